This is an optimization exercise on Yosys and OpenROAD, whose aim is small area, not a production implementation.
Where RTL was checked, it was by simulation tests only, not by an equivalence proof against the original.
Order is by start time. A run may have started before the one above it ended, and the first run may already hold edits.
Some runs may be left out. An edit can pass the tests and still lose a function that they never use.
The RTL of runs 2 to 5 was laid out without a check of its function.

[design.v]
package udp_proto_pkg;
    typedef logic [31:0] ip_addr_t;
    typedef logic [15:0] udp_port_t;
    typedef logic [15:0] udp_len_t;
    localparam udp_port_t ECHO_PORT = 16'd1234;
    localparam udp_len_t UDP_HDR_BYTES = 16'd8;
endpackage
package echo_buf_pkg;
    localparam int PAYLOAD_DEPTH = 64;
    localparam int HDR_DEPTH = 4;
    localparam int PAYLOAD_CNT_W = $clog2(PAYLOAD_DEPTH + 1);
    localparam int LEN_W = 7;
endpackage
`timescale 1ns/1ps
module udp_echo_top (
    input  logic                     clk,
    input  logic                     rst,
    input  logic                     i_hdr_valid,
    input  udp_proto_pkg::ip_addr_t  i_src_ip,
    input  udp_proto_pkg::udp_port_t i_src_port,
    input  udp_proto_pkg::udp_port_t i_dst_port,
    input  udp_proto_pkg::udp_len_t  i_length,
    input  logic                     i_pay_valid,
    input  logic [7:0]               i_pay_data,
    input  logic                     i_pay_last,
    input  logic                     i_hdr_ready,
    input  logic                     i_pay_ready,
    output logic                     o_hdr_valid,
    output udp_proto_pkg::ip_addr_t  o_dst_ip,
    output udp_proto_pkg::udp_port_t o_src_port,
    output udp_proto_pkg::udp_port_t o_dst_port,
    output udp_proto_pkg::udp_len_t  o_length,
    output logic                     o_pay_valid,
    output logic [7:0]               o_pay_data,
    output logic                     o_pay_last
);
    localparam int LEN_W = echo_buf_pkg::LEN_W;
    localparam int HW    = 32 + 16 + LEN_W;    
    logic                 pass;      
    logic                 hdr_wr;    
    logic                 admit;
    logic                 len_ok;
    logic                 queue_ok;
    logic                 pay_wr;
    logic [2:0]           hn;
    logic [3:0][HW-1:0]   hq;
    logic                 pending;
    logic                 hdr_empty;
    logic                 hdr_rd;
    logic [HW-1:0]        hq_head;
    logic [echo_buf_pkg::PAYLOAD_CNT_W-1:0] pn;
    logic [63:0][7:0]     pq;
    logic                 pay_rd;
    logic [LEN_W-1:0]     len_q;     
    logic                 tx_idle;
    assign len_ok   = (i_length[15:LEN_W] == '0) && (i_length[LEN_W-1:3] != '0) &&
                      ({1'b0, i_length[LEN_W-1:0]} + {1'b0, pn} <= 8'd72);
    assign queue_ok = (hn != 3'd4) || (hdr_wr && tx_idle);
    assign admit    = i_hdr_valid && (i_dst_port == udp_proto_pkg::ECHO_PORT) &&
                      len_ok && queue_ok;
    assign pay_wr    = pass && i_pay_valid;
    assign pending   = pass || hdr_wr;
    assign hdr_empty = (hn == 3'd0) || (hn == 3'd1 && pending);
    assign tx_idle   = !o_hdr_valid && !o_pay_valid;
    assign hdr_rd    = tx_idle && !hdr_empty;
    assign pay_rd    = o_pay_valid && i_pay_ready;
    always_ff @(posedge clk) begin
        if (rst) begin
            pass        <= 1'b0;
            hdr_wr      <= 1'b0;
            hn          <= '0;
            pn          <= '0;
            o_hdr_valid <= 1'b0;
            o_pay_valid <= 1'b0;
        end else begin
            if (i_hdr_valid) begin
                pass <= admit;
            end else if (i_pay_valid && i_pay_last) begin
                pass <= 1'b0;
            end
            hdr_wr <= pass && i_pay_valid && i_pay_last;
            hn     <= hn + 3'(admit) - 3'(hdr_rd);
            pn     <= pn + 7'(pay_wr) - 7'(pay_rd);
            if (hdr_rd) begin
                o_hdr_valid <= 1'b1;
            end else if (o_hdr_valid && i_hdr_ready) begin
                o_hdr_valid <= 1'b0;
                o_pay_valid <= 1'b1;
            end else if (pay_rd && o_pay_last) begin
                o_pay_valid <= 1'b0;
            end
        end
    end
    always_ff @(posedge clk) begin
        if (admit) begin
            hq <= {hq[2:0], hq[3]};
            hq[1] <= {i_src_ip, i_src_port, i_length[LEN_W-1:0]};
        end
        if (pay_wr) begin
            pq <= {pq[62:0], pq[63]};
            pq[1] <= i_pay_data;
        end
    end
    assign hq_head = hq[hn[1:0]];
    always_ff @(posedge clk) begin
        if (hdr_rd) begin
            o_dst_ip   <= hq_head[HW-1 -: 32];
            o_dst_port <= hq_head[LEN_W +: 16];
            len_q      <= hq_head[LEN_W-1:0];
        end else if (pay_rd) begin
            len_q      <= len_q - 1'b1;
        end
    end
    assign o_src_port = udp_proto_pkg::ECHO_PORT;
    assign o_length   = {{(16 - LEN_W){1'b0}}, len_q};
    assign o_pay_data = pq[pn[5:0]];
    assign o_pay_last = (len_q == LEN_W'(9));
endmodule
[run.sh]
#!/bin/bash
# synth_recipe.tcl (not shown) runs the flow's synth.tcl, then flattens the netlist and writes it again
# the make line also repeats each setting of config.mk as NAME=value (left out here)
make -C /OpenROAD-flow-scripts/flow DESIGN_CONFIG=/design/flow/config.mk WORK_HOME=/design/flow/orfs CLKGATE_MAP_FILE= SYNTH_SCRIPT=/design/flow/synth_recipe.tcl finish
[config.mk]
export PLATFORM = sky130hd
export DESIGN_NAME = udp_echo_top
export DESIGN_NICKNAME = udp_echo_top
export VERILOG_FILES = /design/flow/design.v
export SDC_FILE = /design/flow/constraint.sdc
export NUM_CORES = 4
export LEC_CHECK = 0
export CAP_MARGIN = 20
export CORE_MARGIN = 2
export CORE_UTILIZATION = 40
export SLEW_MARGIN = 20
[constraint.sdc]
create_clock -name core_clock -period 8.0 [get_ports {clk}]
set_input_delay 1.6000 -clock core_clock [delete_from_list [all_inputs] [get_ports {clk}]]
set_output_delay 1.6000 -clock core_clock [all_outputs]
set_load 0.01 [all_outputs]
==> flow_metrics.env, run 1 <==
export IMPL_drc=0
export IMPL_status="complete, no violations"
export IMPL_fp_dieArea_um2=78600
export IMPL_yosysWarnings=1
export IMPL_route_vias_total=14300
export IMPL_setup_viol=0
export IMPL_arrival_ns=4.36
export IMPL_drive_above_1_share_pct=18.8
export IMPL_maxCapViolCount=0
export IMPL_synth_cell_area_um2=30600
export IMPL_rsz0062_at_grt="no"
export IMPL_antenna_found_initial=2
export IMPL_via_per_inst=5.40
export IMPL_wire_per_inst_um=22.0
export IMPL_port_buffers=160
export IMPL_root_buffer="clkbuf_16"
export IMPL_reg2reg_to="hn[2]$_SDFF_PP0_"
export IMPL_setup_tns_final_ns=0
export IMPL_htreeDepth=3
export IMPL_clock_fmax_mhz=168
export IMPL_place_congestion=0.764
export IMPL_grt_ovfl_total=0
export IMPL_maxSlewHeadroom_pct=26.0
export IMPL_synth_cell_types=53
export IMPL_clk_path_buf_depth=3
export IMPL_pin_count=186
export IMPL_row_count=101
export IMPL_yosys_area_top_type="edfxtp_1"
export IMPL_wl_um=58500
export IMPL_grt_max_degree=194
export IMPL_drtIter0Drc=1444
export IMPL_cts_resized=0
export IMPL_firstDrtPassIters=5
export IMPL_clock_latency_ns=0.62
export IMPL_cts_setup_buffers=0
export IMPL_hpwl_um=33500
export IMPL_holdCritPathClass="reg -> reg"
export IMPL_cp_max_fo=48
export IMPL_synth_edf_count=787
export IMPL_clock_sinks=801
export IMPL_fin_crit_sh_pct=74.5
export IMPL_cts_tree="done"
export IMPL_ctsHoldBuffers=0
export IMPL_ant_nets=0
export IMPL_grt_pass1_vias=14900
export IMPL_synthCells=1410
export IMPL_die_height_um=280
export IMPL_nNetsFinal=1729
export IMPL_worst_pin_slew_ns=1.11
export IMPL_fin_skew_ns=0.0170
export IMPL_worstHoldPathCells=0
export IMPL_synthArstFlopShare_pct=0
export IMPL_min_from="pq[113]$_DFFE_PP_"
export IMPL_synth_area_leaders="edfxtp_1 (77%), mux4_2 (12%), mux2i_1 (1.4%)"
export IMPL_grt_pass1_wl_um=89100
export IMPL_cp_start_kind="flop"
export IMPL_r2r_start="pn[0]$_SDFF_PP0_"
export IMPL_ff2ff_path_depth=15
export IMPL_syn_avg_cell_area_um2=21.7
export IMPL_area_growth_syn_to_layout_pct=17.2
export IMPL_layout_min_cycle_time_ns=5.96
export IMPL_clk_pin_slew_ns=0.06
export IMPL_synth_ff_type="edfxtp_1"
export IMPL_path_class="reg -> out"
export IMPL_fillers=6275
export IMPL_core_um2=75800
export IMPL_hold_violations=0
export IMPL_yosysSeqAreaShare_pct=78.2
export IMPL_regToRegSetupSlack_ns=2.99
export IMPL_start_util_pct=40.3
export IMPL_grt_util_all_layers_pct=14.8
export IMPL_drv_slew=0
export IMPL_die_x_um=280
export IMPL_holdPathEnd="pq[121]$_DFFE_PP_"
export IMPL_end_kind="output pin"
export IMPL_synth_seq_cells=801
export IMPL_synth_top_area_share_pct=77.3
export IMPL_cp_data_required_time_ns=6.40
export IMPL_cts_buffers=84
-- cell usage after synthesis (2+ instances only) --
library cell  instances
a211oi_1              5
a21oi_1              29
a221o_1               2
a22oi_1              34
a311oi_1              3
a31oi_1               6
a32oi_1               4
and2_1                2
and3_1                3
and3b_1               2
buf_1                 3
buf_2                24
buf_4                33
buf_6                 6
clkbuf_1             18
conb_1                2
dfxtp_1              14
edfxtp_1            787
fa_1                  3
ha_1                 18
inv_1                19
mux2_2                3
mux2i_1              42
mux4_2              165
nand2_1              29
nand2b_1              4
nand3_1              18
nand4_1               5
nor2_1               36
nor2b_1               7
nor3_1               13
nor3b_1               5
nor4_1                6
nor4b_1               3
o211ai_1              3
o21ai_0              12
o21ai_1               6
o221ai_1              4
o22ai_1               7
o31ai_1               2
xnor2_1               5
xor2_1                7
-- metrics by stage --
step	cell area [µm²]	utilization (%)	std cells	setup WS (ns)	hold WS, ns
global placement	33200	43.8	2505	2.13	0.423
detailed placement	33200	43.8	2505	2.09	0.428
global route	35800	47.2	2651	1.78	0.443
floorplan	30700	-	1433	0.349	0.421
finish	35800	47.2	2653	2.04	0.433
CTS	35800	47.2	2651	2.02	0.426
-- flip-flops by register name, indices dropped and copies added, names as in the netlist, 3 cells and up --
name and cells:
hn 3, len_q 7, o_dst_ip 32, pq 512
o_dst_port 16, hq 220, pn 7
-- kinds of logic after synthesis --
kind of cell | after synthesis | synth area share, %
buffers and inverters | 104 | 1.93
AOI/OAI and AO/OA | 121 | 2.61
other | 2 | 0.0246
adders and majority gates | 21 | 0.933
DFF | 801 | 78.2
and+or+nand+nor | 139 | 2.29
muxes | 210 | 13.6
xor gates and xnor gates | 12 | 0.344
-- how the worst max path moves through the flow --
stage,startpoint,end,slack (ns),cells past startpoint
2_1_floorplan,i_length[0],hn[2]$_SDFF_PP0_,0.35,14
3_3_place_gp,i_length[0],hn[2]$_SDFF_PP0_,2.13,15
3_5_place_dp,i_length[0],hn[2]$_SDFF_PP0_,2.09,15
4_1_cts,pn[2]$_SDFF_PP0_,o_pay_data[3],2.02,8
5_1_grt,pn[2]$_SDFF_PP0_,o_pay_data[3],1.78,8
6_report,pn[2]$_SDFF_PP0_,o_pay_data[3],2.04,8
-- final cells by class --
type	count	area, µm²	share of cell area (%)
multi-input combinational	528	6160	17.2
clock buffer	103	2210	6.18
antenna	2	5.00	0.0140
tap	978	1220	3.42
sequential	801	23900	66.8
clock inverter	43	415	1.16
timing repair buffer	178	1790	5.00
inverter	20	78.8	0.220
-- cell usage in the layout, fill, tap and decap left out, types with 16 or more instances in the layout --
master	Yosys	final
inv_1	19	17
nand2_1	29	29
edfxtp_1	787	787
clkdlybuf4s50_1	0	160
ha_1	18	18
a21oi_1	29	29
nor2_1	36	36
nand3_1	18	18
clkbuf_16	0	85
conb_1	2	25
mux4_2	165	165
clkbuf_1	18	16
a22oi_1	34	34
mux2i_1	42	42
-- metal layers --
layer | share of wire (%) | track usage (%) | wire [µm] | vias to the layer above
met2 | 45 | 22.2 | 26400 | 453
met1 | 46 | 21.7 | 27100 | 7523
met5 | 0.022 | 0 | 13 | -
li1 | - | - | - | 6235
met3 | 6.2 | 3.24 | 3650 | 101
met4 | 2.3 | 4.31 | 1330 | 2
-- critical path, stage by stage (launching register included) --
cell and delay (ns):
dfxtp_4 0.80, buf_4 0.72, nand2_1 0.34, nor2_1 0.61
a22oi_1 0.18, nand4_1 0.12, nor2_1 0.04, a21oi_1 0.28
clkdlybuf4s50_1 0.61
Power of run 1 is not shown: the default activity estimate is doubtful for this run.
==> run 2, diff against run 1 <==
--- a/design.v
+++ b/design.v
@@ -11,3 +11,3 @@
     localparam int PAYLOAD_CNT_W = $clog2(PAYLOAD_DEPTH + 1);
-    localparam int LEN_W = 7;
+    localparam int LEN_W = 6;
 endpackage
@@ -36,3 +36,3 @@
 );
-    localparam int LEN_W = echo_buf_pkg::LEN_W;
+    localparam int LEN_W = echo_buf_pkg::LEN_W;    
     localparam int HW    = 32 + 16 + LEN_W;    
@@ -55,4 +55,4 @@
     logic                 tx_idle;
-    assign len_ok   = (i_length[15:LEN_W] == '0) && (i_length[LEN_W-1:3] != '0) &&
-                      ({1'b0, i_length[LEN_W-1:0]} + {1'b0, pn} <= 8'd72);
+    assign len_ok   = (i_length[15:7] == '0) && (i_length[6:3] != '0) &&
+                      ({1'b0, i_length[6:0]} + {1'b0, pn} <= 8'd72);
     assign queue_ok = (hn != 3'd4) || (hdr_wr && tx_idle);
@@ -114,3 +114,3 @@
     assign o_src_port = udp_proto_pkg::ECHO_PORT;
-    assign o_length   = {{(16 - LEN_W){1'b0}}, len_q};
+    assign o_length   = {9'b0, (len_q <= LEN_W'(8)), len_q};
     assign o_pay_data = pq[pn[5:0]];
--- a/config.mk
+++ b/config.mk
@@ -9,3 +9,5 @@
 export CORE_MARGIN = 2
-export CORE_UTILIZATION = 40
+export CORE_UTILIZATION = 65
+export CTS_BUF_LIST = sky130_fd_sc_hd__clkbuf_4
+export CTS_CLUSTER_SIZE = 20
 export SLEW_MARGIN = 20
==> flow_metrics.env, run 2 <==
export IMPL_regToRegSetupSlack_ns=4.03
export IMPL_fin_skew_ns=0.0358
export IMPL_cp_start_kind="flop"
export IMPL_setup_viol=0
export IMPL_fin_crit_sh_pct=75.8
export IMPL_drc=0
export IMPL_pin_count=186
export IMPL_drive_above_1_share_pct=29.2
export IMPL_area_growth_syn_to_layout_pct=15.3
export IMPL_synth_seq_cells=796
export IMPL_synth_cell_types=49
export IMPL_holdCritPathClass="reg -> reg"
export IMPL_drv_slew=0
export IMPL_die_height_um=220
export IMPL_synth_xor_area_share_pct=0.318
export IMPL_arrival_ns=4.47
export IMPL_worst_pin_slew_ns=1.05
export IMPL_yosysMostFrequentCell="edfxtp_1"
export IMPL_synthCells=1320
export IMPL_port_buffers=160
export IMPL_clk_path_buf_depth=3
export IMPL_final_cells=2389
export IMPL_yosysSeqAreaShare_pct=78.6
export IMPL_path_class="reg -> out"
export IMPL_hold_violations=0
export IMPL_synth_ff_type="edfxtp_1"
export IMPL_cts_tree="done"
export IMPL_seq_area_um2=23800
export IMPL_mostFrequentLayoutCell="edfxtp_1"
export IMPL_cts_setup_buffers=0
export IMPL_synth_top_area_share_pct=77.6
export IMPL_route_vias_total=14500
export IMPL_start_util_pct=65.4
export IMPL_synth_area_leaders="edfxtp_1 (78%), mux4_2 (14%), dfxtp_1 (0.93%)"
export IMPL_synthAdderAreaFrac_pct=0.943
export IMPL_nNetsFinal=1755
export IMPL_fin_area_um2=34900
export IMPL_clock_fmax_mhz=165
export IMPL_fp_dieArea_um2=48300
export IMPL_dp_cells=2053
export IMPL_antenna_found_initial=2
export IMPL_htreeDepth=4
export IMPL_grt_max_degree=217
export IMPL_cts_buffers=190
export IMPL_synth_mux_area_fraction_pct=14.9
export IMPL_status="complete, no violations"
export IMPL_setup_tns_final_ns=0
export IMPL_drtIter0Drc=1531
export IMPL_clock_sinks=796
export IMPL_cp_max_fo=67
export IMPL_row_count=79
export IMPL_grt_ovfl_total=0
export IMPL_ys_top_cells_by_count="edfxtp_1 (782), mux4_2 (190), nor2_1 (32), buf_4 (31), nand2_1 (27)"
export IMPL_root_buffer="clkbuf_4"
export IMPL_cp_data_required_time_ns=6.40
export IMPL_clock_latency_ns=1.05
export IMPL_end_kind="output pin"
export IMPL_syn_avg_cell_area_um2=22.9
export IMPL_rsz0062_at_grt="no"
export IMPL_place_congestion=0.794
export IMPL_maxCapViolCount=0
export IMPL_synth_compound_area_share_pct=1.93
export IMPL_layout_min_cycle_time_ns=6.07
export IMPL_synth_cell_area_um2=30200
export IMPL_wl_um=55500
export IMPL_grt_pass1_vias=14700
export IMPL_ant_nets=0
export IMPL_grt_pass1_wl_um=84400
export IMPL_fillers=2661
export IMPL_whs_ns=0.429
export IMPL_largest_register_ffs=512
export IMPL_multiInputGateArea_um2=6020
export IMPL_yosys_area_share_simple_pct=1.44
export IMPL_clk_pin_slew_ns=0.07
export IMPL_synth_edf_count=782
export IMPL_yosys_area_top_type="edfxtp_1"
export IMPL_die_x_um=220
export IMPL_via_per_inst=6.09
export IMPL_placed_cell_area_um2=32400
export IMPL_synth_comb_area_leader="multiplexers"
export IMPL_cts_resized=0
export IMPL_ctsHoldBuffers=0
export IMPL_regMostFlops="pq"
export IMPL_synthArstFlopShare_pct=0
export IMPL_most_common_layout_cells="edfxtp_1 (782), clkbuf_4 (285), mux4_2 (190), clkdlybuf4s50_1 (160), nor2_1 (31)"
export IMPL_firstDrtPassIters=5
export IMPL_top_regs="pq (512), hq (216), o_dst_ip (32)"
export IMPL_yosysWarnings=1
export IMPL_core_um2=46300
export IMPL_hpwl_um=31800
export IMPL_wire_per_inst_um=23.2
export IMPL_maxSlewHeadroom_pct=29.9
export IMPL_grt_util_all_layers_pct=23.8
run 2: cell types whose count changed in the layout (fill, tap and decap cells not counted), moves of 18 or more:
cell / change
a221oi_1: +19
a22oi_1: -33
clkbuf_16: -85
clkbuf_4: +285
mux4_2: +25
mux2i_1: -18
run 2: logic make-up after synthesis:
family / count (synthesis)
compound gates: 88
xor+xnor: 11
fa+ha+maj: 21
buf+inv: 96
flops: 796
mux: 214
other cells: 2
simple gates: 92
run 2: metal layers:
layer | vias up | part of all wire [%] | global-route usage [%]
li1 | 6284 | - | -
met1 | 7570 | 43 | 34.7
met2 | 613 | 48 | 34.8
met3 | 73 | 7.3 | 7.32
met4 | 0 | 1.9 | 8.55
met5 | - | 0 | 0
run 2: layout make-up:
cell class	instances	area share (%)
flip-flops and latches	796	68.2
multi-input cells	451	17.3
clock buffers	285	6.14
repair buffers	180	5.24
well taps	607	2.18
clock inverters	37	0.660
inverters	20	0.215
diodes	13	0.0933
run 2: path summary, 6_finish.rpt:
kind | start | end | depth (start not counted)
worst max register to register | pn[1]$_SDFF_PP0_ | hq[16]$_DFFE_PN_ | 9
worst max-delay path | pn[1]$_SDFF_PP0_ | o_pay_data[5] | 6
worst min register to register | hq[58]$_DFFE_PN_ | hq[112]$_DFFE_PN_ | 0
worst min-delay path | hq[58]$_DFFE_PN_ | hq[112]$_DFFE_PN_ | 0
run 2: metrics by stage:
stage | utilization, % | worst slack (ns)
6_report | 75.4 | 1.93
5_1_grt | 75.3 | 1.77
2_1_floorplan | - | 0.387
3_5_place_dp | 70.1 | 2.95
3_3_place_gp | 70.1 | 2.97
4_1_cts | 75.2 | 1.83
run 2: critical path, stage by stage, from the launching register on:
cell             delay (ns)
dfxtp_4                1.03
buf_4                  0.62
mux4_2                 0.40
mux4_2                 0.49
o21ai_1                0.24
nor2_1                 0.12
clkdlybuf4s50_1        0.50
Power of run 2 is not shown: the default activity estimate is doubtful for this run.
==> run 3, diff against run 2 <==
--- a/config.mk
+++ b/config.mk
@@ -9,5 +9,6 @@
 export CORE_MARGIN = 2
-export CORE_UTILIZATION = 65
-export CTS_BUF_LIST = sky130_fd_sc_hd__clkbuf_4
-export CTS_CLUSTER_SIZE = 20
+export CORE_UTILIZATION = 75
+export CTS_BUF_LIST = sky130_fd_sc_hd__clkbuf_8
+export CTS_CLUSTER_SIZE = 30
+export PLACE_DENSITY = 0.8
 export SLEW_MARGIN = 20
==> flow_metrics.env, run 3 <==
export IMPL_cp_data_required_time_ns=6.40
export IMPL_fillers=1501
export IMPL_via_per_inst=6.63
export IMPL_crit_chain="clkinv_1 > nor2_2 > a221oi_1 > o21ai_1 > o21ai_1 > nor2_1 > clkdlybuf4s50_1"
export IMPL_yosysWarnings=1
export IMPL_pin_count=186
export IMPL_clock_latency_ns=0.68
export IMPL_synth_edf_count=782
export IMPL_synth_comb_area_leader="multiplexers"
export IMPL_htreeDepth=3
export IMPL_yosysMostFrequentCell="edfxtp_1"
export IMPL_fin_area_um2=34500
export IMPL_synthCells=1320
export IMPL_worst_pin_slew_ns=0.961
export IMPL_synth_ff_type="edfxtp_1"
export IMPL_path_class="reg -> out"
export IMPL_wire_per_inst_um=26.4
export IMPL_area_growth_syn_to_layout_pct=14.0
export IMPL_route_vias_total=14500
export IMPL_synth_compound_area_share_pct=1.93
export IMPL_top_regs="pq (512), hq (216), o_dst_ip (32)"
export IMPL_antenna_found_initial=1
export IMPL_nNetsFinal=1679
export IMPL_clk_pin_slew_ns=0.07
export IMPL_mostFrequentLayoutCell="edfxtp_1"
export IMPL_drv_slew=0
export IMPL_rsz0062_at_grt="no"
export IMPL_most_common_layout_cells="edfxtp_1 (782), mux4_2 (190), clkdlybuf4s50_1 (160), clkbuf_8 (119), inv_1 (55)"
export IMPL_clock_fmax_mhz=185
export IMPL_start_util_pct=76.1
export IMPL_grt_ovfl_total=0
export IMPL_regMostFlops="pq"
export IMPL_cts_buffers=115
export IMPL_end_kind="output pin"
export IMPL_status="complete, no violations"
export IMPL_row_count=73
export IMPL_cp_start_kind="flop"
export IMPL_synth_xor_area_share_pct=0.318
export IMPL_synth_mux_area_fraction_pct=14.9
export IMPL_drive_above_1_share_pct=21.8
export IMPL_grt_pass1_wl_um=84900
export IMPL_yosys_area_share_simple_pct=1.44
export IMPL_clock_sinks=796
export IMPL_holdPathEnd="pq[95]$_DFFE_PP_"
export IMPL_ctsHoldBuffers=0
export IMPL_critPathMostFrequentCell="o21ai_1"
export IMPL_ys_top_cells_by_count="edfxtp_1 (782), mux4_2 (190), nor2_1 (32), buf_4 (31), nand2_1 (27)"
export IMPL_regToRegSetupSlack_ns=4.31
export IMPL_die_height_um=205
export IMPL_cts_resized=0
export IMPL_root_buffer="clkbuf_8"
export IMPL_fin_skew_ns=0.0260
export IMPL_setup_viol=0
export IMPL_yosys_area_top_type="edfxtp_1"
export IMPL_synth_cell_area_um2=30200
export IMPL_ant_nets=0
export IMPL_placed_cell_area_um2=32300
export IMPL_min_from="pq[87]$_DFFE_PP_"
export IMPL_hold_violations=0
export IMPL_clk_path_buf_depth=3
export IMPL_maxSlewHeadroom_pct=35.9
export IMPL_cts_tree="done"
export IMPL_grt_util_all_layers_pct=27.7
export IMPL_max_stage_delay_ns=0.77
export IMPL_place_congestion=0.774
export IMPL_drtIter0Drc=1601
export IMPL_largest_register_ffs=512
export IMPL_cts_setup_buffers=0
export IMPL_synth_cell_types=49
export IMPL_layout_min_cycle_time_ns=5.39
export IMPL_drc=0
export IMPL_cp_max_fo=11
export IMPL_die_x_um=205
export IMPL_grt_pass1_vias=14600
export IMPL_maxCapViolCount=0
export IMPL_firstDrtPassIters=6
export IMPL_syn_avg_cell_area_um2=22.9
export IMPL_critPathSlowestCell="dfxtp_1"
export IMPL_yosysSeqAreaShare_pct=78.6
export IMPL_setup_tns_final_ns=0
export IMPL_reg2reg_to="hq[71]$_DFFE_PN_"
export IMPL_r2r_start="pn[0]$_SDFF_PP0_"
export IMPL_synth_seq_cells=796
export IMPL_synthArstFlopShare_pct=0
export IMPL_hpwl_um=31300
export IMPL_core_um2=39700
export IMPL_arrival_ns=3.79
export IMPL_synth_top_area_share_pct=77.6
export IMPL_holdCritPathClass="reg -> reg"
export IMPL_synth_area_leaders="edfxtp_1 (78%), mux4_2 (14%), dfxtp_1 (0.93%)"
export IMPL_grt_max_degree=217
export IMPL_fp_dieArea_um2=42000
export IMPL_port_buffers=160
export IMPL_whs_ns=0.435
export IMPL_wl_um=57700
export IMPL_synthAdderAreaFrac_pct=0.943
export IMPL_worstHoldPathCells=0
export IMPL_ff2ff_path_depth=9
export IMPL_fin_crit_sh_pct=67.4
## run 3: cell types whose count changed in the layout (fill, tap and decap cells not counted), sizes merged
cell and delta:
buf -1, clkbuf -166, clkinv +21, clkinvlp +2
diode -12, inv +33
## run 3: cells by family (layout without fill, tap and decap cells)
family	Yosys count	after routing
compound gates	88	88
xor+xnor	11	11
fa+ha+maj	21	21
buf+inv	96	411
flops	796	796
mux	214	214
other cells	2	26
simple gates	92	92
## run 3: critical path, delay by kind of cell, from the launching register on
kind	cells	cell delay (ns)
compound gates	3	0.47
flops	1	0.77
simple gates	2	1.02
buf+inv	2	0.86
## run 3: area by class of cell
type,instances,area [µm²],share of cell area (%)
sequential,796,23800,68.9
multi-input combinational,451,6030,17.5
timing repair buffer,179,1850,5.38
clock buffer,119,1640,4.75
tap,525,657,1.90
clock inverter,93,458,1.33
inverter,20,75.1,0.218
antenna,1,2.50,0.00726
## run 3: worst max path at each step
stage                           startpoint           endpoint  slack (ns)  cells past startpoint
after floorplan                i_length[0]   hn[2]$_SDFF_PP0_        0.39                     13
after global placement         i_length[0]  hq[121]$_DFFE_PN_        2.98                      9
after detailed placement       i_length[0]  hq[121]$_DFFE_PN_        2.93                      9
after CTS                 pn[0]$_SDFF_PP0_      o_pay_data[0]        2.56                      6
after global routing      pn[0]$_SDFF_PP0_      o_pay_data[0]        2.45                      6
final                     pn[4]$_SDFF_PP0_      o_pay_data[4]        2.61                      7
## run 3: per-stage QoR
stage,util [%],std cells,worst slack (ns)
floorplan,-,1343,0.387
global placement,81.3,1968,2.98
detailed placement,81.3,1968,2.93
CTS,86.6,2180,2.56
global route,86.8,2184,2.45
finish,86.8,2184,2.61
## run 3: metal layers
| layer | wire length [µm] | share of wire (%) | GRT usage [%] | vias to the layer above |
|---|---|---|---|---|
| li1 | - | - | - | 6036 |
| met1 | 21900 | 38 | 39.9 | 7480 |
| met2 | 29000 | 50 | 43.6 | 842 |
| met3 | 5070 | 8.8 | 6.12 | 122 |
| met4 | 1700 | 2.9 | 9.39 | 0 |
| met5 | 0 | 0 | 0 | - |
Power of run 3 is not shown: the default activity estimate is doubtful for this run.
==> run 4, diff against run 3 <==
--- a/config.mk
+++ b/config.mk
@@ -9,6 +9,7 @@
 export CORE_MARGIN = 2
-export CORE_UTILIZATION = 75
-export CTS_BUF_LIST = sky130_fd_sc_hd__clkbuf_8
-export CTS_CLUSTER_SIZE = 30
-export PLACE_DENSITY = 0.8
+export CORE_UTILIZATION = 80
+export CTS_BUF_LIST = sky130_fd_sc_hd__clkbuf_4 sky130_fd_sc_hd__clkbuf_8
+export CTS_CLUSTER_DIAMETER = 100
+export CTS_CLUSTER_SIZE = 25
+export PLACE_DENSITY = 0.85
 export SLEW_MARGIN = 20
==> flow_metrics.env, run 4 <==
export IMPL_syn_avg_cell_area_um2=22.9
export IMPL_place_congestion=0.839
export IMPL_error="[ERROR DPL-0033] detailed placement checks failed during check placement."
export IMPL_synth_ff_type="edfxtp_1"
export IMPL_synth_top_area_share_pct=77.6
export IMPL_synthCells=1320
export IMPL_synth_cell_area_um2=30200
export IMPL_pin_count=186
export IMPL_port_buffers=160
export IMPL_row_count=71
export IMPL_ys_top_cells_by_count="edfxtp_1 (782), mux4_2 (190), nor2_1 (32), buf_4 (31), nand2_1 (27)"
export IMPL_haltStage="detailed placement (3_5_place_dp)"
export IMPL_synth_xor_area_share_pct=0.318
export IMPL_die_height_um=198
export IMPL_synthArstFlopShare_pct=0
export IMPL_synthAdderAreaFrac_pct=0.943
export IMPL_status="stopped before the end"
export IMPL_synth_cell_types=49
export IMPL_yosys_area_share_simple_pct=1.44
export IMPL_yosysMostFrequentCell="edfxtp_1"
export IMPL_yosysSeqAreaShare_pct=78.6
export IMPL_synth_seq_cells=796
export IMPL_die_x_um=198
export IMPL_yosys_area_top_type="edfxtp_1"
export IMPL_synth_compound_area_share_pct=1.93
export IMPL_hpwl_um=39800
export IMPL_synth_mux_area_fraction_pct=14.9
export IMPL_start_util_pct=80.7
export IMPL_yosysWarnings=1
export IMPL_synth_edf_count=782
export IMPL_synth_comb_area_leader="multiplexers"
export IMPL_synth_area_leaders="edfxtp_1 (78%), mux4_2 (14%), dfxtp_1 (0.93%)"
-- run 4: cell counts after synthesis --
Identical to the previous run, type by type.
-- run 4: worst min-delay path by stage --
stage	startpoint	endpoint	slack (ns)
2_1_floorplan	hq[108]$_DFFE_PN_	hq[162]$_DFFE_PN_	0.42
3_3_place_gp	pq[96]$_DFFE_PP_	pq[104]$_DFFE_PP_	0.42
-- run 4: per-stage QoR --
stage	hold WS [ns]	instance area (µm²)	std cells	worst slack [ns]
2_1_floorplan	0.421	30300	1343	0.387
3_3_place_gp	0.424	32300	1954	3.04
-- run 4: cells by family after synthesis --
family          after synthesis
simple gates                 92
xor+xnor                     11
flops                       796
fa+ha+maj                    21
buf+inv                      96
compound gates               88
mux                         214
other cells                   2
==> run 5, diff against run 4 <==
--- a/config.mk
+++ b/config.mk
@@ -10,5 +10,5 @@
 export CORE_UTILIZATION = 80
-export CTS_BUF_LIST = sky130_fd_sc_hd__clkbuf_4 sky130_fd_sc_hd__clkbuf_8
-export CTS_CLUSTER_DIAMETER = 100
-export CTS_CLUSTER_SIZE = 25
+export CTS_BUF_LIST = sky130_fd_sc_hd__clkbuf_8
+export CTS_CLUSTER_DIAMETER = 150
+export CTS_CLUSTER_SIZE = 40
 export PLACE_DENSITY = 0.85
==> flow_metrics.env, run 5 <==
export IMPL_synth_cell_area_um2=30200
export IMPL_synth_cell_types=49
export IMPL_yosys_area_top_type="edfxtp_1"
export IMPL_row_count=71
export IMPL_yosysWarnings=1
export IMPL_yosysMostFrequentCell="edfxtp_1"
export IMPL_ys_top_cells_by_count="edfxtp_1 (782), mux4_2 (190), nor2_1 (32), buf_4 (31), nand2_1 (27)"
export IMPL_syn_avg_cell_area_um2=22.9
export IMPL_status="stopped before the end"
export IMPL_synth_area_leaders="edfxtp_1 (78%), mux4_2 (14%), dfxtp_1 (0.93%)"
export IMPL_synth_top_area_share_pct=77.6
export IMPL_haltStage="detailed placement (3_5_place_dp)"
export IMPL_start_util_pct=80.7
export IMPL_synth_seq_cells=796
export IMPL_synthAdderAreaFrac_pct=0.943
export IMPL_synth_comb_area_leader="multiplexers"
export IMPL_pin_count=186
export IMPL_synthArstFlopShare_pct=0
export IMPL_die_x_um=198
export IMPL_synth_mux_area_fraction_pct=14.9
export IMPL_synth_compound_area_share_pct=1.93
export IMPL_yosysSeqAreaShare_pct=78.6
export IMPL_port_buffers=160
export IMPL_hpwl_um=39800
export IMPL_synth_ff_type="edfxtp_1"
export IMPL_error="[ERROR DPL-0033] detailed placement checks failed during check placement."
export IMPL_synth_xor_area_share_pct=0.318
export IMPL_place_congestion=0.839
export IMPL_synth_edf_count=782
export IMPL_yosys_area_share_simple_pct=1.44
export IMPL_synthCells=1320
export IMPL_die_height_um=198
-- run 5: cells by family after synthesis --
| kind of cell | count (synthesis) |
|---|---|
| AO/OA/AOI/OAI | 88 |
| XOR/XNOR | 11 |
| adder cells (fa/ha/maj) | 21 |
| buffers and inverters | 96 |
| flip-flops | 796 |
| multiplexers | 214 |
| other | 2 |
| AND/OR/NAND/NOR | 92 |
-- run 5: worst max-delay path by stage --
stage	from	to	cells past startpoint
3_3_place_gp	i_pay_valid	pq[135]$_DFFE_PP_	4
2_1_floorplan	i_length[0]	hn[2]$_SDFF_PP0_	13
-- run 5: metrics by stage --
step	setup WS, ns	hold slack (ns)	area (µm²)
floorplan	0.387	0.421	30300
global placement	3.04	0.424	32300
==> run 6, diff against run 5 <==
--- a/design.v
+++ b/design.v
@@ -103,3 +103,29 @@
     end
-    assign hq_head = hq[hn[1:0]];
+    logic [3:0]  hsel;
+    logic [7:0]  psel_lo;
+    logic [7:0]  psel_hi;
+    logic [7:0][7:0] pgrp;
+    logic [7:0]  pay_head;
+    always_comb begin
+        hsel = '0;
+        hsel[hn[1:0]] = 1'b1;
+        hq_head = '0;
+        for (int k = 0; k < 4; k++) begin
+            hq_head = hq_head | (hq[k] & {HW{hsel[k]}});
+        end
+    end
+    always_comb begin
+        psel_lo = '0;
+        psel_hi = '0;
+        psel_lo[pn[2:0]] = 1'b1;
+        psel_hi[pn[5:3]] = 1'b1;
+        pay_head = '0;
+        for (int g = 0; g < 8; g++) begin
+            pgrp[g] = '0;
+            for (int k = 0; k < 8; k++) begin
+                pgrp[g] = pgrp[g] | (pq[8*g+k] & {8{psel_lo[k]}});
+            end
+            pay_head = pay_head | (pgrp[g] & {8{psel_hi[g]}});
+        end
+    end
     always_ff @(posedge clk) begin
@@ -115,3 +141,3 @@
     assign o_length   = {9'b0, (len_q <= LEN_W'(8)), len_q};
-    assign o_pay_data = pq[pn[5:0]];
+    assign o_pay_data = pay_head;
     assign o_pay_last = (len_q == LEN_W'(9));
--- a/config.mk
+++ b/config.mk
@@ -9,7 +9,6 @@
 export CORE_MARGIN = 2
-export CORE_UTILIZATION = 80
+export CORE_UTILIZATION = 60
 export CTS_BUF_LIST = sky130_fd_sc_hd__clkbuf_8
-export CTS_CLUSTER_DIAMETER = 150
-export CTS_CLUSTER_SIZE = 40
-export PLACE_DENSITY = 0.85
+export CTS_CLUSTER_DIAMETER = 80
+export CTS_CLUSTER_SIZE = 18
 export SLEW_MARGIN = 20
==> flow_metrics.env, run 6 <==
export IMPL_root_buffer="clkbuf_8"
export IMPL_die_height_um=227
export IMPL_synth_cell_types=61
export IMPL_critPathSlowestCell="clkdlybuf4s50_1"
export IMPL_crit_chain="inv_1 > ha_1 > nor3b_2 > buf_4 > buf_4 > a222oi_1 > mux2_2 > nand4_1 > nand3_1 > o211ai_1 > clkdlybuf4s50_1"
export IMPL_cts_buffers=50
export IMPL_wl_um=58800
export IMPL_hold_violations=0
export IMPL_placed_cell_area_um2=32200
export IMPL_layout_min_cycle_time_ns=6.18
export IMPL_antenna_found_initial=4
export IMPL_hpwl_um=33200
export IMPL_wire_per_inst_um=24.1
export IMPL_yosysMostFrequentCell="edfxtp_1"
export IMPL_die_x_um=227
export IMPL_cts_resized=0
export IMPL_regMostFlops="pq"
export IMPL_cts_setup_buffers=0
export IMPL_setup_viol=0
export IMPL_synth_cell_area_um2=29900
export IMPL_status="complete, no violations"
export IMPL_antenna_diode_count=0
export IMPL_cts_tree="done"
export IMPL_grt_pass1_vias=15000
export IMPL_grt_ovfl_total=0
export IMPL_rsz0062_at_grt="no"
export IMPL_area_growth_syn_to_layout_pct=10.6
export IMPL_yosysWarnings=1
export IMPL_cp_data_required_time_ns=6.40
export IMPL_drtIter0Drc=2194
export IMPL_layout_setup_ws_ns=1.82
export IMPL_maxCapViolCount=0
export IMPL_drc=0
export IMPL_yosys_area_top_type="edfxtp_1"
export IMPL_ys_top_cells_by_count="edfxtp_1 (782), nand2_1 (144), a222oi_1 (114), nand3_1 (60), mux4_2 (54)"
export IMPL_critPathMostFrequentCell="buf_4"
export IMPL_path_class="reg -> out"
export IMPL_dpl_worst_slack_ns=2.59
export IMPL_firstDrtPassIters=9
export IMPL_clock_fmax_mhz=162
export IMPL_clk_pin_slew_ns=0.11
export IMPL_start_util_pct=60.9
export IMPL_clk_path_buf_depth=3
export IMPL_grt_pass1_wl_um=88300
export IMPL_fin_area_um2=33100
export IMPL_worst_pin_slew_ns=1.15
export IMPL_yosysSeqAreaShare_pct=79.5
export IMPL_arrival_ns=4.58
export IMPL_drive_above_1_share_pct=9.13
export IMPL_holdCritPathClass="reg -> reg"
export IMPL_synth_ff_type="edfxtp_1"
export IMPL_synth_top_area_share_pct=78.6
export IMPL_fp_dieArea_um2=51600
export IMPL_ctsHoldBuffers=0
export IMPL_syn_avg_cell_area_um2=18.6
export IMPL_setup_tns_final_ns=0
export IMPL_cp_max_fo=40
export IMPL_utilization_pct=67.4
export IMPL_row_count=81
export IMPL_maxSlewHeadroom_pct=23.5
export IMPL_clock_sinks=796
export IMPL_drv_slew=0
export IMPL_htreeDepth=2
export IMPL_core_um2=49100
export IMPL_grt_util_all_layers_pct=22.6
export IMPL_regToRegSetupSlack_ns=4.44
export IMPL_nNetsFinal=1880
export IMPL_place_congestion=0.777
export IMPL_grt_max_degree=217
export IMPL_max_stage_delay_ns=0.62
export IMPL_ant_nets=0
export IMPL_route_vias_total=15600
export IMPL_largest_register_ffs=512
export IMPL_via_per_inst=6.38
export IMPL_mostFrequentLayoutCell="edfxtp_1"
export IMPL_most_common_layout_cells="edfxtp_1 (782), clkdlybuf4s50_1 (160), nand2_1 (144), a222oi_1 (114), nand3_1 (60)"
export IMPL_synthCells=1605
export IMPL_pin_count=186
export IMPL_synth_area_leaders="edfxtp_1 (79%), mux4_2 (4.1%), a222oi_1 (3.8%)"
export IMPL_port_buffers=160
export IMPL_fin_skew_ns=0.0360
export IMPL_top_regs="pq (512), hq (216), o_dst_ip (32)"
export IMPL_end_kind="output pin"
export IMPL_cp_start_kind="flop"
export IMPL_synth_edf_count=782
export IMPL_fin_crit_sh_pct=77.3
export IMPL_clock_latency_ns=0.70
export IMPL_synth_seq_cells=796
export IMPL_synthArstFlopShare_pct=0
-- run 6: worst paths after layout --
check | from | to | cells past startpoint
worst max-delay path | pn[0]$_SDFF_PP0_ | o_pay_data[1] | 11
worst min-delay path | pq[306]$_DFFE_PP_ | pq[314]$_DFFE_PP_ | 0
worst max register to register | pn[2]$_SDFF_PP0_ | hq[198]$_DFFE_PN_ | 9
worst min register to register | pq[306]$_DFFE_PP_ | pq[314]$_DFFE_PP_ | 0
-- run 6: layer usage --
metal,track usage (%),up-vias,wire [µm]
met5,0,-,20
met4,6.20,4,1350
met3,4.27,96,4350
met2,35.4,651,28100
met1,33.3,7980,25000
li1,-,6828,-
-- run 6: through the flow --
stage / hold slack [ns] / cells
4_1_cts: 0.442 / 2435
5_1_grt: 0.451 / 2438
6_report: 0.445 / 2438
3_3_place_gp: 0.423 / 2363
3_5_place_dp: 0.429 / 2363
2_1_floorplan: 0.417 / 1628
-- run 6: layout make-up --
type / instances / area [µm²]
clock buffers: 51 / 702
clock inverters: 21 / 114
fillers: 3375 / 16000
inverters: 19 / 71.3
multi-input cells: 700 / 5690
flip-flops and latches: 796 / 23800
well taps: 664 / 831
repair buffers: 187 / 1890
-- run 6: worst max-delay path, delay by kind of cell, from the launching register on --
family | cells | cell delay (ns)
AOI/OAI and AO/OA | 2 | 0.42
adders and majority gates | 1 | 0.39
buffers and inverters | 4 | 1.74
DFF | 1 | 0.60
muxes | 1 | 0.35
and+or+nand+nor | 3 | 0.36
-- run 6: cells by family (layout without fill, tap and decap cells) --
kind of cell    after synthesis  count (layout)  synth area share, %
simple gates                296             296                 4.53
mux                          74              74                 4.78
other cells                   2              25               0.0251
flops                       796             796                 79.5
buf+inv                     132             278                 2.15
fa+ha+maj                    31              31                 1.37
compound gates              256             256                 7.09
xor+xnor                     18              18                0.553
Power of run 6 is not shown: the default activity estimate is doubtful for this run.
==> run 7, diff against run 6 <==
--- a/config.mk
+++ b/config.mk
@@ -10,5 +10,5 @@
 export CORE_UTILIZATION = 60
-export CTS_BUF_LIST = sky130_fd_sc_hd__clkbuf_8
-export CTS_CLUSTER_DIAMETER = 80
-export CTS_CLUSTER_SIZE = 18
+export CTS_BUF_LIST = sky130_fd_sc_hd__clkbuf_16
+export CTS_CLUSTER_DIAMETER = 100
+export CTS_CLUSTER_SIZE = 32
 export SLEW_MARGIN = 20
==> flow_metrics.env, run 7 <==
export IMPL_cts_buffers=28
export IMPL_fin_area_um2=33100
export IMPL_die_height_um=227
export IMPL_fin_crit_sh_pct=76.0
export IMPL_pin_count=186
export IMPL_grt_pass1_wl_um=87200
export IMPL_yosysMostFrequentCell="edfxtp_1"
export IMPL_core_um2=49100
export IMPL_mostFrequentLayoutCell="edfxtp_1"
export IMPL_setup_tns_final_ns=0
export IMPL_regMostFlops="pq"
export IMPL_yosys_area_top_type="edfxtp_1"
export IMPL_min_from="pq[204]$_DFFE_PP_"
export IMPL_arrival_ns=4.48
export IMPL_cp_max_fo=40
export IMPL_nNetsFinal=1859
export IMPL_drv_slew=0
export IMPL_maxCapViolCount=0
export IMPL_die_x_um=227
export IMPL_status="complete, no violations"
export IMPL_critPathMostFrequentCell="buf_4"
export IMPL_layout_setup_ws_ns=1.92
export IMPL_top_regs="pq (512), hq (216), o_dst_ip (32)"
export IMPL_r2r_start="pn[2]$_SDFF_PP0_"
export IMPL_synthCells=1605
export IMPL_wl_um=58100
export IMPL_crit_chain="inv_1 > ha_1 > nor3b_2 > buf_4 > buf_4 > a222oi_1 > mux2_2 > nand4_1 > nand3_1 > o211ai_1 > clkdlybuf4s50_1"
export IMPL_max_stage_delay_ns=0.61
export IMPL_end_kind="output pin"
export IMPL_antenna_diode_count=0
export IMPL_hold_violations=0
export IMPL_layout_min_cycle_time_ns=6.08
export IMPL_clk_pin_slew_ns=0.12
export IMPL_path_buf_inv=4
export IMPL_ys_top_cells_by_count="edfxtp_1 (782), nand2_1 (144), a222oi_1 (114), nand3_1 (60), mux4_2 (54)"
export IMPL_root_buffer="clkbuf_16"
export IMPL_synth_edf_count=782
export IMPL_largest_register_ffs=512
export IMPL_cp_data_required_time_ns=6.40
export IMPL_most_common_layout_cells="edfxtp_1 (782), clkdlybuf4s50_1 (160), nand2_1 (144), a222oi_1 (114), nand3_1 (60)"
export IMPL_maxSlewHeadroom_pct=28.7
export IMPL_clock_sinks=796
export IMPL_clk_path_buf_depth=3
export IMPL_clock_fmax_mhz=164
export IMPL_port_buffers=160
export IMPL_route_vias_total=15300
export IMPL_synth_seq_cells=796
export IMPL_placed_cell_area_um2=32200
export IMPL_synth_cell_types=61
export IMPL_syn_avg_cell_area_um2=18.6
export IMPL_cts_resized=0
export IMPL_regToRegSetupSlack_ns=4.41
export IMPL_dpl_worst_slack_ns=2.59
export IMPL_cts_setup_buffers=0
export IMPL_hpwl_um=33200
export IMPL_fin_skew_ns=0.0161
export IMPL_area_growth_syn_to_layout_pct=10.7
export IMPL_worst_pin_slew_ns=1.07
export IMPL_clock_latency_ns=0.62
export IMPL_rsz0062_at_grt="no"
export IMPL_synth_top_area_share_pct=78.6
export IMPL_htreeDepth=1
export IMPL_synth_cell_area_um2=29900
export IMPL_synth_area_leaders="edfxtp_1 (79%), mux4_2 (4.1%), a222oi_1 (3.8%)"
export IMPL_path_class="reg -> out"
export IMPL_ctsHoldBuffers=0
export IMPL_fillers=3354
export IMPL_yosysWarnings=1
export IMPL_setup_viol=0
export IMPL_place_congestion=0.777
export IMPL_grt_util_all_layers_pct=22.1
export IMPL_grt_pass1_vias=14900
export IMPL_yosysSeqAreaShare_pct=79.5
export IMPL_drc=0
export IMPL_cts_tree="done"
export IMPL_synthArstFlopShare_pct=0
export IMPL_antenna_found_initial=4
export IMPL_holdCritPathClass="reg -> reg"
export IMPL_ant_nets=0
export IMPL_start_util_pct=60.9
export IMPL_via_per_inst=6.34
export IMPL_grt_ovfl_total=0
export IMPL_grt_max_degree=217
export IMPL_cp_start_kind="flop"
export IMPL_drive_above_1_share_pct=7.86
export IMPL_synth_ff_type="edfxtp_1"
export IMPL_worst_path_dominant_cell_family="buffers and inverters"
export IMPL_wire_per_inst_um=24.0
export IMPL_fp_dieArea_um2=51600
export IMPL_drtIter0Drc=2035
export IMPL_firstDrtPassIters=8
export IMPL_row_count=81
export IMPL_critPathSlowestCell="dfxtp_1"
export IMPL_startpoint="pn[0]$_SDFF_PP0_"
-- run 7: cell count changes in the layout (fill, tap and decap cells not counted), sizes merged --
cell      previous run  this run
clkbuf              51        29
inv                 37        40
buf                 27        28
bufinv               1         0
clkinv               1         2
clkinvlp             1         0
-- run 7: area by class of cell --
| cell class | instances | area, µm² | share of cell area (%) |
|---|---|---|---|
| clock inverters | 23 | 86.3 | 0.261 |
| inverters | 19 | 71.3 | 0.216 |
| clock buffers | 29 | 726 | 2.19 |
| multi-input cells | 700 | 5690 | 17.2 |
| flip-flops and latches | 796 | 23800 | 71.8 |
| repair buffers | 188 | 1920 | 5.79 |
| well taps | 664 | 831 | 2.51 |
-- run 7: metal layers --
metal  vias to the layer above  share of wire (%)  wire, µm  track usage, %
met3                        71                7.5      4370            3.18
met4                         4                2.2      1250            5.76
met5                         -              0.033        19               0
li1                       6792                  -         -               -
met2                       613                 48     28000            35.3
met1                      7853                 42     24400            32.8
-- run 7: worst paths after layout --
path / to / depth (start not counted)
setup / recovery: o_pay_data[1] / 11
hold / removal: pq[212]$_DFFE_PP_ / 0
setup reg to reg: hq[96]$_DFFE_PN_ / 9
hold reg to reg: pq[212]$_DFFE_PP_ / 0
-- run 7: kinds of logic after synthesis --
kind of cell | Yosys count | synth area share [%]
muxes | 74 | 4.78
and+or+nand+nor | 296 | 4.53
DFF | 796 | 79.5
buffers and inverters | 132 | 2.15
xor gates and xnor gates | 18 | 0.553
other | 2 | 0.0251
adders and majority gates | 31 | 1.37
AOI/OAI and AO/OA | 256 | 7.09
-- run 7: stage by stage --
step                util (%)  hold slack (ns)  std cells
finish                  67.5            0.453       2419
global route            67.5            0.465       2419
CTS                     67.3            0.452       2415
detailed placement      65.6            0.429       2363
global placement        65.6            0.423       2363
floorplan                  -            0.417       1628
Power of run 7 is not shown: the default activity estimate is doubtful for this run.
==> run 8, diff against run 7 <==
--- a/config.mk
+++ b/config.mk
@@ -10,5 +10,5 @@
 export CORE_UTILIZATION = 60
-export CTS_BUF_LIST = sky130_fd_sc_hd__clkbuf_16
-export CTS_CLUSTER_DIAMETER = 100
-export CTS_CLUSTER_SIZE = 32
+export CTS_BUF_LIST = sky130_fd_sc_hd__clkbuf_8
+export CTS_CLUSTER_DIAMETER = 70
+export CTS_CLUSTER_SIZE = 15
 export SLEW_MARGIN = 20
==> flow_metrics.env, run 8 <==
export IMPL_grt_util_all_layers_pct=22.7
export IMPL_path_buf_inv=2
export IMPL_area_growth_syn_to_layout_pct=11.0
export IMPL_worstHoldPathCells=0
export IMPL_rsz0062_at_grt="no"
export IMPL_startpoint="pn[0]$_SDFF_PP0_"
export IMPL_synth_top_area_share_pct=78.6
export IMPL_drc=0
export IMPL_path_class="reg -> out"
export IMPL_nNetsFinal=1889
export IMPL_cts_tree="done"
export IMPL_via_per_inst=6.33
export IMPL_cp_start_kind="flop"
export IMPL_placed_cell_area_um2=32200
export IMPL_mostFrequentLayoutCell="edfxtp_1"
export IMPL_holdCritPathClass="reg -> reg"
export IMPL_setup_viol=0
export IMPL_most_common_layout_cells="edfxtp_1 (782), clkdlybuf4s50_1 (160), nand2_1 (144), a222oi_1 (114), nand3_1 (60)"
export IMPL_arrival_ns=4.57
export IMPL_cp_max_fo=82
export IMPL_synth_cell_area_um2=29900
export IMPL_synthArstFlopShare_pct=0
export IMPL_synth_ff_type="edfxtp_1"
export IMPL_place_congestion=0.777
export IMPL_fin_crit_sh_pct=77.1
export IMPL_maxCapViolCount=0
export IMPL_port_buffers=160
export IMPL_clock_sinks=796
export IMPL_status="complete, no violations"
export IMPL_pin_count=186
export IMPL_route_vias_total=15500
export IMPL_row_count=81
export IMPL_ctsHoldBuffers=0
export IMPL_antenna_found_initial=3
export IMPL_layout_setup_ws_ns=1.83
export IMPL_grt_max_degree=217
export IMPL_yosysMostFrequentCell="edfxtp_1"
export IMPL_wire_per_inst_um=24.0
export IMPL_clock_latency_ns=0.70
export IMPL_regMostFlops="pq"
export IMPL_ff2ff_path_depth=10
export IMPL_grt_pass1_wl_um=88600
export IMPL_ant_nets=0
export IMPL_cts_resized=0
export IMPL_core_um2=49100
export IMPL_root_buffer="clkbuf_8"
export IMPL_start_util_pct=60.9
export IMPL_regToRegSetupSlack_ns=4.46
export IMPL_synth_cell_types=61
export IMPL_synthCells=1605
export IMPL_drv_slew=0
export IMPL_fin_skew_ns=0.0372
export IMPL_setup_tns_final_ns=0
export IMPL_r2r_start="pn[0]$_SDFF_PP0_"
export IMPL_top_regs="pq (512), hq (216), o_dst_ip (32)"
export IMPL_synth_edf_count=782
export IMPL_largest_register_ffs=512
export IMPL_critPathSlowestCell="ha_4"
export IMPL_worst_pin_slew_ns=1.13
export IMPL_yosysWarnings=1
export IMPL_drive_above_1_share_pct=9.51
export IMPL_layout_min_cycle_time_ns=6.17
export IMPL_worst_path_dominant_cell_family="buffers and inverters"
export IMPL_synth_seq_cells=796
export IMPL_hpwl_um=33200
export IMPL_holdPathEnd="hq[112]$_DFFE_PN_"
export IMPL_grt_ovfl_total=0
export IMPL_fp_dieArea_um2=51600
export IMPL_cts_buffers=59
export IMPL_reg2reg_to="hq[148]$_DFFE_PN_"
export IMPL_clk_path_buf_depth=3
export IMPL_hold_violations=0
export IMPL_end_kind="output pin"
export IMPL_die_height_um=227
export IMPL_wl_um=58800
export IMPL_synth_area_leaders="edfxtp_1 (79%), mux4_2 (4.1%), a222oi_1 (3.8%)"
export IMPL_clock_fmax_mhz=162
export IMPL_max_stage_delay_ns=0.95
export IMPL_fin_area_um2=33200
export IMPL_antenna_diode_count=0
export IMPL_yosys_area_top_type="edfxtp_1"
export IMPL_whs_ns=0.446
export IMPL_firstDrtPassIters=8
export IMPL_ys_top_cells_by_count="edfxtp_1 (782), nand2_1 (144), a222oi_1 (114), nand3_1 (60), mux4_2 (54)"
export IMPL_drtIter0Drc=1903
export IMPL_yosysSeqAreaShare_pct=79.5
export IMPL_syn_avg_cell_area_um2=18.6
export IMPL_dpl_worst_slack_ns=2.59
export IMPL_clk_pin_slew_ns=0.10
export IMPL_crit_chain="ha_4 > buf_4 > a222oi_1 > and3_1 > a311oi_1 > a211oi_1 > o211ai_1 > clkdlybuf4s50_1"
export IMPL_cts_setup_buffers=0
export IMPL_min_from="hq[58]$_DFFE_PN_"
export IMPL_grt_pass1_vias=15100
export IMPL_die_x_um=227
export IMPL_cp_data_required_time_ns=6.40
export IMPL_maxSlewHeadroom_pct=24.6
export IMPL_htreeDepth=2
[run 8: final cells by class]
class / count / area, µm²
Clock inverter: 26 / 111
Sequential cell: 796 / 23800
Inverter: 19 / 71.3
Clock buffer: 59 / 812
Multi-Input combinational cell: 700 / 5690
Timing Repair Buffer: 187 / 1890
Tap cell: 664 / 831
Fill cell: 3372 / 15900
[run 8: how the worst max path moves through the flow]
stage | depth (start not counted) | endpoint
6_report | 8 | o_pay_data[1]
4_1_cts | 8 | o_pay_data[1]
2_1_floorplan | 14 | hn[2]$_SDFF_PP0_
3_5_place_dp | 8 | o_pay_data[1]
5_1_grt | 11 | o_pay_data[1]
3_3_place_gp | 8 | o_pay_data[1]
[run 8: kinds of logic after synthesis]
group,synth area share (%)
xor gates and xnor gates,0.553
adders and majority gates,1.37
DFF,79.5
and+or+nand+nor,4.53
AOI/OAI and AO/OA,7.09
other,0.0251
muxes,4.78
buffers and inverters,2.15
[run 8: per-stage QoR]
step                utilization, %  instances
floorplan                        -       1628
finish                        67.6       2451
CTS                           67.5       2448
detailed placement            65.6       2363
global placement              65.6       2363
global route                  67.6       2451
[run 8: layer usage]
metal  share of wire [%]  vias to the layer above  track usage [%]
met5               0.046                        -                0
met4                 2.7                        4             7.72
li1                    -                     6856                -
met1                  42                     7890             33.2
met3                 7.7                       93             4.27
met2                  48                      662             35.1
Power of run 8 is not shown: the default activity estimate is doubtful for this run.
==> run 9, diff against run 8 <==
==> flow/run.sh (new file) <==
#!/bin/bash
# Standard ORFS layout with two changes: the port buffers are the smallest
# plain buffer (buf_1) and CTS builds larger sink clusters without dummy loads.
set -euo pipefail
cd "$(dirname "$0")/.."
export BUFFER_PORTS_ARGS="-buffer_cell sky130_fd_sc_hd__buf_1"
export CTS_ARGS="-sink_clustering_enable -repair_clock_nets -sink_clustering_size 15 -sink_clustering_max_diameter 70 -buf_list sky130_fd_sc_hd__clkbuf_8 -dont_use_dummy_load"
bash standard.sh > standard_make.log 2>&1
==> standard.sh (new file) <==
#!/bin/bash
# synth_recipe.tcl (not shown) runs the flow's synth.tcl, then flattens the netlist and writes it again
# the make line also repeats each setting of config.mk as NAME=value (left out here)
make -C /OpenROAD-flow-scripts/flow DESIGN_CONFIG=/design/flow/config.mk WORK_HOME=/design/flow/orfs CLKGATE_MAP_FILE= SYNTH_SCRIPT=/design/flow/synth_recipe.tcl "${@:-finish}"
--- a/config.mk
+++ b/config.mk
@@ -10,5 +10,2 @@
 export CORE_UTILIZATION = 60
-export CTS_BUF_LIST = sky130_fd_sc_hd__clkbuf_8
-export CTS_CLUSTER_DIAMETER = 70
-export CTS_CLUSTER_SIZE = 15
 export SLEW_MARGIN = 20
removed: run.sh
==> flow_metrics.env, run 9 <==
export IMPL_grt_pass1_wl_um=88400
export IMPL_yosysWarnings=1
export IMPL_antenna_found_initial=3
export IMPL_yosysSeqAreaShare_pct=79.5
export IMPL_cts_setup_buffers=0
export IMPL_fin_skew_ns=0.0742
export IMPL_clock_fmax_mhz=162
export IMPL_cts_tree="done"
export IMPL_cts_resized=0
export IMPL_wire_per_inst_um=24.3
export IMPL_drv_slew=0
export IMPL_worst_pin_slew_ns=1.08
export IMPL_antenna_diode_count=0
export IMPL_path_class="reg -> out"
export IMPL_synth_seq_cells=796
export IMPL_rsz0062_at_grt="no"
export IMPL_yosys_area_share_simple_pct=4.53
export IMPL_core_um2=49100
export IMPL_syn_avg_cell_area_um2=18.6
export IMPL_setup_tns_final_ns=0
export IMPL_arrival_ns=4.58
export IMPL_worst_path_dominant_cell_family="buffers and inverters"
export IMPL_firstDrtPassIters=8
export IMPL_drtIter0Drc=2009
export IMPL_dpl_worst_slack_ns=2.46
export IMPL_synth_mux_area_fraction_pct=4.78
export IMPL_regMostFlops="pq"
export IMPL_layout_setup_ws_ns=1.82
export IMPL_synth_compound_area_share_pct=7.09
export IMPL_root_buffer="clkbuf_8"
export IMPL_cp_max_fo=49
export IMPL_crit_chain="inv_1 > ha_1 > xnor2_4 > buf_4 > nand2_1 > a22o_1 > a311o_1 > or4_1 > buf_1"
export IMPL_hold_violations=0
export IMPL_status="complete, no violations"
export IMPL_clock_sinks=796
export IMPL_drc=0
export IMPL_yosys_area_top_type="edfxtp_1"
export IMPL_via_per_inst=6.42
export IMPL_yosysMostFrequentCell="edfxtp_1"
export IMPL_setup_viol=0
export IMPL_row_count=81
export IMPL_start_util_pct=60.9
export IMPL_htreeDepth=2
export IMPL_clk_pin_slew_ns=0.10
export IMPL_synth_comb_area_leader="compound AO/OA/AOI/OAI gates"
export IMPL_hpwl_um=32900
export IMPL_path_buf_inv=3
export IMPL_grt_ovfl_total=0
export IMPL_most_common_layout_cells="edfxtp_1 (782), buf_1 (160), nand2_1 (144), a222oi_1 (114), nand3_1 (60)"
export IMPL_synthArstFlopShare_pct=0
export IMPL_place_congestion=0.784
export IMPL_cts_buffers=59
export IMPL_pin_count=186
export IMPL_fin_area_um2=32000
export IMPL_synth_edf_count=782
export IMPL_synth_ff_type="edfxtp_1"
export IMPL_ys_top_cells_by_count="edfxtp_1 (782), nand2_1 (144), a222oi_1 (114), nand3_1 (60), mux4_2 (54)"
export IMPL_grt_max_degree=217
export IMPL_synth_cell_area_um2=29900
export IMPL_largest_register_ffs=512
export IMPL_drive_above_1_share_pct=9.38
export IMPL_die_height_um=227
export IMPL_nNetsFinal=1887
export IMPL_ctsHoldBuffers=0
export IMPL_clk_path_buf_depth=3
export IMPL_dp_cells=2362
export IMPL_area_growth_syn_to_layout_pct=7.10
export IMPL_clock_latency_ns=0.71
export IMPL_route_vias_total=15600
export IMPL_synth_cell_types=61
export IMPL_mostFrequentLayoutCell="edfxtp_1"
export IMPL_synthCells=1605
export IMPL_die_x_um=227
export IMPL_final_cells=2423
export IMPL_end_kind="output pin"
export IMPL_top_regs="pq (512), hq (216), o_dst_ip (32)"
export IMPL_ant_nets=0
export IMPL_port_buffers=160
export IMPL_synthAdderAreaFrac_pct=1.37
export IMPL_cp_start_kind="flop"
export IMPL_fin_crit_sh_pct=77.3
export IMPL_synth_area_leaders="edfxtp_1 (79%), mux4_2 (4.1%), a222oi_1 (3.8%)"
export IMPL_cp_data_required_time_ns=6.40
export IMPL_placed_cell_area_um2=31100
export IMPL_fp_dieArea_um2=51600
export IMPL_max_stage_delay_ns=0.73
export IMPL_synth_top_area_share_pct=78.6
export IMPL_holdCritPathClass="reg -> reg"
export IMPL_layout_min_cycle_time_ns=6.18
export IMPL_grt_util_all_layers_pct=22.6
export IMPL_synth_xor_area_share_pct=0.553
export IMPL_grt_pass1_vias=15100
export IMPL_maxCapViolCount=0
export IMPL_wl_um=58800
export IMPL_maxSlewHeadroom_pct=27.9
export IMPL_critPathSlowestCell="xnor2_4"
run 9: cell count changes in the layout (fill, tap and decap cells not counted):
| cell | before | now |
|---|---|---|
| buf_6 | 2 | 0 |
| inv_6 | 1 | 0 |
| buf_1 | 0 | 160 |
| buf_4 | 20 | 22 |
| buf_12 | 3 | 1 |
| clkdlybuf4s50_1 | 160 | 0 |
| inv_1 | 41 | 18 |
| clkinv_4 | 1 | 0 |
| clkinvlp_4 | 1 | 0 |
run 9: worst reg2reg max path, cell delays in order, from the launching register on:
cell	delay, ns
dfxtp_1	0.66
ha_1	0.39
a21oi_1	0.19
nand2_1	0.13
or4_1	0.47
a31oi_1	0.17
nor2_1	0.11
nor2_4	0.15
buf_12	0.39
buf_16	0.48
run 9: final cells by class:
| type | instances | area, µm² |
|---|---|---|
| sequential | 796 | 23800 |
| fill | 3438 | 17000 |
| multi-input combinational | 700 | 5690 |
| timing repair buffer | 185 | 841 |
| tap | 664 | 831 |
| clock buffer | 59 | 812 |
| inverter | 19 | 71.3 |
run 9: kinds of logic after synthesis:
| logic type | Yosys count |
|---|---|
| AO/OA/AOI/OAI | 256 |
| multiplexers | 74 |
| flip-flops | 796 |
| XOR/XNOR | 18 |
| buffers and inverters | 132 |
| AND/OR/NAND/NOR | 296 |
| adder cells (fa/ha/maj) | 31 |
| other | 2 |
run 9: through the flow:
step	util [%]	hold WS, ns
global placement	63.5	0.423
CTS	65.2	0.406
detailed placement	63.5	0.429
floorplan	-	0.417
finish	65.3	0.410
global route	65.3	0.407
run 9: worst paths after layout:
path | start | to | slack [ns] | cells after the start
worst max-delay path | pn[0]$_SDFF_PP0_ | o_pay_data[6] | 1.82 | 9
worst min-delay path | pq[157]$_DFFE_PP_ | pq[165]$_DFFE_PP_ | 0.41 | 0
worst max register to register | pn[2]$_SDFF_PP0_ | hq[22]$_DFFE_PN_ | 4.37 | 9
worst min register to register | pq[157]$_DFFE_PP_ | pq[165]$_DFFE_PP_ | 0.41 | 0
run 9: layer usage:
metal / part of all wire (%) / global-route usage [%] / vias up / routed length (µm)
met5: 0.026 / 0 / - / 15
met4: 2.3 / 7.06 / 4 / 1330
met3: 7.4 / 3.34 / 90 / 4330
met2: 47 / 34.9 / 681 / 27800
met1: 43 / 34.1 / 7945 / 25300
li1: - / - / 6836 / -
Power of run 9 is not shown: the default activity estimate is doubtful for this run.
==> run 10, diff against run 9 <==
--- a/design.v
+++ b/design.v
@@ -13,2 +13,17 @@
 endpackage
+`timescale 1ns/1ps
+module aoi3_sel (
+    input  logic [2:0] i_d,
+    input  logic [2:0] i_sel,
+    output logic       o_qn
+);
+    assign o_qn = !(|(i_d & i_sel));
+endmodule
+module sel4_bit (
+    input  logic [3:0] i_d,
+    input  logic [3:0] i_sel,
+    output logic       o_q
+);
+    assign o_q = |(i_d & i_sel);
+endmodule
 `timescale 1ns/1ps
@@ -103,7 +118,5 @@
     end
-    logic [3:0]  hsel;
-    logic [7:0]  psel_lo;
-    logic [7:0]  psel_hi;
-    logic [7:0][7:0] pgrp;
-    logic [7:0]  pay_head;
+    logic [3:0]       hsel;
+    logic [63:0]      psel;
+    logic [7:0]       pay_head;
     always_comb begin
@@ -111,20 +124,22 @@
         hsel[hn[1:0]] = 1'b1;
-        hq_head = '0;
-        for (int k = 0; k < 4; k++) begin
-            hq_head = hq_head | (hq[k] & {HW{hsel[k]}});
+        psel = '0;
+        psel[pn[5:0]] = 1'b1;
+    end
+    for (genvar b = 0; b < HW; b++) begin : g_hsel
+        sel4_bit u_sel (
+            .i_d   ({hq[3][b], hq[2][b], hq[1][b], hq[0][b]}),
+            .i_sel (hsel),
+            .o_q   (hq_head[b])
+        );
+    end
+    for (genvar b = 0; b < 8; b++) begin : g_pbit
+        logic [20:0] grp_n;
+        for (genvar g = 0; g < 21; g++) begin : g_grp
+            aoi3_sel u_aoi (
+                .i_d   ({pq[3*g+2][b], pq[3*g+1][b], pq[3*g][b]}),
+                .i_sel (psel[3*g +: 3]),
+                .o_qn  (grp_n[g])
+            );
         end
-    end
-    always_comb begin
-        psel_lo = '0;
-        psel_hi = '0;
-        psel_lo[pn[2:0]] = 1'b1;
-        psel_hi[pn[5:3]] = 1'b1;
-        pay_head = '0;
-        for (int g = 0; g < 8; g++) begin
-            pgrp[g] = '0;
-            for (int k = 0; k < 8; k++) begin
-                pgrp[g] = pgrp[g] | (pq[8*g+k] & {8{psel_lo[k]}});
-            end
-            pay_head = pay_head | (pgrp[g] & {8{psel_hi[g]}});
-        end
+        assign pay_head[b] = !(&grp_n) || (pq[63][b] && psel[63]);
     end
--- a/config.mk
+++ b/config.mk
@@ -11 +11,2 @@
 export SLEW_MARGIN = 20
+export SYNTH_HIERARCHICAL = 1
==> flow_metrics.env, run 10 <==
export IMPL_synth_ff_type="edfxtp_1"
export IMPL_setup_viol=0
export IMPL_synthArstFlopShare_pct=0
export IMPL_row_count=80
export IMPL_clock_sinks=796
export IMPL_die_x_um=223
export IMPL_synth_edf_count=782
export IMPL_cts_setup_buffers=0
export IMPL_root_buffer="clkbuf_8"
export IMPL_ys_top_cells_by_count="edfxtp_1 (782), a222oi_1 (168), a22oi_1 (109), nor2_1 (89), nand2_1 (82)"
export IMPL_top_regs="pq (512), hq (216), o_dst_ip (32)"
export IMPL_syn_avg_cell_area_um2=19.3
export IMPL_cts_tree="done"
export IMPL_nNetsFinal=1842
export IMPL_pin_count=186
export IMPL_via_per_inst=6.74
export IMPL_grt_ovfl_total=0
export IMPL_synth_cell_area_um2=28800
export IMPL_end_kind="output pin"
export IMPL_synth_area_leaders="edfxtp_1 (82%), a222oi_1 (5.8%), a22oi_1 (2.8%)"
export IMPL_drc=0
export IMPL_firstDrtPassIters=9
export IMPL_cp_max_fo=8
export IMPL_hpwl_um=39500
export IMPL_grt_max_degree=193
export IMPL_route_vias_total=15700
export IMPL_whs_ns=0.426
export IMPL_grt_util_all_layers_pct=25.3
export IMPL_ant_nets=0
export IMPL_path_class="reg -> out"
export IMPL_critPathSlowestCell="o21ai_0"
export IMPL_yosysSeqAreaShare_pct=82.6
export IMPL_fp_dieArea_um2=49700
export IMPL_antenna_found_initial=1
export IMPL_utilization_pct=65.2
export IMPL_dp_cells=2272
export IMPL_max_stage_delay_ns=0.77
export IMPL_port_buffers=160
export IMPL_yosys_area_top_type="edfxtp_1"
export IMPL_htreeDepth=2
export IMPL_maxCapViolCount=0
export IMPL_cts_buffers=59
export IMPL_synthCells=1494
export IMPL_crit_chain="inv_1 > ha_1 > nand2_1 > a21oi_1 > o21ai_0 > or2_2 > nor2_1 > a222oi_1 > nand4_1 > or4_1 > a2111o_1 > buf_1"
export IMPL_largest_register_ffs=512
export IMPL_ctsHoldBuffers=0
export IMPL_area_growth_syn_to_layout_pct=7.66
export IMPL_place_congestion=0.951
export IMPL_path_buf_inv=2
export IMPL_die_height_um=223
export IMPL_grt_pass1_wl_um=93800
export IMPL_worst_pin_slew_ns=1.22
export IMPL_drtIter0Drc=2569
export IMPL_layout_min_cycle_time_ns=6.77
export IMPL_drv_slew=0
export IMPL_core_um2=47500
export IMPL_cts_resized=0
export IMPL_clk_path_buf_depth=3
export IMPL_fin_crit_sh_pct=84.6
export IMPL_rsz0062_at_grt="no"
export IMPL_holdCritPathClass="reg -> reg"
export IMPL_worst_path_dominant_cell_family="compound AO/OA/AOI/OAI gates"
export IMPL_cp_start_kind="flop"
export IMPL_regMostFlops="pq"
export IMPL_clock_latency_ns=0.71
export IMPL_wire_per_inst_um=27.4
export IMPL_grt_pass1_vias=15200
export IMPL_wl_um=63800
export IMPL_clock_fmax_mhz=148
export IMPL_arrival_ns=5.17
export IMPL_yosysWarnings=7
export IMPL_status="complete, no violations"
export IMPL_hold_violations=0
export IMPL_final_cells=2331
export IMPL_synth_cell_types=52
export IMPL_fin_skew_ns=0.0644
export IMPL_cp_data_required_time_ns=6.40
export IMPL_antenna_diode_count=0
export IMPL_synth_top_area_share_pct=81.6
export IMPL_clk_pin_slew_ns=0.09
export IMPL_maxSlewHeadroom_pct=18.1
export IMPL_most_common_layout_cells="edfxtp_1 (782), a222oi_1 (168), buf_1 (160), a22oi_1 (109), nor2_1 (84)"
export IMPL_drive_above_1_share_pct=5.13
export IMPL_yosysMostFrequentCell="edfxtp_1"
export IMPL_mostFrequentLayoutCell="edfxtp_1"
export IMPL_start_util_pct=60.5
export IMPL_setup_tns_final_ns=0
export IMPL_synth_seq_cells=796
[run 10: metal layers]
metal | global-route usage (%) | vias to the layer above | routed length, µm
li1 | - | 6777 | -
met1 | 37.0 | 7860 | 26300
met2 | 37.9 | 898 | 28700
met3 | 4.77 | 167 | 5900
met4 | 11.4 | 2 | 2910
met5 | 0 | - | 13
[run 10: cell families (layout without fill, tap and decap cells)]
group	after synthesis	count (layout)	share of synthesized area [%]
other cells	2	25	0.0261
buf+inv	51	250	1.02
xor+xnor	16	16	0.578
flops	796	796	82.6
compound gates	323	323	9.85
simple gates	275	275	4.54
mux	2	2	0.0782
fa+ha+maj	29	29	1.34
[run 10: worst paths after layout]
| check | from | end | slack (ns) | depth (start not counted) |
|---|---|---|---|---|
| max reg2reg | pn[0]$_SDFF_PP0_ | hq[79]$_DFFE_PN_ | 4.37 | 8 |
| min | pq[205]$_DFFE_PP_ | pq[213]$_DFFE_PP_ | 0.43 | 0 |
| max | pn[1]$_SDFF_PP0_ | o_pay_data[4] | 1.23 | 12 |
| min reg2reg | pq[205]$_DFFE_PP_ | pq[213]$_DFFE_PP_ | 0.43 | 0 |
[run 10: layout make-up]
type | instances | area (µm²)
Inverter | 21 | 78.8
Fill cell | 3253 | 16600
Clock buffer | 59 | 812
Tap cell | 615 | 769
Multi-Input combinational cell | 670 | 4860
Sequential cell | 796 | 23800
Timing Repair Buffer | 170 | 704
[run 10: through the flow]
step	worst slack (ns)	cell area [µm²]
5_1_grt	1.08	31000
6_report	1.23	31000
4_1_cts	1.39	31000
2_1_floorplan	0.947	28900
3_5_place_dp	2.17	30200
3_3_place_gp	2.10	30200
[run 10: per-module statistics from Yosys, one instance, submodules excluded]
module        flip-flops and latches  area, µm²  cells inside
aoi3_sel                           0       10.0             1
udp_echo_top                     796      26100          1164
sel4_bit                           0       18.8             3
Power of run 10 is not shown: the default activity estimate is doubtful for this run.
==> run 11, diff against run 10 <==
==> run.sh (new file) <==
#!/bin/bash
# synth_recipe.tcl (not shown) runs the flow's synth.tcl, then flattens the netlist and writes it again
# the make line also repeats each setting of config.mk as NAME=value (left out here)
make -C /OpenROAD-flow-scripts/flow DESIGN_CONFIG=/design/flow/config.mk WORK_HOME=/design/flow/orfs CLKGATE_MAP_FILE= SYNTH_SCRIPT=/design/flow/synth_recipe.tcl finish
--- a/config.mk
+++ b/config.mk
@@ -10,2 +10,5 @@
 export CORE_UTILIZATION = 60
+export CTS_BUF_LIST = sky130_fd_sc_hd__clkbuf_8
+export CTS_CLUSTER_DIAMETER = 70
+export CTS_CLUSTER_SIZE = 15
 export SLEW_MARGIN = 20
removed: flow/run.sh
removed: standard.sh
==> flow_metrics.env, run 11 <==
export IMPL_drive_above_1_share_pct=5.45
export IMPL_synth_top_area_share_pct=81.6
export IMPL_hpwl_um=38800
export IMPL_holdCritPathClass="reg -> reg"
export IMPL_synth_cell_area_um2=28800
export IMPL_grt_ovfl_total=0
export IMPL_ctsHoldBuffers=0
export IMPL_grt_pass1_vias=15000
export IMPL_drv_slew=0
export IMPL_largest_register_ffs=512
export IMPL_synthCells=1494
export IMPL_firstDrtPassIters=14
export IMPL_root_buffer="clkbuf_8"
export IMPL_nNetsFinal=1843
export IMPL_setup_viol=0
export IMPL_cts_tree="done"
export IMPL_cp_max_fo=8
export IMPL_clock_sinks=796
export IMPL_grt_max_degree=217
export IMPL_cts_setup_buffers=0
export IMPL_rsz0062_at_grt="no"
export IMPL_port_buffers=160
export IMPL_cts_buffers=59
export IMPL_antenna_diode_count=0
export IMPL_synth_ff_type="edfxtp_1"
export IMPL_yosys_area_top_type="edfxtp_1"
export IMPL_start_util_pct=60.5
export IMPL_cp_start_kind="flop"
export IMPL_synthArstFlopShare_pct=0
export IMPL_core_um2=47500
export IMPL_wire_per_inst_um=26.6
export IMPL_place_congestion=0.921
export IMPL_setup_tns_final_ns=0
export IMPL_fillers=3157
export IMPL_critPathSlowestCell="o21ai_1"
export IMPL_most_common_layout_cells="edfxtp_1 (782), a222oi_1 (168), clkdlybuf4s50_1 (160), a22oi_1 (109), nor2_1 (84)"
export IMPL_cp_data_required_time_ns=6.40
export IMPL_worst_pin_slew_ns=1.17
export IMPL_die_height_um=223
export IMPL_clock_latency_ns=0.71
export IMPL_status="complete, no violations"
export IMPL_drc=0
export IMPL_crit_chain="inv_1 > ha_1 > nand2_1 > a21oi_1 > o21ai_1 > or2_2 > nor2_1 > a222oi_1 > nand4_1 > or4_1 > a2111o_1 > clkdlybuf4s50_1"
export IMPL_yosysMostFrequentCell="edfxtp_1"
export IMPL_ant_nets=0
export IMPL_arrival_ns=5.34
export IMPL_yosysSeqAreaShare_pct=82.6
export IMPL_regMostFlops="pq"
export IMPL_synth_cell_types=52
export IMPL_maxCapViolCount=0
export IMPL_synth_area_leaders="edfxtp_1 (82%), a222oi_1 (5.8%), a22oi_1 (2.8%)"
export IMPL_cts_resized=0
export IMPL_pin_count=186
export IMPL_maxSlewHeadroom_pct=21.4
export IMPL_antenna_found_initial=0
export IMPL_fin_skew_ns=0.0413
export IMPL_area_growth_syn_to_layout_pct=11.8
export IMPL_path_class="reg -> out"
export IMPL_end_kind="output pin"
export IMPL_clk_pin_slew_ns=0.10
export IMPL_clock_fmax_mhz=144
export IMPL_ys_top_cells_by_count="edfxtp_1 (782), a222oi_1 (168), a22oi_1 (109), nor2_1 (89), nand2_1 (82)"
export IMPL_die_x_um=223
export IMPL_wl_um=62700
export IMPL_synth_seq_cells=796
export IMPL_row_count=80
export IMPL_layout_min_cycle_time_ns=6.94
export IMPL_synth_edf_count=782
export IMPL_drtIter0Drc=2707
export IMPL_whs_ns=0.445
export IMPL_grt_util_all_layers_pct=24.8
export IMPL_hold_violations=0
export IMPL_fin_crit_sh_pct=86.8
export IMPL_via_per_inst=6.66
export IMPL_syn_avg_cell_area_um2=19.3
export IMPL_yosysWarnings=7
export IMPL_top_regs="pq (512), hq (216), o_dst_ip (32)"
export IMPL_route_vias_total=15700
export IMPL_htreeDepth=2
export IMPL_clk_path_buf_depth=3
export IMPL_mostFrequentLayoutCell="edfxtp_1"
export IMPL_fp_dieArea_um2=49700
export IMPL_grt_pass1_wl_um=92200
export IMPL_max_stage_delay_ns=0.73
[run 11: worst max-delay path: cells and delay by family (launching register included)]
family / cells / cell delay (ns)
adders and majority gates: 1 / 0.27
DFF: 1 / 0.51
buffers and inverters: 2 / 0.65
AOI/OAI and AO/OA: 4 / 1.91
and+or+nand+nor: 5 / 1.32
[run 11: Yosys stat by module, one instance, submodules excluded]
| module | area (µm²) | flops+latches | cells inside | times used |
|---|---|---|---|---|
| udp_echo_top | 26100 | 796 | 1164 | 1 |
| sel4_bit | 18.8 | 0 | 3 | 54 |
| aoi3_sel | 10.0 | 0 | 1 | 168 |
[run 11: cell families after synthesis]
kind of cell / Yosys count / synth area share (%)
buffers and inverters: 51 / 1.02
adders and majority gates: 29 / 1.34
xor gates and xnor gates: 16 / 0.578
DFF: 796 / 82.6
and+or+nand+nor: 275 / 4.54
AOI/OAI and AO/OA: 323 / 9.85
other: 2 / 0.0261
muxes: 2 / 0.0782
[run 11: path summary, 6_finish.rpt]
kind / from / end / slack (ns) / cells past startpoint
max: pn[1]$_SDFF_PP0_ / o_pay_data[6] / 1.06 / 12
min: pq[94]$_DFFE_PP_ / pq[102]$_DFFE_PP_ / 0.44 / 0
max reg2reg: pn[0]$_SDFF_PP0_ / hq[147]$_DFFE_PN_ / 4.76 / 9
min reg2reg: pq[94]$_DFFE_PP_ / pq[102]$_DFFE_PP_ / 0.44 / 0
[run 11: per-layer routing]
metal	global-route usage (%)	share of wire, %	up-vias	routed length, µm
li1	-	-	6806	-
met1	37.1	42	7861	26300
met2	36.8	45	872	28100
met3	4.24	9.2	147	5760
met4	10.4	4.1	0	2580
met5	0	0	-	0
[run 11: stage by stage]
stage,util [%],worst slack [ns],cells,area (µm²)
floorplan,-,0.947,1517,28900
CTS,67.6,1.11,2356,32100
finish,67.7,1.06,2357,32200
global placement,65.6,1.58,2272,31200
global route,67.7,0.967,2357,32200
detailed placement,65.6,1.91,2272,31200
[run 11: cell type report]
type,instances,area (µm²),share of cell area [%]
sequential,796,23800,73.9
multi-input combinational,670,4860,15.1
timing repair buffer,171,1740,5.41
clock buffer,61,840,2.61
tap,615,769,2.39
clock inverter,23,125,0.389
inverter,21,78.8,0.245
Power of run 11 is not shown: the default activity estimate is doubtful for this run.
==> run 12, diff against run 11 <==
--- a/design.v
+++ b/design.v
@@ -21,5 +21,12 @@
 endmodule
-module sel4_bit (
-    input  logic [3:0] i_d,
-    input  logic [3:0] i_sel,
+module sel5_bit (
+    input  logic [4:0] i_d,
+    input  logic [4:0] i_sel,
+    output logic       o_q
+);
+    assign o_q = |(i_d & i_sel);
+endmodule
+module sel6_bit (
+    input  logic [5:0] i_d,
+    input  logic [5:0] i_sel,
     output logic       o_q
@@ -64,4 +71,3 @@
     logic                 hdr_rd;
-    logic [HW-1:0]        hq_head;
-    logic [echo_buf_pkg::PAYLOAD_CNT_W-1:0] pn;
+    logic [6:0]           fr;
     logic [63:0][7:0]     pq;
@@ -71,3 +77,3 @@
     assign len_ok   = (i_length[15:7] == '0) && (i_length[6:3] != '0) &&
-                      ({1'b0, i_length[6:0]} + {1'b0, pn} <= 8'd72);
+                      (i_length[6:0] <= fr);
     assign queue_ok = (hn != 3'd4) || (hdr_wr && tx_idle);
@@ -86,3 +92,3 @@
             hn          <= '0;
-            pn          <= '0;
+            fr          <= 7'd72;
             o_hdr_valid <= 1'b0;
@@ -97,3 +103,3 @@
             hn     <= hn + 3'(admit) - 3'(hdr_rd);
-            pn     <= pn + 7'(pay_wr) - 7'(pay_rd);
+            fr     <= fr - 7'(pay_wr) + 7'(pay_rd);
             if (hdr_rd) begin
@@ -119,2 +125,5 @@
     logic [3:0]       hsel;
+    logic [4:0]       osel;      
+    logic [47:0]      ohdr_q;
+    logic [47:0]      ohdr_d;
     logic [63:0]      psel;
@@ -124,12 +133,32 @@
         hsel[hn[1:0]] = 1'b1;
-        psel = '0;
-        psel[pn[5:0]] = 1'b1;
+        osel = {!hdr_rd, hsel & {4{hdr_rd}}};
+        for (int k = 0; k < 64; k++) begin
+            psel[k] = (fr[5:0] == 6'(8 - k));
+        end
     end
-    for (genvar b = 0; b < HW; b++) begin : g_hsel
-        sel4_bit u_sel (
-            .i_d   ({hq[3][b], hq[2][b], hq[1][b], hq[0][b]}),
-            .i_sel (hsel),
-            .o_q   (hq_head[b])
+    logic [5:0]       lsel;
+    logic [LEN_W-1:0] len_dec;
+    logic [LEN_W-1:0] len_d;
+    assign lsel    = {!(hdr_rd || pay_rd), pay_rd, hsel & {4{hdr_rd}}};
+    assign len_dec = len_q - 1'b1;
+    for (genvar b = 0; b < LEN_W; b++) begin : g_lsel
+        sel6_bit u_sel (
+            .i_d   ({len_q[b], len_dec[b], hq[3][b], hq[2][b], hq[1][b], hq[0][b]}),
+            .i_sel (lsel),
+            .o_q   (len_d[b])
         );
     end
+    for (genvar b = 0; b < 48; b++) begin : g_osel
+        sel5_bit u_sel (
+            .i_d   ({ohdr_q[b], hq[3][LEN_W+b], hq[2][LEN_W+b], hq[1][LEN_W+b], hq[0][LEN_W+b]}),
+            .i_sel (osel),
+            .o_q   (ohdr_d[b])
+        );
+    end
+    always_ff @(posedge clk) begin
+        ohdr_q <= ohdr_d;
+        len_q  <= len_d;
+    end
+    assign o_dst_ip   = ohdr_q[47:16];
+    assign o_dst_port = ohdr_q[15:0];
     for (genvar b = 0; b < 8; b++) begin : g_pbit
@@ -145,11 +174,2 @@
     end
-    always_ff @(posedge clk) begin
-        if (hdr_rd) begin
-            o_dst_ip   <= hq_head[HW-1 -: 32];
-            o_dst_port <= hq_head[LEN_W +: 16];
-            len_q      <= hq_head[LEN_W-1:0];
-        end else if (pay_rd) begin
-            len_q      <= len_q - 1'b1;
-        end
-    end
     assign o_src_port = udp_proto_pkg::ECHO_PORT;
==> flow/run.sh (new file) <==
#!/bin/bash
# Standard ORFS layout with two changes: the port buffers are the smallest
# plain buffer (buf_1) and CTS builds larger sink clusters without dummy loads.
set -euo pipefail
cd "$(dirname "$0")/.."
export BUFFER_PORTS_ARGS="-buffer_cell sky130_fd_sc_hd__buf_1"
export CTS_ARGS="-sink_clustering_enable -repair_clock_nets -sink_clustering_size 15 -sink_clustering_max_diameter 70 -buf_list sky130_fd_sc_hd__clkbuf_8 -dont_use_dummy_load"
bash standard.sh > standard_make.log 2>&1
==> standard.sh (new file) <==
#!/bin/bash
# synth_recipe.tcl (not shown) runs the flow's synth.tcl, then flattens the netlist and writes it again
# the make line also repeats each setting of config.mk as NAME=value (left out here)
make -C /OpenROAD-flow-scripts/flow DESIGN_CONFIG=/design/flow/config.mk WORK_HOME=/design/flow/orfs CLKGATE_MAP_FILE= SYNTH_SCRIPT=/design/flow/synth_recipe.tcl "${@:-finish}"
--- a/config.mk
+++ b/config.mk
@@ -9,6 +9,4 @@
 export CORE_MARGIN = 2
-export CORE_UTILIZATION = 60
-export CTS_BUF_LIST = sky130_fd_sc_hd__clkbuf_8
-export CTS_CLUSTER_DIAMETER = 70
-export CTS_CLUSTER_SIZE = 15
+export CORE_UTILIZATION = 45
+export PLACE_DENSITY = 0.5
 export SLEW_MARGIN = 20
removed: run.sh
==> flow_metrics.env, run 12 <==
export IMPL_regMostFlops="pq"
export IMPL_cts_resized=0
export IMPL_end_kind="output pin"
export IMPL_seq_area_um2=23200
export IMPL_cp_data_required_time_ns=6.40
export IMPL_core_um2=61700
export IMPL_ctsHoldBuffers=0
export IMPL_clk_path_buf_depth=3
export IMPL_fillers=5178
export IMPL_synth_seq_cells=796
export IMPL_clock_sinks=796
export IMPL_final_cells=2537
export IMPL_hpwl_um=43400
export IMPL_htreeDepth=2
export IMPL_r2r_start="fr[1]$_SDFF_PP0_"
export IMPL_grt_ovfl_total=0
export IMPL_row_count=91
export IMPL_dp_cells=2475
export IMPL_min_from="pq[266]$_DFFE_PP_"
export IMPL_worst_pin_slew_ns=1.14
export IMPL_drive_above_1_share_pct=5.72
export IMPL_area_growth_syn_to_layout_pct=9.28
export IMPL_ys_top_cells_by_count="edfxtp_1 (728), a222oi_1 (216), nand2_1 (89), nor2_1 (72), dfxtp_1 (68)"
export IMPL_cp_start_kind="flop"
export IMPL_regToRegSetupSlack_ns=4.38
export IMPL_synth_top_area_share_pct=77.9
export IMPL_start_util_pct=45.5
export IMPL_hold_violations=0
export IMPL_place_congestion=0.827
export IMPL_rsz0062_at_grt="no"
export IMPL_grt_util_all_layers_pct=20.5
export IMPL_fin_skew_ns=0.0624
export IMPL_grt_pass1_wl_um=97300
export IMPL_setup_tns_final_ns=0
export IMPL_startpoint="fr[1]$_SDFF_PP0_"
export IMPL_nNetsFinal=1820
export IMPL_setup_viol=0
export IMPL_largest_register_ffs=512
export IMPL_layout_min_cycle_time_ns=5.58
export IMPL_synth_cell_area_um2=28100
export IMPL_synth_edf_count=728
export IMPL_wl_um=67300
export IMPL_holdCritPathClass="reg -> reg"
export IMPL_root_buffer="clkbuf_8"
export IMPL_maxCapViolCount=0
export IMPL_synthCells=1462
export IMPL_drtIter0Drc=2457
export IMPL_multiInputGateArea_um2=4720
export IMPL_cp_max_fo=14
export IMPL_die_height_um=254
export IMPL_grt_max_degree=178
export IMPL_status="complete, no violations"
export IMPL_wire_per_inst_um=26.5
export IMPL_yosys_area_top_type="edfxtp_1"
export IMPL_synth_area_leaders="edfxtp_1 (78%), a222oi_1 (7.7%), dfxtp_1 (4.8%)"
export IMPL_die_x_um=254
export IMPL_cts_tree="done"
export IMPL_pin_count=186
export IMPL_drc=0
export IMPL_clk_pin_slew_ns=0.10
export IMPL_path_class="reg -> out"
export IMPL_synthArstFlopShare_pct=0
export IMPL_mostFrequentLayoutCell="edfxtp_1"
export IMPL_firstDrtPassIters=13
export IMPL_most_common_layout_cells="edfxtp_1 (728), a222oi_1 (216), buf_1 (160), nand2_1 (89), dfxtp_1 (68)"
export IMPL_yosysWarnings=7
export IMPL_clock_fmax_mhz=179
export IMPL_fp_dieArea_um2=64400
export IMPL_cts_buffers=59
export IMPL_drv_slew=0
export IMPL_yosysMostFrequentCell="edfxtp_1"
export IMPL_route_vias_total=15500
export IMPL_top_regs="pq (512), hq (216), ohdr_q (48)"
export IMPL_port_buffers=160
export IMPL_arrival_ns=3.98
export IMPL_via_per_inst=6.11
export IMPL_antenna_found_initial=5
export IMPL_clock_latency_ns=0.72
export IMPL_synth_cell_types=45
export IMPL_synth_ff_type="edfxtp_1"
export IMPL_yosysSeqAreaShare_pct=82.7
export IMPL_grt_pass1_vias=14900
export IMPL_cts_setup_buffers=0
export IMPL_maxSlewHeadroom_pct=23.6
export IMPL_fin_crit_sh_pct=69.8
export IMPL_syn_avg_cell_area_um2=19.2
export IMPL_ant_nets=0
==> run 12: path summary, 6_finish.rpt <==
kind                                     endpoint  cells after the start
worst max-delay path                o_pay_data[5]                      8
worst min register to register  pq[274]$_DFFE_PP_                      0
worst max register to register  hq[186]$_DFFE_PN_                      8
worst min-delay path            pq[274]$_DFFE_PP_                      0
==> run 12: per-module statistics from Yosys (local to each module, per instance) <==
module	flops+latches	cells	cell area (µm²)	copies in the design
sel5_bit	0	3	21.3	48
udp_echo_top	796	1126	25200	1
aoi3_sel	0	1	10.0	168
sel6_bit	0	4	27.5	6
==> run 12: logic make-up after synthesis <==
kind of cell    count (synthesis)  share of synthesized area (%)
other cells                     2                         0.0267
compound gates                313                           10.3
buf+inv                        51                           1.02
simple gates                  265                           4.47
flops                         796                           82.7
xor+xnor                        9                          0.281
fa+ha+maj                      26                           1.21
==> run 12: per-layer routing <==
metal / part of all wire, % / wire length (µm) / GRT usage, %
met4: 2.9 / 1940 / 6.72
met1: 42 / 28300 / 28.8
met3: 7.6 / 5090 / 3.46
met5: 0 / 0 / 0
met2: 48 / 32000 / 32.6
==> run 12: layout make-up <==
| cell class | count | share of cell area, % |
|---|---|---|
| Multi-Input combinational cell | 638 | 15.4 |
| Clock buffer | 59 | 2.65 |
| Timing Repair Buffer | 184 | 2.61 |
| Tap cell | 837 | 3.41 |
| Sequential cell | 796 | 75.7 |
| Inverter | 20 | 0.245 |
| Antenna cell | 3 | 0.0245 |
==> run 12: per-stage QoR <==
step	hold WS (ns)	util [%]	instance area, µm²	worst slack (ns)
after CTS	0.426	49.7	30700	2.29
after global routing	0.445	49.7	30700	2.16
after global placement	0.429	48.3	29800	3.12
after floorplan	0.426	-	28200	0.923
final	0.413	49.7	30700	2.42
after detailed placement	0.434	48.4	29900	3.12
==> run 12: critical path: stages (launching register included) <==
cell,delay (ns)
dfxtp_1,0.70
inv_1,0.30
nand2_1,0.37
nor2_1,0.29
a222oi_1,0.49
nand4_1,0.19
nor4_1,0.59
nand2_1,0.17
buf_1,0.17
Power of run 12 is not shown: the default activity estimate is doubtful for this run.
==> run 13, diff against run 12 <==
==> flow/run.sh (replaced) <==
#!/bin/bash
# Standard ORFS layout with two changes: the port buffers are the smallest
# plain buffer (buf_1) and CTS builds larger sink clusters without dummy loads.
set -euo pipefail
cd "$(dirname "$0")/.."
export BUFFER_PORTS_ARGS="-buffer_cell sky130_fd_sc_hd__buf_1"
export CTS_ARGS="-sink_clustering_enable -repair_clock_nets -sink_clustering_size 9 -sink_clustering_max_diameter 45 -buf_list {sky130_fd_sc_hd__clkbuf_4 sky130_fd_sc_hd__clkbuf_8} -dont_use_dummy_load"
bash standard.sh > standard_make.log 2>&1
==> flow_metrics.env, run 13 <==
export IMPL_cts_tree="done"
export IMPL_layout_min_cycle_time_ns=5.56
export IMPL_met2_usage_pct=33.4
export IMPL_rsz0062_at_grt="no"
export IMPL_end_kind="output pin"
export IMPL_startpoint="fr[1]$_SDFF_PP0_"
export IMPL_arrival_ns=3.96
export IMPL_area_growth_syn_to_layout_pct=11.6
export IMPL_worst_path_dominant_cell_family="simple AND/OR/NAND/NOR gates"
export IMPL_ff2ff_path_depth=8
export IMPL_clock_fmax_mhz=180
export IMPL_cts_setup_buffers=0
export IMPL_yosysWarnings=7
export IMPL_drv_slew=0
export IMPL_grt_pass1_wl_um=99100
export IMPL_synthCells=1462
export IMPL_fin_skew_ns=0.0679
export IMPL_drc=0
export IMPL_maxSlewHeadroom_pct=22.2
export IMPL_pin_count=186
export IMPL_wl_um=67900
export IMPL_hold_violations=0
export IMPL_row_count=91
export IMPL_synthArstFlopShare_pct=0
export IMPL_drtIter0Drc=2327
export IMPL_setup_viol=0
export IMPL_path_class="reg -> out"
export IMPL_status="complete, no violations"
export IMPL_root_buffer="clkbuf_8"
export IMPL_min_from="pq[276]$_DFFE_PP_"
export IMPL_cp_max_fo=14
export IMPL_path_buf_inv=2
export IMPL_ctsHoldBuffers=0
export IMPL_core_um2=61700
export IMPL_clock_latency_ns=0.71
export IMPL_clk_path_buf_depth=3
export IMPL_fp_dieArea_um2=64400
export IMPL_place_congestion=0.827
export IMPL_synth_seq_cells=796
export IMPL_synth_cell_area_um2=28100
export IMPL_route_vias_total=15700
export IMPL_worst_pin_slew_ns=1.16
export IMPL_grt_ovfl_total=0
export IMPL_yosys_area_top_type="edfxtp_1"
export IMPL_start_util_pct=45.5
export IMPL_firstDrtPassIters=10
export IMPL_regToRegSetupSlack_ns=4.34
export IMPL_critPathCapture="o_pay_data[5]"
export IMPL_grt_use_met1_pct=29.0
export IMPL_antenna_found_initial=1
export IMPL_synth_area_leaders="edfxtp_1 (78%), a222oi_1 (7.7%), dfxtp_1 (4.8%)"
export IMPL_path_depth=8
export IMPL_dpl_worst_slack_ns=3.12
export IMPL_synth_cell_types=45
export IMPL_die_x_um=254
export IMPL_setup_tns_final_ns=0
export IMPL_layout_setup_ws_ns=2.44
export IMPL_most_common_layout_cells="edfxtp_1 (728), a222oi_1 (216), buf_1 (160), clkbuf_8 (107), nand2_1 (89)"
export IMPL_yosysSeqAreaShare_pct=82.7
export IMPL_ant_nets=0
export IMPL_critPathMostFrequentCell="nand2_1"
export IMPL_ys_top_cells_by_count="edfxtp_1 (728), a222oi_1 (216), nand2_1 (89), nor2_1 (72), dfxtp_1 (68)"
export IMPL_cts_resized=0
export IMPL_grt_max_degree=178
export IMPL_clock_sinks=796
export IMPL_maxCapViolCount=0
export IMPL_largest_register_ffs=512
export IMPL_clk_pin_slew_ns=0.07
export IMPL_utilization_pct=50.8
export IMPL_crit_chain="inv_1 > nand2_1 > nor2_1 > a222oi_1 > nand4_1 > nor4_1 > nand2_1 > buf_1"
export IMPL_grt_busiest_layer="met2"
export IMPL_synth_top_area_share_pct=77.9
export IMPL_grt_pass1_vias=15300
export IMPL_synth_edf_count=728
export IMPL_die_height_um=254
export IMPL_fin_crit_sh_pct=69.5
export IMPL_nNetsFinal=1869
export IMPL_reg2reg_to="hq[194]$_DFFE_PN_"
export IMPL_yosysMostFrequentCell="edfxtp_1"
export IMPL_htreeDepth=3
export IMPL_top_regs="pq (512), hq (216), ohdr_q (48)"
export IMPL_wire_per_inst_um=26.3
export IMPL_critPathSlowestCell="dfxtp_1"
export IMPL_drive_above_1_share_pct=8.30
export IMPL_cts_buffers=107
export IMPL_max_stage_delay_ns=0.70
export IMPL_mostFrequentLayoutCell="edfxtp_1"
export IMPL_synth_ff_type="edfxtp_1"
export IMPL_cp_data_required_time_ns=6.40
export IMPL_grt_util_all_layers_pct=20.8
export IMPL_holdCritPathClass="reg -> reg"
export IMPL_via_per_inst=6.09
export IMPL_r2r_start="fr[1]$_SDFF_PP0_"
export IMPL_whs_ns=0.404
export IMPL_regMostFlops="pq"
export IMPL_grt_use_met3_pct=3.46
export IMPL_port_buffers=160
export IMPL_cp_start_kind="flop"
export IMPL_syn_avg_cell_area_um2=19.2
export IMPL_hpwl_um=43400
-- run 13: worst min path at each step --
stage / to / slack [ns] / cells past startpoint
after floorplan: pq[104]$_DFFE_PP_ / 0.43 / 0
after global placement: pq[138]$_DFFE_PP_ / 0.43 / 0
after detailed placement: pq[109]$_DFFE_PP_ / 0.43 / 0
after CTS: pq[284]$_DFFE_PP_ / 0.41 / 0
after global routing: pq[470]$_DFFE_PP_ / 0.43 / 0
final: pq[284]$_DFFE_PP_ / 0.40 / 0
-- run 13: layout make-up --
type / instances / area (µm²)
antenna: 1 / 2.50
fill: 5114 / 30400
sequential: 796 / 23200
tap: 837 / 1050
inverter: 20 / 75.1
multi-input combinational: 638 / 4720
timing repair buffer: 185 / 808
clock buffer: 107 / 1470
-- run 13: Yosys stat by module, one instance, submodules excluded --
module | flops+latches | times used | area (µm²)
sel5_bit | 0 | 48 | 21.3
udp_echo_top | 796 | 1 | 25200
sel6_bit | 0 | 6 | 27.5
aoi3_sel | 0 | 168 | 10.0
-- run 13: kinds of logic after synthesis --
| family | count (synthesis) | synth area share, % |
|---|---|---|
| other cells | 2 | 0.0267 |
| simple gates | 265 | 4.47 |
| compound gates | 313 | 10.3 |
| flops | 796 | 82.7 |
| fa+ha+maj | 26 | 1.21 |
| buf+inv | 51 | 1.02 |
| xor+xnor | 9 | 0.281 |
-- run 13: metal layers --
metal / wire (µm) / share of wire, % / vias to the layer above
li1: - / - / 6851
met1: 28400 / 42 / 8044
met2: 32800 / 48 / 751
met3: 5210 / 7.7 / 97
met4: 1470 / 2.2 / 0
met5: 0 / 0 / -
-- run 13: stage by stage --
step	area, µm²	std cells
5_1_grt	31300	2584
4_1_cts	31300	2582
3_5_place_dp	29900	2475
3_3_place_gp	29800	2473
2_1_floorplan	28200	1485
6_report	31300	2584
Power of run 13 is not shown: the default activity estimate is doubtful for this run.
==> run 14, diff against run 13 <==
--- a/design.v
+++ b/design.v
@@ -60,2 +60,35 @@
     localparam int HW    = 32 + 16 + LEN_W;    
+    function automatic logic [6:0] step7(input logic [6:0] q, input logic up, input logic dn);
+        logic [6:0] t;
+        logic       all1;
+        logic       all0;
+        for (int i = 0; i < 7; i++) begin
+            all1 = 1'b1;
+            all0 = 1'b1;
+            for (int j = 0; j < i; j++) begin
+                all1 = all1 & q[j];
+                all0 = all0 & !q[j];
+            end
+            t[i] = (up & all1) | (dn & all0);
+        end
+        step7 = q ^ t;
+    endfunction
+    function automatic logic [2:0] step3(input logic [2:0] q, input logic up, input logic dn);
+        logic [2:0] t;
+        t[0] = up | dn;
+        t[1] = (up & q[0]) | (dn & !q[0]);
+        t[2] = (up & q[0] & q[1]) | (dn & !q[0] & !q[1]);
+        step3 = q ^ t;
+    endfunction
+    function automatic logic le7(input logic [6:0] a, input logic [6:0] b);
+        logic gt;
+        logic eq;
+        gt = 1'b0;
+        eq = 1'b1;
+        for (int i = 6; i >= 0; i--) begin
+            gt = gt | (eq & a[i] & !b[i]);
+            eq = eq & (a[i] == b[i]);
+        end
+        le7 = !gt;
+    endfunction
     logic                 pass;      
@@ -77,3 +110,3 @@
     assign len_ok   = (i_length[15:7] == '0) && (i_length[6:3] != '0) &&
-                      (i_length[6:0] <= fr);
+                      le7(i_length[6:0], fr);
     assign queue_ok = (hn != 3'd4) || (hdr_wr && tx_idle);
@@ -102,4 +135,4 @@
             hdr_wr <= pass && i_pay_valid && i_pay_last;
-            hn     <= hn + 3'(admit) - 3'(hdr_rd);
-            fr     <= fr - 7'(pay_wr) + 7'(pay_rd);
+            hn     <= step3(hn, admit && !hdr_rd, hdr_rd && !admit);
+            fr     <= step7(fr, pay_rd && !pay_wr, pay_wr && !pay_rd);
             if (hdr_rd) begin
@@ -142,3 +175,3 @@
     assign lsel    = {!(hdr_rd || pay_rd), pay_rd, hsel & {4{hdr_rd}}};
-    assign len_dec = len_q - 1'b1;
+    assign len_dec = 6'(step7({1'b0, len_q}, 1'b0, 1'b1));
     for (genvar b = 0; b < LEN_W; b++) begin : g_lsel
==> flow/run.sh (replaced) <==
#!/bin/bash
# Standard ORFS layout with two changes: the port buffers are the smallest
# plain buffer (buf_1) and CTS builds larger sink clusters without dummy loads.
set -euo pipefail
cd "$(dirname "$0")/.."
export BUFFER_PORTS_ARGS="-buffer_cell sky130_fd_sc_hd__buf_1"
export CTS_ARGS="-sink_clustering_enable -repair_clock_nets -sink_clustering_size 15 -sink_clustering_max_diameter 70 -buf_list sky130_fd_sc_hd__clkbuf_8 -dont_use_dummy_load"
bash standard.sh > standard_make.log 2>&1
==> flow_metrics.env, run 14 <==
export IMPL_hpwl_um=42200
export IMPL_cts_tree="done"
export IMPL_ctsHoldBuffers=0
export IMPL_drive_above_1_share_pct=5.31
export IMPL_htreeDepth=2
export IMPL_row_count=91
export IMPL_wire_per_inst_um=26.4
export IMPL_final_cells=2515
export IMPL_layout_min_cycle_time_ns=5.73
export IMPL_rsz0062_at_grt="no"
export IMPL_nNetsFinal=1783
export IMPL_synth_comb_area_leader="compound AO/OA/AOI/OAI gates"
export IMPL_drtIter0Drc=2569
export IMPL_clk_pin_slew_ns=0.09
export IMPL_holdCritPathClass="reg -> reg"
export IMPL_synth_area_leaders="edfxtp_1 (78%), a222oi_1 (7.7%), dfxtp_1 (4.9%)"
export IMPL_start_util_pct=45.4
export IMPL_cp_data_required_time_ns=6.40
export IMPL_clock_fmax_mhz=175
export IMPL_synthArstFlopShare_pct=0
export IMPL_regMostFlops="pq"
export IMPL_path_buf_inv=2
export IMPL_synth_cell_types=47
export IMPL_setup_viol=0
export IMPL_dp_cells=2454
export IMPL_clock_latency_ns=0.68
export IMPL_synthAdderAreaFrac_pct=0.447
export IMPL_synthCells=1458
export IMPL_critPathSlowestCell="a222oi_1"
export IMPL_core_um2=61600
export IMPL_cp_max_fo=16
export IMPL_setup_tns_final_ns=0
export IMPL_yosysWarnings=7
export IMPL_yosys_area_top_type="edfxtp_1"
export IMPL_largest_register_ffs=512
export IMPL_synth_edf_count=728
export IMPL_most_common_layout_cells="edfxtp_1 (728), a222oi_1 (216), buf_1 (160), nor2_1 (78), nand2_1 (72)"
export IMPL_die_x_um=253
export IMPL_route_vias_total=15400
export IMPL_r2r_start="fr[6]$_SDFF_PP1_"
export IMPL_fin_crit_sh_pct=71.6
export IMPL_cts_buffers=59
export IMPL_area_growth_syn_to_layout_pct=9.04
export IMPL_worst_path_dominant_cell_family="simple AND/OR/NAND/NOR gates"
export IMPL_grt_pass1_vias=15200
export IMPL_synth_compound_area_share_pct=10.4
export IMPL_via_per_inst=6.11
export IMPL_pin_count=186
export IMPL_fin_skew_ns=0.0300
export IMPL_top_regs="pq (512), hq (216), ohdr_q (48)"
export IMPL_drv_slew=0
export IMPL_startpoint="fr[4]$_SDFF_PP0_"
export IMPL_die_height_um=253
export IMPL_synth_top_area_share_pct=78.1
export IMPL_hold_violations=0
export IMPL_status="complete, no violations"
export IMPL_wl_um=66400
export IMPL_synth_mux_area_fraction_pct=0.0715
export IMPL_path_class="reg -> out"
export IMPL_crit_chain="inv_1 > nand2_1 > nor2_1 > a222oi_1 > nand4_1 > or4_1 > a2111o_1 > buf_1"
export IMPL_grt_max_degree=177
export IMPL_root_buffer="clkbuf_8"
export IMPL_antenna_found_initial=3
export IMPL_fp_dieArea_um2=64200
export IMPL_synth_xor_area_share_pct=0.344
export IMPL_worst_pin_slew_ns=1.13
export IMPL_cts_resized=0
export IMPL_synth_cell_area_um2=28000
export IMPL_cts_setup_buffers=0
export IMPL_max_stage_delay_ns=0.68
export IMPL_yosysMostFrequentCell="edfxtp_1"
export IMPL_yosys_area_share_simple_pct=4.67
export IMPL_min_from="pq[159]$_DFFE_PP_"
export IMPL_maxSlewHeadroom_pct=24.7
export IMPL_synth_seq_cells=796
export IMPL_grt_pass1_wl_um=97500
export IMPL_place_congestion=0.881
export IMPL_clk_path_buf_depth=3
export IMPL_firstDrtPassIters=11
export IMPL_drc=0
export IMPL_arrival_ns=4.13
export IMPL_mostFrequentLayoutCell="edfxtp_1"
export IMPL_grt_util_all_layers_pct=20.3
export IMPL_syn_avg_cell_area_um2=19.2
export IMPL_synth_ff_type="edfxtp_1"
export IMPL_ys_top_cells_by_count="edfxtp_1 (728), a222oi_1 (216), nor2_1 (79), nand2_1 (73)"
export IMPL_yosysSeqAreaShare_pct=82.9
export IMPL_end_kind="output pin"
export IMPL_cp_start_kind="flop"
export IMPL_grt_ovfl_total=0
export IMPL_maxCapViolCount=0
export IMPL_ant_nets=0
export IMPL_clock_sinks=796
export IMPL_port_buffers=160
## run 14: changes by cell type after synthesis, sizes merged, moves of 8 or more
cell and change:
a211oi -11, ha -14, or4 +10, nand2b -9, nand2 -16, a2111o +8
## run 14: layer usage
metal,vias up,share of wire (%),track usage [%]
met1,7847,43,29.9
met3,106,8.9,4.41
li1,6717,-,-
met4,4,2.1,5.38
met5,-,0.032,0
met2,704,46,30.6
## run 14: cell type report
class / count / area, µm²
timing repair buffer: 176 / 746
multi-input combinational: 627 / 4620
antenna: 2 / 5.00
clock buffer: 59 / 812
tap: 837 / 1050
sequential: 796 / 23200
inverter: 18 / 71.3
fill: 5155 / 31100
## run 14: stage by stage
step           hold WS, ns  setup slack (ns)  area, µm²  util, %
2_1_floorplan        0.426             -2.50      28100        -
3_3_place_gp         0.430              3.03      29700     48.2
3_5_place_dp         0.433              2.98      29700     48.2
4_1_cts              0.444              2.20      30500     49.5
5_1_grt              0.459              2.09      30500     49.6
6_report             0.446              2.27      30500     49.6
## run 14: worst paths after layout
check	slack (ns)	endpoint	cells after the start
worst max-delay path	2.27	o_pay_data[3]	8
worst min-delay path	0.45	pq[167]$_DFFE_PP_	0
worst max register to register	4.52	hq[193]$_DFFE_PP_	8
worst min register to register	0.45	pq[167]$_DFFE_PP_	0
## run 14: logic make-up after synthesis
family / Yosys count
xor+xnor: 11
simple gates: 266
compound gates: 313
other cells: 2
buf+inv: 58
flops: 796
mux: 2
fa+ha+maj: 10
## run 14: per-module statistics from Yosys, one instance, submodules excluded
module        cell area (µm²)  copies in the design  cells inside
aoi3_sel                 10.0                   168             1
udp_echo_top            25100                     1          1122
sel5_bit                 21.3                    48             3
sel6_bit                 27.5                     6             4
Power of run 14 is not shown: the default activity estimate is doubtful for this run.
==> run 15, diff against run 14 <==
--- a/config.mk
+++ b/config.mk
@@ -7,3 +7,3 @@
 export LEC_CHECK = 0
-export CAP_MARGIN = 20
+export CAP_MARGIN = 5
 export CORE_MARGIN = 2
@@ -11,3 +11,3 @@
 export PLACE_DENSITY = 0.5
-export SLEW_MARGIN = 20
+export SLEW_MARGIN = 5
 export SYNTH_HIERARCHICAL = 1
==> flow_metrics.env, run 15 <==
export IMPL_status="complete, no violations"
export IMPL_synthCells=1458
export IMPL_clock_fmax_mhz=175
export IMPL_synth_top_area_share_pct=78.1
export IMPL_synth_area_leaders="edfxtp_1 (78%), a222oi_1 (7.7%), dfxtp_1 (4.9%)"
export IMPL_fp_dieArea_um2=64200
export IMPL_synthArstFlopShare_pct=0
export IMPL_htreeDepth=2
export IMPL_synth_ff_type="edfxtp_1"
export IMPL_wire_per_inst_um=26.4
export IMPL_regMostFlops="pq"
export IMPL_most_common_layout_cells="edfxtp_1 (728), a222oi_1 (216), buf_1 (160), nor2_1 (78), nand2_1 (72)"
export IMPL_grt_pass1_wl_um=97500
export IMPL_root_buffer="clkbuf_8"
export IMPL_port_buffers=160
export IMPL_cp_max_fo=16
export IMPL_yosysWarnings=7
export IMPL_clock_latency_ns=0.68
export IMPL_cts_resized=0
export IMPL_area_growth_syn_to_layout_pct=9.04
export IMPL_grt_pass1_vias=15200
export IMPL_holdPathEnd="pq[167]$_DFFE_PP_"
export IMPL_fin_area_um2=30500
export IMPL_arrival_ns=4.13
export IMPL_ctsHoldBuffers=0
export IMPL_worstHoldPathCells=0
export IMPL_utilization_pct=49.6
export IMPL_layout_setup_ws_ns=2.27
export IMPL_place_congestion=0.881
export IMPL_drv_slew=0
export IMPL_critPathSlowestCell="a222oi_1"
export IMPL_dpl_worst_slack_ns=2.98
export IMPL_clk_path_buf_depth=3
export IMPL_r2r_start="fr[6]$_SDFF_PP1_"
export IMPL_synth_edf_count=728
export IMPL_nNetsFinal=1783
export IMPL_grt_ovfl_total=0
export IMPL_largest_register_ffs=512
export IMPL_row_count=91
export IMPL_wl_um=66400
export IMPL_die_height_um=253
export IMPL_fin_skew_ns=0.0300
export IMPL_clk_pin_slew_ns=0.09
export IMPL_grt_util_all_layers_pct=20.3
export IMPL_pin_count=186
export IMPL_synth_cell_area_um2=28000
export IMPL_maxSlewHeadroom_pct=24.7
export IMPL_synth_seq_cells=796
export IMPL_firstDrtPassIters=11
export IMPL_cts_setup_buffers=0
export IMPL_top_regs="pq (512), hq (216), ohdr_q (48)"
export IMPL_fillers=5155
export IMPL_rsz0062_at_grt="no"
export IMPL_max_stage_delay_ns=0.68
export IMPL_cts_buffers=59
export IMPL_syn_avg_cell_area_um2=19.2
export IMPL_hpwl_um=42200
export IMPL_yosys_area_top_type="edfxtp_1"
export IMPL_die_x_um=253
export IMPL_fin_crit_sh_pct=71.6
export IMPL_synth_cell_types=47
export IMPL_drc=0
export IMPL_ys_top_cells_by_count="edfxtp_1 (728), a222oi_1 (216), nor2_1 (79), nand2_1 (73)"
export IMPL_end_kind="output pin"
export IMPL_via_per_inst=6.11
export IMPL_worst_pin_slew_ns=1.13
export IMPL_route_vias_total=15400
export IMPL_yosysSeqAreaShare_pct=82.9
export IMPL_cts_tree="done"
export IMPL_ff2ff_path_depth=8
export IMPL_reg2reg_to="hq[193]$_DFFE_PP_"
export IMPL_cp_data_required_time_ns=6.40
export IMPL_path_class="reg -> out"
export IMPL_core_um2=61600
export IMPL_start_util_pct=45.4
export IMPL_layout_min_cycle_time_ns=5.73
export IMPL_setup_viol=0
export IMPL_crit_chain="inv_1 > nand2_1 > nor2_1 > a222oi_1 > nand4_1 > or4_1 > a2111o_1 > buf_1"
export IMPL_placed_cell_area_um2=29700
export IMPL_drive_above_1_share_pct=5.31
export IMPL_antenna_found_initial=3
export IMPL_regToRegSetupSlack_ns=4.52
export IMPL_hold_violations=0
export IMPL_cp_start_kind="flop"
export IMPL_maxCapViolCount=0
export IMPL_clock_sinks=796
export IMPL_yosysMostFrequentCell="edfxtp_1"
export IMPL_grt_max_degree=177
export IMPL_min_from="pq[159]$_DFFE_PP_"
export IMPL_drtIter0Drc=2569
export IMPL_mostFrequentLayoutCell="edfxtp_1"
export IMPL_holdCritPathClass="reg -> reg"
export IMPL_ant_nets=0
==> run 15: critical path, delay by kind of cell (launching register included) <==
family	cells	cell delay (ns)
buf+inv	2	0.30
compound gates	2	1.13
flops	1	0.48
simple gates	4	1.52
==> run 15: metrics by stage <==
stage                     cells  setup TNS (ns)  hold WS (ns)
final                      2515               0         0.446
after global placement     2454               0         0.430
after detailed placement   2454               0         0.433
after global routing       2514               0         0.459
after floorplan            1481        -1030.56         0.426
after CTS                  2513               0         0.444
==> run 15: per-layer routing <==
metal / track usage [%] / part of all wire (%) / routed length [µm] / vias to the layer above
met2: 30.6 / 46 / 30400 / 704
li1: - / - / - / 6717
met5: 0 / 0.032 / 21 / -
met1: 29.9 / 43 / 28600 / 7847
met4: 5.38 / 2.1 / 1410 / 4
met3: 4.41 / 8.9 / 5900 / 106
==> run 15: layout make-up <==
type	instances	area, µm²	area share, %
sequential	796	23200	76.1
antenna	2	5.00	0.0164
inverter	18	71.3	0.234
multi-input combinational	627	4620	15.1
tap	837	1050	3.43
timing repair buffer	176	746	2.44
clock buffer	59	812	2.66
==> run 15: kinds of logic (layout without fill, tap and decap cells) <==
family	Yosys count	after routing	share of synthesized area, %
DFF	796	796	82.9
AOI/OAI and AO/OA	313	313	10.4
and+or+nand+nor	266	266	4.67
buffers and inverters	58	253	1.13
xor gates and xnor gates	11	11	0.344
adders and majority gates	10	10	0.447
other	2	27	0.0268
muxes	2	2	0.0715
==> run 15: worst max path at each step <==
stage | from | end | slack, ns | cells past startpoint
global placement | fr[4]$_SDFF_PP0_ | o_pay_data[4] | 3.03 | 8
floorplan | i_pay_valid | fr[3]$_SDFF_PP1_ | -2.50 | 7
CTS | fr[0]$_SDFF_PP0_ | o_pay_data[1] | 2.20 | 8
finish | fr[4]$_SDFF_PP0_ | o_pay_data[3] | 2.27 | 8
detailed placement | fr[0]$_SDFF_PP0_ | o_pay_data[1] | 2.98 | 8
global route | fr[0]$_SDFF_PP0_ | o_pay_data[1] | 2.09 | 8
==> run 15: Yosys stat by module, one instance, submodules excluded <==
module / cells / cell area [µm²]
sel6_bit: 4 / 27.5
sel5_bit: 3 / 21.3
udp_echo_top: 1122 / 25100
aoi3_sel: 1 / 10.0
Power of run 15 is not shown: the default activity estimate is doubtful for this run.
==> run 16, diff against run 15 <==
==> flow/run.sh (replaced) <==
#!/bin/bash
# Standard ORFS layout with two changes: the port buffers are the smallest
# plain buffer (buf_1) and CTS builds larger sink clusters without dummy loads.
set -euo pipefail
cd "$(dirname "$0")/.."
export BUFFER_PORTS_ARGS="-buffer_cell sky130_fd_sc_hd__buf_1"
export CTS_ARGS="-sink_clustering_enable -repair_clock_nets -sink_clustering_size 30 -sink_clustering_max_diameter 60 -buf_list sky130_fd_sc_hd__clkbuf_16 -dont_use_dummy_load"
bash standard.sh > standard_make.log 2>&1
--- a/config.mk
+++ b/config.mk
@@ -7,3 +7,3 @@
 export LEC_CHECK = 0
-export CAP_MARGIN = 5
+export CAP_MARGIN = 20
 export CORE_MARGIN = 2
@@ -11,3 +11,3 @@
 export PLACE_DENSITY = 0.5
-export SLEW_MARGIN = 5
+export SLEW_MARGIN = 20
 export SYNTH_HIERARCHICAL = 1
==> flow_metrics.env, run 16 <==
export IMPL_status="complete, no violations"
export IMPL_port_buffers=160
export IMPL_row_count=91
export IMPL_clk_pin_slew_ns=0.10
export IMPL_wl_um=66200
export IMPL_synth_area_leaders="edfxtp_1 (78%), a222oi_1 (7.7%), dfxtp_1 (4.9%)"
export IMPL_setup_tns_final_ns=0
export IMPL_grt_busiest_layer="met2"
export IMPL_place_congestion=0.881
export IMPL_arrival_ns=4.09
export IMPL_synth_ff_type="edfxtp_1"
export IMPL_met2_usage_pct=30.8
export IMPL_cp_start_kind="flop"
export IMPL_yosysWarnings=7
export IMPL_crit_chain="nor2b_1 > nand3_1 > nor2_1 > a222oi_1 > nand4_1 > or4_1 > a2111o_1 > buf_1"
export IMPL_yosysMostFrequentCell="edfxtp_1"
export IMPL_ant_nets=0
export IMPL_yosysSeqAreaShare_pct=82.9
export IMPL_fin_skew_ns=0.0530
export IMPL_start_util_pct=45.4
export IMPL_clk_path_buf_depth=3
export IMPL_ctsHoldBuffers=0
export IMPL_syn_avg_cell_area_um2=19.2
export IMPL_firstDrtPassIters=12
export IMPL_most_common_layout_cells="edfxtp_1 (728), a222oi_1 (216), buf_1 (160), nor2_1 (78), nand2_1 (72)"
export IMPL_regMostFlops="pq"
export IMPL_drv_slew=0
export IMPL_fin_crit_sh_pct=71.1
export IMPL_drive_above_1_share_pct=4.86
export IMPL_grt_pass1_vias=15100
export IMPL_setup_viol=0
export IMPL_grt_pass1_wl_um=97300
export IMPL_synth_top_area_share_pct=78.1
export IMPL_yosys_area_top_type="edfxtp_1"
export IMPL_cp_data_required_time_ns=6.40
export IMPL_placed_cell_area_um2=29700
export IMPL_core_um2=61600
export IMPL_synthArstFlopShare_pct=0
export IMPL_synthCells=1458
export IMPL_pin_count=186
export IMPL_synth_seq_cells=796
export IMPL_grt_use_met1_pct=29.7
export IMPL_maxCapViolCount=0
export IMPL_synth_cell_area_um2=28000
export IMPL_path_class="reg -> out"
export IMPL_mostFrequentLayoutCell="edfxtp_1"
export IMPL_clock_fmax_mhz=176
export IMPL_fin_area_um2=31000
export IMPL_antenna_diode_count=0
export IMPL_drtIter0Drc=2709
export IMPL_top_regs="pq (512), hq (216), ohdr_q (48)"
export IMPL_drc=0
export IMPL_wire_per_inst_um=26.4
export IMPL_worst_path_dominant_cell_family="simple AND/OR/NAND/NOR gates"
export IMPL_fp_dieArea_um2=64200
export IMPL_nNetsFinal=1775
export IMPL_grt_max_degree=177
export IMPL_cp_max_fo=13
export IMPL_end_kind="output pin"
export IMPL_die_height_um=253
export IMPL_cts_tree="done"
export IMPL_rsz0062_at_grt="no"
export IMPL_htreeDepth=2
export IMPL_root_buffer="clkbuf_16"
export IMPL_worst_pin_slew_ns=1.12
export IMPL_layout_setup_ws_ns=2.31
export IMPL_maxSlewHeadroom_pct=25.0
export IMPL_ys_top_cells_by_count="edfxtp_1 (728), a222oi_1 (216), nor2_1 (79), nand2_1 (73)"
export IMPL_largest_register_ffs=512
export IMPL_hold_violations=0
export IMPL_cts_buffers=51
export IMPL_cts_setup_buffers=0
export IMPL_clock_latency_ns=0.62
export IMPL_route_vias_total=15400
export IMPL_layout_min_cycle_time_ns=5.69
export IMPL_critPathSlowestCell="or4_1"
export IMPL_cts_resized=0
export IMPL_hpwl_um=42200
export IMPL_antenna_found_initial=2
export IMPL_path_buf_inv=1
export IMPL_grt_use_met3_pct=4.27
export IMPL_grt_util_all_layers_pct=20.2
export IMPL_area_growth_syn_to_layout_pct=10.7
export IMPL_dpl_worst_slack_ns=2.98
export IMPL_synth_cell_types=47
export IMPL_die_x_um=253
export IMPL_max_stage_delay_ns=0.63
export IMPL_whs_ns=0.414
export IMPL_holdCritPathClass="reg -> reg"
export IMPL_via_per_inst=6.15
export IMPL_synth_edf_count=728
export IMPL_grt_ovfl_total=0
export IMPL_clock_sinks=796
-- run 16: worst paths after layout --
check / from / endpoint / slack, ns / depth (start not counted)
max reg2reg: fr[6]$_SDFF_PP1_ / hq[193]$_DFFE_PP_ / 4.53 / 8
max: fr[2]$_SDFF_PP0_ / o_pay_data[4] / 2.31 / 8
min: pq[378]$_DFFE_PP_ / pq[386]$_DFFE_PP_ / 0.41 / 0
min reg2reg: pq[378]$_DFFE_PP_ / pq[386]$_DFFE_PP_ / 0.41 / 0
-- run 16: per-stage QoR --
stage / util (%) / std cells
global placement: 48.2 / 2454
finish: 50.3 / 2505
floorplan: - / 1481
global route: 50.3 / 2505
CTS: 50.3 / 2505
detailed placement: 48.2 / 2454
-- run 16: final cells by class --
type                       count  area [µm²]
timing repair buffer         176         746
clock buffer                  51        1280
multi-input combinational    627        4620
inverter                      18        71.3
fill                        5088       30600
tap                          837        1050
sequential                   796       23200
-- run 16: metal layers --
| layer | share of wire [%] | vias up | wire length [µm] |
|---|---|---|---|
| met1 | 44 | 7916 | 28800 |
| met5 | 0.032 | - | 21 |
| met2 | 46 | 668 | 30200 |
| li1 | - | 6724 | - |
| met4 | 2.2 | 4 | 1480 |
| met3 | 8.5 | 101 | 5650 |
-- run 16: modules after synthesis, one instance, submodules excluded --
| module | flops+latches | area, µm² | cells | times used |
|---|---|---|---|---|
| aoi3_sel | 0 | 10.0 | 1 | 168 |
| sel5_bit | 0 | 21.3 | 3 | 48 |
| sel6_bit | 0 | 27.5 | 4 | 6 |
| udp_echo_top | 796 | 25100 | 1122 | 1 |
-- run 16: cells by family after synthesis --
kind of cell	Yosys count	synth area share, %
flops	796	82.9
buf+inv	58	1.13
xor+xnor	11	0.344
mux	2	0.0715
simple gates	266	4.67
fa+ha+maj	10	0.447
other cells	2	0.0268
compound gates	313	10.4
Power of run 16 is not shown: the default activity estimate is doubtful for this run.
==> run 17, diff against run 16 <==
==> flow/run.sh (replaced) <==
#!/bin/bash
# Standard ORFS layout with two changes: the port buffers are the smallest
# plain buffer (buf_1) and CTS builds larger sink clusters without dummy loads.
set -euo pipefail
cd "$(dirname "$0")/.."
export BUFFER_PORTS_ARGS="-buffer_cell sky130_fd_sc_hd__buf_1"
export CTS_ARGS="-sink_clustering_enable -repair_clock_nets -sink_clustering_size 17 -sink_clustering_max_diameter 55 -buf_list sky130_fd_sc_hd__clkbuf_8 -dont_use_dummy_load"
bash standard.sh > standard_make.log 2>&1
==> flow_metrics.env, run 17 <==
export IMPL_port_buffers=160
export IMPL_antenna_found_initial=3
export IMPL_dp_cells=2454
export IMPL_yosysSeqAreaShare_pct=82.9
export IMPL_drc=0
export IMPL_ctsHoldBuffers=0
export IMPL_cts_buffers=66
export IMPL_synth_ff_type="edfxtp_1"
export IMPL_ff2ff_path_depth=8
export IMPL_synth_cell_area_um2=28000
export IMPL_maxSlewHeadroom_pct=25.8
export IMPL_area_growth_syn_to_layout_pct=9.37
export IMPL_firstDrtPassIters=12
export IMPL_clk_pin_slew_ns=0.10
export IMPL_core_um2=61600
export IMPL_clock_fmax_mhz=177
export IMPL_drtIter0Drc=2646
export IMPL_setup_tns_final_ns=0
export IMPL_cts_setup_buffers=0
export IMPL_rsz0062_at_grt="no"
export IMPL_placed_cell_area_um2=29700
export IMPL_synth_compound_area_share_pct=10.4
export IMPL_regMostFlops="pq"
export IMPL_grt_pass1_vias=15100
export IMPL_grt_max_degree=177
export IMPL_path_class="reg -> out"
export IMPL_fin_area_um2=30600
export IMPL_ys_top_cells_by_count="edfxtp_1 (728), a222oi_1 (216), nor2_1 (79), nand2_1 (73)"
export IMPL_clk_path_buf_depth=3
export IMPL_htreeDepth=3
export IMPL_largest_register_ffs=512
export IMPL_top_regs="pq (512), hq (216), ohdr_q (48)"
export IMPL_worst_pin_slew_ns=1.11
export IMPL_root_buffer="clkbuf_8"
export IMPL_whs_ns=0.414
export IMPL_row_count=91
export IMPL_cp_start_kind="flop"
export IMPL_synth_comb_area_leader="compound AO/OA/AOI/OAI gates"
export IMPL_critPathCapture="o_pay_data[2]"
export IMPL_yosysMostFrequentCell="edfxtp_1"
export IMPL_synth_seq_cells=796
export IMPL_die_x_um=253
export IMPL_grt_ovfl_total=0
export IMPL_synth_mux_area_fraction_pct=0.0715
export IMPL_layout_min_cycle_time_ns=5.67
export IMPL_drive_above_1_share_pct=5.70
export IMPL_wire_per_inst_um=26.4
export IMPL_cts_tree="done"
export IMPL_startpoint="fr[4]$_SDFF_PP0_"
export IMPL_end_kind="output pin"
export IMPL_place_congestion=0.881
export IMPL_holdCritPathClass="reg -> reg"
export IMPL_synth_area_leaders="edfxtp_1 (78%), a222oi_1 (7.7%), dfxtp_1 (4.9%)"
export IMPL_drv_slew=0
export IMPL_clock_sinks=796
export IMPL_syn_avg_cell_area_um2=19.2
export IMPL_hpwl_um=42200
export IMPL_start_util_pct=45.4
export IMPL_hold_violations=0
export IMPL_wl_um=66700
export IMPL_synth_cell_types=47
export IMPL_yosysWarnings=7
export IMPL_r2r_start="fr[6]$_SDFF_PP1_"
export IMPL_status="complete, no violations"
export IMPL_synthCells=1458
export IMPL_cp_max_fo=16
export IMPL_fp_dieArea_um2=64200
export IMPL_synth_top_area_share_pct=78.1
export IMPL_route_vias_total=15500
export IMPL_yosys_area_top_type="edfxtp_1"
export IMPL_final_cells=2521
export IMPL_nNetsFinal=1790
export IMPL_synthAdderAreaFrac_pct=0.447
export IMPL_grt_util_all_layers_pct=20.5
export IMPL_fin_crit_sh_pct=70.8
export IMPL_setup_viol=0
export IMPL_grt_pass1_wl_um=97900
export IMPL_arrival_ns=4.07
export IMPL_most_common_layout_cells="edfxtp_1 (728), a222oi_1 (216), buf_1 (160), nor2_1 (78), nand2_1 (72)"
export IMPL_regToRegSetupSlack_ns=4.55
export IMPL_clock_latency_ns=0.67
export IMPL_ant_nets=0
export IMPL_mostFrequentLayoutCell="edfxtp_1"
export IMPL_synth_edf_count=728
export IMPL_synth_xor_area_share_pct=0.344
export IMPL_cts_resized=0
export IMPL_reg2reg_to="hq[31]$_DFFE_PP_"
export IMPL_cp_data_required_time_ns=6.40
export IMPL_die_height_um=253
export IMPL_fin_skew_ns=0.0589
export IMPL_yosys_area_share_simple_pct=4.67
export IMPL_pin_count=186
export IMPL_via_per_inst=6.13
export IMPL_maxCapViolCount=0
export IMPL_synthArstFlopShare_pct=0
==> run 17: how the worst min path moves through the flow <==
stage	start	to	slack (ns)	cells after the start
3_5_place_dp	pq[360]$_DFFE_PP_	pq[368]$_DFFE_PP_	0.43	0
2_1_floorplan	pq[96]$_DFFE_PP_	pq[104]$_DFFE_PP_	0.43	0
6_report	pq[63]$_DFFE_PP_	pq[71]$_DFFE_PP_	0.41	0
4_1_cts	pq[63]$_DFFE_PP_	pq[71]$_DFFE_PP_	0.41	0
5_1_grt	pq[63]$_DFFE_PP_	pq[71]$_DFFE_PP_	0.40	0
3_3_place_gp	pq[165]$_DFFE_PP_	pq[173]$_DFFE_PP_	0.43	0
==> run 17: kinds of logic after synthesis <==
| kind of cell | Yosys count |
|---|---|
| mux | 2 |
| other cells | 2 |
| flops | 796 |
| simple gates | 266 |
| xor+xnor | 11 |
| fa+ha+maj | 10 |
| buf+inv | 58 |
| compound gates | 313 |
==> run 17: metal layers <==
layer	track usage, %	share of wire (%)
met3	4.90	8.4
met2	30.6	45
met4	5.83	2.6
met5	0	0.031
met1	29.9	44
==> run 17: worst max-delay path, stage by stage (launching register included) <==
cell      delay, ns
dfxtp_1        0.48
inv_1          0.16
nand2_1        0.44
nor2_1         0.31
a222oi_1       0.74
nand4_1        0.21
or4_1          0.51
a2111o_1       0.43
buf_1          0.14
==> run 17: metrics by stage <==
step	util (%)	worst slack (ns)
detailed placement	48.2	2.98
global route	49.7	2.10
floorplan	-	-2.50
global placement	48.2	3.03
CTS	49.7	2.25
finish	49.7	2.33
==> run 17: final cells by class <==
type	instances	area [µm²]
diodes	1	2.50
clock buffers	66	908
well taps	837	1050
repair buffers	176	746
flip-flops and latches	796	23200
fillers	5144	31000
multi-input cells	627	4620
inverters	18	71.3
==> run 17: modules after synthesis, one instance, submodules excluded <==
module,copies in the design,flip-flops and latches
sel5_bit,48,0
udp_echo_top,1,796
aoi3_sel,168,0
sel6_bit,6,0
Power of run 17 is not shown: the default activity estimate is doubtful for this run.
==> run 18, diff against run 17 <==
==> flow/run.sh (replaced) <==
#!/bin/bash
# Standard ORFS layout with two changes: the port buffers are the smallest
# plain buffer (buf_1) and CTS builds larger sink clusters without dummy loads.
set -euo pipefail
cd "$(dirname "$0")/.."
export BUFFER_PORTS_ARGS="-buffer_cell sky130_fd_sc_hd__buf_1"
export CTS_ARGS="-sink_clustering_enable -repair_clock_nets -sink_clustering_size 15 -sink_clustering_max_diameter 70 -buf_list sky130_fd_sc_hd__clkbuf_8 -dont_use_dummy_load"
bash standard.sh > standard_make.log 2>&1
--- a/config.mk
+++ b/config.mk
@@ -9,4 +9,5 @@
 export CORE_MARGIN = 2
-export CORE_UTILIZATION = 45
-export PLACE_DENSITY = 0.5
+export CORE_UTILIZATION = 50
+export GPL_TIMING_DRIVEN = 0
+export PLACE_DENSITY = 0.55
 export SLEW_MARGIN = 20
==> flow_metrics.env, run 18 <==
export IMPL_grt_ovfl_total=0
export IMPL_largest_register_ffs=512
export IMPL_row_count=86
export IMPL_start_util_pct=50.7
export IMPL_cts_buffers=59
export IMPL_holdCritPathClass="reg -> reg"
export IMPL_reg2reg_to="hq[199]$_DFFE_PP_"
export IMPL_path_class="reg -> out"
export IMPL_rsz0062_at_grt="no"
export IMPL_holdPathEnd="pq[198]$_DFFE_PP_"
export IMPL_drtIter0Drc=2301
export IMPL_worst_pin_slew_ns=1.07
export IMPL_yosysWarnings=7
export IMPL_grt_max_degree=44
export IMPL_ant_nets=0
export IMPL_yosysSeqAreaShare_pct=82.9
export IMPL_layout_min_cycle_time_ns=6.37
export IMPL_pin_count=186
export IMPL_hold_violations=0
export IMPL_grt_pass1_vias=15000
export IMPL_grt_pass1_wl_um=94500
export IMPL_setup_viol=0
export IMPL_clock_sinks=796
export IMPL_r2r_start="fr[6]$_SDFF_PP1_"
export IMPL_arrival_ns=4.77
export IMPL_synth_top_area_share_pct=78.1
export IMPL_place_congestion=0.862
export IMPL_cts_tree="done"
export IMPL_min_from="pq[190]$_DFFE_PP_"
export IMPL_synth_area_leaders="edfxtp_1 (78%), a222oi_1 (7.7%), dfxtp_1 (4.9%)"
export IMPL_end_kind="output pin"
export IMPL_cts_resized=0
export IMPL_nNetsFinal=1858
export IMPL_cp_start_kind="flop"
export IMPL_critPathMostFrequentCell="clkbuf_1"
export IMPL_synth_edf_count=728
export IMPL_fp_dieArea_um2=57900
export IMPL_firstDrtPassIters=13
export IMPL_synthCells=1458
export IMPL_dpl_worst_slack_ns=2.34
export IMPL_regToRegSetupSlack_ns=3.71
export IMPL_core_um2=55200
export IMPL_die_height_um=241
export IMPL_clock_fmax_mhz=157
export IMPL_worstHoldPathCells=0
export IMPL_route_vias_total=15700
export IMPL_cts_setup_buffers=0
export IMPL_clk_pin_slew_ns=0.09
export IMPL_clock_latency_ns=0.68
export IMPL_fin_skew_ns=0.0720
export IMPL_antenna_found_initial=4
export IMPL_clk_path_buf_depth=3
export IMPL_ys_top_cells_by_count="edfxtp_1 (728), a222oi_1 (216), nor2_1 (79), nand2_1 (73)"
export IMPL_maxCapViolCount=0
export IMPL_ff2ff_path_depth=15
export IMPL_drc=0
export IMPL_via_per_inst=6.29
export IMPL_status="complete, no violations"
export IMPL_root_buffer="clkbuf_8"
export IMPL_wire_per_inst_um=25.6
export IMPL_synthArstFlopShare_pct=0
export IMPL_layout_setup_ws_ns=1.63
export IMPL_mostFrequentLayoutCell="edfxtp_1"
export IMPL_cp_max_fo=10
export IMPL_fin_crit_sh_pct=79.6
export IMPL_ctsHoldBuffers=0
export IMPL_critPathSlowestCell="or4_1"
export IMPL_crit_chain="clkbuf_1 > inv_1 > nand2_1 > clkbuf_1 > nor2_1 > a222oi_1 > nand4_1 > or4_1 > a2111o_1 > buf_1"
export IMPL_synth_cell_area_um2=28000
export IMPL_synth_ff_type="edfxtp_1"
export IMPL_max_stage_delay_ns=0.63
export IMPL_most_common_layout_cells="edfxtp_1 (728), a222oi_1 (216), buf_1 (163), nor2_1 (78), nand2_1 (72)"
export IMPL_area_growth_syn_to_layout_pct=11.9
export IMPL_yosysMostFrequentCell="edfxtp_1"
export IMPL_syn_avg_cell_area_um2=19.2
export IMPL_synth_cell_types=47
export IMPL_yosys_area_top_type="edfxtp_1"
export IMPL_synth_seq_cells=796
export IMPL_cp_data_required_time_ns=6.40
export IMPL_htreeDepth=2
export IMPL_grt_util_all_layers_pct=21.8
export IMPL_top_regs="pq (512), hq (216), ohdr_q (48)"
export IMPL_die_x_um=241
export IMPL_port_buffers=160
export IMPL_hpwl_um=43500
export IMPL_drive_above_1_share_pct=8.68
export IMPL_regMostFlops="pq"
export IMPL_maxSlewHeadroom_pct=28.3
export IMPL_drv_slew=0
export IMPL_wl_um=64000
[run 18: cell counts after synthesis]
Identical to the previous run, type by type.
[run 18: worst max path at each step]
| stage | from | end | depth (start not counted) |
|---|---|---|---|
| after floorplan | i_pay_valid | fr[3]$_SDFF_PP1_ | 7 |
| after global placement | hn[0]$_SDFF_PP0_ | ohdr_q[22]$_DFF_P_ | 6 |
| after detailed placement | i_hdr_valid | hq[152]$_DFFE_PP_ | 14 |
| after CTS | fr[4]$_SDFF_PP0_ | o_pay_data[5] | 10 |
| after global routing | fr[4]$_SDFF_PP0_ | o_pay_data[5] | 10 |
| final | fr[4]$_SDFF_PP0_ | o_pay_data[2] | 10 |
[run 18: final cells by class]
type,instances,area (µm²)
Fill cell,4319,23900
Sequential cell,796,23200
Multi-Input combinational cell,627,4630
Timing Repair Buffer,211,1400
Tap cell,748,936
Clock buffer,59,812
Buffer,40,248
Inverter,18,71.3
Antenna cell,1,2.50
[run 18: metrics by stage]
step / utilization [%] / hold WS (ns) / setup TNS, ns / instance area (µm²) / std cells
after floorplan: - / 0.426 / -1030.56 / 28100 / 1481
after global placement: 53.7 / 0.429 / -3737.51 / 29700 / 2389
after detailed placement: 55.3 / 0.433 / 0 / 30500 / 2440
after CTS: 56.7 / 0.382 / 0 / 31300 / 2499
after global routing: 56.7 / 0.390 / 0 / 31300 / 2500
final: 56.7 / 0.385 / 0 / 31300 / 2500
[run 18: critical path: cells and delay by family (launching register included)]
family,cells,cell delay (ns)
buf+inv,4,1.25
compound gates,2,0.96
simple gates,4,1.57
flops,1,0.32
[run 18: logic make-up after synthesis]
family / count (synthesis) / share of synthesized area [%]
flops: 796 / 82.9
compound gates: 313 / 10.4
simple gates: 266 / 4.67
buf+inv: 58 / 1.13
xor+xnor: 11 / 0.344
fa+ha+maj: 10 / 0.447
other cells: 2 / 0.0268
mux: 2 / 0.0715
[run 18: modules after synthesis (local to each module, per instance)]
| module | cells inside | copies in the design |
|---|---|---|
| sel6_bit | 4 | 6 |
| sel5_bit | 3 | 48 |
| aoi3_sel | 1 | 168 |
| udp_echo_top | 1122 | 1 |
[run 18: layer usage]
metal,up-vias,GRT usage [%],routed length (µm),part of all wire (%)
met5,-,0,37,0.058
met4,6,7.32,1840,2.9
met3,99,4.16,5580,8.7
met2,730,32.9,28900,45
met1,8009,32.2,27600,43
li1,6882,-,-,-
Power of run 18 is not shown: the default activity estimate is doubtful for this run.
==> run 19, diff against run 18 <==
--- a/config.mk
+++ b/config.mk
@@ -9,5 +9,4 @@
 export CORE_MARGIN = 2
-export CORE_UTILIZATION = 50
-export GPL_TIMING_DRIVEN = 0
-export PLACE_DENSITY = 0.55
+export CORE_UTILIZATION = 45
+export PLACE_DENSITY = 0.65
 export SLEW_MARGIN = 20
==> flow_metrics.env, run 19 <==
export IMPL_dp_cells=2450
export IMPL_reg2reg_to="hq[5]$_DFFE_PP_"
export IMPL_arrival_ns=4.14
export IMPL_syn_avg_cell_area_um2=19.2
export IMPL_ant_nets=0
export IMPL_layout_min_cycle_time_ns=5.74
export IMPL_cp_start_kind="flop"
export IMPL_route_vias_total=15600
export IMPL_synth_ff_type="edfxtp_1"
export IMPL_synthArstFlopShare_pct=0
export IMPL_clock_sinks=796
export IMPL_max_stage_delay_ns=0.70
export IMPL_status="complete, no violations"
export IMPL_cts_tree="done"
export IMPL_wl_um=63200
export IMPL_synthCells=1458
export IMPL_maxCapViolCount=0
export IMPL_clock_latency_ns=0.72
export IMPL_fin_crit_sh_pct=71.8
export IMPL_drtIter0Drc=2940
export IMPL_maxSlewHeadroom_pct=23.0
export IMPL_critPathSlowestCell="a222oi_1"
export IMPL_grt_ovfl_total=0
export IMPL_crit_chain="inv_1 > nand2_1 > nor2_1 > a222oi_1 > nand4_1 > or4_1 > a2111o_1 > buf_1"
export IMPL_largest_register_ffs=512
export IMPL_hold_violations=0
export IMPL_htreeDepth=2
export IMPL_rsz0062_at_grt="no"
export IMPL_synth_cell_area_um2=28000
export IMPL_synth_cell_types=47
export IMPL_clk_pin_slew_ns=0.09
export IMPL_cts_resized=0
export IMPL_pin_count=186
export IMPL_regMostFlops="pq"
export IMPL_drc=0
export IMPL_yosysMostFrequentCell="edfxtp_1"
export IMPL_synth_seq_cells=796
export IMPL_min_from="pq[371]$_DFFE_PP_"
export IMPL_yosysWarnings=7
export IMPL_synth_top_area_share_pct=78.1
export IMPL_path_class="reg -> out"
export IMPL_synth_area_leaders="edfxtp_1 (78%), a222oi_1 (7.7%), dfxtp_1 (4.9%)"
export IMPL_ys_top_cells_by_count="edfxtp_1 (728), a222oi_1 (216), nor2_1 (79), nand2_1 (73)"
export IMPL_worst_pin_slew_ns=1.15
export IMPL_die_height_um=253
export IMPL_nNetsFinal=1780
export IMPL_die_x_um=253
export IMPL_most_common_layout_cells="edfxtp_1 (728), a222oi_1 (216), buf_1 (160), nor2_1 (78), nand2_1 (72)"
export IMPL_start_util_pct=45.4
export IMPL_root_buffer="clkbuf_8"
export IMPL_ctsHoldBuffers=0
export IMPL_grt_pass1_vias=14900
export IMPL_holdCritPathClass="reg -> reg"
export IMPL_r2r_start="fr[6]$_SDFF_PP1_"
export IMPL_setup_viol=0
export IMPL_clock_fmax_mhz=174
export IMPL_grt_pass1_wl_um=93300
export IMPL_area_growth_syn_to_layout_pct=9.01
export IMPL_grt_max_degree=170
export IMPL_ff2ff_path_depth=8
export IMPL_cp_max_fo=16
export IMPL_drive_above_1_share_pct=5.14
export IMPL_place_congestion=0.950
export IMPL_row_count=91
export IMPL_synth_edf_count=728
export IMPL_yosysSeqAreaShare_pct=82.9
export IMPL_end_kind="output pin"
export IMPL_fp_dieArea_um2=64200
export IMPL_regToRegSetupSlack_ns=4.45
export IMPL_antenna_found_initial=4
export IMPL_setup_tns_final_ns=0
export IMPL_firstDrtPassIters=9
export IMPL_port_buffers=160
export IMPL_fin_skew_ns=0.0853
export IMPL_worstHoldPathCells=0
export IMPL_cp_data_required_time_ns=6.40
export IMPL_hpwl_um=40100
export IMPL_core_um2=61600
export IMPL_clk_path_buf_depth=3
export IMPL_whs_ns=0.387
export IMPL_drv_slew=0
export IMPL_grt_util_all_layers_pct=19.1
export IMPL_wire_per_inst_um=25.2
export IMPL_final_cells=2513
export IMPL_holdPathEnd="pq[379]$_DFFE_PP_"
export IMPL_cts_setup_buffers=0
export IMPL_utilization_pct=49.5
export IMPL_via_per_inst=6.22
export IMPL_top_regs="pq (512), hq (216), ohdr_q (48)"
export IMPL_yosys_area_top_type="edfxtp_1"
export IMPL_startpoint="fr[4]$_SDFF_PP0_"
export IMPL_cts_buffers=60
export IMPL_mostFrequentLayoutCell="edfxtp_1"
[run 19: cell counts after synthesis]
No cell type changed its count.
[run 19: worst max-delay path by stage]
stage	slack, ns	to	cells after the start
detailed placement	3.03	hq[141]$_DFFE_PP_	8
CTS	2.33	o_pay_data[6]	8
finish	2.26	o_pay_data[1]	8
floorplan	-2.50	fr[3]$_SDFF_PP1_	7
global placement	3.11	hq[33]$_DFFE_PP_	8
global route	2.02	o_pay_data[1]	8
[run 19: layer usage]
metal / wire (µm) / up-vias / share of wire (%) / global-route usage (%)
met4: 1850 / 4 / 2.9 / 6.34
li1: - / 6712 / - / -
met3: 6990 / 119 / 11 / 4.71
met2: 28600 / 872 / 45 / 28.9
met1: 25800 / 7936 / 41 / 27.4
met5: 15 / - / 0.024 / 0
[run 19: metrics by stage]
step | area, µm² | worst slack (ns)
detailed placement | 29700 | 3.03
floorplan | 28100 | -2.50
global route | 30500 | 2.02
CTS | 30500 | 2.33
global placement | 29700 | 3.11
finish | 30500 | 2.26
[run 19: cells by family after synthesis]
group                    count (synthesis)  share of synthesized area [%]
AO/OA/AOI/OAI                          313                           10.4
XOR/XNOR                                11                          0.344
adder cells (fa/ha/maj)                 10                          0.447
buffers and inverters                   58                           1.13
flip-flops                             796                           82.9
multiplexers                             2                         0.0715
other                                    2                         0.0268
AND/OR/NAND/NOR                        266                           4.67
[run 19: final cells by class]
type | count | area, µm²
antenna | 3 | 7.51
clock buffer | 60 | 826
fill | 5038 | 31100
inverter | 18 | 71.3
multi-input combinational | 627 | 4620
sequential | 796 | 23200
tap | 837 | 1050
timing repair buffer | 172 | 723
[run 19: critical path, delay by kind of cell, from the launching register on]
kind	cells	cell delay (ns)
buffers and inverters	2	0.30
AO/OA/AOI/OAI	2	1.13
flip-flops	1	0.49
AND/OR/NAND/NOR	4	1.54
[run 19: per-module statistics from Yosys (local to each module, per instance)]
module | cell area (µm²) | cells | times used | flops+latches
udp_echo_top | 25100 | 1122 | 1 | 796
aoi3_sel | 10.0 | 1 | 168 | 0
sel6_bit | 27.5 | 4 | 6 | 0
sel5_bit | 21.3 | 3 | 48 | 0
Power of run 19 is not shown: the default activity estimate is doubtful for this run.
==> run 20, diff against run 19 <==
--- a/config.mk
+++ b/config.mk
@@ -9,4 +9,4 @@
 export CORE_MARGIN = 2
-export CORE_UTILIZATION = 45
-export PLACE_DENSITY = 0.65
+export CORE_UTILIZATION = 40
+export PLACE_DENSITY = 0.45
 export SLEW_MARGIN = 20
==> flow_metrics.env, run 20 <==
export IMPL_status="complete, no violations"
export IMPL_fin_crit_sh_pct=71.9
export IMPL_clock_sinks=796
export IMPL_r2r_start="fr[6]$_SDFF_PP1_"
export IMPL_start_util_pct=40.6
export IMPL_end_kind="output pin"
export IMPL_ant_nets=0
export IMPL_clk_pin_slew_ns=0.10
export IMPL_grt_util_all_layers_pct=18.6
export IMPL_antenna_found_initial=5
export IMPL_synth_ff_type="edfxtp_1"
export IMPL_port_buffers=160
export IMPL_synth_cell_types=47
export IMPL_synth_cell_area_um2=28000
export IMPL_cp_max_fo=16
export IMPL_setup_viol=0
export IMPL_largest_register_ffs=512
export IMPL_row_count=96
export IMPL_startpoint="fr[4]$_SDFF_PP0_"
export IMPL_mostFrequentLayoutCell="edfxtp_1"
export IMPL_synthArstFlopShare_pct=0
export IMPL_layout_setup_ws_ns=2.25
export IMPL_firstDrtPassIters=9
export IMPL_maxCapViolCount=0
export IMPL_cp_start_kind="flop"
export IMPL_rsz0062_at_grt="no"
export IMPL_hold_violations=0
export IMPL_top_regs="pq (512), hq (216), ohdr_q (48)"
export IMPL_drtIter0Drc=2781
export IMPL_most_common_layout_cells="edfxtp_1 (728), a222oi_1 (216), buf_1 (160), nor2_1 (78), nand2_1 (72)"
export IMPL_fin_skew_ns=0.0689
export IMPL_layout_min_cycle_time_ns=5.75
export IMPL_syn_avg_cell_area_um2=19.2
export IMPL_clock_latency_ns=0.73
export IMPL_grt_ovfl_total=0
export IMPL_yosysWarnings=7
export IMPL_root_buffer="clkbuf_8"
export IMPL_synth_edf_count=728
export IMPL_die_height_um=269
export IMPL_yosysSeqAreaShare_pct=82.9
export IMPL_cp_data_required_time_ns=6.40
export IMPL_regMostFlops="pq"
export IMPL_synth_area_leaders="edfxtp_1 (78%), a222oi_1 (7.7%), dfxtp_1 (4.9%)"
export IMPL_route_vias_total=15400
export IMPL_multiInputGateArea_um2=4620
export IMPL_holdCritPathClass="reg -> reg"
export IMPL_synth_seq_cells=796
export IMPL_min_from="pq[277]$_DFFE_PP_"
export IMPL_synthCells=1458
export IMPL_maxSlewHeadroom_pct=28.0
export IMPL_placed_cell_area_um2=29800
export IMPL_yosysMostFrequentCell="edfxtp_1"
export IMPL_wl_um=69100
export IMPL_worstHoldPathCells=0
export IMPL_dp_cells=2546
export IMPL_drive_above_1_share_pct=5.25
export IMPL_final_cells=2607
export IMPL_ff2ff_path_depth=8
export IMPL_cts_buffers=60
export IMPL_cts_tree="done"
export IMPL_core_um2=68900
export IMPL_area_growth_syn_to_layout_pct=9.49
export IMPL_nNetsFinal=1782
export IMPL_htreeDepth=2
export IMPL_path_class="reg -> out"
export IMPL_grt_pass1_wl_um=99800
export IMPL_clk_path_buf_depth=3
export IMPL_synth_top_area_share_pct=78.1
export IMPL_yosys_area_top_type="edfxtp_1"
export IMPL_arrival_ns=4.15
export IMPL_worst_pin_slew_ns=1.08
export IMPL_ctsHoldBuffers=0
export IMPL_ys_top_cells_by_count="edfxtp_1 (728), a222oi_1 (216), nor2_1 (79), nand2_1 (73)"
export IMPL_pin_count=186
export IMPL_cts_resized=0
export IMPL_clock_fmax_mhz=174
export IMPL_fin_area_um2=30700
export IMPL_holdPathEnd="pq[285]$_DFFE_PP_"
export IMPL_seq_area_um2=23200
export IMPL_fp_dieArea_um2=72100
export IMPL_via_per_inst=5.91
export IMPL_drv_slew=0
export IMPL_regToRegSetupSlack_ns=4.53
export IMPL_grt_pass1_vias=15100
export IMPL_fillers=6108
export IMPL_hpwl_um=43200
export IMPL_drc=0
export IMPL_wire_per_inst_um=26.5
export IMPL_grt_max_degree=171
export IMPL_setup_tns_final_ns=0
export IMPL_cts_setup_buffers=0
export IMPL_reg2reg_to="hq[51]$_DFFE_PP_"
export IMPL_dpl_worst_slack_ns=3.01
export IMPL_place_congestion=0.854
export IMPL_die_x_um=269
==> run 20: changes by cell type in the layout (fill, tap and decap cells not counted), sizes merged <==
cell,previous run,this run
buf,172,174
diode,3,1
==> run 20: Yosys stat by module (local to each module, per instance) <==
module,cell area [µm²],times used,flops+latches
aoi3_sel,10.0,168,0
sel5_bit,21.3,48,0
udp_echo_top,25100,1,796
sel6_bit,27.5,6,0
==> run 20: kinds of logic after synthesis <==
family,after synthesis,share of synthesized area [%]
adders and majority gates,10,0.447
DFF,796,82.9
and+or+nand+nor,266,4.67
other,2,0.0268
AOI/OAI and AO/OA,313,10.4
buffers and inverters,58,1.13
xor gates and xnor gates,11,0.344
muxes,2,0.0715
==> run 20: area by class of cell <==
type / count / share of cell area, %
Sequential cell: 796 / 75.8
Multi-Input combinational cell: 627 / 15.1
Tap cell: 931 / 3.80
Clock buffer: 60 / 2.69
Timing Repair Buffer: 174 / 2.42
Inverter: 18 / 0.233
Antenna cell: 1 / 0.00816
==> run 20: stage by stage <==
step	utilization, %	hold slack, ns
after floorplan	-	0.426
after global placement	43.3	0.427
after global routing	44.5	0.417
after detailed placement	43.3	0.433
final	44.5	0.411
after CTS	44.5	0.397
==> run 20: worst max-delay path, cell delays in order (launching register included) <==
cell	delay [ns]
dfxtp_1	0.48
inv_1	0.16
nand2_1	0.44
nor2_1	0.30
a222oi_1	0.85
nand2_1	0.17
or4_1	0.60
a2111o_1	0.34
buf_1	0.15
==> run 20: how the worst max path moves through the flow <==
stage | end | slack (ns) | cells after the start
6_report | o_pay_data[0] | 2.25 | 8
5_1_grt | o_pay_data[0] | 1.97 | 8
4_1_cts | o_pay_data[2] | 2.18 | 8
3_3_place_gp | o_pay_data[2] | 3.03 | 8
3_5_place_dp | o_pay_data[0] | 3.01 | 8
2_1_floorplan | fr[3]$_SDFF_PP1_ | -2.50 | 7
==> run 20: metal layers <==
layer	vias to the layer above	share of wire, %	GRT usage, %
met5	-	0.082	0
met2	675	46	28.9
li1	6723	-	-
met3	108	7.8	3.52
met4	8	2.4	5.42
met1	7886	44	26.9
Power of run 20 is not shown: the default activity estimate is doubtful for this run.

## what the ideal ports hide
The results above use ideal ports. As a check the final layouts listed here were re-extracted and re-timed, cells and wires unchanged.
Step 1, drivers: a clkbuf_16 drives clk and a buf_2 each remaining input, both assumed.
Step 2, shift: input delay + t, output delay - t, t = (earliest + latest rising clock arrival at the registers) / 2. This alone moves slack from input paths to output paths.
a / b / c = no drivers / after step 1 / after step 2; a / b = the first two.
run | shift t [ns] | setup slack, ns | cell pins on the clock port's net
run 1 | 0.673 | 2.039 / 1.976 / 2.172 | 1
run 2 | 1.087 | 1.933 / 1.878 / 2.759 | 1
run 3 | 0.724 | 2.607 / 2.554 / 2.684 | 1
run 6 | 0.731 | 1.819 / 1.764 / 2.495 | 1
run 7 | 0.673 | 1.919 / 1.860 / 2.532 | 1
run 8 | 0.738 | 1.828 / 1.774 / 2.511 | 1
run 9 | 0.728 | 1.817 / 1.762 / 2.489 | 1
run 10 | 0.736 | 1.233 / 1.173 / 1.909 | 1
run 11 | 0.746 | 1.058 / 1.003 / 1.749 | 1
run 12 | 0.752 | 2.415 / 2.356 / 3.108 | 1
run 13 | 0.724 | 2.444 / 2.388 / 3.112 | 1
run 14 | 0.724 | 2.274 / 2.215 / 2.939 | 1
run 15 | 0.724 | 2.274 / 2.215 / 2.939 | 1
run 16 | 0.657 | 2.314 / 2.250 / 2.907 | 1
run 17 | 0.700 | 2.335 / 2.275 / 2.975 | 1
run 18 | 0.704 | 1.631 / 1.575 / 2.279 | 1
run 19 | 0.726 | 2.256 / 2.194 / 2.920 | 1
run 20 | 0.748 | 2.247 / 2.189 / 2.937 | 1
After both steps every run listed still meets setup and hold.
